This design comes from an exercise in tuning for small area on the open sky130 flow, not from production work. Function was checked by simulation only, so behaviour that the tests miss may differ from the original. Order is by start time. A run may have started before the one above it ended, and the first run may already hold edits. Some runs may be left out. An edit can pass the tests and still lose a function that they never use. No activity file was given, so power comes from the tool's default toggle rates.

==> flow/design.v <==
package drac_pkg;
  localparam logic [11:0] HPM_COUNTER_BASE    = 12'hB03;
  localparam logic [11:0] HPM_COUNTER_RO_BASE = 12'hC03;
  localparam logic [11:0] HPM_EVENT_BASE      = 12'h323;
  localparam logic [11:0] HPM_INHIBIT_ADDR    = 12'h320;
  typedef logic [7:0] hpm_event_sel_t;
endpackage
module hpm_counter_slice (
  input  logic        clk_i,
  input  logic        live_i,
  input  logic [63:0] ev_i,
  input  logic        inh_d_i,
  input  logic        cnt_we_i,
  input  logic        evt_we_i,
  input  logic [63:0] wdata_i,
  output logic [63:0] cnt_o,
  output logic [7:0]  sel_o,
  output logic        of_o
);
  logic [63:0] cnt_q, cnt_d, sum;
  logic [7:0]  sel_q, sel_d;
  logic        of_q, of_d;
  logic [1:0]  ln_q, ln_d;
  logic [64:1] c;
  logic        keep;
  assign sel_d = evt_we_i ? wdata_i[7:0] : (live_i ? sel_q : 8'd0);
  logic [3:0] dlo;
  logic [7:0] dhi;
  logic [7:0] g0, g1;
  for (genvar m = 0; m < 4; m++) begin : g_dlo
    assign dlo[m] = (sel_d[1:0] == 2'(m));
  end
  for (genvar j = 0; j < 8; j++) begin : g_grp
    assign dhi[j] = (sel_d[4:2] == 3'(j)) & (sel_d[7:5] == 3'd0) & ~inh_d_i;
    if (j == 0) begin : g_first
      assign g0[j] = |(dlo[3:1] & {ev_i[6], ev_i[4], ev_i[2]});
      assign g1[j] = |(dlo[3:1] & {ev_i[7], ev_i[5], ev_i[3]});
    end else begin : g_rest
      assign g0[j] = |(dlo & {ev_i[8*j+6], ev_i[8*j+4], ev_i[8*j+2], ev_i[8*j]});
      assign g1[j] = |(dlo & {ev_i[8*j+7], ev_i[8*j+5], ev_i[8*j+3], ev_i[8*j+1]});
    end
  end
  assign ln_d = {|(dhi & g1), |(dhi & g0)};
  assign sum[0] = cnt_q[0] ^ ln_q[0] ^ ln_q[1];
  assign c[1]   = (cnt_q[0] & ln_q[0]) | (cnt_q[0] & ln_q[1]) | (ln_q[0] & ln_q[1]);
  for (genvar k = 1; k < 64; k++) begin : g_bit
    if (k == 8)          begin : g_skip0 assign c[k] = c[1] & (&cnt_q[7:1]); end
    else if (k % 8 == 0) begin : g_skip  assign c[k] = c[k-8] & (&cnt_q[k-8 +: 8]); end
    else if (k > 1)      begin : g_rip   assign c[k] = c[k-1] & cnt_q[k-1]; end
    assign sum[k] = cnt_q[k] ^ c[k];
  end
  assign c[64] = c[56] & (&cnt_q[63:56]);
  assign keep  = live_i & ~cnt_we_i;
  assign cnt_d = ({64{cnt_we_i}} & wdata_i) | ({64{keep}} & sum);
  assign of_d  = evt_we_i ? wdata_i[63] : (live_i & (of_q | (c[64] & ~cnt_we_i)));
  always_ff @(posedge clk_i) begin
    cnt_q <= cnt_d;
    sel_q <= sel_d;
    of_q  <= of_d;
    ln_q  <= ln_d;
  end
  assign cnt_o = cnt_q;
  assign sel_o = sel_q;
  assign of_o  = of_q;
endmodule
module hpm_event_counters
#(
  parameter int NUM_COUNTERS = 8,
  parameter int NUM_EVENTS   = 32,
  parameter int NUM_LANES    = 2,
  parameter int CNT_WIDTH    = 64
) (
  input  logic                            clk_i,
  input  logic                            rstn_i,
  input  logic [11:0]                     addr_i,
  input  logic                            we_i,
  input  logic [63:0]                     data_i,
  output logic [63:0]                     data_o,
  input  logic [NUM_EVENTS*NUM_LANES-1:0] events_i,
  output logic                            ovf_irq_o
);
  logic       live_q;
  logic [7:0] inh_q, inh_d;
  logic [7:0] cnt_we, evt_we, rd_cnt, rd_evt, of;
  logic       inh_we, rd_inh;
  logic [63:0] cnt [8];
  logic [7:0]  sel [8];
  always_ff @(posedge clk_i or negedge rstn_i) begin
    if (!rstn_i) live_q <= 1'b0;
    else         live_q <= 1'b1;
  end
  always_ff @(posedge clk_i) inh_q <= inh_d;
  always_comb begin
    for (int i = 0; i < 8; i++) begin
      cnt_we[i] = we_i & (addr_i == drac_pkg::HPM_COUNTER_BASE + 12'(i));
      evt_we[i] = we_i & (addr_i == drac_pkg::HPM_EVENT_BASE + 12'(i));
      rd_cnt[i] = live_q & ((addr_i == drac_pkg::HPM_COUNTER_BASE + 12'(i)) |
                            (addr_i == drac_pkg::HPM_COUNTER_RO_BASE + 12'(i)));
      rd_evt[i] = live_q & (addr_i == drac_pkg::HPM_EVENT_BASE + 12'(i));
    end
    inh_we = we_i & (addr_i == drac_pkg::HPM_INHIBIT_ADDR);
    rd_inh = live_q & (addr_i == drac_pkg::HPM_INHIBIT_ADDR);
  end
  assign inh_d = inh_we ? data_i[10:3] : (live_q ? inh_q : 8'd0);
  always_comb begin
    data_o = {53'b0, {8{rd_inh}} & inh_q, 3'b000};
    for (int i = 0; i < 8; i++) begin
      data_o = data_o | ({64{rd_cnt[i]}} & cnt[i]);
      data_o = data_o | ({64{rd_evt[i]}} & {of[i], 55'b0, sel[i]});
    end
  end
  for (genvar g = 0; g < NUM_COUNTERS; g++) begin : g_slice
    hpm_counter_slice u_slice (
      .clk_i   (clk_i),
      .live_i  (live_q),
      .ev_i    (events_i),
      .inh_d_i (inh_d[g]),
      .cnt_we_i(cnt_we[g]),
      .evt_we_i(evt_we[g]),
      .wdata_i (data_i),
      .cnt_o   (cnt[g]),
      .sel_o   (sel[g]),
      .of_o    (of[g])
    );
  end
  assign ovf_irq_o = live_q & (|of);
endmodule
==> flow/run.sh <==
#!/bin/bash
# synth_recipe.tcl (not shown) runs the flow's synth.tcl, then flattens the netlist and writes it again
# the make line also repeats each setting of config.mk as NAME=value (left out here)
make -C /OpenROAD-flow-scripts/flow DESIGN_CONFIG=/design/flow/config.mk WORK_HOME=/design/flow/orfs CLKGATE_MAP_FILE= SYNTH_SCRIPT=/design/flow/synth_recipe.tcl finish
==> flow/config.mk <==
export PLATFORM = sky130hd
export DESIGN_NAME = hpm_event_counters
export DESIGN_NICKNAME = hpm_event_counters
export VERILOG_FILES = /design/flow/design.v
export SDC_FILE = /design/flow/constraint.sdc
export NUM_CORES = 4
export LEC_CHECK = 0
export ABC_AREA = 1
export CAP_MARGIN = 20
export CORE_MARGIN = 2
export CORE_UTILIZATION = 40
export SLEW_MARGIN = 20
==> flow/constraint.sdc <==
create_clock -name core_clock -period 6.2 [get_ports {clk_i}]
set_input_delay 1.2400 -clock core_clock [delete_from_list [all_inputs] [get_ports {clk_i}]]
set_output_delay 1.2400 -clock core_clock [all_outputs]
set_load 0.01 [all_outputs]
==> impl_metrics.yaml, run 1 <==
power:
  p_leak_nw: 21.3
  power.total_mw: 8.55
  peakVddDrop_v: 0.000157
  powerDensity_mw_per_mm2: 198
synth:
  ys_types: 52
  synth_area_mm2: 0.0383
  syn-num-nets: 5995
  synth_fa_ha_area_share_pct: 14.8
  synth.most_common_cell: "nand2_1"
  synth-async-reset-ratio_pct: 0.164
  ys_warn_count: 4
  ys_seq_area_share_pct: 31.9
  synth_edf_count: 0
  synth_common_cells: "1636 x nand2_1, 608 x dfxtp_1, 548 x nand3_1, 486 x o21ai_0, 440 x ha_1"
  synth_simple_gate_area_share_pct: 32.1
  synth.area.mux_share_pct: 0
  postSynthAreaPerCell_um2: 7.08
  synth_xor_area_share_pct: 1.28
  synth_cells: 5404
  synth_area_leaders: "dfxtp_1 32%, nand2_1 16%, ha_1 14%, nand3_1 7.2%, o21ai_0 6.4%"
  ys.flop_type: "dfxtp_1"
  synth_top_area_cell: "dfxtp_1"
  synth-compound-area-share_pct: 11.6
  yosysTopAreaCellShare_pct: 31.8
  ys_ff_latch: 609
  synth_comb_area_leader: "simple AND/OR/NAND/NOR gates"
grt:
  grt_pass1_wl_um: 218000
  antenna_found_initial: 1
  grt_pass1_vias: 34500
  grt_max_degree: 73
  grt_util_all_layers_pct: 29.1
  gr-total-overflow: 0
clocking:
  cts_made_buffers: 70
  post-cts-setup-buffers: 0
  ctsResizeCount: 0
  clock_sinks: 609
  cts_tree: "done"
  cts_max_level: 3
  clk_pin_slew_ns: 0.06
  clk_path_buf_depth: 3
  hold_buffers: 0
  clk_latency_ns: 0.63
  clockRootBuffer: "clkbuf_16"
worst_setup_path:
  crit_type: "primary input to primary output"
  required_ns: 4.96
  crit_arrival_ns: 4.53
  crit_fanout: 13
  cp-end-kind: "primary output"
  critPathLaunchType: "primary input"
place:
  post-place-ws_ns: 0.494
  dp_hpwl_um: 107000
  portBuffers: 205
  post_dp_cell_area_mm2: 0.0410
  dp.cells: 6617
  routabilityCongestion: 0.997
final_layout:
  stdcell_count: 6738
  drive_above_1_share_pct: 5.32
  diodes: 0
  multiInputGateArea_mm2: 0.0230
  utilization_pct: 45.6
  fin_area_mm2: 0.0432
  seqCellArea_mm2: 0.0122
  nets: 6017
  n_fill_cell: 9658
  syn2layout_area_growth_pct: 13.0
die:
  initial_core_util_pct: 40.3
  coreArea_mm2: 0.0949
  die_h_um: 313
  floorplan.die.width_um: 313
  die_area_mm2: 0.0981
  io-pin-count: 208
  core.rowCount: 113
timing:
  worst_slew_pin_slew_ns: 1.05
  finClkSkew_ns: 0.0283
  tns_ns: 0
  fmax_mhz: 173
  slew_violations: 0
  setup_ws_ns: 0.434
  slew_headroom_pct: 29.6
  finalCriticalPeriod_ns: 5.77
  whs_ns: 0.508
  hold_viol_final: 0
  setup_viol: 0
  rsz0062_at_grt: "no"
  fin_crit_sh_pct: 93.0
detailed_routing:
  routed_wl_um: 148000
  dr_wl_met2_um: 67300
  wire_per_inst_um: 21.9
  drt_iter0_markers: 3593
  dr_total_vias: 38000
  wl_met1_um: 61600
  drc: 0
  dr.max_layer_used: "met5"
  routed_via_density: 5.63
  ant_nets: 0
  met3_length_um: 13000
  firstDrtPassIters: 6
outcome:
  status: "no timing/DRC/antenna violations"
job:
  cap_violations: 0
hold_path:
  hp-class: "flop to flop"
## sequential cells by signal (all words and copies together), names as in the netlist
register / count
live_q: 1
g_slice.u_slice.sel_q: 64
g_slice.u_slice.of_q: 8
g_slice.u_slice.cnt_q: 512
inh_q: 8
g_slice.u_slice.ln_q: 16
## metal layers
layer	vias up	track usage (%)
met5	-	0
met2	1721	47.3
met4	2	11.0
li1	18300	-
met3	304	5.09
met1	17600	38.5
## cell usage in the layout, fill, tap and decap left out, types with 81 or more instances in the layout
cell type / count
nand4_1: 231
nand3_1: 548
nand2_1: 1631
clkdlybuf4s50_1: 204
dfxtp_1: 608
buf_4: 81
nor2_1: 250
o21ai_0: 486
ha_1: 440
inv_1: 353
## critical path, stage by stage
cell,delay (ns)
clkdlybuf4s50_1,0.43
nor2_2,0.19
nand3_1,0.37
nor2_1,0.41
nand2_1,0.23
inv_2,0.25
buf_4,0.30
a22o_1,0.17
nor3_1,0.05
nand2_1,0.25
clkdlybuf4s50_1,0.62
## worst paths after layout
kind                                              from                            to  slack, ns  depth (start not counted)
setup / recovery                             addr_i[7]                    data_o[63]       0.43                         11
hold / removal             g_slice[6].u_slice.sel_q[7]   g_slice[6].u_slice.sel_q[7]       0.51                          2
setup reg to reg           g_slice[4].u_slice.cnt_q[0]  g_slice[4].u_slice.cnt_q[63]       2.16                         17
hold reg to reg            g_slice[6].u_slice.sel_q[7]   g_slice[6].u_slice.sel_q[7]       0.51                          2
max in group asynchronous                       rstn_i                        live_q       5.32                          1
min in group asynchronous                       rstn_i                        live_q       0.77                          1
## cell type report
| cell class | instances | share of cell area, % |
|---|---|---|
| Multi-Input combinational cell | 4070 | 53.1 |
| Clock buffer | 105 | 4.75 |
| Clock inverter | 14 | 0.408 |
| Timing Repair Buffer | 294 | 6.53 |
| Inverter | 381 | 3.32 |
| Tap cell | 1265 | 3.66 |
| Sequential cell | 609 | 28.2 |
## cells by family (layout without fill, tap and decap cells)
family / after synthesis / count (layout)
AND/OR/NAND/NOR: 2799 / 2799
flip-flops: 609 / 609
buffers and inverters: 725 / 794
XOR/XNOR: 56 / 56
other: 1 / 1
adder cells (fa/ha/maj): 448 / 448
AO/OA/AOI/OAI: 766 / 766
## report_power, final
part	switching, mW	internal, mW
combinational	0.353	0.127
clock	1.73	2.41
sequential	0.00781	3.91
==> run 2, diff against run 1 <==
--- a/flow/config.mk
+++ b/flow/config.mk
@@ -9,4 +9,5 @@
 export CAP_MARGIN = 20
 export CORE_MARGIN = 2
 export CORE_UTILIZATION = 40
+export CTS_BUF_LIST = sky130_fd_sc_hd__clkbuf_8
 export SLEW_MARGIN = 20
==> impl_metrics.yaml, run 2 <==
job:
  cap_violations: 0
grt:
  gr-total-overflow: 0
  grt_pass1_vias: 35000
  antenna_found_initial: 1
  grt_pass1_wl_um: 218000
  grt_max_degree: 73
  grt_util_all_layers_pct: 29.2
place:
  portBuffers: 205
  dp_hpwl_um: 107000
  routabilityCongestion: 0.997
detailed_routing:
  firstDrtPassIters: 6
  routed_wl_um: 148000
  routed_via_density: 5.61
  dr_total_vias: 38200
  drc: 0
  wire_per_inst_um: 21.8
  drt_iter0_markers: 3796
  ant_nets: 0
hold_path:
  hold_depth: 2
  hp-class: "flop to flop"
synth:
  synth_common_cells: "1636 x nand2_1, 608 x dfxtp_1, 548 x nand3_1, 486 x o21ai_0, 440 x ha_1"
  synth_edf_count: 0
  synth.most_common_cell: "nand2_1"
  ys.flop_type: "dfxtp_1"
  synth_top_area_cell: "dfxtp_1"
  ys_warn_count: 4
  synth-async-reset-ratio_pct: 0.164
  ys_types: 52
  synth_area_leaders: "dfxtp_1 32%, nand2_1 16%, ha_1 14%, nand3_1 7.2%, o21ai_0 6.4%"
  synth_area_mm2: 0.0383
  syn-num-nets: 5995
  synth_cells: 5404
  ys_seq_area_share_pct: 31.9
  postSynthAreaPerCell_um2: 7.08
  ys_ff_latch: 609
  yosysTopAreaCellShare_pct: 31.8
final_layout:
  syn2layout_area_growth_pct: 13.2
  nets: 6052
  n_fill_cell: 9660
  largest_reg_flops: 512
  utilization_pct: 45.6
  largest-register: "g_slice.u_slice.cnt_q"
  layout_commonest_cell: "nand2_1"
  drive_above_1_share_pct: 6.38
  mostFrequentLayoutCells: "1631 x nand2_1, 608 x dfxtp_1, 548 x nand3_1"
  top_regs: "g_slice.u_slice.cnt_q: 512 flops, g_slice.u_slice.sel_q: 64 flops, g_slice.u_slice.ln_q: 16 flops"
clocking:
  clock_sinks: 609
  cts_made_buffers: 105
  hold_buffers: 0
  clk_pin_slew_ns: 0.07
  cts_tree: "done"
  clk_path_buf_depth: 3
  clockRootBuffer: "clkbuf_8"
  ctsResizeCount: 0
  clk_latency_ns: 0.78
  cts_max_level: 3
  post-cts-setup-buffers: 0
worst_setup_path:
  crit_fanout: 13
  r2r_cells: 17
  cp-end-kind: "primary output"
  critPathLaunchType: "primary input"
  required_ns: 4.96
  crit_type: "primary input to primary output"
  crit_arrival_ns: 4.55
outcome:
  status: "no timing/DRC/antenna violations"
power:
  peakVddDrop_v: 0.000154
  p_leak_nw: 21.5
  powerDensity_mw_per_mm2: 193
die:
  coreArea_mm2: 0.0949
  initial_core_util_pct: 40.3
  floorplan.die.width_um: 313
  io-pin-count: 208
  die_h_um: 313
  die_area_mm2: 0.0981
  core.rowCount: 113
timing:
  hold_viol_final: 0
  finalCriticalPeriod_ns: 5.79
  worst_slew_pin_slew_ns: 1.07
  finClkSkew_ns: 0.0598
  setup_viol: 0
  slew_headroom_pct: 28.4
  fin_crit_sh_pct: 93.4
  tns_ns: 0
  slew_violations: 0
  rsz0062_at_grt: "no"
  fmax_mhz: 173
## run 2: cell types whose count changed in the layout (fill, tap and decap cells not counted), moves of 2 or more
| cell | delta |
|---|---|
| clkbuf_1 | -20 |
| clkbuf_16 | -72 |
| clkbuf_8 | +130 |
| clkinv_2 | +6 |
| clkinv_8 | +3 |
| diode_2 | +2 |
| inv_1 | +31 |
| inv_6 | -3 |
## run 2: critical path: stages
cell	delay, ns
clkdlybuf4s50_1	0.43
nor2_2	0.19
nand3_1	0.36
nor2_1	0.43
nand2_1	0.24
inv_2	0.25
buf_4	0.30
a22o_1	0.16
nor3_1	0.05
nand2_1	0.27
clkdlybuf4s50_1	0.62
## run 2: routing by layer
layer	wire length, um	vias up	track usage [%]
li1	-	18400	-
met1	61900	17800	38.3
met2	67500	1718	47.4
met3	12600	328	5.12
met4	6300	0	11.9
met5	0	-	0
## run 2: path summary, 6_finish.rpt
check                                            start                           end  slack [ns]
max reg2reg                g_slice[4].u_slice.cnt_q[0]  g_slice[4].u_slice.cnt_q[63]        2.16
min reg2reg                g_slice[2].u_slice.sel_q[7]   g_slice[2].u_slice.sel_q[7]        0.51
max in group asynchronous                       rstn_i                        live_q        5.44
max                                          addr_i[7]                    data_o[63]        0.41
min                        g_slice[2].u_slice.sel_q[7]   g_slice[2].u_slice.sel_q[7]        0.51
min in group asynchronous                       rstn_i                        live_q        0.65
## run 2: stage by stage
step	total power [mW]	setup slack [ns]	cells	hold WS (ns)	cell area (um^2)
after floorplan	4.21	2.21	5404	0.462	38300
after global placement	4.48	0.508	6617	0.483	41000
after detailed placement	4.48	0.494	6617	0.486	41000
after CTS	8.40	0.471	6810	0.499	43300
after global routing	8.61	0.264	6813	0.531	43300
final	8.37	0.409	6814	0.509	43300
## run 2: cell type report
class                   count  area [um^2]  area share, %
clock inverters            50          327          0.754
diodes                      2         5.00         0.0116
clock buffers             143         1970           4.55
repair buffers            294         2820           6.52
flip-flops and latches    609        12200           28.2
well taps                1265         1580           3.66
inverters                 381         1440           3.31
multi-input cells        4070        23000           53.0
## run 2: kinds of logic (layout without fill, tap and decap cells)
logic type	Yosys count	after routing	share of synthesized area [%]
other cells	1	3	0.00980
buf+inv	725	868	8.28
simple gates	2799	2799	32.1
xor+xnor	56	56	1.28
fa+ha+maj	448	448	14.8
flops	609	609	31.9
compound gates	766	766	11.6
## run 2: report_power, final
part / total [mW] / internal [mW] / switching [mW]
Clock: 3.97 / 2.15 / 1.82
Combinational: 0.481 / 0.127 / 0.354
Sequential: 3.92 / 3.91 / 0.00798
Total: 8.37 / 6.19 / 2.18
==> run 3, diff against run 2 <==
--- a/flow/config.mk
+++ b/flow/config.mk
@@ -9,5 +9,5 @@
 export CAP_MARGIN = 20
 export CORE_MARGIN = 2
 export CORE_UTILIZATION = 40
-export CTS_BUF_LIST = sky130_fd_sc_hd__clkbuf_8
+export CTS_BUF_LIST = sky130_fd_sc_hd__clkbuf_4
 export SLEW_MARGIN = 20
==> impl_metrics.yaml, run 3 <==
worst_setup_path:
  crit_arrival_ns: 4.80
  cp-end-kind: "primary output"
  critPathLaunchType: "flop"
  crit_start: "live_q"
  path_cells: "inv_1, nor3_2, nand2_1, nand4_1, nor3_1, nand2_1, clkdlybuf4s50_1"
  cpPeakStageDelay_ns: 0.97
  crit_fanout: 51
  required_ns: 4.96
  path_buf_inv: 2
  cp_common_cell: "nand2_1"
  r2r-start: "g_slice[7].u_slice.cnt_q[0]"
  crit_type: "flop to primary output"
  critPathSlowestCell: "nor3_2"
  crit_family: "simple AND/OR/NAND/NOR gates"
detailed_routing:
  wire_per_inst_um: 21.5
  dr_total_vias: 38600
  firstDrtPassIters: 6
  routed_via_density: 5.59
  drt_iter0_markers: 3763
  drc: 0
  routed_wl_um: 149000
  ant_nets: 0
grt:
  grt_max_degree: 73
  grt_pass1_vias: 35500
  grt_pass1_wl_um: 219000
  grt_util_all_layers_pct: 29.4
  gr-total-overflow: 0
  antenna_found_initial: 5
timing:
  fmax_mhz: 166
  fin_crit_sh_pct: 97.4
  tns_ns: 0
  slew_headroom_pct: 27.6
  worst_slew_pin_slew_ns: 1.09
  slew_violations: 0
  hold_viol_final: 0
  finalCriticalPeriod_ns: 6.04
  rsz0062_at_grt: "no"
  finClkSkew_ns: 0.0838
  setup_viol: 0
final_layout:
  nets: 6114
  mostFrequentLayoutCells: "1631 x nand2_1, 608 x dfxtp_1, 548 x nand3_1"
  top_regs: "g_slice.u_slice.cnt_q: 512 flops, g_slice.u_slice.sel_q: 64 flops, g_slice.u_slice.ln_q: 16 flops"
  syn2layout_area_growth_pct: 12.6
  utilization_pct: 45.4
  layout_commonest_cell: "nand2_1"
  largest-register: "g_slice.u_slice.cnt_q"
  drive_above_1_share_pct: 8.06
  n_fill_cell: 9747
  largest_reg_flops: 512
power:
  p_int_mw: 5.98
  peakVddDrop_v: 0.000141
  p_comb_share_pct: 5.9
  powerDensity_mw_per_mm2: 189
  p_sw_share_pct: 26.5
  p_leak_nw: 21.4
  clkPwrFrac_pct: 45.9
  seq_power_share_pct: 48.2
  p_sw_mw: 2.15
clocking:
  clk_pin_slew_ns: 0.07
  clk_path_buf_depth: 3
  hold_buffers: 0
  post-cts-setup-buffers: 0
  clockRootBuffer: "clkbuf_4"
  ctsResizeCount: 0
  cts_max_level: 4
  clock_sinks: 609
  clk_latency_ns: 1.08
  cts_made_buffers: 167
  cts_tree: "done"
synth:
  ys_ff_latch: 609
  ys_warn_count: 4
  ys_seq_area_share_pct: 31.9
  synth.most_common_cell: "nand2_1"
  synth_cells: 5404
  synth_area_leaders: "dfxtp_1 32%, nand2_1 16%, ha_1 14%, nand3_1 7.2%, o21ai_0 6.4%"
  synth_edf_count: 0
  postSynthAreaPerCell_um2: 7.08
  yosysTopAreaCellShare_pct: 31.8
  synth_area_mm2: 0.0383
  synth_common_cells: "1636 x nand2_1, 608 x dfxtp_1, 548 x nand3_1, 486 x o21ai_0, 440 x ha_1"
  ys.flop_type: "dfxtp_1"
  synth_top_area_cell: "dfxtp_1"
  syn-num-nets: 5995
  ys_types: 52
  synth-async-reset-ratio_pct: 0.164
job:
  cap_violations: 0
outcome:
  status: "no timing/DRC/antenna violations"
die:
  coreArea_mm2: 0.0949
  initial_core_util_pct: 40.3
  core.rowCount: 113
  io-pin-count: 208
  die_h_um: 313
  floorplan.die.width_um: 313
  die_area_mm2: 0.0981
place:
  routabilityCongestion: 0.997
  dp_hpwl_um: 107000
  portBuffers: 205
hold_path:
  hp-class: "primary input to async pin"
-- run 3: cell counts after synthesis --
Identical to the previous run, type by type.
-- run 3: per-stage QoR --
step	setup slack, ns	instances	hold WS (ns)	instance area [um^2]	total power [mW]
global route	0.138	6901	0.307	43100	8.41
floorplan	2.21	5404	0.462	38300	4.21
CTS	0.351	6895	0.272	43000	8.18
global placement	0.508	6617	0.483	41000	4.48
finish	0.164	6902	0.356	43100	8.13
detailed placement	0.494	6617	0.486	41000	4.48
-- run 3: power groups by stage --
stage	clock network, mW	logic, mW	registers (mW)
final	3.73	0.480	3.92
after global routing	3.99	0.499	3.92
after CTS	3.79	0.469	3.92
after detailed placement	0	0.468	4.01
after global placement	0	0.468	4.01
after floorplan	0	0.213	4.00
-- run 3: final timing paths --
check                                               end  cells after the start  slack [ns]
max in group asynchronous                        live_q                      1        5.73
hold / removal                                   live_q                      1        0.36
hold reg to reg             g_slice[6].u_slice.sel_q[7]                      2        0.51
min in group core_clock     g_slice[6].u_slice.sel_q[7]                      2        0.51
setup / recovery                              data_o[0]                      7        0.16
setup reg to reg           g_slice[7].u_slice.cnt_q[55]                     14        2.20
-- run 3: layout make-up --
| type | count | area (um^2) | area share, % |
|---|---|---|---|
| diodes | 5 | 12.5 | 0.0290 |
| clock buffers | 248 | 1860 | 4.32 |
| clock inverters | 30 | 219 | 0.508 |
| inverters | 381 | 1440 | 3.33 |
| multi-input cells | 4070 | 23000 | 53.3 |
| flip-flops and latches | 609 | 12200 | 28.3 |
| well taps | 1265 | 1580 | 3.67 |
| repair buffers | 294 | 2820 | 6.55 |
-- run 3: metal layers --
layer | vias to the layer above | routed length [um] | track usage, % | part of all wire, %
met3 | 350 | 13100 | 5.66 | 8.8
met2 | 1737 | 67400 | 47.4 | 45
met4 | 2 | 6220 | 12.8 | 4.2
li1 | 18600 | - | - | -
met5 | - | 13 | 0 | 0.0087
met1 | 17900 | 61800 | 38.3 | 42
-- run 3: kinds of logic (layout without fill, tap and decap cells) --
kind of cell	after synthesis	in the layout	share of synthesized area (%)
other	1	6	0.00980
buffers and inverters	725	953	8.28
xor gates and xnor gates	56	56	1.28
adders and majority gates	448	448	14.8
and+or+nand+nor	2799	2799	32.1
DFF	609	609	31.9
AOI/OAI and AO/OA	766	766	11.6
-- run 3: worst register-to-register path, cell delays in order, from the launching register on --
cell and delay [ns]:
dfxtp_1 0.39, fa_1 0.27, nand4_1 0.16, nor4_1 0.87, nand4_1 0.44, nor2_1 0.32, ha_1 0.21, ha_1 0.15
ha_1 0.15, ha_1 0.17, ha_1 0.15, ha_1 0.14, ha_1 0.16, xnor2_1 0.12, o22ai_1 0.09
==> run 4, diff against run 3 <==
==> flow/flow/run.sh (new file) <==
#!/bin/bash
# Own layout flow: the standard ORFS flow, with two changes.
#  1. Synthesis is the standard flow's synthesis script (synth_recipe.tcl, with ORFS's
#     synth.tcl) except that the final ABC mapping uses flow/area.abc, an
#     area-oriented mapping script. Registers are untouched by ABC, so their
#     names and cell types are those of the standard synthesis.
#  2. Port buffers are the smallest buffer cell (buffer_ports -buffer_cell).
# Every tool's output goes to a log file in the work folder.
set -euo pipefail
WORK=$PWD
FD=$WORK/flow
export MY_ABC_SCRIPT=$FD/area.abc

# ORFS's synth.tcl with the ABC script replaced.
python3 - "$FLOW_HOME/scripts/synth.tcl" "$WORK/my_synth.tcl" <<'PY'
import sys
s = open(sys.argv[1]).read()
old = "  log_cmd abc {*}$abc_args\n"
assert s.count(old) == 1, "synth.tcl abc call not found"
s = s.replace(old, "  log_cmd abc -script $::env(MY_ABC_SCRIPT) {*}[lrange $abc_args 2 end]\n")
open(sys.argv[2], "w").write(s)
PY
# The standard flow's synthesis wrapper, sourcing the modified synth.tcl.
python3 - "$WORK/synth_recipe.tcl" "$WORK/my_synth_recipe.tcl" "$WORK/my_synth.tcl" <<'PY'
import sys
s = open(sys.argv[1]).read()
old = "source $::env(SCRIPTS_DIR)/synth.tcl"
assert s.count(old) == 1, "synth_recipe.tcl source line not found"
open(sys.argv[2], "w").write(s.replace(old, "source " + sys.argv[3]))
PY

bash standard.sh SYNTH_SCRIPT="$WORK/my_synth_recipe.tcl" \
  BUFFER_PORTS_ARGS="-buffer_cell sky130_fd_sc_hd__buf_1" finish > "$WORK/flow_make.log" 2>&1
test -f "$WORK/out/final.def"
==> flow/flow/area.abc (new file) <==
strash; &get -n; &st; &dch -f; &nf -a -R 1000; &put
==> flow/standard.sh (new file) <==
#!/bin/bash
# synth_recipe.tcl (not shown) runs the flow's synth.tcl, then flattens the netlist and writes it again
# the make line also repeats each setting of config.mk as NAME=value (left out here)
make -C /OpenROAD-flow-scripts/flow DESIGN_CONFIG=/design/flow/config.mk WORK_HOME=/design/flow/orfs CLKGATE_MAP_FILE= SYNTH_SCRIPT=/design/flow/synth_recipe.tcl "${@:-finish}"
--- a/flow/config.mk
+++ b/flow/config.mk
@@ -9,5 +9,4 @@
 export CAP_MARGIN = 20
 export CORE_MARGIN = 2
 export CORE_UTILIZATION = 40
-export CTS_BUF_LIST = sky130_fd_sc_hd__clkbuf_4
 export SLEW_MARGIN = 20
removed: flow/run.sh
==> impl_metrics.yaml, run 4 <==
outcome:
  status: "no timing/DRC/antenna violations"
synth:
  synth_common_cells: "616 x a22o_1, 608 x dfxtp_1, 440 x ha_1, 234 x a22oi_1, 155 x nand2_1"
  ys_seq_area_share_pct: 38.3
  ys.flop_type: "dfxtp_1"
  synth_top_area_cell: "dfxtp_1"
  syn-num-nets: 3648
  synth-async-reset-ratio_pct: 0.164
  ys_types: 40
  postSynthAreaPerCell_um2: 10.4
  ys_ff_latch: 609
  synth_simple_gate_area_share_pct: 10.7
  synth.area.mux_share_pct: 0
  synth_edf_count: 0
  synth_area_leaders: "dfxtp_1 38%, ha_1 17%, a22o_1 17%, a22oi_1 5.5%, a222oi_1 3.3%"
  ys_warn_count: 4
  yosysTopAreaCellShare_pct: 38.2
  synth.most_common_cell: "a22o_1"
  synth_fa_ha_area_share_pct: 17.8
  synth-compound-area-share_pct: 30.5
  synth_xor_area_share_pct: 1.76
  synth_comb_area_leader: "compound AO/OA/AOI/OAI gates"
  synth_cells: 3057
  synth_area_mm2: 0.0318
worst_setup_path:
  cp-end-kind: "primary output"
  r2r-start: "g_slice[4].u_slice.cnt_q[0]"
  cpPeakStageDelay_ns: 0.89
  regToRegSetupSlack_ns: 1.18
  critPathSlowestCell: "o21ai_1"
  critPathLaunchType: "primary input"
  crit_arrival_ns: 4.37
  r2r-end: "g_slice[4].u_slice.cnt_q[63]"
  r2r_cells: 19
  crit_type: "primary input to primary output"
  crit_fanout: 17
  crit_start: "addr_i[8]"
  required_ns: 4.96
  path_cells: "buf_1, nand3_1, nor2_1, o21ai_1, buf_4, nor3_4, buf_4, a222oi_1, nand3_1, or2_0, buf_1"
die:
  core.rowCount: 103
  coreArea_mm2: 0.0789
  floorplan.die.width_um: 286
  die_area_mm2: 0.0818
  initial_core_util_pct: 40.4
  io-pin-count: 208
  die_h_um: 286
detailed_routing:
  routed_wl_um: 122000
  ant_nets: 0
  routed_via_density: 6.64
  drt_iter0_markers: 3761
  wire_per_inst_um: 26.9
  drc: 0
  dr_total_vias: 30100
  firstDrtPassIters: 10
clocking:
  ctsResizeCount: 0
  clk_latency_ns: 0.62
  clk_pin_slew_ns: 0.05
  cts_tree: "done"
  clockRootBuffer: "clkbuf_16"
  cts_made_buffers: 69
  hold_buffers: 0
  cts_max_level: 3
  post-cts-setup-buffers: 0
  clock_sinks: 609
  clk_path_buf_depth: 3
timing:
  fmax_mhz: 178
  slew_headroom_pct: 22.7
  worst_slew_pin_slew_ns: 1.15
  slew_violations: 0
  rsz0062_at_grt: "no"
  fin_crit_sh_pct: 90.4
  finalCriticalPeriod_ns: 5.61
  whs_ns: 0.385
  finClkSkew_ns: 0.0198
  setup_viol: 0
  tns_ns: 0
  hold_viol_final: 0
final_layout:
  layout_commonest_cell: "a22o_1"
  nets: 4026
  drive_above_1_share_pct: 7.02
  mostFrequentLayoutCells: "616 x a22o_1, 608 x dfxtp_1, 440 x ha_1"
  seqCellArea_mm2: 0.0122
  diodes: 0
  multiInputGateArea_mm2: 0.0196
  n_fill_cell: 7569
  largest_reg_flops: 512
  largest-register: "g_slice.u_slice.cnt_q"
  syn2layout_area_growth_pct: 17.1
  top_regs: "g_slice.u_slice.cnt_q: 512 flops, g_slice.u_slice.sel_q: 64 flops, g_slice.u_slice.ln_q: 16 flops"
place:
  dp_hpwl_um: 86000
  portBuffers: 205
  routabilityCongestion: 1.00
power:
  powerDensity_mw_per_mm2: 229
  p_leak_nw: 16.8
  p_int_mw: 6.50
  p_sw_mw: 2.04
  clkPwrFrac_pct: 49.8
  peakVddDrop_v: 0.000165
  p_comb_share_pct: 4.4
  seq_power_share_pct: 45.9
  p_sw_share_pct: 23.9
job:
  cap_violations: 0
grt:
  grt_max_degree: 66
  grt_pass1_wl_um: 182000
  gr-total-overflow: 0
  antenna_found_initial: 1
  grt_util_all_layers_pct: 28.8
  grt_pass1_vias: 28700
hold_path:
  hp-class: "primary input to async pin"
-- run 4: cells by family (layout without fill, tap and decap cells) --
kind of cell / Yosys count / in the layout
AO/OA/AOI/OAI: 1171 / 1171
other: 1 / 1
XOR/XNOR: 64 / 64
buffers and inverters: 80 / 511
flip-flops: 609 / 609
AND/OR/NAND/NOR: 684 / 684
adder cells (fa/ha/maj): 448 / 448
-- run 4: cell type report --
class                           count  share of cell area [%]
Clock buffer                      100                    5.49
Clock inverter                     24                   0.765
Inverter                           80                   0.805
Multi-Input combinational cell   2368                    52.5
Sequential cell                   609                    32.7
Tap cell                         1050                    3.52
Timing Repair Buffer              307                    4.25
-- run 4: worst max-delay path by stage --
stage	endpoint	slack (ns)	cells after the start
2_1_floorplan	g_slice[7].u_slice.cnt_q[0]	0.03	5
3_3_place_gp	data_o[12]	0.75	12
3_5_place_dp	data_o[14]	0.72	12
4_1_cts	data_o[14]	0.71	12
5_1_grt	data_o[5]	0.50	11
6_report	data_o[5]	0.59	11
-- run 4: routing by layer --
layer  vias to the layer above  routed length, um  GRT usage [%]
met5                         -                 17              0
met4                         2               5470           12.2
met3                       306              11400           5.61
met2                      1538              53900           45.3
met1                     14700              51100           38.5
li1                      13600                  -              -
-- run 4: through the flow --
step	setup slack, ns	cell area, um^2	instances	util, %	power [mW]
after floorplan	0.0315	31900	3057	-	4.10
after global placement	0.749	34900	4413	44.3	4.36
after detailed placement	0.723	34900	4413	44.3	4.36
after CTS	0.710	37300	4537	47.3	8.58
after global routing	0.499	37300	4538	47.3	8.77
final	0.592	37300	4538	47.3	8.54
-- run 4: worst max-delay path, delay by kind of cell --
kind                   cells  cell delay (ns)
buffers and inverters      4             0.85
AND/OR/NAND/NOR            5             0.94
AO/OA/AOI/OAI              2             1.32
-- run 4: power by group through the flow --
stage	clock (mW)	sequential (mW)	combinational, mW
final	4.25	3.91	0.375
after detailed placement	0	4.00	0.359
after global placement	0	4.00	0.359
after floorplan	0	4.00	0.0994
after global routing	4.48	3.91	0.385
after CTS	4.30	3.91	0.359
==> run 5, diff against run 4 <==
==> flow/run.sh (new file) <==
#!/bin/bash
# synth_recipe.tcl (not shown) runs the flow's synth.tcl, then flattens the netlist and writes it again
# the make line also repeats each setting of config.mk as NAME=value (left out here)
make -C /OpenROAD-flow-scripts/flow DESIGN_CONFIG=/design/flow/config.mk WORK_HOME=/design/flow/orfs CLKGATE_MAP_FILE= SYNTH_SCRIPT=/design/flow/synth_recipe.tcl finish
--- a/flow/config.mk
+++ b/flow/config.mk
@@ -9,4 +9,7 @@
 export CAP_MARGIN = 20
 export CORE_MARGIN = 2
 export CORE_UTILIZATION = 40
+export CTS_BUF_LIST = sky130_fd_sc_hd__clkbuf_8
+export CTS_CLUSTER_DIAMETER = 40
+export CTS_CLUSTER_SIZE = 14
 export SLEW_MARGIN = 20
removed: flow/flow/run.sh
removed: flow/flow/area.abc
removed: flow/standard.sh
==> impl_metrics.yaml, run 5 <==
synth:
  syn-num-nets: 5995
  synth_simple_gate_area_share_pct: 32.1
  synth.most_common_cell: "nand2_1"
  synth-compound-area-share_pct: 11.6
  ys_seq_area_share_pct: 31.9
  synth-async-reset-ratio_pct: 0.164
  postSynthAreaPerCell_um2: 7.08
  synth_comb_area_leader: "simple AND/OR/NAND/NOR gates"
  ys_types: 52
  ys_warn_count: 4
  yosysTopAreaCellShare_pct: 31.8
  ys_ff_latch: 609
  synth_common_cells: "1636 x nand2_1, 608 x dfxtp_1, 548 x nand3_1, 486 x o21ai_0, 440 x ha_1"
  synth.area.mux_share_pct: 0
  synth_area_mm2: 0.0383
  synth_xor_area_share_pct: 1.28
  ys.flop_type: "dfxtp_1"
  synth_edf_count: 0
  synth_cells: 5404
  synth_fa_ha_area_share_pct: 14.8
  synth_top_area_cell: "dfxtp_1"
  synth_area_leaders: "dfxtp_1 32%, nand2_1 16%, ha_1 14%, nand3_1 7.2%, o21ai_0 6.4%"
final_layout:
  n_fill_cell: 9621
  drive_above_1_share_pct: 6.64
  layout_commonest_cell: "nand2_1"
  mostFrequentLayoutCells: "1631 x nand2_1, 608 x dfxtp_1, 548 x nand3_1"
  nets: 6049
  top_regs: "g_slice.u_slice.cnt_q: 512 flops, g_slice.u_slice.sel_q: 64 flops, g_slice.u_slice.ln_q: 16 flops"
  syn2layout_area_growth_pct: 13.9
  largest-register: "g_slice.u_slice.cnt_q"
  largest_reg_flops: 512
  fin_area_mm2: 0.0436
die:
  die_area_mm2: 0.0981
  coreArea_mm2: 0.0949
  core.rowCount: 113
  io-pin-count: 208
  floorplan.die.width_um: 313
  die_h_um: 313
  initial_core_util_pct: 40.3
timing:
  finalCriticalPeriod_ns: 5.85
  slew_violations: 0
  finClkSkew_ns: 0.0528
  fmax_mhz: 171
  worst_slew_pin_slew_ns: 1.06
  hold_viol_final: 0
  slew_headroom_pct: 29.0
  setup_viol: 0
  tns_ns: 0
  fin_crit_sh_pct: 94.4
  rsz0062_at_grt: "no"
hold_path:
  hold_depth: 2
  worstHoldStart: "g_slice[6].u_slice.sel_q[7]"
  holdPathEnd: "g_slice[6].u_slice.sel_q[7]"
  hp-class: "flop to flop"
clocking:
  clk_pin_slew_ns: 0.07
  cts_made_buffers: 102
  cts_tree: "done"
  ctsResizeCount: 0
  clk_latency_ns: 0.76
  clk_path_buf_depth: 3
  cts_max_level: 3
  hold_buffers: 0
  post-cts-setup-buffers: 0
  clock_sinks: 609
  clockRootBuffer: "clkbuf_8"
detailed_routing:
  routed_via_density: 5.61
  drc: 0
  routed_wl_um: 148000
  dr_total_vias: 38200
  firstDrtPassIters: 8
  drt_iter0_markers: 3886
  ant_nets: 0
  wire_per_inst_um: 21.7
outcome:
  status: "no timing/DRC/antenna violations"
grt:
  antenna_found_initial: 1
  grt_pass1_wl_um: 218000
  grt_pass1_vias: 35000
  gr-total-overflow: 0
  grt_max_degree: 73
  grt_util_all_layers_pct: 29.2
job:
  cap_violations: 0
worst_setup_path:
  required_ns: 4.96
  r2r-start: "g_slice[4].u_slice.cnt_q[0]"
  crit_type: "primary input to primary output"
  r2r-end: "g_slice[4].u_slice.cnt_q[63]"
  crit_arrival_ns: 4.61
  crit_fanout: 9
  cp-end-kind: "primary output"
  r2r_cells: 17
  critPathLaunchType: "primary input"
  regToRegSetupSlack_ns: 2.14
power:
  peakVddDrop_v: 0.000149
  powerDensity_mw_per_mm2: 205
  p_leak_nw: 21.5
place:
  portBuffers: 205
  routabilityCongestion: 0.997
  post_dp_cell_area_mm2: 0.0410
  dp_hpwl_um: 107000
-- run 5: cell count changes after synthesis, moves of 186 or more --
cell	change
clkbuf_1	+186
o21ai_0	+472
a22oi_1	-234
inv_1	+356
nand2_1	+1481
nand3_1	+445
a22o_1	-561
-- run 5: logic make-up after synthesis --
group	count (synthesis)
flip-flops	609
AND/OR/NAND/NOR	2799
buffers and inverters	725
AO/OA/AOI/OAI	766
adder cells (fa/ha/maj)	448
other	1
XOR/XNOR	56
-- run 5: final cells by class --
type                       instances  area (um^2)  share of cell area [%]
clock buffer                     120         1650                    3.79
antenna                            1         2.50                 0.00574
multi-input combinational       4070        23000                    52.7
tap                             1265         1580                    3.63
sequential                       609        12200                    28.0
timing repair buffer             294         2820                    6.47
inverter                         381         1440                    3.29
clock inverter                    68          932                    2.14
-- run 5: how the worst max path moves through the flow --
stage,start,to,slack [ns],depth (start not counted)
6_report,addr_i[1],data_o[0],0.35,11
5_1_grt,addr_i[7],data_o[55],0.26,11
4_1_cts,addr_i[7],data_o[55],0.47,11
3_5_place_dp,addr_i[7],data_o[55],0.49,11
3_3_place_gp,addr_i[9],data_o[55],0.51,14
2_1_floorplan,addr_i[7],data_o[7],2.21,12
-- run 5: routing by layer --
| metal | vias up | routed length (um) | GRT usage [%] |
|---|---|---|---|
| met4 | 0 | 5980 | 11.5 |
| met2 | 1677 | 67400 | 47.4 |
| met5 | - | 0 | 0 |
| li1 | 18400 | - | - |
| met3 | 325 | 12200 | 5.04 |
| met1 | 17800 | 62300 | 38.4 |
-- run 5: power by group --
group	leakage [nW]	total [mW]	switching, mW	internal (mW)
registers	4.90	3.92	0.00795	3.91
logic	15.3	0.480	0.352	0.127
clock network	1.34	4.55	1.90	2.65
total	21.5	8.95	2.26	6.69
-- run 5: critical path, stage by stage --
cell             delay (ns)
clkdlybuf4s50_1        0.60
nand2_1                0.12
nor2_1                 0.15
buf_4                  0.21
inv_1                  0.08
nor3_2                 0.82
nand2_1                0.31
nand4_1                0.19
nor3_1                 0.05
nand2_1                0.23
clkdlybuf4s50_1        0.60
-- run 5: stage by stage --
step | std cells | power [mW] | util (%) | setup slack [ns] | hold WS [ns]
3_5_place_dp | 6617 | 4.48 | 43.2 | 0.494 | 0.486
3_3_place_gp | 6617 | 4.48 | 43.2 | 0.508 | 0.483
4_1_cts | 6805 | 8.98 | 45.9 | 0.471 | 0.500
6_report | 6808 | 8.95 | 45.9 | 0.346 | 0.509
2_1_floorplan | 5404 | 4.21 | - | 2.21 | 0.462
5_1_grt | 6808 | 9.19 | 45.9 | 0.264 | 0.532
==> run 6, diff against run 5 <==
--- a/flow/design.v
+++ b/flow/design.v
@@ -17,7 +17,8 @@
   output logic [7:0]  sel_o,
   output logic        of_o
 );
-  logic [63:0] cnt_q, cnt_d, sum;
+  localparam logic [63:0] INV = {32{2'b10}};
+  logic [63:0] cnt_q, cnt_d, sum, st_q;
   logic [7:0]  sel_q, sel_d;
   logic        of_q, of_d;
   logic [1:0]  ln_q, ln_d;
@@ -50,11 +51,12 @@
     assign sum[k] = cnt_q[k] ^ c[k];
   end
   assign c[64] = c[56] & (&cnt_q[63:56]);
+  assign cnt_q = st_q ^ INV;
   assign keep  = live_i & ~cnt_we_i;
   assign cnt_d = ({64{cnt_we_i}} & wdata_i) | ({64{keep}} & sum);
   assign of_d  = evt_we_i ? wdata_i[63] : (live_i & (of_q | (c[64] & ~cnt_we_i)));
   always_ff @(posedge clk_i) begin
-    cnt_q <= cnt_d;
+    st_q  <= cnt_d ^ INV;
     sel_q <= sel_d;
     of_q  <= of_d;
     ln_q  <= ln_d;
==> flow/flow/run.sh (new file) <==
#!/bin/bash
# Own layout flow: the standard ORFS flow (standard.sh), with these changes.
#  1. Synthesis is the standard flow's synthesis script (synth_recipe.tcl, with ORFS's
#     synth.tcl) except that Yosys's extract_fa step is skipped and the final
#     ABC mapping uses flow/area.abc, an area-oriented mapping script.
#     Registers are mapped before ABC and untouched by it, so their names and
#     cell types are those of the standard synthesis.
#  2. Port buffers are the smallest buffer cell (buffer_ports -buffer_cell).
#  3. Clock tree synthesis uses clkbuf_8 with small sink clusters, no dummy loads.
# Every tool's output goes to a log file in the work folder (flow_make.log,
# and ORFS's own per-step logs under orfs/logs).
set -euo pipefail
WORK=$PWD
FD=$WORK/flow
export MY_ABC_SCRIPT=$FD/area.abc

# ORFS's synth.tcl with extract_fa skipped and the ABC script replaced.
python3 - "$FLOW_HOME/scripts/synth.tcl" "$WORK/my_synth.tcl" <<'PY'
import sys
s = open(sys.argv[1]).read()
for old, new in [
    ("  log_cmd abc {*}$abc_args\n",
     "  log_cmd abc -script $::env(MY_ABC_SCRIPT) {*}[lrange $abc_args 2 end]\n"),
    ("  extract_fa {*}[dont_use_extract_fa_args]\n", ""),
]:
    assert s.count(old) == 1, "synth.tcl: line not found: " + old
    s = s.replace(old, new)
open(sys.argv[2], "w").write(s)
PY
# The standard flow's synthesis wrapper, sourcing the modified synth.tcl.
python3 - "$WORK/synth_recipe.tcl" "$WORK/my_synth_recipe.tcl" "$WORK/my_synth.tcl" <<'PY'
import sys
s = open(sys.argv[1]).read()
old = "source $::env(SCRIPTS_DIR)/synth.tcl"
assert s.count(old) == 1, "synth_recipe.tcl source line not found"
open(sys.argv[2], "w").write(s.replace(old, "source " + sys.argv[3]))
PY

bash standard.sh SYNTH_SCRIPT="$WORK/my_synth_recipe.tcl" \
  BUFFER_PORTS_ARGS="-buffer_cell sky130_fd_sc_hd__buf_1" \
  CTS_ARGS="-sink_clustering_enable -repair_clock_nets -buf_list sky130_fd_sc_hd__clkbuf_8 -sink_clustering_size 12 -sink_clustering_max_diameter 40 -dont_use_dummy_load" \
  finish > "$WORK/flow_make.log" 2>&1
test -f "$WORK/out/final.def"
==> flow/flow/area.abc (new file) <==
strash; dc2; &get -n; &st; &dch -f; &nf -a -R 1000; &put; strash; &get -n; &st; &dch -f; &nf -a -R 1000; &put
==> flow/standard.sh (new file) <==
#!/bin/bash
# synth_recipe.tcl (not shown) runs the flow's synth.tcl, then flattens the netlist and writes it again
# the make line also repeats each setting of config.mk as NAME=value (left out here)
make -C /OpenROAD-flow-scripts/flow DESIGN_CONFIG=/design/flow/config.mk WORK_HOME=/design/flow/orfs CLKGATE_MAP_FILE= SYNTH_SCRIPT=/design/flow/synth_recipe.tcl "${@:-finish}"
--- a/flow/config.mk
+++ b/flow/config.mk
@@ -9,7 +9,4 @@
 export CAP_MARGIN = 20
 export CORE_MARGIN = 2
 export CORE_UTILIZATION = 40
-export CTS_BUF_LIST = sky130_fd_sc_hd__clkbuf_8
-export CTS_CLUSTER_DIAMETER = 40
-export CTS_CLUSTER_SIZE = 14
 export SLEW_MARGIN = 20
removed: flow/run.sh
==> impl_metrics.yaml, run 6 <==
die:
  die_h_um: 280
  floorplan.die.width_um: 280
  coreArea_mm2: 0.0757
  die_area_mm2: 0.0783
  core.rowCount: 101
  io-pin-count: 208
  initial_core_util_pct: 40.2
synth:
  postSynthAreaPerCell_um2: 7.29
  synth_area_mm2: 0.0304
  ys_types: 48
  ys_ff_latch: 609
  syn-num-nets: 4316
  ys_seq_area_share_pct: 40.1
  synth_area_leaders: "dfxtp_1 40%, nand2_1 12%, a21oi_1 9.6%, o21ai_0 7.5%, nor2_1 7.3%"
  ys.flop_type: "dfxtp_1"
  synth_cells: 4173
  synth_edf_count: 0
  synth.most_common_cell: "nand2_1"
  synth-async-reset-ratio_pct: 0.164
  synth_top_area_cell: "dfxtp_1"
  yosysTopAreaCellShare_pct: 40.0
  synth_common_cells: "933 x nand2_1, 608 x dfxtp_1, 595 x nor2_1, 584 x a21oi_1, 459 x o21ai_0"
  ys_warn_count: 4
final_layout:
  largest-register: "g_slice.u_slice.st_q"
  top_regs: "g_slice.u_slice.st_q: 512 flops, g_slice.u_slice.sel_q: 64 flops, g_slice.u_slice.ln_q: 16 flops"
  nets: 4735
  largest_reg_flops: 512
  n_fill_cell: 7742
  mostFrequentLayoutCells: "933 x nand2_1, 608 x dfxtp_1, 584 x a21oi_1"
  stdcell_count: 5569
  utilization_pct: 46.3
  layout_commonest_cell: "nand2_1"
  drive_above_1_share_pct: 5.82
  syn2layout_area_growth_pct: 15.1
timing:
  finClkSkew_ns: 0.125
  finalCriticalPeriod_ns: 5.79
  hold_viol_final: 0
  worst_slew_pin_slew_ns: 1.18
  tns_ns: 0
  fmax_mhz: 173
  fin_crit_sh_pct: 93.4
  rsz0062_at_grt: "no"
  setup_viol: 0
  whs_ns: 0.375
  slew_violations: 0
  slew_headroom_pct: 21.3
detailed_routing:
  wire_per_inst_um: 24.5
  drt_iter0_markers: 5170
  routed_via_density: 6.40
  drc: 0
  dr_total_vias: 35700
  ant_nets: 0
  firstDrtPassIters: 14
  routed_wl_um: 137000
clocking:
  cts_tree: "done"
  cts_max_level: 3
  clk_pin_slew_ns: 0.08
  clock_sinks: 609
  clockRootBuffer: "clkbuf_8"
  cts_made_buffers: 108
  clk_latency_ns: 0.75
  clk_path_buf_depth: 3
grt:
  grt_pass1_wl_um: 202000
  use_met1_pct: 46.1
  grtUsageMet3_pct: 6.84
  grt_max_degree: 66
  met2_usage_pct: 51.2
  antenna_found_initial: 4
  grt_util_all_layers_pct: 33.6
  gr-total-overflow: 0
  grt_busiest_layer: "met2"
  grt_pass1_vias: 32000
outcome:
  status: "no timing/DRC/antenna violations"
worst_setup_path:
  crit_arrival_ns: 6.48
  cp-end-kind: "flop"
  required_ns: 6.89
  critPathLaunchType: "flop"
  crit_fanout: 5
  crit_type: "flop to flop"
power:
  powerDensity_mw_per_mm2: 212
  peakVddDrop_v: 0.000146
  p_leak_nw: 11.6
place:
  dp_hpwl_um: 93900
  portBuffers: 205
  routabilityCongestion: 0.987
  dp.cells: 5457
hold_path:
  hp-class: "primary input to async pin"
job:
  cap_violations: 0
run 6: worst paths after layout:
path | start | end | slack [ns] | depth (start not counted)
max | g_slice[4].u_slice.st_q[0] | g_slice[4].u_slice.of_q | 0.41 | 25
min | rstn_i | live_q | 0.38 | 1
max reg2reg | g_slice[4].u_slice.st_q[0] | g_slice[4].u_slice.of_q | 0.41 | 25
min reg2reg | g_slice[2].u_slice.st_q[57] | g_slice[2].u_slice.st_q[57] | 0.48 | 2
max in group asynchronous | rstn_i | live_q | 5.72 | 1
min in group core_clock | g_slice[2].u_slice.st_q[57] | g_slice[2].u_slice.st_q[57] | 0.48 | 2
run 6: what timing repair did:
action                                  CTS  global route
hold buffers                              0             0
resized for setup                         1            16
setup buffers                             0             1
endpoints found under the setup margin    2            10
pin swaps                                 0             2
run 6: critical path, cell delays in order, from the launching register on:
cell and delay (ns):
dfxtp_1 0.43, a21oi_1 0.12, nor3_1 0.44, nand2_1 0.23, nor2_1 0.17, nand2_1 0.12
nor2_1 0.17, nand2_1 0.14, nor2_1 0.20, nand2_1 0.17, nor2_1 0.25, nand2_1 0.18
nor2_1 0.33, nand4_1 0.27, nor3_1 0.44, and3_1 0.38, nand4_1 0.22, nor2_1 0.18
nand2_1 0.12, nor2_1 0.15, nand2_1 0.12, nor2_1 0.26, nand2_1 0.17, nor3_1 0.28
o21ai_0 0.12, nand2_1 0.06
run 6: through the flow:
step / area (um^2) / power [mW] / worst slack [ns]
CTS: 34900 / 7.42 / 0.0386
finish: 35000 / 7.42 / 0.407
global route: 35000 / 7.63 / 0.00952
global placement: 33400 / 4.40 / 0.0194
floorplan: 30500 / 4.14 / 0.0655
detailed placement: 33400 / 4.40 / -0.0612
run 6: final cells by class:
class	count	area (um^2)	share of cell area, %
timing repair buffer	309	1600	4.55
sequential	609	12200	34.8
tap	978	1220	3.49
clock buffer	108	1490	4.24
multi-input combinational	3527	18400	52.5
antenna	1	2.50	0.00714
inverter	37	139	0.396
run 6: logic make-up after synthesis:
family | count (synthesis) | share of synthesized area [%]
xor+xnor | 20 | 0.575
compound gates | 1594 | 32.3
simple gates | 1912 | 26.5
flops | 609 | 40.1
buf+inv | 37 | 0.456
other cells | 1 | 0.0123
run 6: power breakdown:
part           internal [mW]  switching [mW]
Sequential              3.92         0.00202
Clock                   1.52            1.56
Combinational         0.0887           0.334
run 6: layer usage:
metal,vias up,routed length (um)
met1,16500,55900
met2,2163,58700
li1,16500,-
met3,452,15300
met5,-,25
met4,4,6690
==> run 7, diff against run 6 <==
--- a/flow/flow/run.sh
+++ b/flow/flow/run.sh
@@ -6,7 +6,7 @@
 #     Registers are mapped before ABC and untouched by it, so their names and
 #     cell types are those of the standard synthesis.
 #  2. Port buffers are the smallest buffer cell (buffer_ports -buffer_cell).
-#  3. Clock tree synthesis uses clkbuf_8 with small sink clusters, no dummy loads.
+#  3. Clock tree synthesis uses clkbuf_16, sink clusters of up to 24, no dummy loads.
 # Every tool's output goes to a log file in the work folder (flow_make.log,
 # and ORFS's own per-step logs under orfs/logs).
 set -euo pipefail
@@ -38,6 +38,6 @@
 
 bash standard.sh SYNTH_SCRIPT="$WORK/my_synth_recipe.tcl" \
   BUFFER_PORTS_ARGS="-buffer_cell sky130_fd_sc_hd__buf_1" \
-  CTS_ARGS="-sink_clustering_enable -repair_clock_nets -buf_list sky130_fd_sc_hd__clkbuf_8 -sink_clustering_size 12 -sink_clustering_max_diameter 40 -dont_use_dummy_load" \
+  CTS_ARGS="-sink_clustering_enable -repair_clock_nets -buf_list sky130_fd_sc_hd__clkbuf_16 -sink_clustering_size 24 -sink_clustering_max_diameter 60 -dont_use_dummy_load" \
   finish > "$WORK/flow_make.log" 2>&1
 test -f "$WORK/out/final.def"
==> impl_metrics.yaml, run 7 <==
grt:
  gr-total-overflow: 0
  grt_pass1_wl_um: 201000
  grt_pass1_vias: 31700
  grt_max_degree: 66
  antenna_found_initial: 2
  grt_util_all_layers_pct: 33.4
detailed_routing:
  ant_nets: 0
  drc: 0
  firstDrtPassIters: 13
  routed_via_density: 6.37
  wire_per_inst_um: 24.6
  drt_iter0_markers: 5016
  dr_total_vias: 35200
  routed_wl_um: 136000
timing:
  finalCriticalPeriod_ns: 5.72
  whs_ns: 0.450
  setup_ws_ns: 0.479
  setup_viol: 0
  rsz0062_at_grt: "no"
  slew_headroom_pct: 21.8
  fmax_mhz: 175
  fin_crit_sh_pct: 92.3
  slew_violations: 0
  tns_ns: 0
  worst_slew_pin_slew_ns: 1.17
  hold_viol_final: 0
  finClkSkew_ns: 0.0994
synth:
  synth_common_cells: "933 x nand2_1, 608 x dfxtp_1, 595 x nor2_1, 584 x a21oi_1, 459 x o21ai_0"
  ys_ff_latch: 609
  ys_types: 48
  synth_cells: 4173
  synth_area_leaders: "dfxtp_1 40%, nand2_1 12%, a21oi_1 9.6%, o21ai_0 7.5%, nor2_1 7.3%"
  yosysTopAreaCellShare_pct: 40.0
  ys.flop_type: "dfxtp_1"
  ys_seq_area_share_pct: 40.1
  synth.most_common_cell: "nand2_1"
  postSynthAreaPerCell_um2: 7.29
  synth_top_area_cell: "dfxtp_1"
  synth_area_mm2: 0.0304
  synth-async-reset-ratio_pct: 0.164
  ys_warn_count: 4
  syn-num-nets: 4316
  synth_edf_count: 0
place:
  post-place-ws_ns: -0.0612
  portBuffers: 205
  dp.cells: 5457
  routabilityCongestion: 0.987
  dp_hpwl_um: 93900
  post_dp_cell_area_mm2: 0.0334
clocking:
  clock_sinks: 609
  cts_made_buffers: 53
  clk_latency_ns: 0.65
  cts_max_level: 2
  clockRootBuffer: "clkbuf_16"
  cts_tree: "done"
  hold_buffers: 0
  clk_pin_slew_ns: 0.08
  clk_path_buf_depth: 3
worst_setup_path:
  cp-end-kind: "flop"
  cpPeakStageDelay_ns: 0.37
  crit_fanout: 5
  crit_path_end: "g_slice[7].u_slice.of_q"
  required_ns: 6.76
  r2r-end: "g_slice[7].u_slice.of_q"
  regToRegSetupSlack_ns: 0.48
  r2r-start: "g_slice[7].u_slice.st_q[0]"
  crit_type: "flop to flop"
  crit_start: "g_slice[7].u_slice.st_q[0]"
  r2r_cells: 35
  critPathLaunchType: "flop"
  cp_common_cell: "nand2_1"
  critPathSlowestCell: "dfxtp_2"
  crit_arrival_ns: 6.28
final_layout:
  mostFrequentLayoutCells: "933 x nand2_1, 607 x dfxtp_1, 584 x a21oi_1"
  stdcell_count: 5515
  nets: 4681
  layout_commonest_cell: "nand2_1"
  drive_above_1_share_pct: 4.76
  fin_area_mm2: 0.0349
  top_regs: "g_slice.u_slice.st_q: 512 flops, g_slice.u_slice.sel_q: 64 flops, g_slice.u_slice.ln_q: 16 flops"
  syn2layout_area_growth_pct: 14.7
  largest-register: "g_slice.u_slice.st_q"
  n_fill_cell: 7739
  seqCellArea_mm2: 0.0122
  multiInputGateArea_mm2: 0.0184
  largest_reg_flops: 512
outcome:
  status: "no timing/DRC/antenna violations"
power:
  peakVddDrop_v: 0.000212
  p_leak_nw: 11.5
  powerDensity_mw_per_mm2: 210
hold_path:
  hp-class: "primary input to async pin"
job:
  cap_violations: 0
die:
  coreArea_mm2: 0.0757
  core.rowCount: 101
  io-pin-count: 208
  die_h_um: 280
  die_area_mm2: 0.0783
  initial_core_util_pct: 40.2
  floorplan.die.width_um: 280
[run 7: cell counts after synthesis]
No cell type changed its count.
[run 7: kinds of logic (layout without fill, tap and decap cells)]
kind of cell	Yosys count	in the layout	synth area share, %
compound gates	1594	1594	32.3
xor+xnor	20	20	0.575
buf+inv	37	400	0.456
flops	609	609	40.1
other cells	1	2	0.0123
simple gates	1912	1912	26.5
[run 7: how the worst min path moves through the flow]
stage	start	end	slack [ns]
2_1_floorplan	g_slice[0].u_slice.st_q[57]	g_slice[0].u_slice.st_q[57]	0.45
3_3_place_gp	g_slice[7].u_slice.st_q[17]	g_slice[7].u_slice.st_q[17]	0.46
3_5_place_dp	g_slice[2].u_slice.st_q[57]	g_slice[2].u_slice.st_q[57]	0.47
4_1_cts	rstn_i	live_q	0.43
5_1_grt	rstn_i	live_q	0.45
6_report	rstn_i	live_q	0.45
[run 7: critical path, delay by kind of cell, from the launching register on]
kind / cells / cell delay [ns]
compound gates: 2 / 0.24
buf+inv: 1 / 0.17
flops: 1 / 0.37
simple gates: 32 / 4.87
[run 7: timing repair]
item,4_1_cts,5_1_grt
cloned,0,0
hold endpoints to repair,0,0
setup endpoints to repair,1,11
gates resized for setup,1,19
setup buffers,0,1
pin swaps,0,1
[run 7: stage by stage]
stage               power [mW]  utilization [%]
finish                    7.31             46.1
global route              7.50             46.1
CTS                       7.32             45.9
detailed placement        4.40             44.2
global placement          4.40             44.2
floorplan                 4.14                -
[run 7: power breakdown]
part / leakage, nW / total, mW / internal [mW] / switching (mW)
sequential: 4.92 / 3.91 / 3.91 / 0.00205
combinational: 5.89 / 0.421 / 0.0893 / 0.332
clock: 0.653 / 2.98 / 1.50 / 1.48
[run 7: area by class of cell]
type	instances	share of cell area, %
inverters	37	0.398
diodes	1	0.00717
well taps	978	3.51
flip-flops and latches	609	34.9
multi-input cells	3527	52.7
clock buffers	53	3.80
repair buffers	310	4.60
[run 7: per-layer routing]
metal | track usage [%] | up-vias | share of wire, %
li1 | - | 16500 | -
met1 | 46.1 | 16200 | 41
met2 | 51.3 | 2078 | 43
met3 | 6.40 | 391 | 11
met4 | 13.5 | 4 | 4.5
met5 | 0.250 | - | 0.023
==> run 8, diff against run 7 <==
--- a/flow/design.v
+++ b/flow/design.v
@@ -5,6 +5,36 @@
   localparam logic [11:0] HPM_INHIBIT_ADDR    = 12'h320;
   typedef logic [7:0] hpm_event_sel_t;
 endpackage
+module hpm_cbit_even (
+  input  logic q,
+  input  logic c,
+  input  logic nwe,     
+  input  logic nd,      
+  input  logic nkeep,   
+  output logic d_o,     
+  output logic nco      
+);
+  logic t, ns;
+  assign t   = ~(q & c);
+  assign ns  = ~((q | c) & t);                 
+  assign d_o = ~((nwe | nd) & (nkeep | ns));   
+  assign nco = t;
+endmodule
+module hpm_cbit_odd (
+  input  logic qn,
+  input  logic nc,
+  input  logic we,
+  input  logic d,
+  input  logic keep,
+  output logic d_o,     
+  output logic co       
+);
+  logic u, s;
+  assign u   = ~(qn | nc);                     
+  assign s   = ~((qn & nc) | u);               
+  assign d_o = ~((we & d) | (keep & s));       
+  assign co  = u;
+endmodule
 module hpm_counter_slice (
   input  logic        clk_i,
   input  logic        live_i,
@@ -13,17 +43,20 @@
   input  logic        cnt_we_i,
   input  logic        evt_we_i,
   input  logic [63:0] wdata_i,
-  output logic [63:0] cnt_o,
+  input  logic [63:0] wdata_n_i,    
+  output logic [63:0] st_o,         
   output logic [7:0]  sel_o,
   output logic        of_o
 );
   localparam logic [63:0] INV = {32{2'b10}};
-  logic [63:0] cnt_q, cnt_d, sum, st_q;
+  logic [63:0] st_q, st_d, cnt_q;
   logic [7:0]  sel_q, sel_d;
   logic        of_q, of_d;
   logic [1:0]  ln_q, ln_d;
-  logic [64:1] c;
-  logic        keep;
+  logic [64:1] cc;           
+  logic        c32, c64;
+  logic        keep, nkeep, nwe;
+  assign cnt_q = st_q ^ INV;
   assign sel_d = evt_we_i ? wdata_i[7:0] : (live_i ? sel_q : 8'd0);
   logic [3:0] dlo;
   logic [7:0] dhi;
@@ -42,26 +75,34 @@
     end
   end
   assign ln_d = {|(dhi & g1), |(dhi & g0)};
-  assign sum[0] = cnt_q[0] ^ ln_q[0] ^ ln_q[1];
-  assign c[1]   = (cnt_q[0] & ln_q[0]) | (cnt_q[0] & ln_q[1]) | (ln_q[0] & ln_q[1]);
+  assign keep  = live_i & ~cnt_we_i;
+  assign nkeep = ~keep;
+  assign nwe   = ~cnt_we_i;
+  logic s0;
+  assign s0      = cnt_q[0] ^ ln_q[0] ^ ln_q[1];
+  assign st_d[0] = (cnt_we_i & wdata_i[0]) | (keep & s0);
+  assign cc[1]   = ~((cnt_q[0] & ln_q[0]) | (cnt_q[0] & ln_q[1]) | (ln_q[0] & ln_q[1]));
+  assign c32     = ~cc[1] & (&cnt_q[31:1]);
   for (genvar k = 1; k < 64; k++) begin : g_bit
-    if (k == 8)          begin : g_skip0 assign c[k] = c[1] & (&cnt_q[7:1]); end
-    else if (k % 8 == 0) begin : g_skip  assign c[k] = c[k-8] & (&cnt_q[k-8 +: 8]); end
-    else if (k > 1)      begin : g_rip   assign c[k] = c[k-1] & cnt_q[k-1]; end
-    assign sum[k] = cnt_q[k] ^ c[k];
+    if (k % 2 == 1) begin : g_odd
+      hpm_cbit_odd u_bit (
+        .qn(st_q[k]), .nc(cc[k]), .we(cnt_we_i), .d(wdata_i[k]), .keep(keep),
+        .d_o(st_d[k]), .co(cc[k+1]));
+    end else begin : g_even
+      hpm_cbit_even u_bit (
+        .q(st_q[k]), .c(k == 32 ? c32 : cc[k]), .nwe(nwe), .nd(wdata_n_i[k]), .nkeep(nkeep),
+        .d_o(st_d[k]), .nco(cc[k+1]));
+    end
   end
-  assign c[64] = c[56] & (&cnt_q[63:56]);
-  assign cnt_q = st_q ^ INV;
-  assign keep  = live_i & ~cnt_we_i;
-  assign cnt_d = ({64{cnt_we_i}} & wdata_i) | ({64{keep}} & sum);
-  assign of_d  = evt_we_i ? wdata_i[63] : (live_i & (of_q | (c[64] & ~cnt_we_i)));
+  assign c64 = cc[64];
+  assign of_d = evt_we_i ? wdata_i[63] : (live_i & (of_q | (c64 & ~cnt_we_i)));
   always_ff @(posedge clk_i) begin
-    st_q  <= cnt_d ^ INV;
+    st_q  <= st_d;
     sel_q <= sel_d;
     of_q  <= of_d;
     ln_q  <= ln_d;
   end
-  assign cnt_o = cnt_q;
+  assign st_o  = st_q;
   assign sel_o = sel_q;
   assign of_o  = of_q;
 endmodule
@@ -85,7 +126,7 @@
   logic [7:0] inh_q, inh_d;
   logic [7:0] cnt_we, evt_we, rd_cnt, rd_evt, of;
   logic       inh_we, rd_inh;
-  logic [63:0] cnt [8];
+  logic [63:0] st [8];
   logic [7:0]  sel [8];
   always_ff @(posedge clk_i or negedge rstn_i) begin
     if (!rstn_i) live_q <= 1'b0;
@@ -104,13 +145,30 @@
     rd_inh = live_q & (addr_i == drac_pkg::HPM_INHIBIT_ADDR);
   end
   assign inh_d = inh_we ? data_i[10:3] : (live_q ? inh_q : 8'd0);
-  always_comb begin
-    data_o = {53'b0, {8{rd_inh}} & inh_q, 3'b000};
-    for (int i = 0; i < 8; i++) begin
-      data_o = data_o | ({64{rd_cnt[i]}} & cnt[i]);
-      data_o = data_o | ({64{rd_evt[i]}} & {of[i], 55'b0, sel[i]});
+  logic [63:0] rd_cntbits, rd_rest;
+  logic [7:0]  nrd_cnt;
+  assign nrd_cnt = ~rd_cnt;
+  for (genvar k = 0; k < 64; k++) begin : g_rd
+    logic [7:0] col;
+    for (genvar i = 0; i < 8; i++) begin : g_col
+      assign col[i] = st[i][k];
+    end
+    if (k % 2 == 0) begin : g_even
+      logic [2:0] ny;
+      hpm_rbit_even u_rb (.rd(rd_cnt), .q(col), .ny(ny));
+      assign rd_cntbits[k] = ~&ny;
+    end else begin : g_odd
+      logic [3:0] z;
+      hpm_rbit_odd u_rb (.nrd(nrd_cnt), .qn(col), .z(z));
+      assign rd_cntbits[k] = |z;
     end
   end
+  always_comb begin
+    rd_rest = {53'b0, {8{rd_inh}} & inh_q, 3'b000};
+    for (int i = 0; i < 8; i++)
+      rd_rest = rd_rest | ({64{rd_evt[i]}} & {of[i], 55'b0, sel[i]});
+  end
+  assign data_o = rd_cntbits | rd_rest;
   for (genvar g = 0; g < NUM_COUNTERS; g++) begin : g_slice
     hpm_counter_slice u_slice (
       .clk_i   (clk_i),
@@ -120,10 +178,21 @@
       .cnt_we_i(cnt_we[g]),
       .evt_we_i(evt_we[g]),
       .wdata_i (data_i),
-      .cnt_o   (cnt[g]),
+      .wdata_n_i(~data_i),
+      .st_o    (st[g]),
       .sel_o   (sel[g]),
       .of_o    (of[g])
     );
   end
   assign ovf_irq_o = live_q & (|of);
 endmodule
+module hpm_rbit_even (input logic [7:0] rd, input logic [7:0] q, output logic [2:0] ny);
+  assign ny[0] = ~|(rd[2:0] & q[2:0]);
+  assign ny[1] = ~|(rd[5:3] & q[5:3]);
+  assign ny[2] = ~|(rd[7:6] & q[7:6]);
+endmodule
+module hpm_rbit_odd (input logic [7:0] nrd, input logic [7:0] qn, output logic [3:0] z);
+  for (genvar p = 0; p < 4; p++) begin : g_pair
+    assign z[p] = |(~nrd[2*p +: 2] & ~qn[2*p +: 2]);
+  end
+endmodule
==> flow/flow/run.sh (replaced) <==
#!/bin/bash
# Own layout flow: the standard ORFS flow (standard.sh), with these changes.
#  1. Synthesis is the standard flow's synthesis script (synth_recipe.tcl, with ORFS's
#     synth.tcl) except that:
#     - Yosys's extract_fa step is skipped;
#     - the final ABC mapping uses flow/area.abc, an area-oriented script;
#     - the counter bit cells and read bit cells (modules hpm_cbit_even,
#       hpm_cbit_odd, hpm_rbit_even and hpm_rbit_odd, which hold no
#       registers) are kept as modules through synthesis and then replaced
#       by the hand-mapped netlists of the same functions in flow/cells.v,
#       before the design is flattened as synth_recipe.tcl does.
#     Registers are mapped before ABC and untouched by these steps, so their
#     names and cell types are those of the standard synthesis.
#  2. Port buffers are the smallest buffer cell (buffer_ports -buffer_cell).
#  3. Clock tree synthesis uses clkbuf_16, sink clusters of up to 24 (60 um across) and no
#     dummy loads.
# Every tool's output goes to a log file in the work folder (flow_make.log,
# and ORFS's own per-step logs under orfs/logs).
set -euo pipefail
WORK=$PWD
FD=$WORK/flow
export MY_ABC_SCRIPT=$FD/area.abc
CELL_MODS="hpm_cbit_even hpm_cbit_odd hpm_rbit_even hpm_rbit_odd"

# ORFS's synth.tcl with extract_fa skipped and the ABC script replaced.
python3 - "$FLOW_HOME/scripts/synth.tcl" "$WORK/my_synth.tcl" <<'PY'
import sys
s = open(sys.argv[1]).read()
for old, new in [
    ("  log_cmd abc {*}$abc_args\n",
     "  log_cmd abc -script $::env(MY_ABC_SCRIPT) {*}[lrange $abc_args 2 end]\n"),
    ("  extract_fa {*}[dont_use_extract_fa_args]\n", ""),
]:
    assert s.count(old) == 1, "synth.tcl: line not found: " + old
    s = s.replace(old, new)
open(sys.argv[2], "w").write(s)
PY
# The standard flow's synthesis wrapper, sourcing the modified synth.tcl and then
# swapping in the hand-mapped bit cells.
python3 - "$WORK/synth_recipe.tcl" "$WORK/my_synth_recipe.tcl" "$WORK/my_synth.tcl" "$FD/cells.v" "$CELL_MODS" <<'PY'
import sys
s = open(sys.argv[1]).read()
old = "source $::env(SCRIPTS_DIR)/synth.tcl\n"
assert s.count(old) == 1, "synth_recipe.tcl source line not found"
new = "source %s\n" % sys.argv[3]
for m in sys.argv[5].split():
    new += "delete %s\n" % m
new += "read_verilog %s\n" % sys.argv[4]
open(sys.argv[2], "w").write(s.replace(old, new))
PY

bash standard.sh SYNTH_SCRIPT="$WORK/my_synth_recipe.tcl" \
  SYNTH_KEEP_MODULES="$CELL_MODS" \
  BUFFER_PORTS_ARGS="-buffer_cell sky130_fd_sc_hd__buf_1" \
  CTS_ARGS="-sink_clustering_enable -repair_clock_nets -buf_list sky130_fd_sc_hd__clkbuf_16 -sink_clustering_size 24 -sink_clustering_max_diameter 60 -dont_use_dummy_load" \
  "${MY_TARGET:-finish}" > "$WORK/flow_make.log" 2>&1
[ -n "${MY_TARGET:-}" ] || test -f "$WORK/out/final.def"
==> flow/flow/cells.v (new file) <==
// Hand-mapped counter bit cells; the same functions as hpm_cbit_even and
// hpm_cbit_odd in rtl/hpm_counter_slice.sv.
module hpm_cbit_even (input q, input c, input nwe, input nd, input nkeep, output d_o, output nco);
  wire t, ns;
  sky130_fd_sc_hd__nand2_1  u_t  (.A(q), .B(c), .Y(t));
  sky130_fd_sc_hd__o21ai_0  u_ns (.A1(q), .A2(c), .B1(t), .Y(ns));
  sky130_fd_sc_hd__o22ai_1  u_d  (.A1(nwe), .A2(nd), .B1(nkeep), .B2(ns), .Y(d_o));
  assign nco = t;
endmodule

module hpm_cbit_odd (input qn, input nc, input we, input d, input keep, output d_o, output co);
  wire u, s;
  sky130_fd_sc_hd__nor2_1   u_u  (.A(qn), .B(nc), .Y(u));
  sky130_fd_sc_hd__a21oi_1  u_s  (.A1(qn), .A2(nc), .B1(u), .Y(s));
  sky130_fd_sc_hd__a22oi_1  u_d  (.A1(we), .A2(d), .B1(keep), .B2(s), .Y(d_o));
  assign co = u;
endmodule

module hpm_rbit_even (input [7:0] rd, input [7:0] q, output [2:0] ny);
  sky130_fd_sc_hd__a222oi_1 u_1 (.A1(rd[0]), .A2(q[0]), .B1(rd[1]), .B2(q[1]), .C1(rd[2]), .C2(q[2]), .Y(ny[0]));
  sky130_fd_sc_hd__a222oi_1 u_2 (.A1(rd[3]), .A2(q[3]), .B1(rd[4]), .B2(q[4]), .C1(rd[5]), .C2(q[5]), .Y(ny[1]));
  sky130_fd_sc_hd__a22oi_1  u_3 (.A1(rd[6]), .A2(q[6]), .B1(rd[7]), .B2(q[7]), .Y(ny[2]));
endmodule

module hpm_rbit_odd (input [7:0] nrd, input [7:0] qn, output [3:0] z);
  sky130_fd_sc_hd__o22ai_1 u_1 (.A1(nrd[0]), .A2(qn[0]), .B1(nrd[1]), .B2(qn[1]), .Y(z[0]));
  sky130_fd_sc_hd__o22ai_1 u_2 (.A1(nrd[2]), .A2(qn[2]), .B1(nrd[3]), .B2(qn[3]), .Y(z[1]));
  sky130_fd_sc_hd__o22ai_1 u_3 (.A1(nrd[4]), .A2(qn[4]), .B1(nrd[5]), .B2(qn[5]), .Y(z[2]));
  sky130_fd_sc_hd__o22ai_1 u_4 (.A1(nrd[6]), .A2(qn[6]), .B1(nrd[7]), .B2(qn[7]), .Y(z[3]));
endmodule
--- a/flow/config.mk
+++ b/flow/config.mk
@@ -8,5 +8,6 @@
 export ABC_AREA = 1
 export CAP_MARGIN = 20
 export CORE_MARGIN = 2
-export CORE_UTILIZATION = 40
+export CORE_UTILIZATION = 30
+export PLACE_DENSITY = 0.45
 export SLEW_MARGIN = 20
==> impl_metrics.yaml, run 8 <==
outcome:
  status: "no timing/DRC/antenna violations"
detailed_routing:
  met3_length_um: 12700
  routed_via_density: 6.20
  drt_iter0_markers: 4214
  routed_wl_um: 154000
  wl_met1_um: 63000
  wire_per_inst_um: 28.7
  firstDrtPassIters: 11
  dr_wl_met2_um: 72000
  ant_nets: 0
  dr.max_layer_used: "met5"
  dr_total_vias: 33300
  drc: 0
clocking:
  clock_sinks: 609
  clk_pin_slew_ns: 0.06
  clk_latency_ns: 0.69
  clockRootBuffer: "clkbuf_16"
  cts_tree: "done"
  clk_path_buf_depth: 3
  cts_max_level: 2
  cts_made_buffers: 61
final_layout:
  layout_commonest_cell: "dfxtp_1"
  largest-register: "g_slice.u_slice.st_q"
  drive_above_1_share_pct: 18.9
  largest_reg_flops: 512
  syn2layout_area_growth_pct: 28.8
  top_regs: "g_slice.u_slice.st_q: 512 flops, g_slice.u_slice.sel_q: 64 flops, g_slice.u_slice.ln_q: 16 flops"
  n_fill_cell: 9678
  mostFrequentLayoutCells: "603 x dfxtp_1, 440 x buf_4, 397 x o22ai_1"
  nets: 4262
  stdcell_count: 5372
  multiInputGateArea_mm2: 0.0165
  seqCellArea_mm2: 0.0122
  utilization_pct: 38.9
worst_setup_path:
  crit_type: "flop to flop"
  required_ns: 6.77
  critPathSlowestCell: "or4_1"
  r2r_cells: 39
  cp-end-kind: "flop"
  crit_arrival_ns: 6.44
  crit_fanout: 3
  cp_common_cell: "nor2_2"
  cpPeakStageDelay_ns: 0.54
  critPathLaunchType: "flop"
synth:
  postSynthAreaPerCell_um2: 8.26
  synth_area_mm2: 0.0282
  ys_warn_count: 4
  synth_cells: 3408
  syn-num-nets: 3551
die:
  die_h_um: 310
  io-pin-count: 208
  floorplan.die.width_um: 310
  core.rowCount: 112
  coreArea_mm2: 0.0932
  die_area_mm2: 0.0963
  initial_core_util_pct: 30.2
grt:
  antenna_found_initial: 3
  grt_max_degree: 36
  gr-total-overflow: 0
  grt_pass1_vias: 31000
  grt_pass1_wl_um: 216000
  grt_util_all_layers_pct: 30.8
timing:
  finalCriticalPeriod_ns: 5.87
  fmax_mhz: 170
  hold_viol_final: 0
  finClkSkew_ns: 0.0985
  setup_viol: 0
  slew_headroom_pct: 14.6
  worst_slew_pin_slew_ns: 1.28
  fin_crit_sh_pct: 94.6
  whs_ns: 0.398
  slew_violations: 0
power:
  p_sw_mw: 1.89
  clkPwrFrac_pct: 43.2
  p_comb_share_pct: 5.0
  p_int_mw: 5.69
  peakVddDrop_v: 0.000232
  p_sw_share_pct: 24.9
  seq_power_share_pct: 51.7
  powerDensity_mw_per_mm2: 209
  p_leak_nw: 12.2
place:
  dp.cells: 5296
  portBuffers: 205
  routabilityCongestion: 0.940
  dp_hpwl_um: 107000
hold_path:
  hp-class: "primary input to async pin"
job:
  cap_violations: 0
[run 8: area by class of cell]
cell class / count / area share [%]
inverter: 86 / 0.890
sequential: 609 / 33.7
timing repair buffer: 648 / 11.4
multi-input combinational: 2713 / 45.5
antenna: 1 / 0.00690
tap: 1254 / 4.33
clock buffer: 61 / 4.21
[run 8: power by group through the flow]
stage	clock, mW	combinational (mW)	sequential (mW)
6_report	3.27	0.380	3.92
3_5_place_dp	0	0.364	4.01
3_3_place_gp	0	0.365	4.01
4_1_cts	3.33	0.364	3.92
2_1_floorplan	0	0.111	4.00
5_1_grt	3.47	0.386	3.92
[run 8: critical path: cells and delay by family, from the launching register on]
family | cells | cell delay (ns)
simple gates | 35 | 4.77
buf+inv | 2 | 0.33
flops | 1 | 0.36
compound gates | 2 | 0.28
[run 8: per-stage QoR]
stage	worst slack [ns]	setup TNS (ns)	instance area [um^2]	power (mW)
floorplan	0.658	0	28200	4.11
global placement	-0.235	-1.15	33900	4.37
detailed placement	-0.377	-2.81	33900	4.37
CTS	0.000660	0	35500	7.62
global route	-0.0820	-0.234	36300	7.78
finish	0.332	0	36300	7.57
[run 8: worst paths after layout]
| check | end | slack [ns] | startpoint |
|---|---|---|---|
| min in group core_clock | inh_q[4] | 0.50 | inh_q[4] |
| worst min-delay path | live_q | 0.40 | rstn_i |
| worst max-delay path | g_slice[2].u_slice.of_q | 0.33 | g_slice[2].u_slice.st_q[16] |
| worst min register to register | inh_q[4] | 0.50 | inh_q[4] |
| worst max register to register | g_slice[2].u_slice.of_q | 0.33 | g_slice[2].u_slice.st_q[16] |
| max in group asynchronous | live_q | 5.69 | rstn_i |
[run 8: what timing repair did]
action                     CTS  global route
hold buffers                 0             0
setup endpoints to repair   23            69
pin swaps                    4            61
resized for setup           41           224
setup buffers                0            14
hold endpoints to repair     0             0
[run 8: per-layer routing]
metal	global-route usage, %	vias up
met2	51.6	1730
met3	3.89	371
met5	0	-
met4	12.0	4
li1	-	15200
met1	40.1	16000
==> run 9, diff against run 8 <==
--- a/flow/config.mk
+++ b/flow/config.mk
@@ -8,6 +8,5 @@
 export ABC_AREA = 1
 export CAP_MARGIN = 20
 export CORE_MARGIN = 2
-export CORE_UTILIZATION = 30
-export PLACE_DENSITY = 0.45
+export CORE_UTILIZATION = 40
 export SLEW_MARGIN = 20
==> impl_metrics.yaml, run 9 <==
outcome:
  status: "no timing/DRC/antenna violations"
timing:
  worst_slew_pin_slew_ns: 1.26
  fmax_mhz: 170
  whs_ns: 0.423
  fin_crit_sh_pct: 94.9
  finClkSkew_ns: 0.0736
  hold_viol_final: 0
  setup_viol: 0
  tns_ns: 0
  rsz0062_at_grt: "yes"
  setup_ws_ns: 0.317
  slew_headroom_pct: 15.5
  slew_violations: 0
  finalCriticalPeriod_ns: 5.88
worst_setup_path:
  crit_type: "primary input to primary output"
  r2r_cells: 38
  critPathLaunchType: "primary input"
  crit_arrival_ns: 4.64
  required_ns: 4.96
  crit_fanout: 20
  cp-end-kind: "primary output"
final_layout:
  largest-register: "g_slice.u_slice.st_q"
  largest_reg_flops: 512
  nets: 4070
  top_regs: "g_slice.u_slice.st_q: 512 flops, g_slice.u_slice.sel_q: 64 flops, g_slice.u_slice.ln_q: 16 flops"
  drive_above_1_share_pct: 15.0
  diodes: 0
  syn2layout_area_growth_pct: 21.4
  layout_commonest_cell: "dfxtp_1"
  mostFrequentLayoutCells: "594 x dfxtp_1, 397 x o22ai_1, 361 x a21oi_1"
grt:
  grt_busiest_layer: "met2"
  gr-total-overflow: 0
  use_met1_pct: 47.7
  met2_usage_pct: 54.1
  grt_max_degree: 34
  grt_pass1_vias: 30100
  grt_pass1_wl_um: 196000
  grt_util_all_layers_pct: 35.8
  grtUsageMet3_pct: 8.22
  antenna_found_initial: 0
detailed_routing:
  routed_wl_um: 139000
  ant_nets: 0
  dr_total_vias: 33300
  wire_per_inst_um: 28.5
  firstDrtPassIters: 17
  drc: 0
  drt_iter0_markers: 5863
  routed_via_density: 6.84
power:
  p_int_mw: 5.31
  peakVddDrop_v: 0.000196
  seq_power_share_pct: 55.4
  powerDensity_mw_per_mm2: 207
  p_sw_mw: 1.75
  p_leak_nw: 11.2
  clkPwrFrac_pct: 39.2
  p_comb_share_pct: 5.4
  p_sw_share_pct: 24.8
synth:
  synth_cells: 3408
  ys_warn_count: 4
  postSynthAreaPerCell_um2: 8.26
  synth_area_mm2: 0.0282
  syn-num-nets: 3551
clocking:
  clockRootBuffer: "clkbuf_16"
  clock_sinks: 609
  cts_made_buffers: 47
  clk_path_buf_depth: 3
  hold_buffers: 0
  clk_latency_ns: 0.63
  cts_tree: "done"
  cts_max_level: 2
  clk_pin_slew_ns: 0.04
die:
  coreArea_mm2: 0.0699
  die_h_um: 269
  core.rowCount: 97
  initial_core_util_pct: 40.3
  floorplan.die.width_um: 269
  die_area_mm2: 0.0725
  io-pin-count: 208
job:
  cap_violations: 0
hold_path:
  hp-class: "primary input to async pin"
place:
  routabilityCongestion: 1.00
  portBuffers: 205
  post-place-ws_ns: -0.228
  dp_hpwl_um: 90900
==> run 9: layer usage <==
layer  vias to the layer above  wire length (um)
met5                         -                 0
met4                         0              8200
met3                       533             17400
met2                      2464             59100
met1                     15500             54100
li1                      14800                 -
==> run 9: repair_timing <==
action	CTS	global route
endpoints found under the setup margin	22	78
gates resized for setup	31	244
setup buffers	0	17
pin swaps	3	70
endpoints found under the hold margin	0	0
==> run 9: path summary, 6_finish.rpt <==
| path | startpoint | end | slack (ns) |
|---|---|---|---|
| max | addr_i[2] | data_o[10] | 0.32 |
| min | rstn_i | live_q | 0.42 |
| max reg2reg | g_slice[3].u_slice.st_q[16] | g_slice[3].u_slice.of_q | 0.36 |
| min reg2reg | inh_q[0] | inh_q[0] | 0.49 |
| max in group asynchronous | rstn_i | live_q | 5.68 |
| min in group core_clock | inh_q[0] | inh_q[0] | 0.49 |
==> run 9: power by group through the flow <==
stage | registers, mW | logic, mW | clock network [mW]
floorplan | 4.00 | 0.111 | 0
global placement | 4.00 | 0.355 | 0
detailed placement | 4.00 | 0.353 | 0
CTS | 3.91 | 0.353 | 2.78
global route | 3.91 | 0.379 | 2.92
finish | 3.91 | 0.380 | 2.77
==> run 9: stage by stage <==
| stage | power, mW | utilization, % | std cells | cell area, um^2 |
|---|---|---|---|---|
| floorplan | 4.11 | - | 3408 | 28200 |
| global placement | 4.36 | 45.9 | 4801 | 32100 |
| detailed placement | 4.35 | 45.9 | 4801 | 32100 |
| CTS | 7.04 | 47.7 | 4848 | 33300 |
| global route | 7.21 | 48.9 | 4865 | 34200 |
| finish | 7.06 | 48.9 | 4865 | 34200 |
==> run 9: critical path, cell delays in order <==
cell and delay, ns:
buf_1 0.25, nand2b_1 0.28, nor2_1 0.57, nand3_2 0.58
clkinv_1 0.33, buf_4 0.48, a222oi_1 0.21, and3_1 0.21
o21ai_0 0.22, buf_1 0.21
==> run 9: layout make-up <==
class | count | area (um^2)
multi-input combinational | 2713 | 16500
tap | 940 | 1180
sequential | 609 | 12200
timing repair buffer | 470 | 2770
clock buffer | 47 | 1180
fill | 7021 | 35700
inverter | 86 | 323
==> run 10, diff against run 9 <==
--- a/flow/design.v
+++ b/flow/design.v
@@ -54,7 +54,7 @@
   logic        of_q, of_d;
   logic [1:0]  ln_q, ln_d;
   logic [64:1] cc;           
-  logic        c32, c64;
+  logic        c16, c32, c48, c64;
   logic        keep, nkeep, nwe;
   assign cnt_q = st_q ^ INV;
   assign sel_d = evt_we_i ? wdata_i[7:0] : (live_i ? sel_q : 8'd0);
@@ -82,7 +82,9 @@
   assign s0      = cnt_q[0] ^ ln_q[0] ^ ln_q[1];
   assign st_d[0] = (cnt_we_i & wdata_i[0]) | (keep & s0);
   assign cc[1]   = ~((cnt_q[0] & ln_q[0]) | (cnt_q[0] & ln_q[1]) | (ln_q[0] & ln_q[1]));
-  assign c32     = ~cc[1] & (&cnt_q[31:1]);
+  assign c16     = ~cc[1] & (&cnt_q[15:1]);
+  assign c32     = c16 & (&cnt_q[31:16]);
+  assign c48     = c32 & (&cnt_q[47:32]);
   for (genvar k = 1; k < 64; k++) begin : g_bit
     if (k % 2 == 1) begin : g_odd
       hpm_cbit_odd u_bit (
@@ -90,7 +92,7 @@
         .d_o(st_d[k]), .co(cc[k+1]));
     end else begin : g_even
       hpm_cbit_even u_bit (
-        .q(st_q[k]), .c(k == 32 ? c32 : cc[k]), .nwe(nwe), .nd(wdata_n_i[k]), .nkeep(nkeep),
+        .q(st_q[k]), .c(k == 16 ? c16 : k == 32 ? c32 : k == 48 ? c48 : cc[k]), .nwe(nwe), .nd(wdata_n_i[k]), .nkeep(nkeep),
         .d_o(st_d[k]), .nco(cc[k+1]));
     end
   end
--- a/flow/flow/run.sh
+++ b/flow/flow/run.sh
@@ -12,7 +12,7 @@
 #     Registers are mapped before ABC and untouched by these steps, so their
 #     names and cell types are those of the standard synthesis.
 #  2. Port buffers are the smallest buffer cell (buffer_ports -buffer_cell).
-#  3. Clock tree synthesis uses clkbuf_16, sink clusters of up to 24 (60 um across) and no
+#  3. Clock tree synthesis uses clkbuf_4, sink clusters of up to 12 (35 um across) and no
 #     dummy loads.
 # Every tool's output goes to a log file in the work folder (flow_make.log,
 # and ORFS's own per-step logs under orfs/logs).
@@ -52,6 +52,6 @@
 bash standard.sh SYNTH_SCRIPT="$WORK/my_synth_recipe.tcl" \
   SYNTH_KEEP_MODULES="$CELL_MODS" \
   BUFFER_PORTS_ARGS="-buffer_cell sky130_fd_sc_hd__buf_1" \
-  CTS_ARGS="-sink_clustering_enable -repair_clock_nets -buf_list sky130_fd_sc_hd__clkbuf_16 -sink_clustering_size 24 -sink_clustering_max_diameter 60 -dont_use_dummy_load" \
+  CTS_ARGS="-sink_clustering_enable -repair_clock_nets -buf_list sky130_fd_sc_hd__clkbuf_4 -sink_clustering_size 12 -sink_clustering_max_diameter 35 -dont_use_dummy_load" \
   "${MY_TARGET:-finish}" > "$WORK/flow_make.log" 2>&1
 [ -n "${MY_TARGET:-}" ] || test -f "$WORK/out/final.def"
--- a/flow/config.mk
+++ b/flow/config.mk
@@ -8,5 +8,7 @@
 export ABC_AREA = 1
 export CAP_MARGIN = 20
 export CORE_MARGIN = 2
-export CORE_UTILIZATION = 40
+export CORE_UTILIZATION = 35
+export GPL_TIMING_DRIVEN = 0
+export PLACE_DENSITY = 0.5
 export SLEW_MARGIN = 20
==> impl_metrics.yaml, run 10 <==
synth:
  postSynthAreaPerCell_um2: 8.23
  syn-num-nets: 3605
  synth_cells: 3462
  synth_area_mm2: 0.0285
  ys_warn_count: 4
worst_setup_path:
  cp_common_cell: "nand3_1"
  crit_start: "live_q"
  crit_family: "compound AO/OA/AOI/OAI gates"
  critPathLaunchType: "flop"
  required_ns: 4.96
  crit_type: "flop to primary output"
  crit_arrival_ns: 4.85
  critical_path_depth: 8
  r2r_cells: 23
  crit_fanout: 32
  critPathSlowestCell: "a222oi_1"
  cpPeakStageDelay_ns: 0.69
  path_cells: "o21a_1, nand2_2, clkinv_2, a222oi_1, nand3_1, a221oi_1, nand3_1, buf_1"
  r2r-end: "g_slice[1].u_slice.of_q"
  cp-end-kind: "primary output"
  crit_path_end: "data_o[2]"
  regToRegSetupSlack_ns: 0.30
  path_buf_inv: 2
  r2r-start: "g_slice[1].u_slice.st_q[9]"
place:
  post-place-ws_ns: 0.0698
  portBuffers: 205
  dp.cells: 4757
  dp_hpwl_um: 94700
  routabilityCongestion: 0.972
detailed_routing:
  dr_total_vias: 31800
  wire_per_inst_um: 28.0
  routed_via_density: 6.50
  firstDrtPassIters: 10
  drt_iter0_markers: 4091
  ant_nets: 0
  drc: 0
  routed_wl_um: 137000
grt:
  grt_pass1_vias: 30300
  grt_pass1_wl_um: 198000
  antenna_found_initial: 4
  grt_max_degree: 36
  grt_util_all_layers_pct: 31.8
  gr-total-overflow: 0
timing:
  setup_viol: 0
  fmax_mhz: 164
  worst_slew_pin_slew_ns: 1.20
  finClkSkew_ns: 0.116
  finalCriticalPeriod_ns: 6.09
  slew_headroom_pct: 19.6
  fin_crit_sh_pct: 98.2
  slew_violations: 0
  hold_viol_final: 0
  rsz0062_at_grt: "no"
  setup_ws_ns: 0.112
clocking:
  clk_latency_ns: 1.00
  clk_path_buf_depth: 3
  cts_made_buffers: 130
  clockRootBuffer: "clkbuf_4"
  cts_tree: "done"
  clock_sinks: 609
  cts_max_level: 4
  clk_pin_slew_ns: 0.09
die:
  floorplan.die.width_um: 289
  io-pin-count: 208
  initial_core_util_pct: 35.4
  coreArea_mm2: 0.0805
  die_h_um: 289
  core.rowCount: 104
  die_area_mm2: 0.0837
final_layout:
  layout_commonest_cell: "dfxtp_1"
  syn2layout_area_growth_pct: 13.8
  drive_above_1_share_pct: 5.93
  stdcell_count: 4895
  largest_reg_flops: 512
  nets: 3975
  mostFrequentLayoutCells: "608 x dfxtp_1, 418 x o22ai_1, 398 x nand2_1"
  largest-register: "g_slice.u_slice.st_q"
  top_regs: "g_slice.u_slice.st_q: 512 flops, g_slice.u_slice.sel_q: 64 flops, g_slice.u_slice.ln_q: 16 flops"
job:
  cap_violations: 0
power:
  peakVddDrop_v: 0.000142
  p_leak_nw: 10.1
  powerDensity_mw_per_mm2: 209
  power.total_mw: 6.78
hold_path:
  hp-class: "flop to flop"
outcome:
  status: "no timing/DRC/antenna violations"
==> run 10: timing repair <==
action	CTS	global route
hold buffers	1	0
resized for setup	3	5
setup buffers	0	0
endpoints found under the setup margin	2	10
hold endpoints to repair	1	0
==> run 10: tightest hold or removal path: cells and delay by family (launching register included) <==
kind | cells | cell delay (ns)
AO/OA/AOI/OAI | 1 | 0.08
flip-flops | 1 | 0.31
AND/OR/NAND/NOR | 1 | 0.07
==> run 10: layout make-up <==
cell class	instances	area, um^2
inverter	96	404
tap	1060	1330
sequential	609	12200
timing repair buffer	238	1420
antenna	5	12.5
fill	8401	48100
clock buffer	130	976
multi-input combinational	2757	16100
==> run 10: worst min-delay path by stage <==
stage	from	end	slack [ns]	depth (start not counted)
after floorplan	inh_q[1]	inh_q[1]	0.45	2
after global placement	inh_q[0]	inh_q[0]	0.48	2
after detailed placement	g_slice[5].u_slice.sel_q[6]	g_slice[5].u_slice.sel_q[6]	0.48	1
after CTS	rstn_i	live_q	0.47	2
after global routing	rstn_i	live_q	0.52	2
final	inh_q[0]	inh_q[0]	0.50	2
==> run 10: report_power, final <==
part / internal (mW) / leakage, nW / switching [mW]
Clock: 0.957 / 0.598 / 1.51
Combinational: 0.0816 / 4.63 / 0.310
Sequential: 3.91 / 4.92 / 0.00476
==> run 10: per-stage QoR <==
stage / hold WS [ns] / instance area [um^2] / TNS [ns] / utilization, %
floorplan: 0.454 / 28500 / 0 / -
global placement: 0.476 / 30600 / -487.04 / 38.0
detailed placement: 0.476 / 31300 / 0 / 38.9
CTS: 0.474 / 32300 / 0 / 40.1
global route: 0.518 / 32400 / 0 / 40.2
finish: 0.497 / 32400 / 0 / 40.2
==> run 10: per-layer routing <==
metal / wire length, um / track usage, %
met4: 6420 / 15.4
met2: 63600 / 52.3
met5: 0 / 0
met3: 11500 / 5.64
met1: 55700 / 40.3
==> run 11, diff against run 10 <==
--- a/flow/flow/run.sh
+++ b/flow/flow/run.sh
@@ -12,7 +12,7 @@
 #     Registers are mapped before ABC and untouched by these steps, so their
 #     names and cell types are those of the standard synthesis.
 #  2. Port buffers are the smallest buffer cell (buffer_ports -buffer_cell).
-#  3. Clock tree synthesis uses clkbuf_4, sink clusters of up to 12 (35 um across) and no
+#  3. Clock tree synthesis uses clkbuf_4, sink clusters of up to 10 (40 um across) and no
 #     dummy loads.
 # Every tool's output goes to a log file in the work folder (flow_make.log,
 # and ORFS's own per-step logs under orfs/logs).
@@ -52,6 +52,6 @@
 bash standard.sh SYNTH_SCRIPT="$WORK/my_synth_recipe.tcl" \
   SYNTH_KEEP_MODULES="$CELL_MODS" \
   BUFFER_PORTS_ARGS="-buffer_cell sky130_fd_sc_hd__buf_1" \
-  CTS_ARGS="-sink_clustering_enable -repair_clock_nets -buf_list sky130_fd_sc_hd__clkbuf_4 -sink_clustering_size 12 -sink_clustering_max_diameter 35 -dont_use_dummy_load" \
+  CTS_ARGS="-sink_clustering_enable -repair_clock_nets -buf_list sky130_fd_sc_hd__clkbuf_4 -sink_clustering_size 10 -sink_clustering_max_diameter 40 -dont_use_dummy_load" \
   "${MY_TARGET:-finish}" > "$WORK/flow_make.log" 2>&1
 [ -n "${MY_TARGET:-}" ] || test -f "$WORK/out/final.def"
==> impl_metrics.yaml, run 11 <==
timing:
  setup_viol: 0
  slew_violations: 0
  fmax_mhz: 164
  finClkSkew_ns: 0.128
  setup_ws_ns: 0.104
  tns_ns: 0
  finalCriticalPeriod_ns: 6.10
  whs_ns: 0.107
  hold_viol_final: 0
  worst_slew_pin_slew_ns: 1.19
  fin_crit_sh_pct: 98.3
  rsz0062_at_grt: "no"
  slew_headroom_pct: 20.4
final_layout:
  mostFrequentLayoutCells: "608 x dfxtp_1, 418 x o22ai_1, 398 x nand2_1"
  nets: 3949
  stdcell_count: 4868
  syn2layout_area_growth_pct: 13.1
  largest-register: "g_slice.u_slice.st_q"
  drive_above_1_share_pct: 5.36
  fin_area_mm2: 0.0322
  largest_reg_flops: 512
  top_regs: "g_slice.u_slice.st_q: 512 flops, g_slice.u_slice.sel_q: 64 flops, g_slice.u_slice.ln_q: 16 flops"
  layout_commonest_cell: "dfxtp_1"
place:
  dp_hpwl_um: 94700
  post-place-ws_ns: 0.0698
  post_dp_cell_area_mm2: 0.0313
  dp.cells: 4757
  routabilityCongestion: 0.972
  portBuffers: 205
grt:
  grt_util_all_layers_pct: 31.7
  met2_usage_pct: 52.6
  grtUsageMet3_pct: 5.19
  grt_busiest_layer: "met2"
  gr-total-overflow: 0
  grt_pass1_vias: 30100
  grt_pass1_wl_um: 198000
  use_met1_pct: 40.3
  antenna_found_initial: 4
  grt_max_degree: 36
worst_setup_path:
  crit_arrival_ns: 4.86
  cpPeakStageDelay_ns: 0.72
  cp_common_cell: "nand3_1"
  critPathSlowestCell: "a222oi_1"
  required_ns: 4.96
  path_cells: "o21a_1, nand2_2, clkinv_2, a222oi_1, nand3_1, a221oi_1, nand3_1, buf_1"
  crit_fanout: 32
  crit_type: "flop to primary output"
  cp-end-kind: "primary output"
  critPathLaunchType: "flop"
power:
  seq_power_share_pct: 59.9
  p_sw_mw: 1.77
  peakVddDrop_v: 0.000114
  clkPwrFrac_pct: 34.1
  p_comb_share_pct: 6.0
  p_leak_nw: 10.0
  powerDensity_mw_per_mm2: 203
  p_int_mw: 4.77
  p_sw_share_pct: 27.1
clocking:
  cts_tree: "done"
  clk_latency_ns: 0.96
  clk_path_buf_depth: 3
  cts_made_buffers: 106
  cts_max_level: 3
  clk_pin_slew_ns: 0.06
  clockRootBuffer: "clkbuf_4"
  clock_sinks: 609
detailed_routing:
  firstDrtPassIters: 9
  routed_wl_um: 137000
  wire_per_inst_um: 28.1
  ant_nets: 0
  drt_iter0_markers: 3823
  drc: 0
  routed_via_density: 6.53
  dr_total_vias: 31800
synth:
  synth_cells: 3462
  ys_warn_count: 4
  synth_area_mm2: 0.0285
  postSynthAreaPerCell_um2: 8.23
  syn-num-nets: 3605
die:
  io-pin-count: 208
  die_h_um: 289
  initial_core_util_pct: 35.4
  die_area_mm2: 0.0837
  core.rowCount: 104
  coreArea_mm2: 0.0805
  floorplan.die.width_um: 289
outcome:
  status: "no timing/DRC/antenna violations"
hold_path:
  hp-class: "primary input to async pin"
job:
  cap_violations: 0
## run 11: metrics by stage
stage / utilization, % / power (mW)
detailed placement: 38.9 / 4.38
global placement: 38.0 / 4.37
finish: 40.0 / 6.53
global route: 40.0 / 6.75
floorplan: - / 4.12
CTS: 39.9 / 6.57
## run 11: area by class of cell
| class | count | area [um^2] |
|---|---|---|
| Tap cell | 1060 | 1330 |
| Sequential cell | 609 | 12200 |
| Inverter | 96 | 398 |
| Antenna cell | 4 | 10.0 |
| Timing Repair Buffer | 236 | 1400 |
| Multi-Input combinational cell | 2757 | 16100 |
| Fill cell | 8418 | 48300 |
| Clock buffer | 106 | 796 |
## run 11: timing repair
action                                  4_1_cts  5_1_grt
hold buffers                                  0        0
gates resized for setup                       1        8
endpoints found under the setup margin        1       12
setup buffers                                 0        0
## run 11: final timing paths
kind	slack [ns]	endpoint	cells after the start	startpoint
min in group core_clock	0.50	inh_q[0]	2	inh_q[0]
worst min register to register	0.50	inh_q[0]	2	inh_q[0]
worst max register to register	0.31	g_slice[1].u_slice.of_q	23	g_slice[1].u_slice.st_q[9]
worst max-delay path	0.10	data_o[2]	8	live_q
max in group asynchronous	5.98	live_q	1	rstn_i
worst min-delay path	0.11	live_q	1	rstn_i
## run 11: metal layers
| layer | wire, um | part of all wire (%) |
|---|---|---|
| met1 | 55800 | 41 |
| met2 | 63700 | 47 |
| met3 | 10900 | 7.9 |
| met4 | 6540 | 4.8 |
| met5 | 0 | 0 |
## run 11: power groups by stage
stage / Combinational (mW) / Clock, mW / Sequential [mW]
after detailed placement: 0.376 / 0 / 4.01
after CTS: 0.376 / 2.28 / 3.91
after global placement: 0.362 / 0 / 4.00
final: 0.391 / 2.23 / 3.91
after floorplan: 0.122 / 0 / 4.00
after global routing: 0.398 / 2.43 / 3.92
## run 11: critical path, delay by kind of cell, from the launching register on
kind | cells | cell delay, ns
DFF | 1 | 0.66
and+or+nand+nor | 3 | 0.80
buffers and inverters | 2 | 0.86
AOI/OAI and AO/OA | 3 | 1.60
==> run 12, diff against run 11 <==
--- a/flow/flow/run.sh
+++ b/flow/flow/run.sh
@@ -12,7 +12,7 @@
 #     Registers are mapped before ABC and untouched by these steps, so their
 #     names and cell types are those of the standard synthesis.
 #  2. Port buffers are the smallest buffer cell (buffer_ports -buffer_cell).
-#  3. Clock tree synthesis uses clkbuf_4, sink clusters of up to 10 (40 um across) and no
+#  3. Clock tree synthesis uses clkbuf_4, sink clusters of up to 12 (35 um across) and no
 #     dummy loads.
 # Every tool's output goes to a log file in the work folder (flow_make.log,
 # and ORFS's own per-step logs under orfs/logs).
@@ -52,6 +52,6 @@
 bash standard.sh SYNTH_SCRIPT="$WORK/my_synth_recipe.tcl" \
   SYNTH_KEEP_MODULES="$CELL_MODS" \
   BUFFER_PORTS_ARGS="-buffer_cell sky130_fd_sc_hd__buf_1" \
-  CTS_ARGS="-sink_clustering_enable -repair_clock_nets -buf_list sky130_fd_sc_hd__clkbuf_4 -sink_clustering_size 10 -sink_clustering_max_diameter 40 -dont_use_dummy_load" \
+  CTS_ARGS="-sink_clustering_enable -repair_clock_nets -buf_list sky130_fd_sc_hd__clkbuf_4 -sink_clustering_size 12 -sink_clustering_max_diameter 35 -dont_use_dummy_load" \
   "${MY_TARGET:-finish}" > "$WORK/flow_make.log" 2>&1
 [ -n "${MY_TARGET:-}" ] || test -f "$WORK/out/final.def"
--- a/flow/config.mk
+++ b/flow/config.mk
@@ -6,9 +6,9 @@
 export NUM_CORES = 4
 export LEC_CHECK = 0
 export ABC_AREA = 1
-export CAP_MARGIN = 20
+export CAP_MARGIN = 5
 export CORE_MARGIN = 2
 export CORE_UTILIZATION = 35
 export GPL_TIMING_DRIVEN = 0
 export PLACE_DENSITY = 0.5
-export SLEW_MARGIN = 20
+export SLEW_MARGIN = 5
==> impl_metrics.yaml, run 12 <==
final_layout:
  top_regs: "g_slice.u_slice.st_q: 512 flops, g_slice.u_slice.sel_q: 64 flops, g_slice.u_slice.ln_q: 16 flops"
  layout_commonest_cell: "dfxtp_1"
  largest-register: "g_slice.u_slice.st_q"
  multiInputGateArea_mm2: 0.0160
  n_fill_cell: 8411
  mostFrequentLayoutCells: "608 x dfxtp_1, 418 x o22ai_1, 398 x nand2_1"
  fin_area_mm2: 0.0322
  nets: 3966
  largest_reg_flops: 512
  seqCellArea_mm2: 0.0122
  utilization_pct: 40.0
  syn2layout_area_growth_pct: 13.1
  drive_above_1_share_pct: 5.44
clocking:
  cts_tree: "done"
  post-cts-setup-buffers: 0
  clk_path_buf_depth: 3
  ctsResizeCount: 6
  clk_pin_slew_ns: 0.05
  clk_latency_ns: 1.01
  clock_sinks: 609
  clockRootBuffer: "clkbuf_4"
  cts_made_buffers: 130
  cts_max_level: 4
  hold_buffers: 0
detailed_routing:
  drt_iter0_markers: 3673
  ant_nets: 0
  drc: 0
  wire_per_inst_um: 28.0
  routed_via_density: 6.52
  dr_total_vias: 31900
  firstDrtPassIters: 10
  routed_wl_um: 137000
timing:
  finalCriticalPeriod_ns: 5.88
  whs_ns: 0.118
  finClkSkew_ns: 0.136
  fin_crit_sh_pct: 94.9
  worst_slew_pin_slew_ns: 1.29
  slew_violations: 0
  slew_headroom_pct: 14.0
  rsz0062_at_grt: "no"
  fmax_mhz: 170
  hold_viol_final: 0
  setup_viol: 0
  tns_ns: 0
power:
  power.total_mw: 6.76
  peakVddDrop_v: 0.000147
  powerDensity_mw_per_mm2: 210
  clkPwrFrac_pct: 36.3
  p_leak_nw: 10.1
  p_int_mw: 4.95
  p_sw_mw: 1.81
  seq_power_share_pct: 58.0
  p_sw_share_pct: 26.8
  p_comb_share_pct: 5.8
worst_setup_path:
  crit_type: "primary input to primary output"
  regToRegSetupSlack_ns: 0.39
  cp-end-kind: "primary output"
  required_ns: 4.96
  r2r_cells: 23
  crit_arrival_ns: 4.64
  crit_start: "addr_i[9]"
  crit_fanout: 32
  critPathLaunchType: "primary input"
  r2r-end: "g_slice[1].u_slice.st_q[63]"
  r2r-start: "g_slice[1].u_slice.st_q[9]"
synth:
  synth_area_mm2: 0.0285
  ys_warn_count: 4
  postSynthAreaPerCell_um2: 8.23
  syn-num-nets: 3605
  synth_cells: 3462
grt:
  grtUsageMet3_pct: 5.98
  grt_busiest_layer: "met2"
  grt_util_all_layers_pct: 31.8
  antenna_found_initial: 7
  met2_usage_pct: 51.7
  use_met1_pct: 40.0
  grt_max_degree: 33
  grt_pass1_wl_um: 198000
  grt_pass1_vias: 30400
  gr-total-overflow: 0
hold_path:
  hp-class: "primary input to async pin"
die:
  core.rowCount: 104
  io-pin-count: 208
  die_area_mm2: 0.0837
  initial_core_util_pct: 35.4
  floorplan.die.width_um: 289
  die_h_um: 289
  coreArea_mm2: 0.0805
place:
  portBuffers: 205
  dp_hpwl_um: 94000
  post_dp_cell_area_mm2: 0.0312
  routabilityCongestion: 0.972
outcome:
  status: "no timing/DRC/antenna violations"
job:
  cap_violations: 0
run 12: changes by cell type in the layout (fill, tap and decap cells not counted), moves of 2 or more:
cell | before | now
nand2_4 | 7 | 1
clkinv_4 | 1 | 6
clkinv_2 | 20 | 16
buf_16 | 5 | 3
buf_6 | 2 | 0
nand2_2 | 17 | 23
nor2_2 | 13 | 0
nor2_1 | 360 | 373
buf_12 | 23 | 21
clkbuf_4 | 106 | 130
diode_2 | 4 | 6
run 12: power groups by stage:
stage	registers [mW]	logic, mW	clock network (mW)
2_1_floorplan	4.00	0.122	0
3_3_place_gp	4.00	0.362	0
3_5_place_dp	4.00	0.374	0
4_1_cts	3.92	0.375	2.52
5_1_grt	3.92	0.398	2.69
6_report	3.92	0.389	2.45
run 12: through the flow:
stage	std cells	setup slack (ns)
2_1_floorplan	3462	0.992
5_1_grt	4887	0.0902
3_3_place_gp	4727	-2.18
3_5_place_dp	4751	0.0543
6_report	4887	0.319
4_1_cts	4881	0.0320
run 12: final cells by class:
type | instances | share of cell area (%)
Inverter | 96 | 1.29
Multi-Input combinational cell | 2757 | 49.7
Clock buffer | 130 | 3.03
Antenna cell | 6 | 0.0466
Sequential cell | 609 | 37.9
Tap cell | 1060 | 4.12
Timing Repair Buffer | 229 | 3.95
run 12: worst max path at each step:
stage / end / slack [ns] / depth (start not counted)
6_report: data_o[2] / 0.32 / 13
5_1_grt: g_slice[7].u_slice.st_q[63] / 0.09 / 23
4_1_cts: data_o[2] / 0.03 / 8
3_5_place_dp: data_o[4] / 0.05 / 15
3_3_place_gp: g_slice[7].u_slice.st_q[19] / -2.18 / 8
2_1_floorplan: data_o[4] / 0.99 / 12
run 12: routing by layer:
layer / wire (um) / part of all wire [%]
met3: 11500 / 8.4
met5: 13 / 0.0095
met1: 55300 / 40
met2: 63100 / 46
met4: 7110 / 5.2
run 12: critical path, cell delays in order:
cell and delay [ns]:
buf_1 0.08, nand2_1 0.06, nor2_1 0.05, and2_0 0.14
o21a_1 0.37, nand2_2 0.53, buf_16 0.25, clkinv_4 0.35
a222oi_1 0.57, nand3_1 0.19, a221oi_1 0.44, nand3_1 0.18
buf_1 0.17
==> run 13, diff against run 12 <==
--- a/flow/flow/run.sh
+++ b/flow/flow/run.sh
@@ -12,7 +12,7 @@
 #     Registers are mapped before ABC and untouched by these steps, so their
 #     names and cell types are those of the standard synthesis.
 #  2. Port buffers are the smallest buffer cell (buffer_ports -buffer_cell).
-#  3. Clock tree synthesis uses clkbuf_4, sink clusters of up to 12 (35 um across) and no
+#  3. Clock tree synthesis uses clkbuf_4, sink clusters of up to 10 (40 um across) and no
 #     dummy loads.
 # Every tool's output goes to a log file in the work folder (flow_make.log,
 # and ORFS's own per-step logs under orfs/logs).
@@ -52,6 +52,6 @@
 bash standard.sh SYNTH_SCRIPT="$WORK/my_synth_recipe.tcl" \
   SYNTH_KEEP_MODULES="$CELL_MODS" \
   BUFFER_PORTS_ARGS="-buffer_cell sky130_fd_sc_hd__buf_1" \
-  CTS_ARGS="-sink_clustering_enable -repair_clock_nets -buf_list sky130_fd_sc_hd__clkbuf_4 -sink_clustering_size 12 -sink_clustering_max_diameter 35 -dont_use_dummy_load" \
+  CTS_ARGS="-sink_clustering_enable -repair_clock_nets -buf_list sky130_fd_sc_hd__clkbuf_4 -sink_clustering_size 10 -sink_clustering_max_diameter 40 -dont_use_dummy_load" \
   "${MY_TARGET:-finish}" > "$WORK/flow_make.log" 2>&1
 [ -n "${MY_TARGET:-}" ] || test -f "$WORK/out/final.def"
==> impl_metrics.yaml, run 13 <==
timing:
  finClkSkew_ns: 0.128
  setup_viol: 0
  slew_headroom_pct: 12.3
  worst_slew_pin_slew_ns: 1.31
  slew_violations: 0
  hold_viol_final: 0
  rsz0062_at_grt: "no"
  tns_ns: 0
  finalCriticalPeriod_ns: 5.87
  fmax_mhz: 170
  fin_crit_sh_pct: 94.7
power:
  clkPwrFrac_pct: 34.5
  seq_power_share_pct: 59.5
  p_int_mw: 4.80
  peakVddDrop_v: 0.000107
  p_sw_mw: 1.78
  p_leak_nw: 9.97
  p_comb_share_pct: 5.9
  p_sw_share_pct: 27.0
  powerDensity_mw_per_mm2: 205
worst_setup_path:
  cp_common_cell: "nand3_1"
  required_ns: 4.96
  path_cells: "o21a_1, nand2_2, buf_16, clkinv_4, a222oi_1, nand3_1, a221oi_1, nand3_1, buf_1"
  path_buf_inv: 3
  r2r-end: "g_slice[1].u_slice.st_q[63]"
  r2r-start: "g_slice[1].u_slice.st_q[9]"
  crit_arrival_ns: 4.63
  cpPeakStageDelay_ns: 0.64
  crit_fanout: 32
  r2r_cells: 23
  regToRegSetupSlack_ns: 0.46
  crit_type: "flop to primary output"
  critPathLaunchType: "flop"
  cp-end-kind: "primary output"
  crit_start: "live_q"
  crit_family: "compound AO/OA/AOI/OAI gates"
  critPathSlowestCell: "dfrtp_2"
detailed_routing:
  wl_met1_um: 55700
  firstDrtPassIters: 8
  met3_length_um: 11200
  drt_iter0_markers: 3598
  wire_per_inst_um: 28.2
  ant_nets: 0
  routed_wl_um: 137000
  drc: 0
  dr.max_layer_used: "met5"
  routed_via_density: 6.55
  dr_total_vias: 31900
  dr_wl_met2_um: 63300
grt:
  grt_pass1_vias: 30200
  grt_util_all_layers_pct: 31.7
  gr-total-overflow: 0
  grt_max_degree: 33
  grt_pass1_wl_um: 198000
  antenna_found_initial: 5
final_layout:
  drive_above_1_share_pct: 4.94
  largest_reg_flops: 512
  mostFrequentLayoutCells: "608 x dfxtp_1, 418 x o22ai_1, 398 x nand2_1"
  stdcell_count: 4869
  multiInputGateArea_mm2: 0.0160
  layout_commonest_cell: "dfxtp_1"
  syn2layout_area_growth_pct: 12.6
  seqCellArea_mm2: 0.0122
  top_regs: "g_slice.u_slice.st_q: 512 flops, g_slice.u_slice.sel_q: 64 flops, g_slice.u_slice.ln_q: 16 flops"
  nets: 3947
  n_fill_cell: 8390
  largest-register: "g_slice.u_slice.st_q"
die:
  floorplan.die.width_um: 289
  io-pin-count: 208
  die_h_um: 289
  die_area_mm2: 0.0837
  core.rowCount: 104
  initial_core_util_pct: 35.4
  coreArea_mm2: 0.0805
clocking:
  cts_max_level: 3
  clk_latency_ns: 0.94
  clk_pin_slew_ns: 0.05
  clk_path_buf_depth: 3
  post-cts-setup-buffers: 0
  cts_tree: "done"
  clock_sinks: 609
  cts_made_buffers: 111
  clockRootBuffer: "clkbuf_4"
synth:
  synth_cells: 3462
  ys_warn_count: 4
  postSynthAreaPerCell_um2: 8.23
  syn-num-nets: 3605
  synth_area_mm2: 0.0285
hold_path:
  hp-class: "primary input to async pin"
place:
  dp.cells: 4751
  dp_hpwl_um: 94000
  portBuffers: 205
  routabilityCongestion: 0.972
job:
  cap_violations: 0
outcome:
  status: "no timing/DRC/antenna violations"
run 13: worst reg2reg max path, delay by kind of cell, from the launching register on:
kind               cells  cell delay (ns)
and+or+nand+nor       21             5.01
DFF                    1             0.38
AOI/OAI and AO/OA      2             0.21
run 13: metrics by stage:
step	instance area [um^2]	setup slack [ns]	total power [mW]	utilization [%]	hold slack [ns]
after floorplan	28500	0.992	4.12	-	0.454
after CTS	32000	0.0384	6.63	39.8	0.00785
after detailed placement	31200	0.0543	4.38	38.7	0.477
after global placement	30600	-2.18	4.37	38.0	0.476
after global routing	32100	0.00343	6.82	39.8	0.00743
final	32100	0.326	6.58	39.8	0.0815
run 13: power by group through the flow:
stage                     combinational [mW]  sequential (mW)  clock (mW)
final                                  0.391             3.91        2.27
after global routing                   0.398             3.92        2.51
after CTS                              0.375             3.91        2.34
after detailed placement               0.374             4.00           0
after global placement                 0.362             4.00           0
after floorplan                        0.122             4.00           0
run 13: routing by layer:
metal / GRT usage (%) / vias up
met5: 0.511 / -
met4: 15.7 / 2
met3: 5.58 / 419
met2: 51.7 / 1691
met1: 40.3 / 15000
li1: - / 14800
run 13: worst max-delay path by stage:
stage / cells past startpoint / slack [ns] / to
after floorplan: 12 / 0.99 / data_o[4]
after global placement: 8 / -2.18 / g_slice[7].u_slice.st_q[19]
after detailed placement: 15 / 0.05 / data_o[4]
after CTS: 8 / 0.04 / data_o[2]
after global routing: 23 / 0.003 / g_slice[7].u_slice.st_q[63]
final: 9 / 0.33 / data_o[2]
run 13: area by class of cell:
class / instances / share of cell area [%]
Tap cell: 1060 / 4.13
Clock buffer: 111 / 2.60
Antenna cell: 7 / 0.0546
Sequential cell: 609 / 38.0
Multi-Input combinational cell: 2757 / 49.9
Inverter: 96 / 1.30
Timing Repair Buffer: 229 / 3.97
run 13: repair_timing:
action                     in CTS  in global routing
resized for setup               6                  8
hold buffers                    0                  0
setup endpoints to repair       5                 13
pin swaps                       0                  0
gates cloned                    0                  0
==> run 14, diff against run 13 <==
--- a/flow/config.mk
+++ b/flow/config.mk
@@ -6,9 +6,9 @@
 export NUM_CORES = 4
 export LEC_CHECK = 0
 export ABC_AREA = 1
-export CAP_MARGIN = 5
+export CAP_MARGIN = 0
 export CORE_MARGIN = 2
 export CORE_UTILIZATION = 35
 export GPL_TIMING_DRIVEN = 0
 export PLACE_DENSITY = 0.5
-export SLEW_MARGIN = 5
+export SLEW_MARGIN = 0
==> impl_metrics.yaml, run 14 <==
place:
  dp_hpwl_um: 94600
  post_dp_cell_area_mm2: 0.0313
  portBuffers: 205
  routabilityCongestion: 0.972
  post-place-ws_ns: -0.632
  dp.cells: 4756
timing:
  slew_headroom_pct: 10.7
  tns_ns: 0
  worst_slew_pin_slew_ns: 1.33
  hold_viol_final: 0
  setup_viol: 0
  fin_crit_sh_pct: 94.7
  finalCriticalPeriod_ns: 5.87
  rsz0062_at_grt: "no"
  whs_ns: 0.0885
  slew_violations: 0
  finClkSkew_ns: 0.147
  setup_ws_ns: 0.329
  fmax_mhz: 170
clocking:
  cts_tree: "done"
  cts_max_level: 3
  clockRootBuffer: "clkbuf_4"
  clk_pin_slew_ns: 0.06
  cts_made_buffers: 113
  clk_path_buf_depth: 3
  post-cts-setup-buffers: 0
  clock_sinks: 609
  clk_latency_ns: 0.96
detailed_routing:
  wire_per_inst_um: 28.1
  dr_total_vias: 31800
  routed_via_density: 6.53
  routed_wl_um: 137000
  firstDrtPassIters: 10
  drt_iter0_markers: 3994
  ant_nets: 0
  drc: 0
final_layout:
  mostFrequentLayoutCells: "608 x dfxtp_1, 418 x o22ai_1, 398 x nand2_1"
  stdcell_count: 4872
  top_regs: "g_slice.u_slice.st_q: 512 flops, g_slice.u_slice.sel_q: 64 flops, g_slice.u_slice.ln_q: 16 flops"
  fin_area_mm2: 0.0322
  utilization_pct: 40.0
  drive_above_1_share_pct: 5.09
  largest_reg_flops: 512
  layout_commonest_cell: "dfxtp_1"
  largest-register: "g_slice.u_slice.st_q"
  syn2layout_area_growth_pct: 13.2
  nets: 3955
die:
  io-pin-count: 208
  coreArea_mm2: 0.0805
  core.rowCount: 104
  initial_core_util_pct: 35.4
  die_h_um: 289
  floorplan.die.width_um: 289
  die_area_mm2: 0.0837
grt:
  grt_util_all_layers_pct: 31.6
  antenna_found_initial: 2
  grt_busiest_layer: "met2"
  grtUsageMet3_pct: 5.31
  grt_pass1_vias: 30300
  use_met1_pct: 40.0
  gr-total-overflow: 0
  met2_usage_pct: 52.6
  grt_pass1_wl_um: 197000
  grt_max_degree: 33
power:
  seq_power_share_pct: 59.4
  p_int_mw: 4.82
  p_sw_mw: 1.78
  clkPwrFrac_pct: 34.7
  peakVddDrop_v: 0.000104
  p_sw_share_pct: 26.9
  powerDensity_mw_per_mm2: 205
  p_comb_share_pct: 6.0
  p_leak_nw: 10.0
  power.total_mw: 6.59
synth:
  synth_area_mm2: 0.0285
  syn-num-nets: 3605
  synth_cells: 3462
  ys_warn_count: 4
  postSynthAreaPerCell_um2: 8.23
worst_setup_path:
  crit_fanout: 32
  required_ns: 4.96
  critPathSlowestCell: "dfrtp_2"
  r2r_cells: 23
  cpPeakStageDelay_ns: 0.64
  critPathLaunchType: "flop"
  crit_arrival_ns: 4.63
  path_cells: "o21a_1, nand2_2, buf_16, clkinv_4, a222oi_1, nand3_1, a21oi_1, o21ai_0, a21oi_1, nand3_1, buf_1"
  crit_type: "flop to primary output"
  cp-end-kind: "primary output"
hold_path:
  hp-class: "primary input to async pin"
outcome:
  status: "no timing/DRC/antenna violations"
job:
  cap_violations: 0
## run 14: timing repair
| action | CTS | global route |
|---|---|---|
| endpoints found under the hold margin | 0 | 0 |
| setup endpoints to repair | 32 | 17 |
| gates resized for setup | 9 | 10 |
| hold buffers | 0 | 0 |
## run 14: path summary, 6_finish.rpt
check,from,end,slack [ns]
worst max register to register,g_slice[1].u_slice.st_q[9],g_slice[1].u_slice.st_q[63],0.48
worst min register to register,inh_q[0],inh_q[0],0.50
worst max-delay path,live_q,data_o[4],0.33
max in group asynchronous,rstn_i,live_q,6.00
min in group core_clock,inh_q[0],inh_q[0],0.50
worst min-delay path,rstn_i,live_q,0.09
## run 14: worst max-delay path: cells and delay by family, from the launching register on
kind,cells,cell delay [ns]
flip-flops,1,0.64
AND/OR/NAND/NOR,3,0.90
buffers and inverters,3,0.74
AO/OA/AOI/OAI,5,1.40
## run 14: layout make-up
type | count | area, um^2
fillers | 8346 | 48300
multi-input cells | 2757 | 16000
flip-flops and latches | 609 | 12200
repair buffers | 235 | 1430
well taps | 1060 | 1330
clock buffers | 113 | 848
inverters | 96 | 404
diodes | 2 | 5.00
## run 14: metal layers
metal | wire length (um) | up-vias
li1 | - | 14800
met1 | 56100 | 15100
met2 | 64000 | 1598
met3 | 10500 | 388
met4 | 6310 | 0
met5 | 0 | -
## run 14: power groups by stage
stage | Combinational, mW | Clock, mW | Sequential [mW]
finish | 0.394 | 2.28 | 3.91
global placement | 0.362 | 0 | 4.00
floorplan | 0.122 | 0 | 4.00
CTS | 0.379 | 2.34 | 3.91
global route | 0.401 | 2.50 | 3.91
detailed placement | 0.378 | 0 | 4.00
==> run 15, diff against run 14 <==
--- a/flow/design.v
+++ b/flow/design.v
@@ -35,12 +35,27 @@
   assign d_o = ~((we & d) | (keep & s));       
   assign co  = u;
 endmodule
+module hpm_cctl (
+  input  logic we,       
+  input  logic match,    
+  input  logic live,
+  output logic we_o,     
+  output logic nwe_o,
+  output logic keep_o,   
+  output logic nkeep_o
+);
+  assign nwe_o   = ~(we & match);
+  assign we_o    = ~nwe_o;
+  assign nkeep_o = ~(live & nwe_o);
+  assign keep_o  = ~nkeep_o;
+endmodule
 module hpm_counter_slice (
   input  logic        clk_i,
   input  logic        live_i,
   input  logic [63:0] ev_i,
   input  logic        inh_d_i,
-  input  logic        cnt_we_i,
+  input  logic        we_i,         
+  input  logic        cnt_match_i,  
   input  logic        evt_we_i,
   input  logic [63:0] wdata_i,
   input  logic [63:0] wdata_n_i,    
@@ -55,7 +70,8 @@
   logic [1:0]  ln_q, ln_d;
   logic [64:1] cc;           
   logic        c16, c32, c48, c64;
-  logic        keep, nkeep, nwe;
+  logic        cnt_we_i, keep;
+  logic [1:0]  h_we, h_nwe, h_keep, h_nkeep;
   assign cnt_q = st_q ^ INV;
   assign sel_d = evt_we_i ? wdata_i[7:0] : (live_i ? sel_q : 8'd0);
   logic [3:0] dlo;
@@ -75,9 +91,13 @@
     end
   end
   assign ln_d = {|(dhi & g1), |(dhi & g0)};
-  assign keep  = live_i & ~cnt_we_i;
-  assign nkeep = ~keep;
-  assign nwe   = ~cnt_we_i;
+  assign cnt_we_i = we_i & cnt_match_i;
+  assign keep     = live_i & ~cnt_we_i;
+  for (genvar h = 0; h < 2; h++) begin : g_half
+    hpm_cctl u_ctl (
+      .we(we_i), .match(cnt_match_i), .live(live_i),
+      .we_o(h_we[h]), .nwe_o(h_nwe[h]), .keep_o(h_keep[h]), .nkeep_o(h_nkeep[h]));
+  end
   logic s0;
   assign s0      = cnt_q[0] ^ ln_q[0] ^ ln_q[1];
   assign st_d[0] = (cnt_we_i & wdata_i[0]) | (keep & s0);
@@ -88,11 +108,11 @@
   for (genvar k = 1; k < 64; k++) begin : g_bit
     if (k % 2 == 1) begin : g_odd
       hpm_cbit_odd u_bit (
-        .qn(st_q[k]), .nc(cc[k]), .we(cnt_we_i), .d(wdata_i[k]), .keep(keep),
+        .qn(st_q[k]), .nc(cc[k]), .we(h_we[k/32]), .d(wdata_i[k]), .keep(h_keep[k/32]),
         .d_o(st_d[k]), .co(cc[k+1]));
     end else begin : g_even
       hpm_cbit_even u_bit (
-        .q(st_q[k]), .c(k == 16 ? c16 : k == 32 ? c32 : k == 48 ? c48 : cc[k]), .nwe(nwe), .nd(wdata_n_i[k]), .nkeep(nkeep),
+        .q(st_q[k]), .c(k == 16 ? c16 : k == 32 ? c32 : k == 48 ? c48 : cc[k]), .nwe(h_nwe[k/32]), .nd(wdata_n_i[k]), .nkeep(h_nkeep[k/32]),
         .d_o(st_d[k]), .nco(cc[k+1]));
     end
   end
@@ -126,7 +146,7 @@
 );
   logic       live_q;
   logic [7:0] inh_q, inh_d;
-  logic [7:0] cnt_we, evt_we, rd_cnt, rd_evt, of;
+  logic [7:0] cnt_match, evt_we, rd_cnt, rd_evt, of;
   logic       inh_we, rd_inh;
   logic [63:0] st [8];
   logic [7:0]  sel [8];
@@ -137,7 +157,7 @@
   always_ff @(posedge clk_i) inh_q <= inh_d;
   always_comb begin
     for (int i = 0; i < 8; i++) begin
-      cnt_we[i] = we_i & (addr_i == drac_pkg::HPM_COUNTER_BASE + 12'(i));
+      cnt_match[i] = (addr_i == drac_pkg::HPM_COUNTER_BASE + 12'(i));
       evt_we[i] = we_i & (addr_i == drac_pkg::HPM_EVENT_BASE + 12'(i));
       rd_cnt[i] = live_q & ((addr_i == drac_pkg::HPM_COUNTER_BASE + 12'(i)) |
                             (addr_i == drac_pkg::HPM_COUNTER_RO_BASE + 12'(i)));
@@ -177,7 +197,8 @@
       .live_i  (live_q),
       .ev_i    (events_i),
       .inh_d_i (inh_d[g]),
-      .cnt_we_i(cnt_we[g]),
+      .we_i    (we_i),
+      .cnt_match_i(cnt_match[g]),
       .evt_we_i(evt_we[g]),
       .wdata_i (data_i),
       .wdata_n_i(~data_i),
--- a/flow/flow/run.sh
+++ b/flow/flow/run.sh
@@ -8,7 +8,10 @@
 #       hpm_cbit_odd, hpm_rbit_even and hpm_rbit_odd, which hold no
 #       registers) are kept as modules through synthesis and then replaced
 #       by the hand-mapped netlists of the same functions in flow/cells.v,
-#       before the design is flattened as synth_recipe.tcl does.
+#       before the design is flattened as synth_recipe.tcl does;
+#     - module hpm_cctl (two copies of each counter's write controls, one per
+#       half of its bit cells) is also kept through ABC, so that ABC does not
+#       merge the two copies back into one.
 #     Registers are mapped before ABC and untouched by these steps, so their
 #     names and cell types are those of the standard synthesis.
 #  2. Port buffers are the smallest buffer cell (buffer_ports -buffer_cell).
@@ -21,6 +24,7 @@
 FD=$WORK/flow
 export MY_ABC_SCRIPT=$FD/area.abc
 CELL_MODS="hpm_cbit_even hpm_cbit_odd hpm_rbit_even hpm_rbit_odd"
+KEEP_MODS="$CELL_MODS hpm_cctl"
 
 # ORFS's synth.tcl with extract_fa skipped and the ABC script replaced.
 python3 - "$FLOW_HOME/scripts/synth.tcl" "$WORK/my_synth.tcl" <<'PY'
@@ -50,7 +54,7 @@
 PY
 
 bash standard.sh SYNTH_SCRIPT="$WORK/my_synth_recipe.tcl" \
-  SYNTH_KEEP_MODULES="$CELL_MODS" \
+  SYNTH_KEEP_MODULES="$KEEP_MODS" \
   BUFFER_PORTS_ARGS="-buffer_cell sky130_fd_sc_hd__buf_1" \
   CTS_ARGS="-sink_clustering_enable -repair_clock_nets -buf_list sky130_fd_sc_hd__clkbuf_4 -sink_clustering_size 10 -sink_clustering_max_diameter 40 -dont_use_dummy_load" \
   "${MY_TARGET:-finish}" > "$WORK/flow_make.log" 2>&1
--- a/flow/config.mk
+++ b/flow/config.mk
@@ -6,9 +6,9 @@
 export NUM_CORES = 4
 export LEC_CHECK = 0
 export ABC_AREA = 1
-export CAP_MARGIN = 0
+export CAP_MARGIN = 5
 export CORE_MARGIN = 2
 export CORE_UTILIZATION = 35
 export GPL_TIMING_DRIVEN = 0
 export PLACE_DENSITY = 0.5
-export SLEW_MARGIN = 0
+export SLEW_MARGIN = 5
==> impl_metrics.yaml, run 15 <==
worst_setup_path:
  crit_type: "flop to primary output"
  critPathLaunchType: "flop"
  cpPeakStageDelay_ns: 0.71
  crit_fanout: 45
  path_buf_inv: 3
  path_cells: "o21a_1, nand2b_2, buf_12, clkinv_4, a22oi_1, nand3_1, a221oi_1, nand3_1, buf_1"
  required_ns: 4.96
  critPathSlowestCell: "dfrtp_4"
  regToRegSetupSlack_ns: 0.29
  cp-end-kind: "primary output"
  crit_arrival_ns: 4.78
  cp_common_cell: "nand3_1"
  crit_family: "compound AO/OA/AOI/OAI gates"
final_layout:
  layout_commonest_cell: "dfxtp_1"
  multiInputGateArea_mm2: 0.0162
  syn2layout_area_growth_pct: 11.3
  seqCellArea_mm2: 0.0122
  fin_area_mm2: 0.0320
  drive_above_1_share_pct: 3.68
  utilization_pct: 39.2
  stdcell_count: 4934
  largest_reg_flops: 512
  mostFrequentLayoutCells: "608 x dfxtp_1, 433 x nand2_1, 416 x o22ai_1"
  n_fill_cell: 8664
  nets: 4001
  top_regs: "g_slice.u_slice.st_q: 512 flops, g_slice.u_slice.sel_q: 64 flops, g_slice.u_slice.ln_q: 16 flops"
  largest-register: "g_slice.u_slice.st_q"
grt:
  grt_pass1_vias: 29200
  grt_pass1_wl_um: 197000
  antenna_found_initial: 5
  grt_util_all_layers_pct: 30.8
  grt_max_degree: 46
  gr-total-overflow: 0
die:
  core.rowCount: 105
  io-pin-count: 208
  die_h_um: 291
  die_area_mm2: 0.0845
  coreArea_mm2: 0.0817
  floorplan.die.width_um: 291
  initial_core_util_pct: 35.2
synth:
  syn-num-nets: 3674
  ys_warn_count: 4
  synth_cells: 3531
  synth_area_mm2: 0.0288
  postSynthAreaPerCell_um2: 8.14
clocking:
  clk_latency_ns: 0.98
  cts_max_level: 3
  hold_buffers: 0
  cts_made_buffers: 109
  clockRootBuffer: "clkbuf_4"
  clock_sinks: 609
  clk_pin_slew_ns: 0.07
  cts_tree: "done"
  clk_path_buf_depth: 3
timing:
  fin_crit_sh_pct: 97.1
  rsz0062_at_grt: "no"
  slew_violations: 0
  tns_ns: 0
  hold_viol_final: 0
  setup_ws_ns: 0.178
  setup_viol: 0
  fmax_mhz: 166
  whs_ns: 0.0999
  slew_headroom_pct: 7.78
  finClkSkew_ns: 0.131
  finalCriticalPeriod_ns: 6.02
  worst_slew_pin_slew_ns: 1.38
outcome:
  status: "no timing/DRC/antenna violations"
power:
  clkPwrFrac_pct: 34.4
  p_leak_nw: 9.79
  p_comb_share_pct: 5.8
  powerDensity_mw_per_mm2: 205
  power.total_mw: 6.55
  p_int_mw: 4.78
  p_sw_share_pct: 27.0
  peakVddDrop_v: 0.000116
  p_sw_mw: 1.77
  seq_power_share_pct: 59.8
detailed_routing:
  routed_via_density: 6.55
  dr_total_vias: 32300
  ant_nets: 0
  drt_iter0_markers: 4676
  routed_wl_um: 136000
  drc: 0
  firstDrtPassIters: 9
  wire_per_inst_um: 27.7
place:
  post-place-ws_ns: -0.142
  routabilityCongestion: 0.967
  post_dp_cell_area_mm2: 0.0311
  portBuffers: 205
  dp.cells: 4817
  dp_hpwl_um: 96700
job:
  cap_violations: 0
hold_path:
  hp-class: "primary input to async pin"
-- run 15: changes by cell type in the layout (fill, tap and decap cells not counted), moves of 13 or more --
cell / previous run / this run
clkinv_1: 76 / 111
nand2_1: 398 / 433
nand2_2: 24 / 0
buf_12: 22 / 6
nor3_1: 15 / 30
clkinv_2: 13 / 0
nor2_1: 373 / 386
-- run 15: final cells by class --
cell class              count  area share, %
flip-flops and latches    609           38.1
well taps                1070           4.18
multi-input cells        2803           50.5
inverters                 119           1.52
clock buffers             109           2.56
diodes                      8         0.0625
repair buffers            216           3.03
-- run 15: timing repair --
action                                  in CTS  in global routing
resized for setup                            8                  3
endpoints found under the setup margin       4                  2
setup buffers                                0                  0
-- run 15: metal layers --
layer  up-vias  share of wire (%)  wire (um)  track usage (%)
li1      15000                  -          -                -
met1     15200                 44      60200             43.8
met2      1824                 42      56700             45.3
met3       338                9.9      13500             5.87
met4         4                4.4       5970             12.8
met5         -              0.022         30                0
-- run 15: worst reg2reg max path, delay by kind of cell (launching register included) --
kind / cells / cell delay [ns]
AND/OR/NAND/NOR: 20 / 5.08
flip-flops: 1 / 0.37
AO/OA/AOI/OAI: 2 / 0.34
-- run 15: power by group through the flow --
stage | logic, mW | clock network (mW) | registers, mW
after floorplan | 0.126 | 0 | 4.00
after global placement | 0.362 | 0 | 4.01
after detailed placement | 0.361 | 0 | 4.01
after CTS | 0.362 | 2.32 | 3.92
after global routing | 0.387 | 2.48 | 3.92
final | 0.378 | 2.25 | 3.92
-- run 15: worst paths after layout --
path	startpoint	endpoint	cells after the start
setup / recovery	live_q	data_o[6]	9
hold / removal	rstn_i	live_q	1
setup reg to reg	g_slice[2].u_slice.st_q[3]	g_slice[2].u_slice.of_q	22
hold reg to reg	inh_q[2]	inh_q[2]	2
max in group asynchronous	rstn_i	live_q	1
min in group core_clock	inh_q[2]	inh_q[2]	2
==> run 16, diff against run 15 <==
--- a/flow/design.v
+++ b/flow/design.v
@@ -76,21 +76,28 @@
   assign sel_d = evt_we_i ? wdata_i[7:0] : (live_i ? sel_q : 8'd0);
   logic [3:0] dlo;
   logic [7:0] dhi;
-  logic [7:0] g0, g1;
+  logic [3:0] p0, p1;    
   for (genvar m = 0; m < 4; m++) begin : g_dlo
-    assign dlo[m] = (sel_d[1:0] == 2'(m));
-  end
-  for (genvar j = 0; j < 8; j++) begin : g_grp
-    assign dhi[j] = (sel_d[4:2] == 3'(j)) & (sel_d[7:5] == 3'd0) & ~inh_d_i;
-    if (j == 0) begin : g_first
-      assign g0[j] = |(dlo[3:1] & {ev_i[6], ev_i[4], ev_i[2]});
-      assign g1[j] = |(dlo[3:1] & {ev_i[7], ev_i[5], ev_i[3]});
-    end else begin : g_rest
-      assign g0[j] = |(dlo & {ev_i[8*j+6], ev_i[8*j+4], ev_i[8*j+2], ev_i[8*j]});
-      assign g1[j] = |(dlo & {ev_i[8*j+7], ev_i[8*j+5], ev_i[8*j+3], ev_i[8*j+1]});
-    end
-  end
-  assign ln_d = {|(dhi & g1), |(dhi & g0)};
+    assign dlo[m] = (sel_d[1:0] == 2'(m)) & (sel_d[7:5] == 3'd0) & ~inh_d_i;
+  end
+  for (genvar j = 0; j < 8; j++) begin : g_dhi
+    assign dhi[j] = (sel_d[4:2] == 3'(j));
+  end
+  for (genvar m = 0; m < 4; m++) begin : g_pos
+    logic [7:0] e0, e1;
+    for (genvar j = 0; j < 8; j++) begin : g_ev
+      if (4*j + m == 0) begin : g_none
+        assign e0[j] = 1'b0;
+        assign e1[j] = 1'b0;
+      end else begin : g_some
+        assign e0[j] = ev_i[2*(4*j+m)];
+        assign e1[j] = ev_i[2*(4*j+m)+1];
+      end
+    end
+    assign p0[m] = |(dhi & e0);
+    assign p1[m] = |(dhi & e1);
+  end
+  assign ln_d = {|(dlo & p1), |(dlo & p0)};
   assign cnt_we_i = we_i & cnt_match_i;
   assign keep     = live_i & ~cnt_we_i;
   for (genvar h = 0; h < 2; h++) begin : g_half
--- a/flow/flow/run.sh
+++ b/flow/flow/run.sh
@@ -15,7 +15,7 @@
 #     Registers are mapped before ABC and untouched by these steps, so their
 #     names and cell types are those of the standard synthesis.
 #  2. Port buffers are the smallest buffer cell (buffer_ports -buffer_cell).
-#  3. Clock tree synthesis uses clkbuf_4, sink clusters of up to 10 (40 um across) and no
+#  3. Clock tree synthesis uses clkbuf_4, sink clusters of up to 12 (35 um across) and no
 #     dummy loads.
 # Every tool's output goes to a log file in the work folder (flow_make.log,
 # and ORFS's own per-step logs under orfs/logs).
@@ -56,6 +56,6 @@
 bash standard.sh SYNTH_SCRIPT="$WORK/my_synth_recipe.tcl" \
   SYNTH_KEEP_MODULES="$KEEP_MODS" \
   BUFFER_PORTS_ARGS="-buffer_cell sky130_fd_sc_hd__buf_1" \
-  CTS_ARGS="-sink_clustering_enable -repair_clock_nets -buf_list sky130_fd_sc_hd__clkbuf_4 -sink_clustering_size 10 -sink_clustering_max_diameter 40 -dont_use_dummy_load" \
+  CTS_ARGS="-sink_clustering_enable -repair_clock_nets -buf_list sky130_fd_sc_hd__clkbuf_4 -sink_clustering_size 12 -sink_clustering_max_diameter 35 -dont_use_dummy_load" \
   "${MY_TARGET:-finish}" > "$WORK/flow_make.log" 2>&1
 [ -n "${MY_TARGET:-}" ] || test -f "$WORK/out/final.def"
==> impl_metrics.yaml, run 16 <==
timing:
  finalCriticalPeriod_ns: 6.20
  hold_viol_final: 0
  fin_crit_sh_pct: 100
  worst_slew_pin_slew_ns: 1.38
  tns_ns: -0.00220
  slew_headroom_pct: 7.57
  setup_viol: 1
  whs_ns: 0.0534
  slew_violations: 0
  fmax_mhz: 161
  finClkSkew_ns: 0.124
  setup_ws_ns: -0.00220
worst_setup_path:
  crit_arrival_ns: 4.96
  crit_fanout: 32
  crit_type: "primary input to primary output"
  cp-end-kind: "primary output"
  required_ns: 4.96
  critPathLaunchType: "primary input"
outcome:
  status: "complete, but fails checks"
  so_faults: "negative setup slack"
detailed_routing:
  dr_total_vias: 32200
  wl_met1_um: 59600
  met3_length_um: 13100
  drt_iter0_markers: 4591
  routed_wl_um: 138000
  wire_per_inst_um: 28.1
  dr.max_layer_used: "met4"
  firstDrtPassIters: 12
  dr_wl_met2_um: 59700
  ant_nets: 0
  routed_via_density: 6.57
  drc: 0
power:
  p_leak_nw: 9.74
  clkPwrFrac_pct: 36.4
  power.total_mw: 6.74
  p_sw_share_pct: 27.0
  p_sw_mw: 1.82
  p_int_mw: 4.92
  seq_power_share_pct: 58.0
  powerDensity_mw_per_mm2: 211
  p_comb_share_pct: 5.5
  peakVddDrop_v: 0.000147
die:
  core.rowCount: 104
  io-pin-count: 208
  die_h_um: 290
  coreArea_mm2: 0.0807
  die_area_mm2: 0.0839
  floorplan.die.width_um: 290
  initial_core_util_pct: 35.4
grt:
  grt_util_all_layers_pct: 31.9
  gr-total-overflow: 0
  grt_pass1_vias: 29300
  antenna_found_initial: 3
  grt_pass1_wl_um: 198000
  grt_max_degree: 33
clocking:
  clockRootBuffer: "clkbuf_4"
  clock_sinks: 609
  cts_made_buffers: 130
  clk_path_buf_depth: 3
  clk_pin_slew_ns: 0.07
  hold_buffers: 0
  cts_tree: "done"
  clk_latency_ns: 1.02
  cts_max_level: 4
synth:
  synth_area_mm2: 0.0285
  syn-num-nets: 3626
  synth_cells: 3483
  ys_warn_count: 4
  postSynthAreaPerCell_um2: 8.20
place:
  dp_hpwl_um: 97600
  dp.cells: 4757
  routabilityCongestion: 0.921
  portBuffers: 205
  post-place-ws_ns: -0.905
final_layout:
  seqCellArea_mm2: 0.0122
  stdcell_count: 4896
  top_regs: "g_slice.u_slice.st_q: 512 flops, g_slice.u_slice.sel_q: 64 flops, g_slice.u_slice.ln_q: 16 flops"
  drive_above_1_share_pct: 4.28
  largest-register: "g_slice.u_slice.st_q"
  syn2layout_area_growth_pct: 12.0
  largest_reg_flops: 512
  nets: 3974
  multiInputGateArea_mm2: 0.0160
  n_fill_cell: 8495
  mostFrequentLayoutCells: "608 x dfxtp_1, 470 x a22oi_1, 390 x nand2_1"
  layout_commonest_cell: "dfxtp_1"
job:
  cap_violations: 0
hold_path:
  hp-class: "primary input to async pin"
==> run 16: power by group through the flow <==
stage	combinational [mW]	clock, mW	sequential (mW)
3_3_place_gp	0.349	0	4.01
4_1_cts	0.351	2.52	3.91
5_1_grt	0.378	2.69	3.91
2_1_floorplan	0.103	0	4.00
3_5_place_dp	0.351	0	4.00
6_report	0.372	2.46	3.91
==> run 16: metrics by stage <==
stage | utilization (%) | instance area, um^2
CTS | 39.5 | 31900
floorplan | - | 28500
detailed placement | 38.3 | 30900
finish | 39.6 | 32000
global route | 39.6 | 32000
global placement | 38.0 | 30600
==> run 16: timing repair <==
item	in CTS	in global routing
resized for setup	8	10
setup buffers	0	1
cloned	0	0
setup endpoints to repair	4	3
pin swaps	0	1
==> run 16: area by class of cell <==
class | instances | area share (%)
inverters | 122 | 1.57
well taps | 1060 | 4.15
clock buffers | 130 | 3.05
multi-input cells | 2752 | 49.9
diodes | 7 | 0.0548
flip-flops and latches | 609 | 38.1
repair buffers | 216 | 3.15
==> run 16: per-layer routing <==
layer | GRT usage, % | vias to the layer above
li1 | - | 14900
met1 | 45.0 | 15000
met2 | 48.7 | 1935
met3 | 5.19 | 323
met4 | 12.1 | 0
met5 | 0.227 | -
==> run 16: worst paths after layout <==
path / slack (ns) / cells past startpoint / end / from
min in group core_clock: 0.50 / 2 / g_slice[4].u_slice.sel_q[6] / g_slice[4].u_slice.sel_q[6]
min: 0.05 / 1 / live_q / rstn_i
max: -0.002 / 15 / data_o[2] / addr_i[9]
max in group asynchronous: 5.99 / 1 / live_q / rstn_i
min reg2reg: 0.50 / 2 / g_slice[4].u_slice.sel_q[6] / g_slice[4].u_slice.sel_q[6]
max reg2reg: 0.42 / 22 / g_slice[1].u_slice.of_q / g_slice[1].u_slice.st_q[9]
==> run 16: critical path, cell delays in order <==
cell	delay, ns
buf_1	0.08
nand2_1	0.06
nor2_1	0.04
nand2_1	0.35
o31ai_1	0.23
nand2_1	0.28
or3_4	0.39
buf_12	0.25
clkinv_4	0.37
a22oi_1	0.36
nand3_1	0.24
a221o_1	0.38
a221oi_1	0.28
nand3_1	0.18
buf_1	0.17
==> run 17, diff against run 16 <==
--- a/flow/design.v
+++ b/flow/design.v
@@ -76,28 +76,21 @@
   assign sel_d = evt_we_i ? wdata_i[7:0] : (live_i ? sel_q : 8'd0);
   logic [3:0] dlo;
   logic [7:0] dhi;
-  logic [3:0] p0, p1;    
+  logic [7:0] g0, g1;
   for (genvar m = 0; m < 4; m++) begin : g_dlo
-    assign dlo[m] = (sel_d[1:0] == 2'(m)) & (sel_d[7:5] == 3'd0) & ~inh_d_i;
-  end
-  for (genvar j = 0; j < 8; j++) begin : g_dhi
-    assign dhi[j] = (sel_d[4:2] == 3'(j));
-  end
-  for (genvar m = 0; m < 4; m++) begin : g_pos
-    logic [7:0] e0, e1;
-    for (genvar j = 0; j < 8; j++) begin : g_ev
-      if (4*j + m == 0) begin : g_none
-        assign e0[j] = 1'b0;
-        assign e1[j] = 1'b0;
-      end else begin : g_some
-        assign e0[j] = ev_i[2*(4*j+m)];
-        assign e1[j] = ev_i[2*(4*j+m)+1];
-      end
-    end
-    assign p0[m] = |(dhi & e0);
-    assign p1[m] = |(dhi & e1);
-  end
-  assign ln_d = {|(dlo & p1), |(dlo & p0)};
+    assign dlo[m] = (sel_d[1:0] == 2'(m));
+  end
+  for (genvar j = 0; j < 8; j++) begin : g_grp
+    assign dhi[j] = (sel_d[4:2] == 3'(j)) & (sel_d[7:5] == 3'd0) & ~inh_d_i;
+    if (j == 0) begin : g_first
+      assign g0[j] = |(dlo[3:1] & {ev_i[6], ev_i[4], ev_i[2]});
+      assign g1[j] = |(dlo[3:1] & {ev_i[7], ev_i[5], ev_i[3]});
+    end else begin : g_rest
+      assign g0[j] = |(dlo & {ev_i[8*j+6], ev_i[8*j+4], ev_i[8*j+2], ev_i[8*j]});
+      assign g1[j] = |(dlo & {ev_i[8*j+7], ev_i[8*j+5], ev_i[8*j+3], ev_i[8*j+1]});
+    end
+  end
+  assign ln_d = {|(dhi & g1), |(dhi & g0)};
   assign cnt_we_i = we_i & cnt_match_i;
   assign keep     = live_i & ~cnt_we_i;
   for (genvar h = 0; h < 2; h++) begin : g_half
--- a/flow/flow/run.sh
+++ b/flow/flow/run.sh
@@ -15,7 +15,7 @@
 #     Registers are mapped before ABC and untouched by these steps, so their
 #     names and cell types are those of the standard synthesis.
 #  2. Port buffers are the smallest buffer cell (buffer_ports -buffer_cell).
-#  3. Clock tree synthesis uses clkbuf_4, sink clusters of up to 12 (35 um across) and no
+#  3. Clock tree synthesis uses clkbuf_4, sink clusters of up to 10 (40 um across) and no
 #     dummy loads.
 # Every tool's output goes to a log file in the work folder (flow_make.log,
 # and ORFS's own per-step logs under orfs/logs).
@@ -56,6 +56,6 @@
 bash standard.sh SYNTH_SCRIPT="$WORK/my_synth_recipe.tcl" \
   SYNTH_KEEP_MODULES="$KEEP_MODS" \
   BUFFER_PORTS_ARGS="-buffer_cell sky130_fd_sc_hd__buf_1" \
-  CTS_ARGS="-sink_clustering_enable -repair_clock_nets -buf_list sky130_fd_sc_hd__clkbuf_4 -sink_clustering_size 12 -sink_clustering_max_diameter 35 -dont_use_dummy_load" \
+  CTS_ARGS="-sink_clustering_enable -repair_clock_nets -buf_list sky130_fd_sc_hd__clkbuf_4 -sink_clustering_size 10 -sink_clustering_max_diameter 40 -dont_use_dummy_load" \
   "${MY_TARGET:-finish}" > "$WORK/flow_make.log" 2>&1
 [ -n "${MY_TARGET:-}" ] || test -f "$WORK/out/final.def"
--- a/flow/config.mk
+++ b/flow/config.mk
@@ -6,9 +6,10 @@
 export NUM_CORES = 4
 export LEC_CHECK = 0
 export ABC_AREA = 1
-export CAP_MARGIN = 5
+export CAP_MARGIN = 10
 export CORE_MARGIN = 2
 export CORE_UTILIZATION = 35
 export GPL_TIMING_DRIVEN = 0
 export PLACE_DENSITY = 0.5
+export SETUP_SLACK_MARGIN = 0.3
 export SLEW_MARGIN = 5
==> impl_metrics.yaml, run 17 <==
outcome:
  status: "no timing/DRC/antenna violations"
final_layout:
  largest-register: "g_slice.u_slice.st_q"
  utilization_pct: 39.3
  largest_reg_flops: 512
  mostFrequentLayoutCells: "608 x dfxtp_1, 433 x nand2_1, 416 x o22ai_1"
  n_fill_cell: 8624
  seqCellArea_mm2: 0.0122
  drive_above_1_share_pct: 3.86
  layout_commonest_cell: "dfxtp_1"
  nets: 4005
  top_regs: "g_slice.u_slice.st_q: 512 flops, g_slice.u_slice.sel_q: 64 flops, g_slice.u_slice.ln_q: 16 flops"
  syn2layout_area_growth_pct: 11.6
  multiInputGateArea_mm2: 0.0162
power:
  p_sw_mw: 1.75
  p_int_mw: 4.76
  powerDensity_mw_per_mm2: 203
  clkPwrFrac_pct: 34.0
  p_leak_nw: 9.83
  seq_power_share_pct: 60.2
  p_comb_share_pct: 5.9
  p_sw_share_pct: 26.9
  peakVddDrop_v: 0.000114
detailed_routing:
  routed_via_density: 6.57
  drt_iter0_markers: 4686
  routed_wl_um: 137000
  dr_total_vias: 32400
  wire_per_inst_um: 27.7
  ant_nets: 0
  firstDrtPassIters: 10
  drc: 0
timing:
  slew_violations: 0
  finalCriticalPeriod_ns: 5.80
  finClkSkew_ns: 0.135
  rsz0062_at_grt: "yes"
  fin_crit_sh_pct: 93.5
  setup_viol: 0
  worst_slew_pin_slew_ns: 1.32
  fmax_mhz: 172
  hold_viol_final: 0
  slew_headroom_pct: 11.9
  tns_ns: 0
grt:
  grt_util_all_layers_pct: 30.8
  grt_pass1_wl_um: 196000
  grt_max_degree: 46
  grt_pass1_vias: 29100
  antenna_found_initial: 4
  gr-total-overflow: 0
worst_setup_path:
  crit_arrival_ns: 4.56
  cpPeakStageDelay_ns: 0.70
  r2r-end: "g_slice[2].u_slice.of_q"
  required_ns: 4.96
  critPathSlowestCell: "dfrtp_4"
  path_cells: "o21a_2, nand3_2, buf_12, clkinv_4, a222oi_1, nand3_1, a21oi_1, o21ai_0, a21oi_1, nand3_1, buf_1"
  crit_type: "flop to primary output"
  r2r_cells: 22
  cp-end-kind: "primary output"
  crit_fanout: 45
  regToRegSetupSlack_ns: 0.61
  critPathLaunchType: "flop"
  r2r-start: "g_slice[2].u_slice.st_q[1]"
die:
  initial_core_util_pct: 35.2
  io-pin-count: 208
  coreArea_mm2: 0.0817
  core.rowCount: 105
  die_h_um: 291
  floorplan.die.width_um: 291
  die_area_mm2: 0.0845
place:
  dp_hpwl_um: 97000
  routabilityCongestion: 0.967
  portBuffers: 205
job:
  cap_violations: 0
clocking:
  clk_path_buf_depth: 3
  cts_made_buffers: 106
  clock_sinks: 609
  cts_max_level: 3
  clockRootBuffer: "clkbuf_4"
  hold_buffers: 0
  clk_latency_ns: 0.95
  cts_tree: "done"
  clk_pin_slew_ns: 0.07
synth:
  postSynthAreaPerCell_um2: 8.14
  ys_warn_count: 4
  synth_cells: 3531
  syn-num-nets: 3674
  synth_area_mm2: 0.0288
hold_path:
  hp-class: "primary input to async pin"
[run 17: power by group through the flow]
stage / clock, mW / sequential [mW] / combinational, mW
floorplan: 0 / 4.00 / 0.126
global placement: 0 / 4.01 / 0.362
detailed placement: 0 / 4.01 / 0.363
CTS: 2.28 / 3.92 / 0.364
global route: 2.43 / 3.92 / 0.393
finish: 2.21 / 3.92 / 0.382
[run 17: cell type report]
| type | instances | area share, % |
|---|---|---|
| Antenna cell | 4 | 0.0312 |
| Clock buffer | 106 | 2.48 |
| Inverter | 119 | 1.52 |
| Multi-Input combinational cell | 2803 | 50.6 |
| Sequential cell | 609 | 38.0 |
| Tap cell | 1070 | 4.17 |
| Timing Repair Buffer | 223 | 3.23 |
[run 17: critical path: cells and delay by family, from the launching register on]
| family | cells | cell delay, ns |
|---|---|---|
| compound gates | 5 | 1.30 |
| flops | 1 | 0.70 |
| buf+inv | 3 | 0.79 |
| simple gates | 3 | 0.81 |
[run 17: worst max-delay path by stage]
stage	slack, ns	endpoint	from	cells past startpoint
final	0.40	data_o[4]	live_q	11
after global routing	0.28	g_slice[3].u_slice.of_q	g_slice[3].u_slice.st_q[1]	22
after CTS	0.32	data_o[4]	live_q	11
after detailed placement	-0.09	g_slice[4].u_slice.st_q[39]	addr_i[5]	9
after global placement	-3.72	data_o[4]	addr_i[9]	14
after floorplan	0.39	data_o[4]	addr_i[5]	9
[run 17: stage by stage]
step	cells	worst slack [ns]	hold slack, ns	area, um^2	power [mW]
floorplan	3531	0.394	0.452	28800	4.13
global placement	4806	-3.72	0.475	30900	4.37
detailed placement	4821	-0.0892	0.479	31200	4.37
CTS	4927	0.315	0.0966	32000	6.56
global route	4933	0.275	0.130	32100	6.73
finish	4934	0.401	0.162	32100	6.51
[run 17: timing repair]
item,in CTS,in global routing
setup buffers,0,0
gates resized for setup,9,11
endpoints found under the setup margin,5,9
hold endpoints to repair,0,0
[run 17: layer usage]
| metal | up-vias | share of wire (%) | GRT usage [%] |
|---|---|---|---|
| met2 | 1794 | 41 | 44.8 |
| met3 | 315 | 9.6 | 5.35 |
| met5 | - | 0.0095 | 0 |
| li1 | 15000 | - | - |
| met1 | 15300 | 44 | 44.1 |
| met4 | 2 | 4.7 | 13.9 |
==> run 18, diff against run 17 <==
--- a/flow/design.v
+++ b/flow/design.v
@@ -76,21 +76,28 @@
   assign sel_d = evt_we_i ? wdata_i[7:0] : (live_i ? sel_q : 8'd0);
   logic [3:0] dlo;
   logic [7:0] dhi;
-  logic [7:0] g0, g1;
+  logic [3:0] p0, p1;    
   for (genvar m = 0; m < 4; m++) begin : g_dlo
-    assign dlo[m] = (sel_d[1:0] == 2'(m));
-  end
-  for (genvar j = 0; j < 8; j++) begin : g_grp
-    assign dhi[j] = (sel_d[4:2] == 3'(j)) & (sel_d[7:5] == 3'd0) & ~inh_d_i;
-    if (j == 0) begin : g_first
-      assign g0[j] = |(dlo[3:1] & {ev_i[6], ev_i[4], ev_i[2]});
-      assign g1[j] = |(dlo[3:1] & {ev_i[7], ev_i[5], ev_i[3]});
-    end else begin : g_rest
-      assign g0[j] = |(dlo & {ev_i[8*j+6], ev_i[8*j+4], ev_i[8*j+2], ev_i[8*j]});
-      assign g1[j] = |(dlo & {ev_i[8*j+7], ev_i[8*j+5], ev_i[8*j+3], ev_i[8*j+1]});
-    end
-  end
-  assign ln_d = {|(dhi & g1), |(dhi & g0)};
+    assign dlo[m] = (sel_d[1:0] == 2'(m)) & (sel_d[7:5] == 3'd0) & ~inh_d_i;
+  end
+  for (genvar j = 0; j < 8; j++) begin : g_dhi
+    assign dhi[j] = (sel_d[4:2] == 3'(j));
+  end
+  for (genvar m = 0; m < 4; m++) begin : g_pos
+    logic [7:0] e0, e1;
+    for (genvar j = 0; j < 8; j++) begin : g_ev
+      if (4*j + m == 0) begin : g_none
+        assign e0[j] = 1'b0;
+        assign e1[j] = 1'b0;
+      end else begin : g_some
+        assign e0[j] = ev_i[2*(4*j+m)];
+        assign e1[j] = ev_i[2*(4*j+m)+1];
+      end
+    end
+    assign p0[m] = |(dhi & e0);
+    assign p1[m] = |(dhi & e1);
+  end
+  assign ln_d = {|(dlo & p1), |(dlo & p0)};
   assign cnt_we_i = we_i & cnt_match_i;
   assign keep     = live_i & ~cnt_we_i;
   for (genvar h = 0; h < 2; h++) begin : g_half
--- a/flow/config.mk
+++ b/flow/config.mk
@@ -6,7 +6,7 @@
 export NUM_CORES = 4
 export LEC_CHECK = 0
 export ABC_AREA = 1
-export CAP_MARGIN = 10
+export CAP_MARGIN = 20
 export CORE_MARGIN = 2
 export CORE_UTILIZATION = 35
 export GPL_TIMING_DRIVEN = 0
==> impl_metrics.yaml, run 18 <==
timing:
  whs_ns: 0.0773
  rsz0062_at_grt: "yes"
  finClkSkew_ns: 0.146
  slew_headroom_pct: 22.5
  hold_viol_final: 0
  setup_ws_ns: 0.376
  worst_slew_pin_slew_ns: 1.15
  fmax_mhz: 172
  slew_violations: 0
  setup_viol: 0
  fin_crit_sh_pct: 93.9
  finalCriticalPeriod_ns: 5.82
grt:
  gr-total-overflow: 0
  antenna_found_initial: 2
  grt_pass1_wl_um: 197000
  grt_util_all_layers_pct: 31.3
  grt_max_degree: 41
  grt_pass1_vias: 29200
clocking:
  cts_max_level: 3
  cts_made_buffers: 111
  hold_buffers: 0
  clk_path_buf_depth: 3
  clockRootBuffer: "clkbuf_4"
  clock_sinks: 609
  cts_tree: "done"
  clk_latency_ns: 0.99
  clk_pin_slew_ns: 0.08
worst_setup_path:
  r2r-start: "g_slice[3].u_slice.st_q[1]"
  critPathLaunchType: "primary input"
  cp-end-kind: "primary output"
  crit_type: "primary input to primary output"
  required_ns: 4.96
  r2r-end: "g_slice[3].u_slice.of_q"
  regToRegSetupSlack_ns: 0.66
  r2r_cells: 22
  crit_arrival_ns: 4.58
  crit_fanout: 32
die:
  io-pin-count: 208
  core.rowCount: 104
  coreArea_mm2: 0.0807
  initial_core_util_pct: 35.4
  floorplan.die.width_um: 290
  die_h_um: 290
  die_area_mm2: 0.0839
final_layout:
  mostFrequentLayoutCells: "608 x dfxtp_1, 470 x a22oi_1, 389 x nand2_1"
  drive_above_1_share_pct: 4.56
  layout_commonest_cell: "dfxtp_1"
  seqCellArea_mm2: 0.0122
  syn2layout_area_growth_pct: 12.4
  nets: 3980
  fin_area_mm2: 0.0321
  largest_reg_flops: 512
  multiInputGateArea_mm2: 0.0160
  largest-register: "g_slice.u_slice.st_q"
  top_regs: "g_slice.u_slice.st_q: 512 flops, g_slice.u_slice.sel_q: 64 flops, g_slice.u_slice.ln_q: 16 flops"
  n_fill_cell: 8461
  stdcell_count: 4899
power:
  p_comb_share_pct: 5.7
  p_sw_mw: 1.78
  peakVddDrop_v: 0.000119
  powerDensity_mw_per_mm2: 204
  clkPwrFrac_pct: 34.7
  p_int_mw: 4.78
  seq_power_share_pct: 59.7
  p_sw_share_pct: 27.1
  p_leak_nw: 9.81
detailed_routing:
  ant_nets: 0
  routed_wl_um: 136000
  dr_total_vias: 32300
  firstDrtPassIters: 13
  routed_via_density: 6.60
  wire_per_inst_um: 27.8
  drt_iter0_markers: 4776
  drc: 0
synth:
  postSynthAreaPerCell_um2: 8.20
  synth_area_mm2: 0.0285
  synth_cells: 3483
  ys_warn_count: 4
  syn-num-nets: 3626
place:
  routabilityCongestion: 0.933
  portBuffers: 205
  post-place-ws_ns: -0.386
  post_dp_cell_area_mm2: 0.0310
  dp.cells: 4773
  dp_hpwl_um: 97200
job:
  cap_violations: 0
outcome:
  status: "no timing/DRC/antenna violations"
hold_path:
  hp-class: "primary input to async pin"
run 18: cell types whose count changed in the layout (fill, tap and decap cells not counted), moves of 16 or more:
cell      delta
a22oi_1    +117
a21oi_1     -52
a22o_1      -49
nand2_1     -44
a221oi_1    -42
o22ai_1     -40
nand3_1     +38
nor2_1      -27
nand4_1     +25
nor3_1      +16
run 18: per-layer routing:
layer	global-route usage (%)	wire (um)
met1	44.9	59600
met2	46.6	57300
met3	4.87	12800
met4	13.1	6360
met5	0	0
run 18: power by group through the flow:
| stage | combinational [mW] | clock (mW) | sequential, mW |
|---|---|---|---|
| floorplan | 0.103 | 0 | 4.00 |
| global placement | 0.344 | 0 | 4.01 |
| detailed placement | 0.351 | 0 | 4.00 |
| CTS | 0.353 | 2.34 | 3.91 |
| global route | 0.379 | 2.47 | 3.91 |
| finish | 0.373 | 2.27 | 3.91 |
run 18: layout make-up:
class                           count  share of cell area (%)
Antenna cell                        4                  0.0312
Clock buffer                      111                    2.60
Sequential cell                   609                    38.0
Tap cell                         1060                    4.14
Multi-Input combinational cell   2752                    49.8
Timing Repair Buffer              241                    3.76
Inverter                          122                    1.60
run 18: worst max-delay path by stage:
stage / endpoint / slack (ns) / start
finish: data_o[2] / 0.38 / addr_i[9]
detailed placement: g_slice[4].u_slice.st_q[63] / -0.39 / addr_i[5]
CTS: data_o[2] / 0.24 / addr_i[3]
global route: data_o[2] / 0.23 / addr_i[9]
floorplan: data_o[0] / 0.71 / addr_i[9]
global placement: data_o[2] / -2.65 / addr_i[9]
run 18: per-stage QoR:
step                power [mW]  utilization [%]  setup TNS, ns
global route              6.76             39.8              0
finish                    6.56             39.8              0
CTS                       6.60             39.6              0
detailed placement        4.35             38.5         -11.73
global placement          4.35             38.0         -72.87
floorplan                 4.11                -              0
run 18: what timing repair did:
item / 4_1_cts / 5_1_grt
gates resized for setup: 19 / 5
endpoints found under the setup margin: 15 / 5
pin swaps: 1 / 7
setup buffers: 0 / 7
hold endpoints to repair: 0 / 0
run 18: critical path, cell delays in order:
cell and delay, ns:
buf_1 0.09, nand2_1 0.06, nor2_1 0.05, nand2_2 0.20, o31ai_1 0.21, nand2_1 0.29, or3_4 0.21, buf_12 0.19
clkinv_4 0.33, a22oi_1 0.41, nand3_1 0.24, a221o_1 0.38, a221oi_1 0.25, nand3_1 0.15, buf_1 0.16

## static timing again, ports no longer ideal
In the flow no input, the clock included, has a driving cell. The finished layouts below were timed again as built, in two steps. Step 1: set_driving_cell puts a clkbuf_16 on clk_i and a buf_2 on each other input, an assumption about the parent block. Step 2, shift: input delay + t, output delay - t, t = (earliest + latest rising clock arrival at the registers) / 2. This alone moves slack from input paths to output paths. Slacks: ideal ports / drivers / drivers and shift; pairs: ideal ports / drivers.
run | t, ns | setup slack, ns | worst setup path at the end
run 1 | 0.677 | 0.434 / 0.413 / 0.413 | input to output
run 2 | 0.809 | 0.409 / 0.388 / 0.388 | input to output
run 3 | 1.093 | 0.164 / 0.103 / 0.341 | input to output
run 4 | 0.666 | 0.592 / 0.568 / 0.568 | input to output
run 5 | 0.797 | 0.346 / 0.321 / 0.321 | input to output
run 6 | 0.757 | 0.407 / 0.407 / 0.407 | register to register
run 7 | 0.670 | 0.479 / 0.479 / 0.479 | register to register
run 8 | 0.707 | 0.332 / 0.332 / 0.332 | register to register
run 9 | 0.659 | 0.317 / 0.259 / 0.259 | input to output
run 10 | 1.014 | 0.112 / 0.038 / 0.186 | input to output
run 11 | 0.960 | 0.104 / 0.030 / 0.101 | input to output
run 12 | 1.012 | 0.319 / 0.291 / 0.299 | input to output
run 13 | 0.968 | 0.326 / 0.254 / 0.313 | input to output
run 14 | 0.950 | 0.329 / 0.254 / 0.313 | input to output
run 15 | 0.989 | 0.178 / 0.116 / -0.481 | input to register
run 16 | 1.025 | -0.002 / -0.023 / -0.830 | input to register
run 17 | 0.942 | 0.401 / 0.338 / -0.276 | input to register
run 18 | 0.970 | 0.376 / 0.356 / -0.186 | input to register
With both steps, setup timing fails in run 15, run 17 and run 18, where it was met with ideal ports. The setup slack of run 16, which loses most, moves by -0.021 ns with the drivers and by -0.828 ns with both steps.
